Context: an optimization exercise on an open-source flow, tuned for small area and a short achievable clock period. The choices shown serve that exercise and are no tape-out recipe.
RTL that was checked went through simulation tests only; none was proved equivalent to the original.
Runs are listed by start time; runs that overlapped did not see each other's results, and the first one shown may already differ from the original design.
The series may have gaps, and a smaller design here may also do less where the tests do not look.
For runs 3 to 7, only the layout was checked, not whether the RTL still works.

==> flow/run.sh <==
#!/bin/bash
# synth_recipe.tcl (not shown) runs the flow's synth.tcl, then flattens the netlist and writes it again
# the make line also repeats each setting of config.mk as NAME=value (left out here)
make -C /OpenROAD-flow-scripts/flow DESIGN_CONFIG=/design/flow/config.mk WORK_HOME=/design/flow/orfs CLKGATE_MAP_FILE= SYNTH_SCRIPT=/design/flow/synth_recipe.tcl finish
==> flow/design.v <==
`timescale 1ns/1ps
module dma_read_fifo #(
    parameter int  WIDTH     = 8,
    parameter int  PTR_BITS  = 2
) (
    input  logic     rst,
    input  logic     s_axi4l,
    input  logic [WIDTH-1:0] s_data,
    input  logic     s_valid,
    output logic     s_ready,
    output logic [WIDTH-1:0] m_data,
    output logic     m_valid,
    input  logic     m_ready
);
    localparam int DEPTH = 2 ** PTR_BITS;
    logic [WIDTH-1:0]    mem [DEPTH];
    logic [PTR_BITS-1:0] wr_ptr;
    logic [PTR_BITS-1:0] rd_ptr;
    logic [PTR_BITS:0]   count;
    logic                full;
    logic                push;
    logic                pop;
    assign full    = count == (PTR_BITS + 1)'(DEPTH);
    assign s_ready = ~full;
    assign push    = s_valid & s_ready;
    assign pop     = m_valid & m_ready;
    assign m_valid = count != '0;
    assign m_data  = mem[rd_ptr];
    always_ff @(posedge s_axi4l) begin
        if (push) begin
            mem[wr_ptr] <= s_data;
        end
    end
    always_ff @(posedge s_axi4l) begin
        if (rst) begin
            wr_ptr <= '0;
            rd_ptr <= '0;
            count  <= '0;
        end else begin
            if (push) begin
                wr_ptr <= wr_ptr + PTR_BITS'(1);
            end
            if (pop) begin
                rd_ptr <= rd_ptr + PTR_BITS'(1);
            end
            case ({push, pop})
                2'b10:   count <= count + (PTR_BITS + 1)'(1);
                2'b01:   count <= count - (PTR_BITS + 1)'(1);
                default: ;
            endcase
        end
    end
endmodule
`timescale 1ns/1ps
module dma_read_regs (
    input  logic        s_axi4l,
    input  logic        rst,
    input  logic        awvalid,
    output logic        awready,
    input  logic [31:0] awaddr,
    input  logic        wvalid,
    output logic        wready,
    input  logic [31:0] wdata,
    input  logic [3:0]  wstrb,
    output logic        bvalid,
    input  logic        bready,
    output logic [1:0]  bresp,
    input  logic        arvalid,
    output logic        arready,
    input  logic [31:0] araddr,
    output logic        rvalid,
    input  logic        rready,
    output logic [31:0] rdata,
    output logic [1:0]  rresp,
    output logic [68:0] cmd,
    output logic        cmd_valid,
    input  logic        cmd_ready,
    input  logic        busy
);
    localparam logic [29:0] REG_CORE_ID          = 30'h00;
    localparam logic [29:0] REG_CTL_STATUS       = 30'h08;
    localparam logic [29:0] REG_PARAM_ARID       = 30'h10;
    localparam logic [29:0] REG_PARAM_ARADDR     = 30'h11;
    localparam logic [29:0] REG_PARAM_ARLEN      = 30'h12;
    localparam logic [29:0] REG_PARAM_ARSIZE     = 30'h13;
    localparam logic [29:0] REG_PARAM_ARBURST    = 30'h14;
    localparam logic [29:0] REG_PARAM_ARLOCK     = 30'h15;
    localparam logic [29:0] REG_PARAM_ARCACHE    = 30'h16;
    localparam logic [29:0] REG_PARAM_ARPROT     = 30'h17;
    localparam logic [29:0] REG_PARAM_ARQOS      = 30'h18;
    localparam logic [29:0] REG_PARAM_ARREGION   = 30'h19;
    localparam logic [31:0] CORE_ID = 32'haa55_0002;
    logic [29:0] wr_idx;
    logic [29:0] rd_idx;
    logic        wr_en;
    logic        rd_en;
    logic [1:0]  status;
    logic [31:0] wr_word;
    logic        pending;
    logic        bvalid_q;
    logic        rvalid_q;
    logic [31:0] rdata_q;
    logic [7:0]  c_id;
    logic [31:0] c_addr;
    logic [7:0]  c_len;
    logic [2:0]  c_size;
    logic [1:0]  c_burst;
    logic        c_lock;
    logic [3:0]  c_cache;
    logic [2:0]  c_prot;
    logic [3:0]  c_qos;
    logic [3:0]  c_region;
    logic [31:0] wr_value;
    logic [31:0] rd_value;
    always_comb begin
        case (wr_idx)
            REG_CORE_ID:        wr_value = CORE_ID;
            REG_CTL_STATUS:     wr_value = 32'(status);
            REG_PARAM_ARID:     wr_value = 32'(c_id);
            REG_PARAM_ARADDR:   wr_value = 32'(c_addr);
            REG_PARAM_ARLEN:    wr_value = 32'(c_len);
            REG_PARAM_ARSIZE:   wr_value = 32'(c_size);
            REG_PARAM_ARBURST:  wr_value = 32'(c_burst);
            REG_PARAM_ARLOCK:   wr_value = 32'(c_lock);
            REG_PARAM_ARCACHE:  wr_value = 32'(c_cache);
            REG_PARAM_ARPROT:   wr_value = 32'(c_prot);
            REG_PARAM_ARQOS:    wr_value = 32'(c_qos);
            REG_PARAM_ARREGION: wr_value = 32'(c_region);
            default:            wr_value = '0;
        endcase
    end
    always_comb begin
        case (rd_idx)
            REG_CORE_ID:        rd_value = CORE_ID;
            REG_CTL_STATUS:     rd_value = 32'(status);
            REG_PARAM_ARID:     rd_value = 32'(c_id);
            REG_PARAM_ARADDR:   rd_value = 32'(c_addr);
            REG_PARAM_ARLEN:    rd_value = 32'(c_len);
            REG_PARAM_ARSIZE:   rd_value = 32'(c_size);
            REG_PARAM_ARBURST:  rd_value = 32'(c_burst);
            REG_PARAM_ARLOCK:   rd_value = 32'(c_lock);
            REG_PARAM_ARCACHE:  rd_value = 32'(c_cache);
            REG_PARAM_ARPROT:   rd_value = 32'(c_prot);
            REG_PARAM_ARQOS:    rd_value = 32'(c_qos);
            REG_PARAM_ARREGION: rd_value = 32'(c_region);
            default:            rd_value = '0;
        endcase
    end
    assign wr_idx  = awaddr[31:2];
    assign rd_idx  = araddr[31:2];
    assign wr_en   = awvalid & wvalid & (~bvalid_q | bready);
    assign rd_en   = arvalid & (~rvalid_q | rready);
    assign status  = {busy, pending};
    always_comb begin
        for (int i = 0; i < 4; i++) begin
            wr_word[8*i +: 8] = wstrb[i] ? wdata[8*i +: 8] : wr_value[8*i +: 8];
        end
    end
    always_ff @(posedge s_axi4l) begin
        if (rst) begin
            c_id     <= '0;
            c_addr   <= '0;
            c_len    <= '0;
            c_size   <= 3'd3;
            c_burst  <= 2'd1;
            c_lock   <= '0;
            c_cache  <= '0;
            c_prot   <= '0;
            c_qos    <= '0;
            c_region <= '0;
            pending  <= 1'b0;
        end else begin
            if (cmd_ready) begin
                pending <= 1'b0;
            end
            if (wr_en) begin
                case (wr_idx)
                    REG_PARAM_ARID:     c_id     <= wr_word[7:0];
                    REG_PARAM_ARADDR: begin
                        c_addr  <= wr_word;
                        pending <= 1'b1;
                    end
                    REG_PARAM_ARLEN:    c_len    <= wr_word[7:0];
                    REG_PARAM_ARSIZE:   c_size   <= wr_word[2:0];
                    REG_PARAM_ARBURST:  c_burst  <= wr_word[1:0];
                    REG_PARAM_ARLOCK:   c_lock   <= wr_word[0];
                    REG_PARAM_ARCACHE:  c_cache  <= wr_word[3:0];
                    REG_PARAM_ARPROT:   c_prot   <= wr_word[2:0];
                    REG_PARAM_ARQOS:    c_qos    <= wr_word[3:0];
                    REG_PARAM_ARREGION: c_region <= wr_word[3:0];
                    default: ;
                endcase
            end
        end
    end
    assign cmd       = {c_id, c_addr, c_len, c_size, c_burst, c_lock,
                        c_cache, c_prot, c_qos, c_region};
    assign cmd_valid = pending;
    always_ff @(posedge s_axi4l) begin
        if (rst) begin
            bvalid_q <= 1'b0;
            rvalid_q <= 1'b0;
        end else begin
            if (wr_en) begin
                bvalid_q <= 1'b1;
            end else if (bready) begin
                bvalid_q <= 1'b0;
            end
            if (rd_en) begin
                rvalid_q <= 1'b1;
            end else if (rready) begin
                rvalid_q <= 1'b0;
            end
        end
    end
    always_ff @(posedge s_axi4l) begin
        if (rd_en) begin
            rdata_q <= rd_value;
        end
    end
    assign awready = (~bvalid_q | bready) & wvalid;
    assign wready  = (~bvalid_q | bready) & awvalid;
    assign bvalid  = bvalid_q;
    assign bresp   = 2'b00;
    assign arready = ~rvalid_q | rready;
    assign rvalid  = rvalid_q;
    assign rdata   = rdata_q;
    assign rresp   = 2'b00;
endmodule
`timescale 1ns/1ps
module dma_read_issue #(
    parameter int CMD_PTR_BITS = 2
) (
    input  logic        s_axi4l,
    input  logic        rst,
    input  logic [68:0] cmd,
    input  logic        cmd_valid,
    output logic        cmd_ready,
    output logic [68:0] ar,
    output logic        arvalid,
    input  logic        arready,
    input  logic        beat_done,
    output logic        busy
);
    localparam int CNT_BITS = 16;
    logic                ar_hs;
    logic [7:0]          ar_len;
    logic [CNT_BITS-1:0] burst_beats;
    logic [CNT_BITS-1:0] open_beats;
    dma_read_fifo #(
        .WIDTH    (69),
        .PTR_BITS (CMD_PTR_BITS)
    ) cmd_fifo_i (
        .rst     (rst),
        .s_axi4l (s_axi4l),
        .s_data  (cmd),
        .s_valid (cmd_valid),
        .s_ready (cmd_ready),
        .m_data  (ar),
        .m_valid (arvalid),
        .m_ready (arready)
    );
    assign ar_hs       = arvalid & arready;
    assign ar_len      = ar[28:21];
    assign burst_beats = CNT_BITS'(ar_len) + CNT_BITS'(1);
    always_ff @(posedge s_axi4l) begin
        if (rst) begin
            open_beats <= '0;
        end else begin
            open_beats <= open_beats + (ar_hs ? burst_beats : '0) - CNT_BITS'(beat_done);
        end
    end
    assign busy = arvalid | (open_beats != '0);
endmodule
`timescale 1ns/1ps
module dma_read_stream #(
    parameter int DATA_PTR_BITS = 4
) (
    input  logic        s_axi4l,
    input  logic        rst,
    input  logic [63:0] rdata,
    input  logic        rvalid,
    output logic        rready,
    output logic [63:0] tdata,
    output logic        tvalid,
    input  logic        tready,
    output logic        beat_done
);
    dma_read_fifo #(
        .WIDTH    (64),
        .PTR_BITS (DATA_PTR_BITS)
    ) data_fifo_i (
        .rst     (rst),
        .s_axi4l (s_axi4l),
        .s_data  (rdata),
        .s_valid (rvalid),
        .s_ready (rready),
        .m_data  (tdata),
        .m_valid (tvalid),
        .m_ready (tready)
    );
    assign beat_done = tvalid & tready;
endmodule
`timescale 1ns/1ps
module dma_read (
    input  logic        clk,
    input  logic        rst,
    input  logic        s_awvalid,
    output logic        s_awready,
    input  logic [31:0] s_awaddr,
    input  logic        s_wvalid,
    output logic        s_wready,
    input  logic [31:0] s_wdata,
    input  logic [3:0]  s_wstrb,
    output logic        s_bvalid,
    input  logic        s_bready,
    output logic [1:0]  s_bresp,
    input  logic        s_arvalid,
    output logic        s_arready,
    input  logic [31:0] s_araddr,
    output logic        s_rvalid,
    input  logic        s_rready,
    output logic [31:0] s_rdata,
    output logic [1:0]  s_rresp,
    output logic [7:0]  m_arid,
    output logic [31:0] m_araddr,
    output logic [7:0]  m_arlen,
    output logic [2:0]  m_arsize,
    output logic [1:0]  m_arburst,
    output logic        m_arlock,
    output logic [3:0]  m_arcache,
    output logic [2:0]  m_arprot,
    output logic [3:0]  m_arqos,
    output logic [3:0]  m_arregion,
    output logic        m_arvalid,
    input  logic        m_arready,
    input  logic [63:0] m_rdata,
    input  logic        m_rvalid,
    output logic        m_rready,
    output logic [63:0] tdata,
    output logic        tvalid,
    input  logic        tready
);
    logic [68:0] ar;
    logic [68:0] cmd;
    logic        cmd_valid;
    logic        cmd_ready;
    logic        busy;
    logic        beat_done;
    assign m_arid     = ar[68:61];
    assign m_araddr   = ar[60:29];
    assign m_arlen    = ar[28:21];
    assign m_arsize   = ar[20:18];
    assign m_arburst  = ar[17:16];
    assign m_arlock   = ar[15];
    assign m_arcache  = ar[14:11];
    assign m_arprot   = ar[10:8];
    assign m_arqos    = ar[7:4];
    assign m_arregion = ar[3:0];
    dma_read_regs regs_i (
        .s_axi4l   (clk),
        .rst       (rst),
        .awvalid   (s_awvalid),
        .awready   (s_awready),
        .awaddr    (s_awaddr),
        .wvalid    (s_wvalid),
        .wready    (s_wready),
        .wdata     (s_wdata),
        .wstrb     (s_wstrb),
        .bvalid    (s_bvalid),
        .bready    (s_bready),
        .bresp     (s_bresp),
        .arvalid   (s_arvalid),
        .arready   (s_arready),
        .araddr    (s_araddr),
        .rvalid    (s_rvalid),
        .rready    (s_rready),
        .rdata     (s_rdata),
        .rresp     (s_rresp),
        .cmd       (cmd),
        .cmd_valid (cmd_valid),
        .cmd_ready (cmd_ready),
        .busy      (busy)
    );
    dma_read_issue #(
        .CMD_PTR_BITS (2)
    ) issue_i (
        .s_axi4l   (clk),
        .rst       (rst),
        .cmd       (cmd),
        .cmd_valid (cmd_valid),
        .cmd_ready (cmd_ready),
        .ar        (ar),
        .arvalid   (m_arvalid),
        .arready   (m_arready),
        .beat_done (beat_done),
        .busy      (busy)
    );
    dma_read_stream #(
        .DATA_PTR_BITS (4)
    ) stream_i (
        .s_axi4l   (clk),
        .rst       (rst),
        .rdata     (m_rdata),
        .rvalid    (m_rvalid),
        .rready    (m_rready),
        .tdata     (tdata),
        .tvalid    (tvalid),
        .tready    (tready),
        .beat_done (beat_done)
    );
endmodule
==> flow/constraint.sdc <==
create_clock -name core_clock -period 5.0 [get_ports {clk}]
set_input_delay 1.0000 -clock core_clock [delete_from_list [all_inputs] [get_ports {clk}]]
set_output_delay 1.0000 -clock core_clock [all_outputs]
set_load 0.01 [all_outputs]
==> flow/config.mk <==
export PLATFORM = sky130hd
export DESIGN_NAME = dma_read
export DESIGN_NICKNAME = dma_read
export VERILOG_FILES = /design/flow/design.v
export SDC_FILE = /design/flow/constraint.sdc
export NUM_CORES = 4
export LEC_CHECK = 0
export CAP_MARGIN = 20
export CORE_MARGIN = 2
export CORE_UTILIZATION = 40
export SLEW_MARGIN = 20
==> impl_metrics.ini, run 1 <==
[status]
status = complete, no violations

[timing]
fmax_mhz = 212
relSlewSlack_pct = 35.7
slew_viol_final = 0
tns_ns = 0
worst_pin_slew_ns = 0.965
fin_crit_ns = 4.72
setup_viol = 0
period_share_pct = 94.3
hold_viol = 0
clock_skew_ns = 0.0240
rsz0062_at_grt = no

[worst_hold_path]
hold_class = register to register
min_delay_path_depth = 2

[floorplan]
dieHeight_um = 378
core_area_um2 = 139000
die_w_um = 378
dieArea_um2 = 143000
io_pins = 351
placementRows = 137
start_util_pct = 40.2

[drt]
drt_wl_total_mm = 133
drtIter0Drc = 2113
wl_per_cell_um = 26.0
drc = 0
final_antenna_net_count = 0
via_count = 27800
viasPerCell = 5.44
detail_route.first_pass.iterations = 5

[logic_synthesis]
synth_seq_cells = 1446
synth_area_um2 = 56000
yosys.area.top_type = edfxtp_1
synthTopCellsByArea = edfxtp_1 (71%), mux4_2 (16%), dfxtp_1 (4.1%)
synth_edf_count = 1332
ys_warn_count = 4
yosys-top-cells-count = edfxtp_1 (1332), mux4_2 (389), dfxtp_1 (114)
synth-async-reset-ratio_pct = 0
synth-seq-area-share_pct = 75.5
synth_cell_type_count = 65
synth_most_common_cell = edfxtp_1
synth_top_area_share_pct = 71.5
synth_ff_type = edfxtp_1
avgSynthCellArea_um2 = 21.0
synthCells = 2670

[critical_path]
critical_path_class = register to output pin
cp_max_fo = 27
worst_path_most_repeated_cell = mux4_2
worstPathRequired_ns = 4.00
cp-end-kind = output pin
rr_worst_depth = 13
cpMaxStageDelayCell = dfxtp_4
start_kind = register
crit_chain = buf_4 > mux4_2 > mux4_2 > clkdlybuf4s50_1
critPathMaxStageDelay_ns = 0.80
worstPathArrival_ns = 3.72

[place]
io_buffers = 342
dp_hpwl_mm = 77.2
gp_congestion = 0.871

[grt]
gr-total-overflow = 0
antenna_found_initial = 12
grt_pass1_wl_mm = 193
grt_pass1_vias = 29300
grt.total_usage_pct = 18.6
grt_start_max_net_pins = 74

[cts]
cts_resized = 0
cts_setup_buffers = 0
cts_tree = done
clock_path_buffers = 3
cts_buffers = 150
hold_buffers = 0
h-tree-depth = 4
ctsRootBufferMaster = clkbuf_16
cts_sinks = 1446
clkTransAtPathRegs_ns = 0.06
worst_skew_pair.late_latency_ns = 0.78

[layout]
syn2layout_area_growth_pct = 19.9
drive_gt1_share_pct = 22.5
nNetsFinal = 3328

[run]
cap_violations = 0
-- metrics by stage --
stage          instances  hold slack [ns]  utilization (%)  setup WS, ns  area, µm²
2_1_floorplan       2673            0.471                -         0.254      56000
3_3_place_gp        4833            0.499             44.8         0.565      62400
3_5_place_dp        4833            0.503             44.8         0.425      62400
4_1_cts             5107            0.512             48.2         0.124      67100
5_1_grt             5107            0.542             48.2        0.0887      67100
6_report            5108            0.516             48.2         0.285      67100
-- critical path, delay by kind of cell (launching register included) --
family | cells | cell delay [ns]
DFF | 1 | 0.80
buffers and inverters | 2 | 0.98
muxes | 2 | 1.08
-- worst paths after layout --
check | start | end | slack, ns
worst max-delay path | register | tdata[53] | 0.28
worst min-delay path | regs_i.c_addr[15] | regs_i.c_addr[15] | 0.52
worst max register to register | register | issue_i.open_beats[14] | 0.78
worst min register to register | regs_i.c_addr[15] | regs_i.c_addr[15] | 0.52
-- cell families (layout without fill, tap and decap cells) --
group / count (synthesis) / count (layout) / share of synthesized area (%)
multiplexers: 421 / 421 / 16.2
buffers and inverters: 197 / 755 / 1.45
other: 1 / 5 / 0.00670
AO/OA/AOI/OAI: 173 / 173 / 2.05
flip-flops: 1446 / 1446 / 75.5
AND/OR/NAND/NOR: 357 / 357 / 3.19
adder cells (fa/ha/maj): 45 / 45 / 1.05
XOR/XNOR: 30 / 30 / 0.470
-- metal layers --
metal | up-vias | global-route usage (%) | part of all wire (%)
li1 | 11900 | - | -
met1 | 14700 | 23.0 | 39
met2 | 907 | 32.2 | 51
met3 | 209 | 4.58 | 6.9
met4 | 20 | 5.29 | 2.1
met5 | - | 0 | 0.095
-- flip-flops by register name (all words and copies together) (netlist names), 5 cells and up, named ones only --
name and cells:
issue_i.cmd_fifo_i.mem 276, regs_i.c_len 8, regs_i.rdata_q 32, regs_i.c_addr 32
stream_i.data_fifo_i.count 5, regs_i.c_id 8, issue_i.open_beats 16, stream_i.data_fifo_i.mem 1024
-- placed cells by master (no fill, tap or decap), types with 31 or more instances in the layout --
master,n
inv_1,58
ha_1,42
clkdlybuf4s50_1,341
buf_12,35
clkinv_1,31
mux4_2,389
edfxtp_1,1332
nand2_1,67
a21oi_1,57
clkbuf_16,154
nand3_1,50
dfxtp_1,108
nor2_1,97
a211oi_1,32
clkbuf_1,31
buf_4,47
-- layout make-up --
class,count,area [µm²]
fillers,11400,72100
flip-flops and latches,1446,42300
multi-input cells,1030,13000
repair buffers,423,4470
clock buffers,190,4040
well taps,1876,2350
clock inverters,84,703
inverters,58,218
diodes,1,2.50
Power of run 1 is not shown: the default activity estimate is doubtful for this run.
==> run 2: changes to the inputs <==
==> flow/design.v (replaced) <==
`timescale 1ns/1ps
module dma_read_fifo #(
    parameter int  WIDTH = 8,
    parameter int  DEPTH = 4
) (
    input  logic             rst,
    input  logic             s_axi4l,
    input  logic [WIDTH-1:0] s_data,
    input  logic             s_valid,
    output logic             s_ready,
    output logic [WIDTH-1:0] m_data,
    output logic             m_valid,
    input  logic             m_ready
);
    logic [WIDTH-1:0] mem [DEPTH];
    logic [DEPTH-1:0] wr_oh;
    logic [DEPTH-1:0] rd_oh;
    logic [DEPTH-1:0] fill;      
    logic             push;
    logic             pop;
    assign s_ready = ~fill[DEPTH-1];
    assign m_valid = fill[0];
    assign push    = s_valid & ~fill[DEPTH-1];
    assign pop     = fill[0] & m_ready;
    always_comb begin
        m_data = '0;
        for (int i = 0; i < DEPTH; i++) begin
            m_data = m_data | (mem[i] & {WIDTH{rd_oh[i]}});
        end
    end
    always_ff @(posedge s_axi4l) begin
        for (int i = 0; i < DEPTH; i++) begin
            if (push & wr_oh[i]) begin
                mem[i] <= s_data;
            end
        end
    end
    always_ff @(posedge s_axi4l) begin
        if (rst) begin
            wr_oh <= DEPTH'(1);
            rd_oh <= DEPTH'(1);
            fill  <= '0;
        end else begin
            if (push) begin
                wr_oh <= {wr_oh[DEPTH-2:0], wr_oh[DEPTH-1]};
            end
            if (pop) begin
                rd_oh <= {rd_oh[DEPTH-2:0], rd_oh[DEPTH-1]};
            end
            if (push & ~pop) begin
                fill <= {fill[DEPTH-2:0], 1'b1};
            end else if (pop & ~push) begin
                fill <= {1'b0, fill[DEPTH-1:1]};
            end
        end
    end
endmodule
`timescale 1ns/1ps
module dma_read_regs (
    input  logic        s_axi4l,
    input  logic        rst,
    input  logic        awvalid,
    output logic        awready,
    input  logic [31:0] awaddr,
    input  logic        wvalid,
    output logic        wready,
    input  logic [31:0] wdata,
    input  logic [3:0]  wstrb,
    output logic        bvalid,
    input  logic        bready,
    output logic [1:0]  bresp,
    input  logic        arvalid,
    output logic        arready,
    input  logic [31:0] araddr,
    output logic        rvalid,
    input  logic        rready,
    output logic [31:0] rdata,
    output logic [1:0]  rresp,
    output logic [68:0] cmd,
    output logic        cmd_valid,
    input  logic        cmd_ready,
    input  logic        busy
);
    localparam logic [31:0] CORE_ID = 32'haa55_0002;
    logic        wr_en;
    logic        rd_free;
    logic        wr_hi0;      
    logic        rd_hi0;
    logic        pending;
    logic        bvalid_q;
    logic        rvalid_q;
    logic [31:0] rdata_q;
    logic [31:0] rd_value;
    logic [7:0]  c_id;
    logic [31:0] c_addr;
    logic [7:0]  c_len;
    logic [2:0]  c_size;
    logic [1:0]  c_burst;
    logic        c_lock;
    logic [3:0]  c_cache;
    logic [2:0]  c_prot;
    logic [3:0]  c_qos;
    logic [3:0]  c_region;
    assign wr_en   = awvalid & wvalid & (~bvalid_q | bready);
    assign rd_free = ~rvalid_q | rready;
    assign wr_hi0  = awaddr[31:7] == '0;
    assign rd_hi0  = araddr[31:7] == '0;
    logic [31:0] wsel;      
    always_comb begin
        for (int k = 0; k < 32; k++) begin
            wsel[k] = wr_hi0 & (awaddr[6:2] == 5'(k));
        end
    end
    always_ff @(posedge s_axi4l) begin
        if (rst) begin
            c_id     <= '0;
            c_addr   <= '0;
            c_len    <= '0;
            c_size   <= 3'd3;
            c_burst  <= 2'd1;
            c_lock   <= '0;
            c_cache  <= '0;
            c_prot   <= '0;
            c_qos    <= '0;
            c_region <= '0;
            pending  <= 1'b0;
        end else begin
            if (cmd_ready) begin
                pending <= 1'b0;
            end
            if (wr_en) begin
                if (wsel['h11]) begin
                    pending <= 1'b1;
                    for (int b = 0; b < 4; b++) begin
                        if (wstrb[b]) c_addr[8*b +: 8] <= wdata[8*b +: 8];
                    end
                end
                if (wstrb[0]) begin
                    if (wsel['h10]) c_id     <= wdata[7:0];
                    if (wsel['h12]) c_len    <= wdata[7:0];
                    if (wsel['h13]) c_size   <= wdata[2:0];
                    if (wsel['h14]) c_burst  <= wdata[1:0];
                    if (wsel['h15]) c_lock   <= wdata[0];
                    if (wsel['h16]) c_cache  <= wdata[3:0];
                    if (wsel['h17]) c_prot   <= wdata[2:0];
                    if (wsel['h18]) c_qos    <= wdata[3:0];
                    if (wsel['h19]) c_region <= wdata[3:0];
                end
            end
        end
    end
    assign cmd       = {c_id, c_addr, c_len, c_size, c_burst, c_lock,
                        c_cache, c_prot, c_qos, c_region};
    assign cmd_valid = pending;
    always_comb begin
        rd_value = '0;
        if (rd_hi0) begin
            case (araddr[6:2])
                5'h00: rd_value = CORE_ID;
                5'h08: rd_value = 32'({busy, pending});
                5'h10: rd_value = 32'(c_id);
                5'h11: rd_value = c_addr;
                5'h12: rd_value = 32'(c_len);
                5'h13: rd_value = 32'(c_size);
                5'h14: rd_value = 32'(c_burst);
                5'h15: rd_value = 32'(c_lock);
                5'h16: rd_value = 32'(c_cache);
                5'h17: rd_value = 32'(c_prot);
                5'h18: rd_value = 32'(c_qos);
                5'h19: rd_value = 32'(c_region);
                default: rd_value = '0;
            endcase
        end
    end
    always_ff @(posedge s_axi4l) begin
        if (rd_free) begin
            rdata_q <= rd_value;
        end
    end
    always_ff @(posedge s_axi4l) begin
        if (rst) begin
            bvalid_q <= 1'b0;
            rvalid_q <= 1'b0;
        end else begin
            bvalid_q <= wr_en | (bvalid_q & ~bready);
            rvalid_q <= (arvalid & rd_free) | (rvalid_q & ~rready);
        end
    end
    assign awready = (~bvalid_q | bready) & wvalid;
    assign wready  = (~bvalid_q | bready) & awvalid;
    assign bvalid  = bvalid_q;
    assign bresp   = 2'b00;
    assign arready = rd_free;
    assign rvalid  = rvalid_q;
    assign rdata   = rdata_q;
    assign rresp   = 2'b00;
endmodule
`timescale 1ns/1ps
module dma_read_issue (
    input  logic        s_axi4l,
    input  logic        rst,
    input  logic [68:0] cmd,
    input  logic        cmd_valid,
    output logic        cmd_ready,
    output logic [68:0] ar,
    output logic        arvalid,
    input  logic        arready,
    input  logic        beat_done,
    output logic        busy
);
    logic        ar_hs;
    logic [15:0] open_beats;
    logic [15:0] sum_len;     
    logic [15:0] sum_len1;    
    logic [15:0] dec;         
    dma_read_fifo #(
        .WIDTH (69),
        .DEPTH (4)
    ) cmd_fifo_i (
        .rst     (rst),
        .s_axi4l (s_axi4l),
        .s_data  (cmd),
        .s_valid (cmd_valid),
        .s_ready (cmd_ready),
        .m_data  (ar),
        .m_valid (arvalid),
        .m_ready (arready)
    );
    assign ar_hs    = arvalid & arready;
    assign sum_len  = open_beats + 16'(ar[28:21]);
    assign sum_len1 = sum_len + 16'd1;
    assign dec      = open_beats - 16'd1;
    always_ff @(posedge s_axi4l) begin
        if (rst) begin
            open_beats <= '0;
        end else begin
            case ({ar_hs, beat_done})
                2'b10:   open_beats <= sum_len1;
                2'b11:   open_beats <= sum_len;
                2'b01:   open_beats <= dec;
                default: ;
            endcase
        end
    end
    assign busy = arvalid | (open_beats != '0);
endmodule
`timescale 1ns/1ps
module dma_read_stream (
    input  logic        s_axi4l,
    input  logic        rst,
    input  logic [63:0] rdata,
    input  logic        rvalid,
    output logic        rready,
    output logic [63:0] tdata,
    output logic        tvalid,
    input  logic        tready,
    output logic        beat_done
);
    dma_read_fifo #(
        .WIDTH (64),
        .DEPTH (16)
    ) data_fifo_i (
        .rst     (rst),
        .s_axi4l (s_axi4l),
        .s_data  (rdata),
        .s_valid (rvalid),
        .s_ready (rready),
        .m_data  (tdata),
        .m_valid (tvalid),
        .m_ready (tready)
    );
    assign beat_done = tvalid & tready;
endmodule
`timescale 1ns/1ps
module dma_read (
    input  logic        clk,
    input  logic        rst,
    input  logic        s_awvalid,
    output logic        s_awready,
    input  logic [31:0] s_awaddr,
    input  logic        s_wvalid,
    output logic        s_wready,
    input  logic [31:0] s_wdata,
    input  logic [3:0]  s_wstrb,
    output logic        s_bvalid,
    input  logic        s_bready,
    output logic [1:0]  s_bresp,
    input  logic        s_arvalid,
    output logic        s_arready,
    input  logic [31:0] s_araddr,
    output logic        s_rvalid,
    input  logic        s_rready,
    output logic [31:0] s_rdata,
    output logic [1:0]  s_rresp,
    output logic [7:0]  m_arid,
    output logic [31:0] m_araddr,
    output logic [7:0]  m_arlen,
    output logic [2:0]  m_arsize,
    output logic [1:0]  m_arburst,
    output logic        m_arlock,
    output logic [3:0]  m_arcache,
    output logic [2:0]  m_arprot,
    output logic [3:0]  m_arqos,
    output logic [3:0]  m_arregion,
    output logic        m_arvalid,
    input  logic        m_arready,
    input  logic [63:0] m_rdata,
    input  logic        m_rvalid,
    output logic        m_rready,
    output logic [63:0] tdata,
    output logic        tvalid,
    input  logic        tready
);
    logic [68:0] ar;
    logic [68:0] cmd;
    logic        cmd_valid;
    logic        cmd_ready;
    logic        busy;
    logic        beat_done;
    assign m_arid     = ar[68:61];
    assign m_araddr   = ar[60:29];
    assign m_arlen    = ar[28:21];
    assign m_arsize   = ar[20:18];
    assign m_arburst  = ar[17:16];
    assign m_arlock   = ar[15];
    assign m_arcache  = ar[14:11];
    assign m_arprot   = ar[10:8];
    assign m_arqos    = ar[7:4];
    assign m_arregion = ar[3:0];
    dma_read_regs regs_i (
        .s_axi4l   (clk),
        .rst       (rst),
        .awvalid   (s_awvalid),
        .awready   (s_awready),
        .awaddr    (s_awaddr),
        .wvalid    (s_wvalid),
        .wready    (s_wready),
        .wdata     (s_wdata),
        .wstrb     (s_wstrb),
        .bvalid    (s_bvalid),
        .bready    (s_bready),
        .bresp     (s_bresp),
        .arvalid   (s_arvalid),
        .arready   (s_arready),
        .araddr    (s_araddr),
        .rvalid    (s_rvalid),
        .rready    (s_rready),
        .rdata     (s_rdata),
        .rresp     (s_rresp),
        .cmd       (cmd),
        .cmd_valid (cmd_valid),
        .cmd_ready (cmd_ready),
        .busy      (busy)
    );
    dma_read_issue
    issue_i (
        .s_axi4l   (clk),
        .rst       (rst),
        .cmd       (cmd),
        .cmd_valid (cmd_valid),
        .cmd_ready (cmd_ready),
        .ar        (ar),
        .arvalid   (m_arvalid),
        .arready   (m_arready),
        .beat_done (beat_done),
        .busy      (busy)
    );
    dma_read_stream
    stream_i (
        .s_axi4l   (clk),
        .rst       (rst),
        .rdata     (m_rdata),
        .rvalid    (m_rvalid),
        .rready    (m_rready),
        .tdata     (tdata),
        .tvalid    (tvalid),
        .tready    (tready),
        .beat_done (beat_done)
    );
endmodule
==> run 2 against run 1 <==
Setup slack better by 0.45 ns. Critical path depth increased by 1. Maximum frequency is 11% higher. Wire length grew 14%. Critical path type unchanged. Sequential share of layout area grew 2.8 points. Non-clock buffer count grew 21. Design area down 2.5%. Area after synthesis fell by 2.5%. Register-to-register slack better by 0.16 ns. Worst hold slack lost 0.063 ns. Flip-flop and latch count up 34. Still clean. Global-route usage increased by 2.7 points.
==> impl_metrics.ini, run 2 <==
[status]
status = complete, no violations

[cts]
cts_buffers = 155
worst_skew_pair.late_latency_ns = 0.78
cts_setup_buffers = 0
hold_buffers = 0
clkTransAtPathRegs_ns = 0.06
cts_resized = 0
h-tree-depth = 4
ctsRootBufferMaster = clkbuf_16
cts_sinks = 1480
clock_path_buffers = 3
cts_tree = done

[grt]
gr-total-overflow = 0
grt_pass1_wl_mm = 218
grt_start_max_net_pins = 87
grt_pass1_vias = 31100
grt.total_usage_pct = 21.2
antenna_found_initial = 19

[drt]
wl_per_cell_um = 27.2
drtIter0Drc = 3117
drt_wl_total_mm = 151
via_count = 32200
detail_route.first_pass.iterations = 6
viasPerCell = 5.78
drc = 0
final_antenna_net_count = 0

[timing]
period_share_pct = 85.2
fmax_mhz = 235
worst_pin_slew_ns = 1.12
rsz0062_at_grt = no
clock_skew_ns = 0.0320
slew_viol_final = 0
fin_crit_ns = 4.26
hold_viol = 0
relSlewSlack_pct = 25.1
tns_ns = 0
setup_viol = 0

[logic_synthesis]
synth_edf_count = 1332
avgSynthCellArea_um2 = 16.7
synth_top_area_share_pct = 73.3
synth_cell_type_count = 77
ys_warn_count = 6
synth_area_um2 = 54600
synthTopCellsByArea = edfxtp_1 (73%), dfxtp_1 (5.4%), a221oi_1 (4.2%)
synth_seq_cells = 1480
synth_most_common_cell = edfxtp_1
synth-seq-area-share_pct = 78.7
synthCells = 3262
yosys-top-cells-count = edfxtp_1 (1332), a221oi_1 (260), a22o_1 (258)
synth-async-reset-ratio_pct = 0
synth_ff_type = edfxtp_1
yosys.area.top_type = edfxtp_1

[critical_path]
cp-end-kind = output pin
rr_worst_depth = 13
start_kind = register
r2r_start = issue_i.cmd_fifo_i.rd_oh[2]
cp_max_fo = 34
worstPathRequired_ns = 4.00
rrSetupSlack_ns = 0.94
critical_path.endpoint = tdata[24]
critPathMaxStageDelay_ns = 0.86
path_depth = 5
path_buf_inv = 2
crit_chain = buf_4 > a22o_1 > a221oi_1 > nand4_1 > clkdlybuf4s50_1
worstPathArrival_ns = 3.26
r2r_end = issue_i.open_beats[11]
critical_path.top_delay_family = buffers and inverters
critical_path_class = register to output pin
crit_start = stream_i.data_fifo_i.rd_oh[2]
cpMaxStageDelayCell = dfxtp_4

[layout]
nNetsFinal = 3840
final_util_pct = 48.3
drive_gt1_share_pct = 9.79
largest_reg_flops = 1024
syn2layout_area_growth_pct = 19.9
layout_commonest_cell = edfxtp_1
reg_top3 = stream_i.data_fifo_i.mem x1024, issue_i.cmd_fifo_i.mem x276
largest_register = stream_i.data_fifo_i.mem
final_cell_mix = edfxtp_1 (1332), clkdlybuf4s50_1 (341), a221oi_1 (260)

[floorplan]
start_util_pct = 40.3
io_pins = 351
core_area_um2 = 135000
dieHeight_um = 373
dieArea_um2 = 139000
die_w_um = 373
placementRows = 135

[worst_hold_path]
hold_class = register to register

[place]
dp_hpwl_mm = 84.6
io_buffers = 342
gp_congestion = 0.818

[run]
cap_violations = 0
[run 2: changes by cell type after synthesis, moves of 85 or more]
cell,delta
a221oi_1,+256
nand2_1,+150
mux4_2,-389
a22oi_1,+136
clkbuf_1,+85
a22o_1,+253
[run 2: cell type report]
type,instances,area (µm²)
sequential,1480,43000
tap,1781,2230
timing repair buffer,444,4450
antenna,5,12.5
inverter,33,161
fill,11400,70100
clock buffer,210,4230
multi-input combinational,1539,10600
clock inverter,74,678
[run 2: worst register-to-register path: cells and delay by family, from the launching register on]
| kind | cells | cell delay [ns] |
|---|---|---|
| AO/OA/AOI/OAI | 4 | 1.05 |
| XOR/XNOR | 1 | 0.39 |
| adder cells (fa/ha/maj) | 2 | 0.63 |
| buffers and inverters | 1 | 0.07 |
| flip-flops | 1 | 0.63 |
| multiplexers | 1 | 0.33 |
| AND/OR/NAND/NOR | 4 | 0.84 |
[run 2: metrics by stage]
step	cells	worst slack (ns)	hold slack [ns]	area [µm²]
after floorplan	3265	1.20	0.428	54600
after global placement	5277	1.05	0.443	60500
after detailed placement	5277	1.00	0.448	60500
after CTS	5561	0.731	0.456	65400
after global routing	5566	0.644	0.470	65400
final	5566	0.739	0.453	65400
[run 2: worst min-delay path by stage]
stage                     slack, ns                            from  depth (start not counted)                             end
after floorplan                0.43     issue_i.cmd_fifo_i.wr_oh[0]                          1     issue_i.cmd_fifo_i.wr_oh[0]
after global placement         0.44   stream_i.data_fifo_i.wr_oh[0]                          1   stream_i.data_fifo_i.wr_oh[0]
after detailed placement       0.45   stream_i.data_fifo_i.wr_oh[3]                          2   stream_i.data_fifo_i.wr_oh[3]
after CTS                      0.46   stream_i.data_fifo_i.wr_oh[3]                          2   stream_i.data_fifo_i.wr_oh[3]
after global routing           0.47  stream_i.data_fifo_i.wr_oh[15]                          2  stream_i.data_fifo_i.wr_oh[15]
final                          0.45   stream_i.data_fifo_i.wr_oh[3]                          2   stream_i.data_fifo_i.wr_oh[3]
[run 2: cell families (layout without fill, tap and decap cells)]
kind of cell             after synthesis  after routing  synth area share [%]
buffers and inverters                246            761                  1.87
flip-flops                          1480           1480                  78.7
AND/OR/NAND/NOR                      581            581                  5.11
multiplexers                          48             48                 0.894
XOR/XNOR                              30             30                 0.516
AO/OA/AOI/OAI                        863            863                  12.6
other                                  1              9               0.00687
adder cells (fa/ha/maj)               13             13                 0.312
[run 2: routing by layer]
| metal | GRT usage, % | up-vias | routed length [µm] |
|---|---|---|---|
| met1 | 28.3 | 16500 | 62600 |
| met3 | 4.97 | 204 | 12200 |
| li1 | - | 14100 | - |
| met5 | 0 | - | 162 |
| met2 | 35.0 | 1298 | 73700 |
| met4 | 5.53 | 24 | 2890 |
Power of run 2 is not shown: the default activity estimate is doubtful for this run.
==> run 3: changes to the inputs <==
--- a/flow/design.v
+++ b/flow/design.v
@@ -13,44 +13,63 @@
     input  logic             m_ready
 );
-    logic [WIDTH-1:0] mem [DEPTH];
-    logic [DEPTH-1:0] wr_oh;
-    logic [DEPTH-1:0] rd_oh;
-    logic [DEPTH-1:0] fill;      
+    localparam int MDEPTH = DEPTH - 1;
+    localparam int PBITS  = $clog2(MDEPTH);
+    localparam int CBITS  = $clog2(DEPTH + 1);
+    logic [WIDTH-1:0] mem [MDEPTH];
+    logic [WIDTH-1:0] head;
+    logic [PBITS-1:0] wr_ptr;
+    logic [PBITS-1:0] rd_ptr;
+    logic [CBITS-1:0] count;
+    logic [CBITS-1:0] count_n;
+    logic             nonempty;   
+    logic             multi;      
+    logic             full;       
     logic             push;
     logic             pop;
-    assign s_ready = ~fill[DEPTH-1];
-    assign m_valid = fill[0];
-    assign push    = s_valid & ~fill[DEPTH-1];
-    assign pop     = fill[0] & m_ready;
-    always_comb begin
-        m_data = '0;
-        for (int i = 0; i < DEPTH; i++) begin
-            m_data = m_data | (mem[i] & {WIDTH{rd_oh[i]}});
+    logic             head_ld;
+    logic             mem_push;
+    assign s_ready  = ~full;
+    assign m_valid  = nonempty;
+    assign m_data   = head;
+    assign push     = s_valid & ~full;
+    assign pop      = nonempty & m_ready;
+    assign head_ld  = ~nonempty | m_ready;
+    assign mem_push = push & (multi | (nonempty & ~m_ready));
+    always_ff @(posedge s_axi4l) begin
+        if (head_ld) begin
+            head <= multi ? mem[rd_ptr] : s_data;
         end
     end
     always_ff @(posedge s_axi4l) begin
-        for (int i = 0; i < DEPTH; i++) begin
-            if (push & wr_oh[i]) begin
+        for (int i = 0; i < MDEPTH; i++) begin
+            if (mem_push & (wr_ptr == PBITS'(i))) begin
                 mem[i] <= s_data;
             end
         end
     end
+    always_comb begin
+        count_n = count;
+        if (push & ~pop) count_n = count + CBITS'(1);
+        if (pop & ~push) count_n = count - CBITS'(1);
+    end
     always_ff @(posedge s_axi4l) begin
         if (rst) begin
-            wr_oh <= DEPTH'(1);
-            rd_oh <= DEPTH'(1);
-            fill  <= '0;
+            wr_ptr   <= '0;
+            rd_ptr   <= '0;
+            count    <= '0;
+            nonempty <= 1'b0;
+            multi    <= 1'b0;
+            full     <= 1'b0;
         end else begin
-            if (push) begin
-                wr_oh <= {wr_oh[DEPTH-2:0], wr_oh[DEPTH-1]};
-            end
-            if (pop) begin
-                rd_oh <= {rd_oh[DEPTH-2:0], rd_oh[DEPTH-1]};
+            if (mem_push) begin
+                wr_ptr <= (wr_ptr == PBITS'(MDEPTH - 1)) ? '0 : wr_ptr + PBITS'(1);
             end
-            if (push & ~pop) begin
-                fill <= {fill[DEPTH-2:0], 1'b1};
-            end else if (pop & ~push) begin
-                fill <= {1'b0, fill[DEPTH-1:1]};
+            if (pop & multi) begin
+                rd_ptr <= (rd_ptr == PBITS'(MDEPTH - 1)) ? '0 : rd_ptr + PBITS'(1);
             end
+            count    <= count_n;
+            nonempty <= count_n != '0;
+            multi    <= count_n > CBITS'(1);
+            full     <= count_n == CBITS'(DEPTH);
         end
     end
--- a/flow/config.mk
+++ b/flow/config.mk
@@ -9,3 +9,4 @@
 export CORE_MARGIN = 2
 export CORE_UTILIZATION = 40
+export SETUP_SLACK_MARGIN = 2.5
 export SLEW_MARGIN = 20
==> run 3 against run 2 <==
Critical path type is now register to register. Critical path depth up 6. Synthesized cell count up 1.7%. Maximum frequency up 32%. Clock skew up 0.027 ns. Largest cell class unchanged. Wire length up 1.6%. Highest routed layer unchanged. Flip-flop and latch count down 34. Die area down 0.25%. Setup slack better by 1.0 ns. Via count up 2.7%. Final cell count up 2.3%. Clock-buffer cell count down 17. Still clean. Area after synthesis down 0.25%.
==> impl_metrics.ini, run 3 <==
[grt]
grt_pass1_vias = 32000
gr-total-overflow = 0
grt.total_usage_pct = 21.5
grt_pass1_wl_mm = 221
antenna_found_initial = 17
grt_start_max_net_pins = 80

[floorplan]
start_util_pct = 40.2
core_area_um2 = 135000
dieArea_um2 = 139000
placementRows = 135
dieHeight_um = 373
die_w_um = 373
io_pins = 351

[critical_path]
r2r_start = issue_i.cmd_fifo_i.head[21]
start_kind = register
critical_path_class = register to register
crit_start = issue_i.cmd_fifo_i.head[21]
worstPathRequired_ns = 5.66
cp-end-kind = register
cp_max_fo = 3
worstPathArrival_ns = 3.90

[layout]
design_area_um2 = 67000
register_area_um2 = 42300
drive_gt1_share_pct = 16.9
layout_commonest_cell = edfxtp_1
multiInputGateArea_um2 = 12100
stdcell_count = 5696
final_cell_mix = edfxtp_1 (1332), a22oi_1 (241), nor2_1 (228)
fill_cells = 11200
nNetsFinal = 3980
final_util_pct = 49.5
syn2layout_area_growth_pct = 23.2
largest_register = stream_i.data_fifo_i.mem
largest_reg_flops = 960
reg_top3 = stream_i.data_fifo_i.mem x960, issue_i.cmd_fifo_i.mem x207, issue_i.cmd_fifo_i.head x69

[cts]
clkTransAtPathRegs_ns = 0.06
h-tree-depth = 4
cts_buffers = 151
clock_path_buffers = 3
cts_tree = done
cts_sinks = 1446
ctsRootBufferMaster = clkbuf_16
worst_skew_pair.late_latency_ns = 0.81

[status]
status = complete, no violations

[timing]
rsz0062_at_grt = yes
clock_skew_ns = 0.0587
slew_viol_final = 0
relSlewSlack_pct = 36.1
period_share_pct = 64.7
worst_pin_slew_ns = 0.945
hold_viol = 0
fin_crit_ns = 3.23
setup_viol = 0
tns_ns = 0
fmax_mhz = 309

[logic_synthesis]
synth_top_area_share_pct = 73.5
avgSynthCellArea_um2 = 16.4
synth_ff_type = edfxtp_1
synth_edf_count = 1332
synthCells = 3316
yosys.area_share.simple_pct = 5.52
synth_compound_area_share_pct = 11.9
synth_seq_cells = 1446
synth-async-reset-ratio_pct = 0
synth_comb_area_leader = compound AO/OA/AOI/OAI gates
synthTopCellsByArea = edfxtp_1 (73%), dfxtp_1 (4.2%), a22oi_1 (3.3%)
synth_cell_type_count = 76
yosys.area.top_type = edfxtp_1
synth_most_common_cell = edfxtp_1
ys_warn_count = 6
synth_adder_area_share_pct = 0.451
synthMuxAreaShare_pct = 2.29
synth_area_um2 = 54400
synth-seq-area-share_pct = 77.7
yosys-top-cells-count = edfxtp_1 (1332), nor2_1 (253), a22oi_1 (241)
synth_xor_area_share_pct = 0.547

[place]
io_buffers = 342
dp_hpwl_mm = 79.5
place_inst = 5326
gp_congestion = 0.830
placed_cell_area_um2 = 60600

[drt]
viasPerCell = 5.80
detail_route.first_pass.iterations = 6
final_antenna_net_count = 0
via_count = 33100
drt_wl_total_mm = 154
drc = 0
wl_per_cell_um = 27.0
drtIter0Drc = 3642

[worst_hold_path]
min-delay-start = issue_i.cmd_fifo_i.full
hold_class = register to register

[run]
cap_violations = 0
-- run 3: final cells by class --
class                           count  area share [%]
Sequential cell                  1446            63.1
Multi-Input combinational cell   1642            18.1
Timing Repair Buffer              522            7.97
Clock buffer                      193            6.01
Tap cell                         1781            3.32
Clock inverter                     85            1.32
Inverter                           24           0.138
Antenna cell                        3          0.0112
-- run 3: worst paths after layout --
check	end	slack, ns	cells past startpoint
hold / removal	regs_i.pending	0.48	2
setup / recovery	issue_i.open_beats[11]	1.77	11
setup reg to reg	issue_i.open_beats[11]	1.77	11
hold reg to reg	regs_i.pending	0.48	2
-- run 3: per-stage QoR --
stage                     worst slack (ns)  hold slack (ns)
after global routing                  1.66            0.504
after floorplan                      0.943            0.442
final                                 1.77            0.483
after global placement               0.909            0.466
after CTS                             1.81            0.472
after detailed placement             0.794            0.461
-- run 3: what timing repair did --
action,CTS,global route
gates cloned,7,6
pin swaps,40,32
hold buffers,0,0
setup endpoints to repair,969,614
setup buffers,57,19
gates resized for setup,500,109
-- run 3: kinds of logic after synthesis --
| group | count (synthesis) |
|---|---|
| AO/OA/AOI/OAI | 837 |
| XOR/XNOR | 34 |
| adder cells (fa/ha/maj) | 19 |
| buffers and inverters | 234 |
| flip-flops | 1446 |
| multiplexers | 114 |
| other | 1 |
| AND/OR/NAND/NOR | 631 |
-- run 3: worst max-delay path, cell delays in order (launching register included) --
cell and delay [ns]:
edfxtp_1 0.42, ha_2 0.21, fa_2 0.37, a211oi_4 0.27, buf_4 0.17, nor2_4 0.04
or4_4 0.45, a2111oi_4 0.35, o2111ai_2 0.21, buf_4 0.20, a31oi_4 0.13, mux2_4 0.31
-- run 3: routing by layer --
layer | vias up | part of all wire (%) | GRT usage, %
met2 | 1423 | 49 | 35.5
met4 | 26 | 2.1 | 5.58
met1 | 16900 | 42 | 29.1
met5 | - | 0.11 | 0
li1 | 14500 | - | -
met3 | 260 | 7.7 | 4.28
Power of run 3 is not shown: the default activity estimate is doubtful for this run.
==> run 4: changes to the inputs <==
--- a/flow/design.v
+++ b/flow/design.v
@@ -229,8 +229,16 @@
 );
     logic        ar_hs;
-    logic [15:0] open_beats;
+    logic [7:0]  len;
+    logic [7:0]  lo;          
+    logic [7:0]  hi;          
+    logic [8:0]  lo_add0;     
+    logic [8:0]  lo_add1;     
+    logic [7:0]  lo_dec;      
+    logic [7:0]  hi_inc;
+    logic [7:0]  hi_dec;
     logic [15:0] sum_len;     
     logic [15:0] sum_len1;    
     logic [15:0] dec;         
+    logic [15:0] open_beats;
     dma_read_fifo #(
         .WIDTH (69),
@@ -246,8 +254,16 @@
         .m_ready (arready)
     );
-    assign ar_hs    = arvalid & arready;
-    assign sum_len  = open_beats + 16'(ar[28:21]);
-    assign sum_len1 = sum_len + 16'd1;
-    assign dec      = open_beats - 16'd1;
+    assign ar_hs   = arvalid & arready;
+    assign len     = ar[28:21];
+    assign lo      = open_beats[7:0];
+    assign hi      = open_beats[15:8];
+    assign lo_add0 = {1'b0, lo} + {1'b0, len};
+    assign lo_add1 = {1'b0, lo} + {1'b0, len} + 9'd1;
+    assign lo_dec  = lo - 8'd1;
+    assign hi_inc  = hi + 8'd1;
+    assign hi_dec  = hi - 8'd1;
+    assign sum_len  = {lo_add0[8] ? hi_inc : hi, lo_add0[7:0]};
+    assign sum_len1 = {lo_add1[8] ? hi_inc : hi, lo_add1[7:0]};
+    assign dec      = {(lo == 8'd0) ? hi_dec : hi, lo_dec};
     always_ff @(posedge s_axi4l) begin
         if (rst) begin
==> run 4 against run 3 <==
Still clean. Global-route usage increased by 1.1 points. Register-to-register slack improved by 0.15 ns. Worst hold slack got worse by 0.00088 ns. Clock skew decreased by 0.019 ns. Final cell count increased by 4.6%. Area after synthesis increased by 1.8%. Die area increased by 1.8%. Sequential share of layout area decreased by 2.7 points. Wire length increased by 8.2%. Critical endpoint is now issue_i.open_beats[14].
==> impl_metrics.ini, run 4 <==
[logic_synthesis]
synth_edf_count = 1332
yosys.area.top_type = edfxtp_1
synth_seq_cells = 1446
ys_warn_count = 6
synth_top_area_share_pct = 72.2
synth_area_um2 = 55400
avgSynthCellArea_um2 = 16.0
synth_ff_type = edfxtp_1
synthTopCellsByArea = edfxtp_1 (72%), dfxtp_1 (4.1%), a22oi_1 (3.3%)
synth-async-reset-ratio_pct = 0
synth-seq-area-share_pct = 76.3
synthCells = 3468
yosys-top-cells-count = edfxtp_1 (1332), nor2_1 (247), a22oi_1 (242)
synth_most_common_cell = edfxtp_1
synth_cell_type_count = 79

[floorplan]
core_area_um2 = 137000
io_pins = 351
start_util_pct = 40.3
dieArea_um2 = 141000
placementRows = 136
die_w_um = 376
dieHeight_um = 376

[timing]
period_share_pct = 61.7
tns_ns = 0
relSlewSlack_pct = 35.1
fmax_mhz = 324
fin_crit_ns = 3.08
slew_viol_final = 0
clock_skew_ns = 0.0395
rsz0062_at_grt = yes
setup_viol = 0
hold_viol = 0
worst_pin_slew_ns = 0.974

[critical_path]
crit_chain = ha_4 > fa_2 > a21o_1 > and4_4 > or3_4 > and3_4 > or4_1 > o211ai_1 > mux2_1
cp_max_fo = 7
rr_worst_depth = 9
critical_path.top_delay_family = simple AND/OR/NAND/NOR gates
critPathMaxStageDelay_ns = 0.50
path_buf_inv = 0
start_kind = register
cpMaxStageDelayCell = edfxtp_1
rrSetupSlack_ns = 1.92
worstPathArrival_ns = 3.73
r2r_end = issue_i.open_beats[14]
r2r_start = issue_i.cmd_fifo_i.head[21]
cp-end-kind = register
critical_path_class = register to register
worstPathRequired_ns = 5.65
crit_start = issue_i.cmd_fifo_i.head[21]

[layout]
largest_register = stream_i.data_fifo_i.mem
drive_gt1_share_pct = 21.9
nNetsFinal = 4242
fill_cells = 11300
final_cell_mix = edfxtp_1 (1332), a22oi_1 (231), nor2_1 (220)
largest_reg_flops = 960
reg_top3 = stream_i.data_fifo_i.mem x960, issue_i.cmd_fifo_i.mem x207, issue_i.cmd_fifo_i.head x69
layout_commonest_cell = edfxtp_1
syn2layout_area_growth_pct = 26.4

[cts]
hold_buffers = 0
clock_path_buffers = 3
cts_tree = done
h-tree-depth = 4
ctsRootBufferMaster = clkbuf_16
worst_skew_pair.late_latency_ns = 0.79
clkTransAtPathRegs_ns = 0.05
cts_sinks = 1446
cts_buffers = 152

[drt]
final_antenna_net_count = 0
viasPerCell = 5.87
drt_wl_total_mm = 166
drtIter0Drc = 3718
via_count = 35000
drc = 0
detail_route.first_pass.iterations = 6
wl_per_cell_um = 27.9

[place]
dp_hpwl_mm = 91.0
io_buffers = 342
gp_congestion = 0.803

[run]
cap_violations = 0

[grt]
grt_start_max_net_pins = 72
grt_pass1_wl_mm = 234
grt_pass1_vias = 34100
grt.total_usage_pct = 22.6
antenna_found_initial = 16
gr-total-overflow = 0

[worst_hold_path]
min_delay_path_depth = 2
whs_endpoint = issue_i.cmd_fifo_i.rd_ptr[1]
hold_class = register to register
min-delay-start = issue_i.cmd_fifo_i.rd_ptr[1]

[status]
status = complete, no violations
## run 4: cell families (layout without fill, tap and decap cells)
logic type                 after synthesis  in the layout  synth area share [%]
xor gates and xnor gates                18             18                 0.285
muxes                                  188            188                  3.70
other                                    1              8               0.00677
buffers and inverters                  256            944                  1.82
adders and majority gates               23             23                 0.533
DFF                                   1446           1446                  76.3
and+or+nand+nor                        687            689                  5.87
AOI/OAI and AO/OA                      849            849                  11.5
## run 4: final cells by class
type                    instances  area (µm²)  area share (%)
diodes                          4        10.0          0.0143
clock buffers                 189        3950            5.64
clock inverters                81         776            1.11
inverters                      38         145           0.207
multi-input cells            1771       13600            19.4
flip-flops and latches       1446       42300            60.4
well taps                    1794        2240            3.21
repair buffers                636        7040            10.0
## run 4: repair_timing
item	CTS	global route
endpoints found under the setup margin	1490	921
cloned	14	8
resized for setup	507	237
pin swaps	67	118
setup buffers	113	49
## run 4: routing by layer
metal	track usage, %	share of wire (%)	vias up	wire [µm]
li1	-	-	15100	-
met1	29.2	40	17900	65800
met2	38.1	49	1627	81100
met3	4.40	8.4	303	14000
met4	7.53	3.3	10	5530
met5	0	0.040	-	67
## run 4: how the worst max path moves through the flow
stage,to,slack (ns),cells past startpoint
floorplan,stream_i.data_fifo_i.mem[2][0],0.88,4
global placement,regs_i.c_addr[23],0.92,8
detailed placement,regs_i.c_addr[16],0.91,8
CTS,issue_i.open_beats[14],1.93,9
global route,issue_i.open_beats[14],1.84,11
finish,issue_i.open_beats[14],1.92,9
## run 4: worst register-to-register path, stage by stage (launching register included)
cell,delay (ns)
edfxtp_1,0.50
ha_4,0.22
fa_2,0.39
a21o_1,0.20
and4_4,0.20
or3_4,0.33
and3_4,0.19
or4_1,0.50
o211ai_1,0.11
mux2_1,0.34
## run 4: per-stage QoR
stage / area, µm² / cells / util (%) / setup slack, ns / hold WS, ns
after floorplan: 55600 / 3471 / - / 0.876 / 0.453
after global placement: 61700 / 5501 / 44.9 / 0.921 / 0.471
after detailed placement: 61800 / 5501 / 44.9 / 0.909 / 0.479
after CTS: 68500 / 5898 / 49.9 / 1.93 / 0.487
after global routing: 70000 / 5956 / 50.9 / 1.84 / 0.521
final: 70000 / 5959 / 50.9 / 1.92 / 0.483
Power of run 4 is not shown: the default activity estimate is doubtful for this run.
==> run 5: changes to the inputs <==
--- a/flow/config.mk
+++ b/flow/config.mk
@@ -9,4 +9,4 @@
 export CORE_MARGIN = 2
 export CORE_UTILIZATION = 40
-export SETUP_SLACK_MARGIN = 2.5
+export SETUP_SLACK_MARGIN = 2.8
 export SLEW_MARGIN = 20
==> run 5 against run 4 <==
Still clean on timing, DRC and antenna. Wire length increased by 7.8%. Register-to-register slack about the same. Core utilization increased by 2.2 points. Synthesized cell count unchanged. Area after synthesis unchanged. Critical path depth unchanged. Die area unchanged. Maximum frequency increased by 0.17%. Clock skew increased by 0.025 ns. Sequential share of layout area decreased by 2.5 points. Setup slack improved by 0.0052 ns. Critical endpoint unchanged.
==> impl_metrics.ini, run 5 <==
[status]
status = complete, no violations

[logic_synthesis]
synth_most_common_cell = edfxtp_1
synth_seq_cells = 1446
synth_adder_area_share_pct = 0.533
synthCells = 3468
synthMuxAreaShare_pct = 3.70
synth_top_area_share_pct = 72.2
yosys-top-cells-count = edfxtp_1 (1332), nor2_1 (247), a22oi_1 (242)
synth_area_um2 = 55400
synthTopCellsByArea = edfxtp_1 (72%), dfxtp_1 (4.1%), a22oi_1 (3.3%)
yosys.area.top_type = edfxtp_1
synth_xor_area_share_pct = 0.285
synth_ff_type = edfxtp_1
ys_warn_count = 6
synth_edf_count = 1332
synth_comb_area_leader = compound AO/OA/AOI/OAI gates
synth-seq-area-share_pct = 76.3
yosys.area_share.simple_pct = 5.87
synth_compound_area_share_pct = 11.5
synth-async-reset-ratio_pct = 0
synth_cell_type_count = 79
avgSynthCellArea_um2 = 16.0

[cts]
clock_path_buffers = 3
h-tree-depth = 4
ctsRootBufferMaster = clkbuf_16
hold_buffers = 0
worst_skew_pair.late_latency_ns = 0.82
cts_buffers = 152
cts_tree = done
cts_sinks = 1446
clkTransAtPathRegs_ns = 0.06

[layout]
final_cell_mix = edfxtp_1 (1332), a22oi_1 (223), buf_4 (219)
reg_top3 = stream_i.data_fifo_i.mem x960, issue_i.cmd_fifo_i.mem x207, issue_i.cmd_fifo_i.head x69
layout_commonest_cell = edfxtp_1
largest_register = stream_i.data_fifo_i.mem
stdcell_count = 6160
drive_gt1_share_pct = 31.6
largest_reg_flops = 960
nNetsFinal = 4442
fill_cells = 10900
syn2layout_area_growth_pct = 31.8

[drt]
viasPerCell = 5.92
detail_route.first_pass.iterations = 8
drt_wl_total_mm = 179
wl_per_cell_um = 29.1
via_count = 36500
final_antenna_net_count = 0
drc = 0
drtIter0Drc = 4065

[grt]
grt_pass1_wl_mm = 250
grt.total_usage_pct = 24.2
gr-total-overflow = 0
grt_pass1_vias = 35600
antenna_found_initial = 13
grt_start_max_net_pins = 72

[place]
pre_cts_ws_ns = 0.909
io_buffers = 342
dp_hpwl_mm = 91.0
place_inst = 5501
gp_congestion = 0.803

[critical_path]
start_kind = register
critical_path_class = register to register
crit_chain = ha_4 > fa_2 > a21o_1 > and4_4 > or3_4 > and3_4 > or4_1 > o211ai_1 > mux2_1
cp-end-kind = register
rrSetupSlack_ns = 1.92
r2r_start = issue_i.cmd_fifo_i.head[21]
rr_worst_depth = 9
crit_start = issue_i.cmd_fifo_i.head[21]
r2r_end = issue_i.open_beats[14]
worstPathArrival_ns = 3.72
worstPathRequired_ns = 5.65
cpMaxStageDelayCell = edfxtp_1
cp_max_fo = 7
critPathMaxStageDelay_ns = 0.50

[timing]
fmax_mhz = 325
worst_pin_slew_ns = 1.02
clock_skew_ns = 0.0648
relSlewSlack_pct = 32.2
fin_crit_ns = 3.08
rsz0062_at_grt = yes
tns_ns = 0
hold_viol = 0
slew_viol_final = 0
setup_viol = 0
period_share_pct = 61.6
hold_ws_ns = 0.507
worst_slack_ns = 1.92

[worst_hold_path]
whs_endpoint = issue_i.cmd_fifo_i.rd_ptr[1]
min-delay-start = issue_i.cmd_fifo_i.rd_ptr[1]
min_delay_path_depth = 2
hold_class = register to register

[floorplan]
core_area_um2 = 137000
dieHeight_um = 376
start_util_pct = 40.3
die_w_um = 376
placementRows = 136
io_pins = 351
dieArea_um2 = 141000

[run]
cap_violations = 0
==> run 5: cell counts after synthesis <==
No cell type changed its count.
==> run 5: logic make-up (layout without fill, tap and decap cells) <==
family                   Yosys count  count (layout)
adder cells (fa/ha/maj)           23              23
buffers and inverters            256            1143
multiplexers                     188             188
XOR/XNOR                          18              18
AO/OA/AOI/OAI                    849             849
other                              1               9
flip-flops                      1446            1446
AND/OR/NAND/NOR                  687             690
==> run 5: layout make-up <==
type | instances | area, µm² | share of cell area (%)
Inverter | 38 | 149 | 0.204
Multi-Input combinational cell | 1772 | 14400 | 19.7
Tap cell | 1794 | 2240 | 3.07
Timing Repair Buffer | 835 | 9200 | 12.6
Clock buffer | 189 | 3950 | 5.41
Sequential cell | 1446 | 42300 | 57.9
Antenna cell | 5 | 12.5 | 0.0171
Clock inverter | 81 | 776 | 1.06
==> run 5: metal layers <==
layer	global-route usage (%)	wire length (µm)
met4	10.2	7630
met2	40.1	86600
met1	31.0	69000
met3	4.82	16100
met5	0	57
==> run 5: what timing repair did <==
item	in CTS	in global routing
setup buffers	272	70
gates resized for setup	1279	262
pin swaps	240	155
setup endpoints to repair	1608	954
gates cloned	31	11
==> run 5: critical path, delay by kind of cell, from the launching register on <==
family,cells,cell delay [ns]
adders and majority gates,2,0.61
and+or+nand+nor,4,1.22
DFF,1,0.50
AOI/OAI and AO/OA,2,0.30
muxes,1,0.34
==> run 5: stage by stage <==
step / instance area (µm²) / util (%)
detailed placement: 61800 / 44.9
CTS: 71200 / 51.8
global placement: 61700 / 44.9
floorplan: 55600 / -
global route: 73000 / 53.1
finish: 73000 / 53.1
==> run 5: worst max path at each step <==
stage / cells after the start / to
detailed placement: 8 / regs_i.c_addr[16]
global placement: 8 / regs_i.c_addr[23]
CTS: 9 / issue_i.open_beats[14]
global route: 9 / issue_i.open_beats[14]
finish: 9 / issue_i.open_beats[14]
floorplan: 4 / stream_i.data_fifo_i.mem[2][0]
Power of run 5 is not shown: the default activity estimate is doubtful for this run.
==> run 6: changes to the inputs <==
--- a/flow/design.v
+++ b/flow/design.v
@@ -229,15 +229,6 @@
 );
     logic        ar_hs;
-    logic [7:0]  len;
-    logic [7:0]  lo;          
-    logic [7:0]  hi;          
-    logic [8:0]  lo_add0;     
-    logic [8:0]  lo_add1;     
-    logic [7:0]  lo_dec;      
-    logic [7:0]  hi_inc;
-    logic [7:0]  hi_dec;
-    logic [15:0] sum_len;     
-    logic [15:0] sum_len1;    
-    logic [15:0] dec;         
+    logic [15:0] addend;
+    logic [15:0] open_next;
     logic [15:0] open_beats;
     dma_read_fifo #(
@@ -254,30 +245,53 @@
         .m_ready (arready)
     );
-    assign ar_hs   = arvalid & arready;
-    assign len     = ar[28:21];
-    assign lo      = open_beats[7:0];
-    assign hi      = open_beats[15:8];
-    assign lo_add0 = {1'b0, lo} + {1'b0, len};
-    assign lo_add1 = {1'b0, lo} + {1'b0, len} + 9'd1;
-    assign lo_dec  = lo - 8'd1;
-    assign hi_inc  = hi + 8'd1;
-    assign hi_dec  = hi - 8'd1;
-    assign sum_len  = {lo_add0[8] ? hi_inc : hi, lo_add0[7:0]};
-    assign sum_len1 = {lo_add1[8] ? hi_inc : hi, lo_add1[7:0]};
-    assign dec      = {(lo == 8'd0) ? hi_dec : hi, lo_dec};
+    assign ar_hs  = arvalid & arready;
+    assign addend = ar_hs ? {8'h00, ar[28:21]} : 16'hffff;
+    dma_read_add16 open_add_i (
+        .a   (open_beats),
+        .b   (addend),
+        .cin (~beat_done),
+        .s   (open_next)
+    );
     always_ff @(posedge s_axi4l) begin
         if (rst) begin
             open_beats <= '0;
         end else begin
-            case ({ar_hs, beat_done})
-                2'b10:   open_beats <= sum_len1;
-                2'b11:   open_beats <= sum_len;
-                2'b01:   open_beats <= dec;
-                default: ;
-            endcase
+            open_beats <= open_next;
         end
     end
     assign busy = arvalid | (open_beats != '0);
 endmodule
+module dma_read_add16 (
+    input  logic [15:0] a,
+    input  logic [15:0] b,
+    input  logic        cin,
+    output logic [15:0] s
+);
+    logic [15:0] p;
+    logic [15:0] gg [5];
+    logic [15:0] pp [5];
+    logic [15:0] c;
+    always_comb begin
+        p     = a ^ b;
+        gg[0] = a & b;
+        pp[0] = p;
+        for (int l = 1; l < 5; l++) begin
+            for (int i = 0; i < 16; i++) begin
+                if (i >= (1 << (l - 1))) begin
+                    gg[l][i] = gg[l-1][i] | (pp[l-1][i] & gg[l-1][i - (1 << (l - 1))]);
+                    pp[l][i] = pp[l-1][i] & pp[l-1][i - (1 << (l - 1))];
+                end else begin
+                    gg[l][i] = gg[l-1][i];
+                    pp[l][i] = pp[l-1][i];
+                end
+            end
+        end
+        c[0] = cin;
+        for (int i = 1; i < 16; i++) begin
+            c[i] = gg[4][i-1] | (pp[4][i-1] & cin);
+        end
+        s = p ^ c;
+    end
+endmodule
 `timescale 1ns/1ps
 module dma_read_stream (
==> flow/flow/run.sh (new file) <==
#!/bin/bash
# Layout flow: the standard ORFS flow, with the ports buffered by
# plain buffers (buf_2) instead of the delay cells buffer_ports picks by
# itself.  Every tool's output goes to a log file in this folder; ORFS
# keeps its per-step logs under orfs/logs.
set -euo pipefail
export BUFFER_PORTS_ARGS="-buffer_cell sky130_fd_sc_hd__buf_2"
bash standard.sh > standard_flow.log 2>&1
==> flow/standard.sh (new file) <==
#!/bin/bash
# synth_recipe.tcl (not shown) runs the flow's synth.tcl, then flattens the netlist and writes it again
# the make line also repeats each setting of config.mk as NAME=value (left out here)
make -C /OpenROAD-flow-scripts/flow DESIGN_CONFIG=/design/flow/config.mk WORK_HOME=/design/flow/orfs CLKGATE_MAP_FILE= SYNTH_SCRIPT=/design/flow/synth_recipe.tcl "${@:-finish}"
--- a/flow/config.mk
+++ b/flow/config.mk
@@ -9,4 +9,4 @@
 export CORE_MARGIN = 2
 export CORE_UTILIZATION = 40
-export SETUP_SLACK_MARGIN = 2.8
+export SETUP_SLACK_MARGIN = 2.5
 export SLEW_MARGIN = 20
removed: flow/run.sh
==> run 6 against run 5 <==
Still clean. Critical path depth increased by 1. First-iteration DRC count decreased by 8.5%. Worst hold slack got worse by 0.052 ns. Wire length decreased by 12%. Core utilization decreased by 5.2 points. Flip-flop and latch count unchanged. Global-route usage decreased by 2.2 points. Highest routed layer unchanged.
==> impl_metrics.ini, run 6 <==
[timing]
tns_ns = 0
relSlewSlack_pct = 31.8
clock_skew_ns = 0.0448
slew_viol_final = 0
worst_slack_ns = 2.50
fin_crit_ns = 2.50
fmax_mhz = 400
period_share_pct = 50.0
rsz0062_at_grt = yes
worst_pin_slew_ns = 1.02
hold_viol = 0
setup_viol = 0

[worst_hold_path]
hold_class = input pin to register
min_delay_path_depth = 3
min-delay-start = s_wdata[17]
whs_endpoint = regs_i.c_addr[17]

[cts]
cts_buffers = 148
cts_sinks = 1446
h-tree-depth = 4
worst_skew_pair.late_latency_ns = 0.79
clock_path_buffers = 3
ctsRootBufferMaster = clkbuf_16
clkTransAtPathRegs_ns = 0.06
cts_tree = done
hold_buffers = 0

[critical_path]
rr_worst_depth = 8
r2r_start = issue_i.cmd_fifo_i.head[28]
worstPathRequired_ns = 5.66
worstPathArrival_ns = 3.15
cp_max_fo = 8
rrSetupSlack_ns = 2.50
cp-end-kind = register
critical_path_class = input pin to register
start_kind = input pin
r2r_end = issue_i.open_beats[14]

[logic_synthesis]
yosys.area.top_type = edfxtp_1
yosys-top-cells-count = edfxtp_1 (1332), a22oi_1 (394), clkbuf_1 (189)
synth_edf_count = 1332
synth_top_area_share_pct = 73.3
avgSynthCellArea_um2 = 16.4
synthCells = 3322
synth_seq_cells = 1446
synth-async-reset-ratio_pct = 0
synth_ff_type = edfxtp_1
synth_area_um2 = 54600
synth-seq-area-share_pct = 77.5
synth_cell_type_count = 68
synth_most_common_cell = edfxtp_1
ys_warn_count = 9
synthTopCellsByArea = edfxtp_1 (73%), a22oi_1 (5.4%), dfxtp_1 (4.2%)

[layout]
drive_gt1_share_pct = 22.6
layout_commonest_cell = edfxtp_1
reg_top3 = stream_i.data_fifo_i.mem x960, issue_i.cmd_fifo_i.mem x207, issue_i.cmd_fifo_i.head x69
nNetsFinal = 3946
largest_reg_flops = 960
design_area_um2 = 65000
fill_cells = 11500
largest_register = stream_i.data_fifo_i.mem
final_cell_mix = edfxtp_1 (1332), a22oi_1 (394), buf_2 (339)
syn2layout_area_growth_pct = 19.0

[grt]
gr-total-overflow = 0
grt_pass1_wl_mm = 225
grt_pass1_vias = 31900
grt_start_max_net_pins = 72
grt.total_usage_pct = 22.0
antenna_found_initial = 37

[drt]
wl_per_cell_um = 27.9
drtIter0Drc = 3721
via_count = 33400
detail_route.first_pass.iterations = 7
final_antenna_net_count = 0
viasPerCell = 5.89
drc = 0
drt_wl_total_mm = 158

[status]
status = complete, no violations

[floorplan]
core_area_um2 = 135000
io_pins = 351
dieArea_um2 = 139000
die_w_um = 373
dieHeight_um = 373
placementRows = 135
start_util_pct = 40.3

[place]
pre_cts_ws_ns = 1.20
placed_cell_area_um2 = 58900
gp_congestion = 0.820
dp_hpwl_mm = 80.5
io_buffers = 342

[run]
cap_violations = 0
-- run 6: changes by cell type after synthesis, sizes merged, moves of 25 or more --
cell | previous run | this run
o21ai | 34 | 84
a21oi | 179 | 112
a221oi | 60 | 0
a211oi | 15 | 70
o221ai | 14 | 65
nor2 | 247 | 183
a22o | 104 | 1
inv | 38 | 91
a22oi | 242 | 394
nand2 | 152 | 40
nand4 | 39 | 71
mux2i | 52 | 77
mux2 | 136 | 75
-- run 6: critical path, stage by stage --
cell,delay [ns]
buf_2,0.16
and2_4,0.22
clkinvlp_4,0.11
buf_12,0.15
ha_4,0.26
a21o_1,0.17
a31o_4,0.22
a221o_1,0.29
a31oi_1,0.20
mux2_2,0.35
-- run 6: per-layer routing --
metal | GRT usage, % | routed length (µm)
met3 | 4.75 | 13500
met4 | 7.40 | 4750
met1 | 30.0 | 65400
met5 | 0 | 128
met2 | 34.9 | 74300
-- run 6: how the worst max path moves through the flow --
| stage | start | endpoint | depth (start not counted) |
|---|---|---|---|
| floorplan | m_rvalid | stream_i.data_fifo_i.mem[2][0] | 4 |
| global placement | m_arready | issue_i.open_beats[14] | 9 |
| detailed placement | m_arready | issue_i.open_beats[14] | 9 |
| CTS | s_awaddr[20] | regs_i.c_size[0] | 6 |
| global route | stream_i.data_fifo_i.rd_ptr[2] | stream_i.data_fifo_i.head[50] | 7 |
| finish | m_arready | issue_i.open_beats[14] | 10 |
-- run 6: cell type report --
class	instances	area (µm²)	share of cell area [%]
sequential	1446	42300	65.1
multi-input combinational	1575	11800	18.2
clock buffer	190	3910	6.02
timing repair buffer	485	3460	5.33
tap	1781	2230	3.43
clock inverter	79	842	1.30
inverter	91	359	0.553
antenna	12	30.0	0.0462
-- run 6: timing repair --
action                                   CTS  global route
endpoints found under the hold margin      0             0
gates cloned                              12             1
pin swaps                                 18            12
gates resized for setup                   71            44
endpoints found under the setup margin  1068           301
setup buffers                             41            17
-- run 6: logic make-up after synthesis --
family / Yosys count / share of synthesized area [%]
and+or+nand+nor: 542 / 5.47
DFF: 1446 / 77.5
buffers and inverters: 311 / 2.19
other: 1 / 0.00687
adders and majority gates: 27 / 0.624
AOI/OAI and AO/OA: 831 / 11.0
muxes: 155 / 3.08
xor gates and xnor gates: 9 / 0.144
-- run 6: metrics by stage --
stage / util, % / hold WS (ns) / cells
after CTS: 47.7 / 0.408 / 5629
after global routing: 47.9 / 0.438 / 5653
after detailed placement: 43.5 / 0.477 / 5307
after floorplan: - / 0.452 / 3325
final: 48.0 / 0.455 / 5659
after global placement: 43.5 / 0.467 / 5306
Power of run 6 is not shown: the default activity estimate is doubtful for this run.
==> run 7: changes to the inputs <==
--- a/flow/design.v
+++ b/flow/design.v
@@ -14,19 +14,19 @@
 );
     localparam int MDEPTH = DEPTH - 1;
-    localparam int PBITS  = $clog2(MDEPTH);
     localparam int CBITS  = $clog2(DEPTH + 1);
-    logic [WIDTH-1:0] mem [MDEPTH];
-    logic [WIDTH-1:0] head;
-    logic [PBITS-1:0] wr_ptr;
-    logic [PBITS-1:0] rd_ptr;
-    logic [CBITS-1:0] count;
-    logic [CBITS-1:0] count_n;
-    logic             nonempty;   
-    logic             multi;      
-    logic             full;       
-    logic             push;
-    logic             pop;
-    logic             head_ld;
-    logic             mem_push;
+    logic [WIDTH-1:0]  mem [MDEPTH];
+    logic [WIDTH-1:0]  head;
+    logic [WIDTH-1:0]  mem_rd;
+    logic [MDEPTH-1:0] wen;
+    logic [MDEPTH-1:0] rd_oh;
+    logic [CBITS-1:0]  count;
+    logic [CBITS-1:0]  count_n;
+    logic              nonempty;   
+    logic              multi;      
+    logic              full;       
+    logic              push;
+    logic              pop;
+    logic              head_ld;
+    logic              mem_push;
     assign s_ready  = ~full;
     assign m_valid  = nonempty;
@@ -36,12 +36,18 @@
     assign head_ld  = ~nonempty | m_ready;
     assign mem_push = push & (multi | (nonempty & ~m_ready));
+    always_comb begin
+        mem_rd = '0;
+        for (int i = 0; i < MDEPTH; i++) begin
+            mem_rd = mem_rd | (mem[i] & {WIDTH{rd_oh[i]}});
+        end
+    end
     always_ff @(posedge s_axi4l) begin
         if (head_ld) begin
-            head <= multi ? mem[rd_ptr] : s_data;
+            head <= multi ? mem_rd : s_data;
         end
     end
     always_ff @(posedge s_axi4l) begin
         for (int i = 0; i < MDEPTH; i++) begin
-            if (mem_push & (wr_ptr == PBITS'(i))) begin
+            if (s_valid & wen[i]) begin
                 mem[i] <= s_data;
             end
@@ -55,6 +61,6 @@
     always_ff @(posedge s_axi4l) begin
         if (rst) begin
-            wr_ptr   <= '0;
-            rd_ptr   <= '0;
+            wen      <= MDEPTH'(1);
+            rd_oh    <= MDEPTH'(1);
             count    <= '0;
             nonempty <= 1'b0;
@@ -62,9 +68,13 @@
             full     <= 1'b0;
         end else begin
-            if (mem_push) begin
-                wr_ptr <= (wr_ptr == PBITS'(MDEPTH - 1)) ? '0 : wr_ptr + PBITS'(1);
+            if (count_n == CBITS'(DEPTH)) begin
+                wen <= '0;
+            end else if (full) begin
+                wen <= rd_oh;
+            end else if (mem_push) begin
+                wen <= {wen[MDEPTH-2:0], wen[MDEPTH-1]};
             end
             if (pop & multi) begin
-                rd_ptr <= (rd_ptr == PBITS'(MDEPTH - 1)) ? '0 : rd_ptr + PBITS'(1);
+                rd_oh <= {rd_oh[MDEPTH-2:0], rd_oh[MDEPTH-1]};
             end
             count    <= count_n;
--- a/flow/config.mk
+++ b/flow/config.mk
@@ -8,5 +8,5 @@
 export CAP_MARGIN = 20
 export CORE_MARGIN = 2
-export CORE_UTILIZATION = 40
-export SETUP_SLACK_MARGIN = 2.5
+export CORE_UTILIZATION = 65
+export SETUP_SLACK_MARGIN = 2.9
 export SLEW_MARGIN = 20
==> run 7 against run 6 <==
Design area fell by 1.7%. Setup slack improved by 0.0051 ns. Core utilization rose by 30 points. Die area fell by 39%. Clock skew fell by 0.011 ns. Sequential share of layout area rose by 1.9 points. Wire length fell by 2.3%.
==> impl_metrics.ini, run 7 <==
[logic_synthesis]
synthMuxAreaShare_pct = 1.20
synth_compound_area_share_pct = 11.3
yosys-top-cells-count = edfxtp_1 (1332), a22oi_1 (299), nand2_1 (171)
synth_cell_type_count = 62
synth-seq-area-share_pct = 79.2
synth_most_common_cell = edfxtp_1
synth_seq_cells = 1470
synth_xor_area_share_pct = 0.292
synth-async-reset-ratio_pct = 0
synth_area_um2 = 54000
ys_warn_count = 9
yosys.area.top_type = edfxtp_1
synth_adder_area_share_pct = 0.477
synthCells = 3246
yosys.area_share.simple_pct = 5.82
synth_ff_type = edfxtp_1
synth_top_area_share_pct = 74.1
synthTopCellsByArea = edfxtp_1 (74%), dfxtp_1 (5.1%), a22oi_1 (4.2%)
synth_comb_area_leader = compound AO/OA/AOI/OAI gates
synth_edf_count = 1332
avgSynthCellArea_um2 = 16.6

[cts]
worst_skew_pair.late_latency_ns = 0.74
clkTransAtPathRegs_ns = 0.06
ctsRootBufferMaster = clkbuf_16
h-tree-depth = 4
cts_buffers = 143
clock_path_buffers = 3
cts_sinks = 1470
cts_tree = done

[critical_path]
cpMaxStageDelayCell = mux2_2
crit_chain = buf_6 > nand2_8 > or2_4 > ha_4 > nand2_4 > o211ai_1 > o211ai_1 > o221ai_4 > a21oi_2 > o21bai_1 > mux2_2
rr_worst_depth = 9
worstPathArrival_ns = 3.10
critPathMaxStageDelay_ns = 0.35
path_depth = 11
critical_path.top_delay_family = compound AO/OA/AOI/OAI gates
r2r_start = issue_i.cmd_fifo_i.head[28]
path_buf_inv = 1
cp_max_fo = 10
critical_path_class = input pin to register
start_kind = input pin
crit_start = m_arready
cp-end-kind = register
worst_path_most_repeated_cell = o211ai_1
worstPathRequired_ns = 5.61

[drt]
routed.top_layer = met5
drt_wl_total_mm = 155
drc = 0
final_antenna_net_count = 0
drtIter0Drc = 4650
wl_met1_mm = 54.2
route.met2.wl_mm = 77.5
detail_route.first_pass.iterations = 7
via_count = 33800
wl_per_cell_um = 31.7
viasPerCell = 6.94
met3_length_mm = 16.7

[place]
dp_hpwl_mm = 76.1
gp_congestion = 0.863
io_buffers = 342

[floorplan]
core_area_um2 = 82100
start_util_pct = 65.7
die_w_um = 292
dieArea_um2 = 85400
io_pins = 351
placementRows = 105
dieHeight_um = 292

[layout]
nNetsFinal = 3869
reg_top3 = stream_i.data_fifo_i.mem x960, issue_i.cmd_fifo_i.mem x207, issue_i.cmd_fifo_i.head x69
final_cell_mix = edfxtp_1 (1332), buf_2 (305), a22oi_1 (299)
largest_reg_flops = 960
layout_commonest_cell = edfxtp_1
syn2layout_area_growth_pct = 18.3
fill_cells = 4565
multiInputGateArea_um2 = 11700
drive_gt1_share_pct = 24.7
largest_register = stream_i.data_fifo_i.mem
register_area_um2 = 42800

[grt]
grt_pass1_wl_mm = 220
gr-total-overflow = 0
grt_start_max_net_pins = 81
grt.total_usage_pct = 35.8
grt_pass1_vias = 33200
antenna_found_initial = 17

[timing]
setup_viol = 0
hold_viol = 0
hold_ws_ns = 0.494
fin_crit_ns = 2.49
rsz0062_at_grt = yes
fmax_mhz = 401
tns_ns = 0
relSlewSlack_pct = 21.8
worst_pin_slew_ns = 1.17
slew_viol_final = 0
clock_skew_ns = 0.0339
period_share_pct = 49.9

[status]
status = complete, no violations

[worst_hold_path]
hold_class = input pin to register
min_delay_path_depth = 3
min-delay-start = s_arvalid

[run]
cap_violations = 0
==> run 7: changes by cell type in the layout (fill, tap and decap cells not counted), sizes merged, moves of 38 or more <==
| cell | previous run | this run |
|---|---|---|
| nand4 | 71 | 124 |
| a21oi | 112 | 150 |
| o21ai | 84 | 10 |
| a22oi | 394 | 299 |
| inv | 95 | 26 |
| mux2 | 75 | 7 |
| o22a | 0 | 64 |
| o221ai | 65 | 2 |
| a211oi | 70 | 19 |
| a22o | 1 | 77 |
| nand2 | 40 | 171 |
| a221oi | 0 | 78 |
==> run 7: cells by family (layout without fill, tap and decap cells) <==
| group | Yosys count | after routing |
|---|---|---|
| AOI/OAI and AO/OA | 801 | 802 |
| xor gates and xnor gates | 18 | 18 |
| adders and majority gates | 20 | 20 |
| buffers and inverters | 232 | 754 |
| DFF | 1470 | 1470 |
| muxes | 64 | 64 |
| other | 1 | 15 |
| and+or+nand+nor | 640 | 657 |
==> run 7: area by class of cell <==
class / instances / share of cell area [%]
diodes: 11 / 0.0431
clock buffers: 199 / 6.14
clock inverters: 60 / 1.02
inverters: 19 / 0.123
multi-input cells: 1565 / 18.3
flip-flops and latches: 1470 / 67.1
well taps: 1070 / 2.10
repair buffers: 476 / 5.18
==> run 7: metal layers <==
layer,up-vias,track usage (%)
li1,14100,-
met1,17100,46.8
met2,2175,59.9
met3,362,6.55
met4,12,14.6
met5,-,0
==> run 7: final timing paths <==
kind | endpoint | slack, ns
setup / recovery | issue_i.open_beats[13] | 2.51
setup reg to reg | issue_i.open_beats[13] | 2.52
hold / removal | regs_i.rvalid_q | 0.49
hold reg to reg | issue_i.cmd_fifo_i.mem[2][9] | 0.53
==> run 7: repair_timing <==
action	in CTS	in global routing
gates resized for setup	167	118
cloned	18	5
endpoints found under the hold margin	0	0
endpoints found under the setup margin	711	407
hold buffers	0	0
pin swaps	73	47
setup buffers	41	21
==> run 7: tightest hold or removal path: stages <==
cell	delay, ns
buf_2	0.09
inv_1	0.04
a21oi_1	0.04
==> run 7: through the flow <==
| step | instances | utilization, % | setup slack [ns] | instance area, µm² |
|---|---|---|---|---|
| final | 4870 | 77.8 | 2.51 | 63900 |
| after global routing | 4865 | 77.8 | 2.44 | 63900 |
| after CTS | 4833 | 76.8 | 2.54 | 63100 |
| after detailed placement | 4515 | 69.7 | 1.45 | 57200 |
| after global placement | 4515 | 69.7 | 1.52 | 57200 |
| after floorplan | 3249 | - | 1.92 | 54600 |
Power of run 7 is not shown: the default activity estimate is doubtful for this run.
==> run 8: changes to the inputs <==
--- a/flow/design.v
+++ b/flow/design.v
@@ -2,5 +2,6 @@
 module dma_read_fifo #(
     parameter int  WIDTH = 8,
-    parameter int  DEPTH = 4
+    parameter int  DEPTH = 4,
+    parameter int  CBITS = 3      
 ) (
     input  logic             rst,
@@ -14,5 +15,4 @@
 );
     localparam int MDEPTH = DEPTH - 1;
-    localparam int CBITS  = $clog2(DEPTH + 1);
     logic [WIDTH-1:0]  mem [MDEPTH];
     logic [WIDTH-1:0]  head;
@@ -244,5 +244,6 @@
     dma_read_fifo #(
         .WIDTH (69),
-        .DEPTH (4)
+        .DEPTH (4),
+        .CBITS (3)
     ) cmd_fifo_i (
         .rst     (rst),
@@ -318,5 +319,6 @@
     dma_read_fifo #(
         .WIDTH (64),
-        .DEPTH (16)
+        .DEPTH (16),
+        .CBITS (5)
     ) data_fifo_i (
         .rst     (rst),
--- a/flow/config.mk
+++ b/flow/config.mk
@@ -9,4 +9,4 @@
 export CORE_MARGIN = 2
 export CORE_UTILIZATION = 65
-export SETUP_SLACK_MARGIN = 2.9
+export SETUP_SLACK_MARGIN = 2.7
 export SLEW_MARGIN = 20
==> run 8 against run 7 <==
Still clean. Clock skew is 0.0082 ns lower. Die area stayed put. First-iteration DRC count is 19% lower. Highest routed layer unchanged.
==> impl_metrics.ini, run 8 <==
[status]
status = complete, no violations

[floorplan]
start_util_pct = 65.7
io_pins = 351
core_area_um2 = 82100
dieHeight_um = 292
die_w_um = 292
dieArea_um2 = 85400
placementRows = 105

[critical_path]
rr_worst_depth = 10
cp-end-kind = output pin
worst_path_most_repeated_cell = buf_6
path_depth = 4
crit_chain = buf_6 > nand2b_4 > and2_4 > buf_6
r2r_start = issue_i.cmd_fifo_i.nonempty
critical_path.endpoint = s_awready
cp_max_fo = 3
start_kind = input pin
crit_start = s_bready
critical_path_class = input pin to output pin
cpMaxStageDelayCell = nand2b_4
r2r_end = issue_i.open_beats[13]
critical_path.top_delay_family = simple AND/OR/NAND/NOR gates
worstPathArrival_ns = 1.47
rrSetupSlack_ns = 2.54
worstPathRequired_ns = 4.00
critPathMaxStageDelay_ns = 0.13
path_buf_inv = 2

[timing]
rsz0062_at_grt = yes
slew_viol_final = 0
fin_crit_ns = 2.47
hold_ws_ns = 0.518
clock_skew_ns = 0.0257
relSlewSlack_pct = 28.9
period_share_pct = 49.4
setup_viol = 0
fmax_mhz = 405
tns_ns = 0
hold_viol = 0
worst_slack_ns = 2.53
worst_pin_slew_ns = 1.07

[logic_synthesis]
synth_comb_area_leader = compound AO/OA/AOI/OAI gates
synth-async-reset-ratio_pct = 0
synth-seq-area-share_pct = 79.2
yosys.area_share.simple_pct = 5.82
synthCells = 3246
synth_ff_type = edfxtp_1
synth_adder_area_share_pct = 0.477
synth_most_common_cell = edfxtp_1
ys_warn_count = 9
synth_edf_count = 1332
yosys-top-cells-count = edfxtp_1 (1332), a22oi_1 (299), nand2_1 (171)
avgSynthCellArea_um2 = 16.6
synthMuxAreaShare_pct = 1.20
yosys.area.top_type = edfxtp_1
synth_xor_area_share_pct = 0.292
synth_compound_area_share_pct = 11.3
synth_top_area_share_pct = 74.1
synth_seq_cells = 1470
synth_area_um2 = 54000
synthTopCellsByArea = edfxtp_1 (74%), dfxtp_1 (5.1%), a22oi_1 (4.2%)
synth_cell_type_count = 62

[cts]
hold_buffers = 0
clkTransAtPathRegs_ns = 0.06
clock_path_buffers = 3
cts_tree = done
h-tree-depth = 4
cts_buffers = 144
ctsRootBufferMaster = clkbuf_16
worst_skew_pair.late_latency_ns = 0.74
cts_sinks = 1470

[place]
io_buffers = 342
pre_cts_ws_ns = 1.64
gp_congestion = 0.885
dp_hpwl_mm = 75.2

[layout]
largest_register = stream_i.data_fifo_i.mem
syn2layout_area_growth_pct = 16.0
nNetsFinal = 3827
layout_commonest_cell = edfxtp_1
reg_top3 = stream_i.data_fifo_i.mem x960, issue_i.cmd_fifo_i.mem x207, issue_i.cmd_fifo_i.head x69
drive_gt1_share_pct = 21.6
fill_cells = 4729
final_cell_mix = edfxtp_1 (1332), buf_2 (316), a22oi_1 (299)
register_area_um2 = 42800
largest_reg_flops = 960
multiInputGateArea_um2 = 11000

[grt]
grt_pass1_vias = 32500
antenna_found_initial = 17
gr-total-overflow = 0
grt_start_max_net_pins = 93
grt_pass1_wl_mm = 208
grt.total_usage_pct = 33.3

[run]
cap_violations = 0

[drt]
via_count = 32800
drt_wl_total_mm = 143
drtIter0Drc = 3771
drc = 0
detail_route.first_pass.iterations = 8
wl_per_cell_um = 29.7
final_antenna_net_count = 0
viasPerCell = 6.79

[worst_hold_path]
hold_class = register to register
min-delay-start = regs_i.c_addr[1]
==> run 8: repair_timing <==
item | 4_1_cts | 5_1_grt
setup endpoints to repair | 323 | 171
resized for setup | 47 | 48
hold endpoints to repair | 0 | 0
setup buffers | 16 | 20
pin swaps | 14 | 21
gates cloned | 3 | 4
==> run 8: worst reg2reg max path, stage by stage (launching register included) <==
cell	delay (ns)
dfxtp_4	0.40
nand2_8	0.07
or2_4	0.24
ha_4	0.30
nand2_4	0.06
o211ai_1	0.17
o211ai_1	0.20
o221ai_4	0.31
a21oi_2	0.11
o21bai_1	0.16
mux2_2	0.34
==> run 8: routing by layer <==
layer / global-route usage, % / vias to the layer above / wire length [µm]
met1: 43.5 / 16500 / 52300
met2: 57.0 / 1957 / 72500
li1: - / 14000 / -
met5: 0 / - / 82
met3: 5.84 / 331 / 14000
met4: 11.8 / 14 / 4630
==> run 8: logic make-up (layout without fill, tap and decap cells) <==
family / Yosys count / count (layout)
flops: 1470 / 1470
compound gates: 801 / 801
other cells: 1 / 15
simple gates: 640 / 643
mux: 64 / 64
buf+inv: 232 / 730
fa+ha+maj: 20 / 20
xor+xnor: 18 / 18
==> run 8: per-stage QoR <==
stage | utilization, % | instance area, µm² | instances
finish | 76.3 | 62600 | 4831
CTS | 75.7 | 62200 | 4796
detailed placement | 69.7 | 57200 | 4514
global route | 76.3 | 62600 | 4825
floorplan | - | 54500 | 3249
global placement | 69.7 | 57200 | 4514
==> run 8: layout make-up <==
class                      count  area share [%]
sequential                  1470            68.4
multi-input combinational   1550            17.6
clock buffer                 182            6.13
timing repair buffer         448            4.52
tap                         1070            2.14
clock inverter                81            1.11
inverter                      19           0.122
antenna                       11          0.0439
==> run 8: worst min path at each step <==
stage	end	cells past startpoint
final	regs_i.c_addr[1]	2
after CTS	regs_i.rvalid_q	3
after floorplan	regs_i.c_addr[9]	2
after global routing	regs_i.c_addr[8]	3
after detailed placement	regs_i.c_addr[1]	2
after global placement	regs_i.bvalid_q	2
Power of run 8 is not shown: the default activity estimate is doubtful for this run.
==> run 9: changes to the inputs <==
--- a/flow/design.v
+++ b/flow/design.v
@@ -118,4 +118,5 @@
     logic        pending;
     logic        bvalid_q;
+    logic        bfree_q;     
     logic        rvalid_q;
     logic [31:0] rdata_q;
@@ -131,5 +132,5 @@
     logic [3:0]  c_qos;
     logic [3:0]  c_region;
-    assign wr_en   = awvalid & wvalid & (~bvalid_q | bready);
+    assign wr_en   = awvalid & wvalid & (bfree_q | bready);
     assign rd_free = ~rvalid_q | rready;
     assign wr_hi0  = awaddr[31:7] == '0;
@@ -210,12 +211,14 @@
         if (rst) begin
             bvalid_q <= 1'b0;
+            bfree_q  <= 1'b1;
             rvalid_q <= 1'b0;
         end else begin
             bvalid_q <= wr_en | (bvalid_q & ~bready);
+            bfree_q  <= ~wr_en & (bfree_q | bready);
             rvalid_q <= (arvalid & rd_free) | (rvalid_q & ~rready);
         end
     end
-    assign awready = (~bvalid_q | bready) & wvalid;
-    assign wready  = (~bvalid_q | bready) & awvalid;
+    assign awready = (bfree_q | bready) & wvalid;
+    assign wready  = (bfree_q | bready) & awvalid;
     assign bvalid  = bvalid_q;
     assign bresp   = 2'b00;
@@ -239,6 +242,7 @@
 );
     logic        ar_hs;
-    logic [15:0] addend;
-    logic [15:0] open_next;
+    logic [15:0] sum0;        
+    logic [15:0] sum1;        
+    logic [15:0] dec;         
     logic [15:0] open_beats;
     dma_read_fifo #(
@@ -256,11 +260,14 @@
         .m_ready (arready)
     );
-    assign ar_hs  = arvalid & arready;
-    assign addend = ar_hs ? {8'h00, ar[28:21]} : 16'hffff;
+    assign ar_hs = arvalid & arready;
     dma_read_add16 open_add_i (
-        .a   (open_beats),
-        .b   (addend),
-        .cin (~beat_done),
-        .s   (open_next)
+        .a    (open_beats),
+        .b    ({8'h00, ar[28:21]}),
+        .s0   (sum0),
+        .s1   (sum1)
+    );
+    dma_read_dec16 open_dec_i (
+        .a (open_beats),
+        .d (dec)
     );
     always_ff @(posedge s_axi4l) begin
@@ -268,5 +275,10 @@
             open_beats <= '0;
         end else begin
-            open_beats <= open_next;
+            case ({ar_hs, beat_done})
+                2'b10:   open_beats <= sum1;
+                2'b11:   open_beats <= sum0;
+                2'b01:   open_beats <= dec;
+                default: ;
+            endcase
         end
     end
@@ -276,11 +288,12 @@
     input  logic [15:0] a,
     input  logic [15:0] b,
-    input  logic        cin,
-    output logic [15:0] s
+    output logic [15:0] s0,
+    output logic [15:0] s1
 );
     logic [15:0] p;
     logic [15:0] gg [5];
     logic [15:0] pp [5];
-    logic [15:0] c;
+    logic [15:0] c0;
+    logic [15:0] c1;
     always_comb begin
         p     = a ^ b;
@@ -298,9 +311,34 @@
             end
         end
-        c[0] = cin;
+        c0[0] = 1'b0;
+        c1[0] = 1'b1;
+        for (int i = 1; i < 16; i++) begin
+            c0[i] = gg[4][i-1];
+            c1[i] = gg[4][i-1] | pp[4][i-1];
+        end
+        s0 = p ^ c0;
+        s1 = p ^ c1;
+    end
+endmodule
+module dma_read_dec16 (
+    input  logic [15:0] a,
+    output logic [15:0] d
+);
+    logic [15:0] z [5];    
+    always_comb begin
+        z[0] = ~a;
+        for (int l = 1; l < 5; l++) begin
+            for (int i = 0; i < 16; i++) begin
+                if (i >= (1 << (l - 1))) begin
+                    z[l][i] = z[l-1][i] & z[l-1][i - (1 << (l - 1))];
+                end else begin
+                    z[l][i] = z[l-1][i];
+                end
+            end
+        end
+        d[0] = ~a[0];
         for (int i = 1; i < 16; i++) begin
-            c[i] = gg[4][i-1] | (pp[4][i-1] & cin);
+            d[i] = a[i] ^ z[4][i-1];
         end
-        s = p ^ c;
     end
 endmodule
--- a/flow/config.mk
+++ b/flow/config.mk
@@ -9,4 +9,6 @@
 export CORE_MARGIN = 2
 export CORE_UTILIZATION = 65
-export SETUP_SLACK_MARGIN = 2.7
+export CTS_CLUSTER_DIAMETER = 100
+export CTS_CLUSTER_SIZE = 25
+export SETUP_SLACK_MARGIN = 2.8
 export SLEW_MARGIN = 20
==> run 9 against run 8 <==
Still clean. Maximum frequency grew 2.2%. Critical path depth decreased by 1. Setup slack better by 0.053 ns. Worst hold slack worse by 0.0045 ns. Via count is 3.1% lower. Synthesized cell count decreased by 0.59%. Die area grew 0.14%. Area after synthesis grew 0.15%.
==> impl_metrics.ini, run 9 <==
[status]
status = complete, no violations

[layout]
layout_commonest_cell = edfxtp_1
drive_gt1_share_pct = 17.9
largest_register = stream_i.data_fifo_i.mem
largest_reg_flops = 960
multiInputGateArea_um2 = 10900
final_util_pct = 72.9
fill_cells = 5124
nNetsFinal = 3724
syn2layout_area_growth_pct = 11.0
reg_top3 = stream_i.data_fifo_i.mem x960, issue_i.cmd_fifo_i.mem x207, issue_i.cmd_fifo_i.head x69
final_cell_mix = edfxtp_1 (1332), buf_2 (317), a22oi_1 (254)
register_area_um2 = 42900

[drt]
wl_per_cell_um = 30.5
detail_route.first_pass.iterations = 8
via_count = 31800
drtIter0Drc = 3800
drt_wl_total_mm = 142
viasPerCell = 6.85
drc = 0
final_antenna_net_count = 0

[timing]
fin_crit_ns = 2.41
setup_viol = 0
relSlewSlack_pct = 27.9
hold_viol = 0
slew_viol_final = 0
tns_ns = 0
rsz0062_at_grt = yes
fmax_mhz = 414
clock_skew_ns = 0.0232
worst_pin_slew_ns = 1.08
period_share_pct = 48.3

[logic_synthesis]
synth-async-reset-ratio_pct = 0
synthTopCellsByArea = edfxtp_1 (74%), dfxtp_1 (5.1%), a22oi_1 (3.5%)
synth_top_area_share_pct = 74.0
yosys-top-cells-count = edfxtp_1 (1332), a22oi_1 (254), nor2_1 (202)
synth_ff_type = edfxtp_1
synth_compound_area_share_pct = 11.2
synth_most_common_cell = edfxtp_1
synth_area_um2 = 54100
avgSynthCellArea_um2 = 16.8
synthCells = 3227
synth_edf_count = 1332
synth_xor_area_share_pct = 0.486
yosys.area_share.simple_pct = 5.45
synth_comb_area_leader = compound AO/OA/AOI/OAI gates
ys_warn_count = 11
synth-seq-area-share_pct = 79.1
synthMuxAreaShare_pct = 1.75
synth_cell_type_count = 66
synth_adder_area_share_pct = 0.361
synth_seq_cells = 1471
yosys.area.top_type = edfxtp_1

[critical_path]
critical_path_class = input pin to output pin
r2r_start = issue_i.cmd_fifo_i.head[28]
cp-end-kind = output pin
start_kind = input pin
path_buf_inv = 2
r2r_end = issue_i.open_beats[10]
critPathMaxStageDelay_ns = 0.18
rrSetupSlack_ns = 2.63
worstPathArrival_ns = 1.41
critical_path.top_delay_family = buffers and inverters
critical_path.endpoint = s_arready
path_depth = 3
rr_worst_depth = 8
crit_chain = buf_8 > nand2b_4 > buf_6
cp_max_fo = 2
worstPathRequired_ns = 4.00
crit_start = s_rready
cpMaxStageDelayCell = nand2b_4

[cts]
h-tree-depth = 3
cts_sinks = 1471
hold_buffers = 0
cts_tree = done
clock_path_buffers = 3
cts_buffers = 68
ctsRootBufferMaster = clkbuf_16
worst_skew_pair.late_latency_ns = 0.64
clkTransAtPathRegs_ns = 0.10

[place]
gp_congestion = 0.837
io_buffers = 342
dp_hpwl_mm = 73.5

[floorplan]
die_w_um = 292
dieArea_um2 = 85500
dieHeight_um = 292
placementRows = 105
io_pins = 351
start_util_pct = 65.7
core_area_um2 = 82200

[run]
cap_violations = 0

[grt]
grt_pass1_vias = 31500
gr-total-overflow = 0
grt_start_max_net_pins = 131
grt_pass1_wl_mm = 204
antenna_found_initial = 20
grt.total_usage_pct = 32.6

[worst_hold_path]
hold_class = register to register
run 9: worst min path at each step:
stage	start	endpoint	slack [ns]	depth (start not counted)
2_1_floorplan	issue_i.open_beats[15]	issue_i.open_beats[15]	0.48	2
3_3_place_gp	regs_i.bvalid_q	regs_i.bvalid_q	0.47	2
3_5_place_dp	regs_i.bvalid_q	regs_i.bvalid_q	0.49	2
4_1_cts	regs_i.bvalid_q	regs_i.bvalid_q	0.52	2
5_1_grt	regs_i.bvalid_q	regs_i.bvalid_q	0.53	2
6_report	regs_i.bvalid_q	regs_i.bvalid_q	0.51	2
run 9: metal layers:
metal	wire (µm)	vias up	GRT usage (%)	part of all wire [%]
li1	-	13700	-	-
met1	52400	16200	43.3	37
met4	4190	18	11.0	3.0
met2	71500	1649	55.7	50
met3	13400	247	5.21	9.4
met5	110	-	0	0.078
run 9: cell families (layout without fill, tap and decap cells):
family,after synthesis,count (layout)
DFF,1471,1471
muxes,94,94
buffers and inverters,229,562
xor gates and xnor gates,30,30
AOI/OAI and AO/OA,776,776
and+or+nand+nor,610,611
adders and majority gates,16,16
other,1,10
run 9: final cells by class:
| type | instances | share of cell area [%] |
|---|---|---|
| Sequential cell | 1471 | 71.4 |
| Timing Repair inverter | 1 | 0.00834 |
| Clock inverter | 5 | 0.127 |
| Inverter | 22 | 0.150 |
| Antenna cell | 6 | 0.0250 |
| Timing Repair Buffer | 441 | 4.72 |
| Multi-Input combinational cell | 1531 | 18.2 |
| Clock buffer | 93 | 3.10 |
| Tap cell | 1070 | 2.23 |
run 9: timing repair:
action                     CTS  global route
gates cloned                 2             1
setup buffers               19            16
pin swaps                   16            14
setup endpoints to repair  653           290
gates resized for setup     78            36
hold endpoints to repair     0             0
run 9: tightest hold or removal path, delay by kind of cell (launching register included):
family,cells,cell delay [ns]
and+or+nand+nor,1,0.07
DFF,1,0.35
AOI/OAI and AO/OA,1,0.07
run 9: through the flow:
step | hold slack (ns) | std cells | area (µm²) | setup WS [ns]
finish | 0.513 | 4640 | 60000 | 2.59
global route | 0.529 | 4638 | 60000 | 2.55
CTS | 0.515 | 4617 | 59600 | 2.59
detailed placement | 0.490 | 4498 | 57100 | 1.59
global placement | 0.469 | 4497 | 57100 | 1.63
floorplan | 0.477 | 3230 | 54300 | 2.25
Power of run 9 is not shown: the default activity estimate is doubtful for this run.
==> run 10: changes to the inputs <==
--- a/flow/config.mk
+++ b/flow/config.mk
@@ -8,5 +8,5 @@
 export CAP_MARGIN = 20
 export CORE_MARGIN = 2
-export CORE_UTILIZATION = 65
+export CORE_UTILIZATION = 75
 export CTS_CLUSTER_DIAMETER = 100
 export CTS_CLUSTER_SIZE = 25
==> run 10 against run 9 <==
Core utilization grew 11 points. Maximum frequency grew 0.89%. Flip-flop and latch count did not move. Critical path depth stayed put. Clock-buffer cell count up 1. Setup slack better by 0.021 ns. Worst hold slack lost 0.0070 ns. Global-route usage increased by 3.7 points. Critical path type unchanged.
==> impl_metrics.ini, run 10 <==
[layout]
nNetsFinal = 3707
largest_register = stream_i.data_fifo_i.mem
layout_commonest_cell = edfxtp_1
reg_top3 = stream_i.data_fifo_i.mem x960, issue_i.cmd_fifo_i.mem x207, issue_i.cmd_fifo_i.head x69
drive_gt1_share_pct = 17.4
syn2layout_area_growth_pct = 10.3
final_cell_mix = edfxtp_1 (1332), buf_2 (317), a22oi_1 (254)
largest_reg_flops = 960

[timing]
fin_crit_ns = 2.39
worst_pin_slew_ns = 1.10
tns_ns = 0
relSlewSlack_pct = 26.7
setup_viol = 0
rsz0062_at_grt = yes
slew_viol_final = 0
worst_slack_ns = 2.61
clock_skew_ns = 0.0224
period_share_pct = 47.9
fmax_mhz = 418
hold_viol = 0

[drt]
drc = 0
drtIter0Drc = 4904
viasPerCell = 7.26
via_count = 32700
detail_route.first_pass.iterations = 6
final_antenna_net_count = 0
drt_wl_total_mm = 137
wl_per_cell_um = 30.4

[grt]
antenna_found_initial = 15
gr-total-overflow = 0
grt_pass1_vias = 32300
grt_start_max_net_pins = 89
grt_pass1_wl_mm = 198
grt.total_usage_pct = 36.3

[critical_path]
rrSetupSlack_ns = 2.65
rr_worst_depth = 8
worstPathArrival_ns = 1.39
cpMaxStageDelayCell = o21a_1
crit_chain = buf_8 > o21a_1 > buf_2
critical_path_class = input pin to output pin
cp-end-kind = output pin
cp_max_fo = 4
r2r_start = issue_i.cmd_fifo_i.head[28]
worstPathRequired_ns = 4.00
start_kind = input pin
critPathMaxStageDelay_ns = 0.16
r2r_end = issue_i.open_beats[9]

[logic_synthesis]
avgSynthCellArea_um2 = 16.8
synth_ff_type = edfxtp_1
synth-seq-area-share_pct = 79.1
synth_top_area_share_pct = 74.0
ys_warn_count = 11
synth_seq_cells = 1471
synth_edf_count = 1332
yosys.area.top_type = edfxtp_1
synth_area_um2 = 54100
yosys-top-cells-count = edfxtp_1 (1332), a22oi_1 (254), nor2_1 (202)
synth_cell_type_count = 66
synth_most_common_cell = edfxtp_1
synthTopCellsByArea = edfxtp_1 (74%), dfxtp_1 (5.1%), a22oi_1 (3.5%)
synth-async-reset-ratio_pct = 0
synthCells = 3227

[floorplan]
placementRows = 98
dieArea_um2 = 74200
core_area_um2 = 71400
io_pins = 351
die_w_um = 272
start_util_pct = 75.8
dieHeight_um = 272

[worst_hold_path]
hold_class = register to register
min-delay-start = regs_i.bvalid_q
whs_endpoint = regs_i.bvalid_q
min_delay_path_depth = 2

[cts]
clock_path_buffers = 3
hold_buffers = 0
h-tree-depth = 3
worst_skew_pair.late_latency_ns = 0.65
ctsRootBufferMaster = clkbuf_16
cts_buffers = 68
clkTransAtPathRegs_ns = 0.10
cts_sinks = 1471
cts_tree = done

[run]
cap_violations = 0

[place]
gp_congestion = 0.842
io_buffers = 342
pre_cts_ws_ns = 1.57
dp_hpwl_mm = 73.5

[status]
status = complete, no violations
==> run 10: cell counts after synthesis <==
No cell type changed its count.
==> run 10: cell families (layout without fill, tap and decap cells) <==
logic type,count (synthesis),in the layout,synth area share [%]
xor+xnor,30,30,0.486
fa+ha+maj,16,16,0.361
simple gates,610,611,5.45
compound gates,776,776,11.2
other cells,1,14,0.00694
mux,94,94,1.75
buf+inv,229,546,1.63
flops,1471,1471,79.1
==> run 10: final cells by class <==
class,count,area (µm²)
Clock inverter,5,80.1
Timing Repair Buffer,425,2620
Fill cell,3413,11800
Sequential cell,1471,42900
Inverter,22,92.6
Clock buffer,94,1860
Multi-Input combinational cell,1531,10900
Tap cell,950,1190
Antenna cell,10,25.0
==> run 10: worst max-delay path by stage <==
| stage | endpoint | cells after the start | from | slack (ns) |
|---|---|---|---|---|
| 2_1_floorplan | regs_i.c_len[0] | 7 | s_awaddr[30] | 2.25 |
| 5_1_grt | s_wready | 3 | s_bready | 2.59 |
| 3_5_place_dp | stream_i.data_fifo_i.wen[10] | 7 | m_rvalid | 1.57 |
| 3_3_place_gp | stream_i.data_fifo_i.wen[3] | 7 | m_rvalid | 1.67 |
| 4_1_cts | s_wready | 3 | s_bready | 2.59 |
| 6_report | s_wready | 3 | s_bready | 2.61 |
==> run 10: worst max-delay path: cells and delay by family <==
family	cells	cell delay, ns
buffers and inverters	2	0.23
AOI/OAI and AO/OA	1	0.16
==> run 10: timing repair <==
item                       4_1_cts  5_1_grt
cloned                           1        0
pin swaps                       14        9
setup endpoints to repair      333      274
setup buffers                   16        6
gates resized for setup         77       51
==> run 10: per-stage QoR <==
step,util [%],hold slack [ns],std cells,cell area (µm²)
2_1_floorplan,-,0.477,3230,54300
3_3_place_gp,79.7,0.471,4376,56900
3_5_place_dp,79.7,0.482,4376,56900
4_1_cts,83.1,0.507,4492,59300
5_1_grt,83.5,0.547,4506,59600
6_report,83.5,0.506,4508,59600
==> run 10: layer usage <==
metal,track usage (%),vias up,wire [µm]
li1,-,13600,-
met1,47.5,16200,46100
met2,60.9,2580,69300
met3,6.57,357,16400
met4,15.8,10,5450
met5,0,-,71
Power of run 10 is not shown: the default activity estimate is doubtful for this run.
==> run 11: changes to the inputs <==
==> flow/flow/run.sh (replaced) <==
#!/bin/bash
# Layout flow: the standard ORFS flow, with the ports buffered by
# plain buffers (buf_1) instead of the delay cells buffer_ports picks by
# itself.  Every tool's output goes to a log file in this folder; ORFS
# keeps its per-step logs under orfs/logs.
set -euo pipefail
export BUFFER_PORTS_ARGS="-buffer_cell sky130_fd_sc_hd__buf_1"
bash standard.sh > standard_flow.log 2>&1
--- a/flow/config.mk
+++ b/flow/config.mk
@@ -8,5 +8,5 @@
 export CAP_MARGIN = 20
 export CORE_MARGIN = 2
-export CORE_UTILIZATION = 75
+export CORE_UTILIZATION = 65
 export CTS_CLUSTER_DIAMETER = 100
 export CTS_CLUSTER_SIZE = 25
==> run 11 against run 10 <==
Non-clock buffer count up 15. Clock skew up 0.0076 ns. Core utilization down 11 points. Global-route usage down 3.8 points. Sequential share of layout area down 0.17 points. Highest routed layer unchanged. Die area up 15%. Design area up 0.25%. Area after synthesis unchanged.
==> impl_metrics.ini, run 11 <==
[status]
status = complete, no violations

[timing]
relSlewSlack_pct = 34.7
setup_viol = 0
worst_pin_slew_ns = 0.979
worst_slack_ns = 2.59
clock_skew_ns = 0.0301
hold_viol = 0
slew_viol_final = 0
fin_crit_ns = 2.41
period_share_pct = 48.2
tns_ns = 0
fmax_mhz = 415
rsz0062_at_grt = yes

[logic_synthesis]
synth-async-reset-ratio_pct = 0
synth_top_area_share_pct = 74.0
synth_cell_type_count = 66
synth_adder_area_share_pct = 0.361
synth_most_common_cell = edfxtp_1
synth_edf_count = 1332
synth_xor_area_share_pct = 0.486
synth-seq-area-share_pct = 79.1
ys_warn_count = 11
synthTopCellsByArea = edfxtp_1 (74%), dfxtp_1 (5.1%), a22oi_1 (3.5%)
yosys.area.top_type = edfxtp_1
synth_ff_type = edfxtp_1
yosys-top-cells-count = edfxtp_1 (1332), a22oi_1 (254), nor2_1 (202)
synth_comb_area_leader = compound AO/OA/AOI/OAI gates
synthMuxAreaShare_pct = 1.75
synth_area_um2 = 54100
synth_seq_cells = 1471
yosys.area_share.simple_pct = 5.45
synth_compound_area_share_pct = 11.2
synthCells = 3227
avgSynthCellArea_um2 = 16.8

[cts]
ctsRootBufferMaster = clkbuf_16
cts_sinks = 1471
h-tree-depth = 3
cts_buffers = 68
clkTransAtPathRegs_ns = 0.09
hold_buffers = 0
clock_path_buffers = 3
cts_tree = done
worst_skew_pair.late_latency_ns = 0.66

[drt]
detail_route.first_pass.iterations = 9
viasPerCell = 6.87
routed.top_layer = met5
met3_length_mm = 13.8
wl_per_cell_um = 30.9
drc = 0
final_antenna_net_count = 0
drt_wl_total_mm = 144
route.met2.wl_mm = 72.1
drtIter0Drc = 4101
wl_met1_mm = 53.3
via_count = 31900

[place]
gp_congestion = 0.839
dp_hpwl_mm = 72.0
place_inst = 4488
io_buffers = 342
pre_cts_ws_ns = 1.21

[critical_path]
worstPathRequired_ns = 4.00
critical_path_class = input pin to output pin
start_kind = input pin
critical_path.top_delay_family = buffers and inverters
crit_chain = buf_8 > nand2b_4 > buf_6
critPathMaxStageDelay_ns = 0.17
cp_max_fo = 2
cp-end-kind = output pin
path_buf_inv = 2
worstPathArrival_ns = 1.41
cpMaxStageDelayCell = nand2b_4

[layout]
drive_gt1_share_pct = 11.5
layout_commonest_cell = edfxtp_1
syn2layout_area_growth_pct = 10.6
largest_reg_flops = 960
fill_cells = 5095
reg_top3 = stream_i.data_fifo_i.mem x960, issue_i.cmd_fifo_i.mem x207, issue_i.cmd_fifo_i.head x69
final_util_pct = 72.7
largest_register = stream_i.data_fifo_i.mem
final_cell_mix = edfxtp_1 (1332), a22oi_1 (254), buf_1 (229)
stdcell_count = 4645
nNetsFinal = 3725

[worst_hold_path]
hold_class = register to register

[floorplan]
die_w_um = 292
io_pins = 351
dieHeight_um = 292
start_util_pct = 65.7
core_area_um2 = 82200
dieArea_um2 = 85500
placementRows = 105

[run]
cap_violations = 0

[grt]
antenna_found_initial = 14
grt_start_max_net_pins = 97
grt_pass1_wl_mm = 203
gr-total-overflow = 0
grt_pass1_vias = 31200
grt.total_usage_pct = 32.5
## run 11: cell counts after synthesis
No cell type changed its count.
## run 11: per-layer routing
metal / track usage, % / vias to the layer above
met5: 0 / -
met4: 10.7 / 14
met3: 5.52 / 302
met2: 55.2 / 1819
met1: 43.3 / 16100
li1: - / 13700
## run 11: logic make-up after synthesis
kind of cell               after synthesis
DFF                                   1471
adders and majority gates               16
buffers and inverters                  229
AOI/OAI and AO/OA                      776
xor gates and xnor gates                30
and+or+nand+nor                        610
other                                    1
muxes                                   94
## run 11: per-stage QoR
| step | area, µm² | hold WS (ns) |
|---|---|---|
| floorplan | 54300 | 0.477 |
| global placement | 56700 | 0.473 |
| detailed placement | 56700 | 0.481 |
| CTS | 59100 | 0.502 |
| global route | 59800 | 0.530 |
| finish | 59800 | 0.497 |
## run 11: path summary, 6_finish.rpt
path / startpoint / end / slack (ns) / cells after the start
worst max-delay path: s_rready / s_arready / 2.59 / 3
worst max register to register: issue_i.cmd_fifo_i.head[28] / issue_i.open_beats[14] / 2.62 / 9
worst min-delay path: regs_i.bvalid_q / regs_i.bvalid_q / 0.50 / 2
worst min register to register: regs_i.bvalid_q / regs_i.bvalid_q / 0.50 / 2
## run 11: cell type report
cell class	instances	area (µm²)	share of cell area, %
Sequential cell	1471	42900	71.7
Multi-Input combinational cell	1531	10900	18.2
Timing Repair Buffer	440	2650	4.43
Clock buffer	93	1840	3.08
Tap cell	1070	1340	2.24
Inverter	22	90.1	0.151
Clock inverter	7	58.8	0.0984
Antenna cell	8	20.0	0.0335
Timing Repair inverter	3	17.5	0.0293
## run 11: worst register-to-register path: cells and delay by family (launching register included)
kind | cells | cell delay, ns
adder cells (fa/ha/maj) | 1 | 0.21
AND/OR/NAND/NOR | 3 | 0.98
buffers and inverters | 2 | 0.34
flip-flops | 1 | 0.42
XOR/XNOR | 1 | 0.14
AO/OA/AOI/OAI | 2 | 0.16
## run 11: timing repair
| item | 4_1_cts | 5_1_grt |
|---|---|---|
| pin swaps | 12 | 15 |
| endpoints found under the setup margin | 928 | 341 |
| resized for setup | 95 | 139 |
| cloned | 4 | 0 |
| endpoints found under the hold margin | 0 | 0 |
| setup buffers | 23 | 22 |
Power of run 11 is not shown: the default activity estimate is doubtful for this run.
==> run 12: changes to the inputs <==
--- a/flow/design.v
+++ b/flow/design.v
@@ -263,5 +263,5 @@
     dma_read_add16 open_add_i (
         .a    (open_beats),
-        .b    ({8'h00, ar[28:21]}),
+        .b    (ar[28:21]),
         .s0   (sum0),
         .s1   (sum1)
@@ -287,19 +287,22 @@
 module dma_read_add16 (
     input  logic [15:0] a,
-    input  logic [15:0] b,
+    input  logic [7:0]  b,
     output logic [15:0] s0,
     output logic [15:0] s1
 );
-    logic [15:0] p;
-    logic [15:0] gg [5];
-    logic [15:0] pp [5];
-    logic [15:0] c0;
-    logic [15:0] c1;
+    logic [7:0] p;
+    logic [7:0] gg [4];
+    logic [7:0] pp [4];
+    logic [8:0] c0;
+    logic [8:0] c1;
+    logic [7:0] hi;
+    logic [7:0] hi_inc;
+    logic [7:0] ones [4];   
     always_comb begin
-        p     = a ^ b;
-        gg[0] = a & b;
+        p     = a[7:0] ^ b;
+        gg[0] = a[7:0] & b;
         pp[0] = p;
-        for (int l = 1; l < 5; l++) begin
-            for (int i = 0; i < 16; i++) begin
+        for (int l = 1; l < 4; l++) begin
+            for (int i = 0; i < 8; i++) begin
                 if (i >= (1 << (l - 1))) begin
                     gg[l][i] = gg[l-1][i] | (pp[l-1][i] & gg[l-1][i - (1 << (l - 1))]);
@@ -313,10 +316,25 @@
         c0[0] = 1'b0;
         c1[0] = 1'b1;
-        for (int i = 1; i < 16; i++) begin
-            c0[i] = gg[4][i-1];
-            c1[i] = gg[4][i-1] | pp[4][i-1];
+        for (int i = 1; i < 9; i++) begin
+            c0[i] = gg[3][i-1];
+            c1[i] = gg[3][i-1] | pp[3][i-1];
         end
-        s0 = p ^ c0;
-        s1 = p ^ c1;
+        hi      = a[15:8];
+        ones[0] = hi;
+        for (int l = 1; l < 4; l++) begin
+            for (int i = 0; i < 8; i++) begin
+                if (i >= (1 << (l - 1))) begin
+                    ones[l][i] = ones[l-1][i] & ones[l-1][i - (1 << (l - 1))];
+                end else begin
+                    ones[l][i] = ones[l-1][i];
+                end
+            end
+        end
+        hi_inc[0] = ~hi[0];
+        for (int i = 1; i < 8; i++) begin
+            hi_inc[i] = hi[i] ^ ones[3][i-1];
+        end
+        s0 = {c0[8] ? hi_inc : hi, p ^ c0[7:0]};
+        s1 = {c1[8] ? hi_inc : hi, p ^ c1[7:0]};
     end
 endmodule
==> flow/flow/run.sh (replaced) <==
#!/bin/bash
# Layout flow: the standard ORFS flow, with the ports buffered by
# plain buffers (buf_2) instead of the delay cells buffer_ports picks by
# itself.  Every tool's output goes to a log file in this folder; ORFS
# keeps its per-step logs under orfs/logs.
set -euo pipefail
export BUFFER_PORTS_ARGS="-buffer_cell sky130_fd_sc_hd__buf_2"
bash standard.sh > standard_flow.log 2>&1
--- a/flow/config.mk
+++ b/flow/config.mk
@@ -8,5 +8,5 @@
 export CAP_MARGIN = 20
 export CORE_MARGIN = 2
-export CORE_UTILIZATION = 65
+export CORE_UTILIZATION = 75
 export CTS_CLUSTER_DIAMETER = 100
 export CTS_CLUSTER_SIZE = 25
==> run 12 against run 11 <==
Still clean on timing, DRC and antenna. Critical path depth unchanged. Flip-flop and latch count unchanged. Clock skew up 0.0075 ns.
==> impl_metrics.ini, run 12 <==
[cts]
ctsRootBufferMaster = clkbuf_16
cts_tree = done
cts_sinks = 1471
cts_buffers = 68
h-tree-depth = 3
clock_path_buffers = 3
hold_buffers = 0
worst_skew_pair.late_latency_ns = 0.67
clkTransAtPathRegs_ns = 0.10

[timing]
setup_viol = 0
fin_crit_ns = 2.38
worst_pin_slew_ns = 1.03
slew_viol_final = 0
period_share_pct = 47.7
clock_skew_ns = 0.0376
fmax_mhz = 419
rsz0062_at_grt = yes
tns_ns = 0
hold_viol = 0
relSlewSlack_pct = 30.9

[layout]
syn2layout_area_growth_pct = 10.3
final_cell_mix = edfxtp_1 (1332), buf_2 (321), a22oi_1 (303)
drive_gt1_share_pct = 18.7
register_area_um2 = 42900
reg_top3 = stream_i.data_fifo_i.mem x960, issue_i.cmd_fifo_i.mem x207, issue_i.cmd_fifo_i.head x69
multiInputGateArea_um2 = 11600
largest_register = stream_i.data_fifo_i.mem
fill_cells = 3511
largest_reg_flops = 960
layout_commonest_cell = edfxtp_1
nNetsFinal = 3830

[grt]
gr-total-overflow = 0
grt.total_usage_pct = 38.1
antenna_found_initial = 13
grt_pass1_wl_mm = 208
grt_pass1_vias = 33000
grt_start_max_net_pins = 89

[critical_path]
critical_path_class = input pin to output pin
cp_max_fo = 4
worstPathArrival_ns = 1.38
start_kind = input pin
cp-end-kind = output pin
worstPathRequired_ns = 4.00

[drt]
detail_route.first_pass.iterations = 6
via_count = 34600
viasPerCell = 7.45
drt_wl_total_mm = 146
drtIter0Drc = 5265
drc = 0
final_antenna_net_count = 0
wl_per_cell_um = 31.5

[logic_synthesis]
synth_ff_type = edfxtp_1
synthCells = 3347
avgSynthCellArea_um2 = 16.4
yosys.area.top_type = edfxtp_1
synth-async-reset-ratio_pct = 0
synth_top_area_share_pct = 73.0
synthTopCellsByArea = edfxtp_1 (73%), dfxtp_1 (5.1%), a22oi_1 (4.2%)
synth_area_um2 = 54800
ys_warn_count = 12
synth_edf_count = 1332
synth_seq_cells = 1471
yosys-top-cells-count = edfxtp_1 (1332), a22oi_1 (307), a21oi_1 (168)
synth_most_common_cell = edfxtp_1
synth-seq-area-share_pct = 78.0
synth_cell_type_count = 81

[floorplan]
placementRows = 99
dieHeight_um = 274
dieArea_um2 = 75300
core_area_um2 = 72700
io_pins = 351
start_util_pct = 75.4
die_w_um = 274

[run]
cap_violations = 0

[place]
io_buffers = 342
dp_hpwl_mm = 76.5
gp_congestion = 0.929

[status]
status = complete, no violations

[worst_hold_path]
hold_class = register to register
-- run 12: cell types whose count changed in the layout (fill, tap and decap cells not counted), sizes merged, moves of 49 or more --
cell	change
clkbuf	-63
nor2	-77
a22oi	+53
mux2i	-49
o21ai	+80
a21oi	+55
buf	+73
-- run 12: worst max-delay path: stages --
cell	delay, ns
buf_8	0.10
o21a_1	0.15
buf_2	0.13
-- run 12: final cells by class --
class,instances,area share [%]
Sequential cell,1471,70.9
Multi-Input combinational cell,1637,19.2
Timing Repair Buffer,437,4.48
Clock buffer,107,3.19
Tap cell,959,1.98
Inverter,25,0.170
Clock inverter,4,0.0828
Antenna cell,9,0.0372
-- run 12: logic make-up after synthesis --
group / Yosys count / synth area share (%)
adders and majority gates: 18 / 0.402
muxes: 52 / 0.995
DFF: 1471 / 78.0
other: 1 / 0.00684
buffers and inverters: 254 / 1.86
and+or+nand+nor: 611 / 5.93
xor gates and xnor gates: 16 / 0.269
AOI/OAI and AO/OA: 924 / 12.5
-- run 12: path summary, 6_finish.rpt --
path	cells after the start	slack, ns	end	startpoint
max	3	2.62	s_wready	s_bready
min	2	0.52	regs_i.bvalid_q	regs_i.bvalid_q
max reg2reg	7	2.79	issue_i.open_beats[13]	issue_i.cmd_fifo_i.head[26]
min reg2reg	2	0.52	regs_i.bvalid_q	regs_i.bvalid_q
-- run 12: what timing repair did --
action,4_1_cts,5_1_grt
resized for setup,64,59
pin swaps,13,22
endpoints found under the setup margin,515,560
setup buffers,14,16
gates cloned,10,3
-- run 12: metrics by stage --
stage                     util, %  worst slack (ns)  instances  hold slack (ns)  area [µm²]
final                        83.2              2.62       4649            0.516       60500
after detailed placement     79.2              1.73       4486            0.486       57600
after global routing         83.1              2.60       4645            0.546       60500
after CTS                    82.5              2.56       4621            0.506       60000
after floorplan                 -              2.49       3350            0.473       55200
after global placement       79.2              1.85       4486            0.472       57600
-- run 12: layer usage --
layer | up-vias | global-route usage [%] | routed length, µm
met5 | - | 0 | 84
met1 | 17000 | 50.4 | 48600
met2 | 2929 | 62.5 | 71900
met4 | 14 | 16.9 | 6350
li1 | 14200 | - | -
met3 | 485 | 7.56 | 19200
Power of run 12 is not shown: the default activity estimate is doubtful for this run.
==> run 13: changes to the inputs <==
--- a/flow/config.mk
+++ b/flow/config.mk
@@ -6,4 +6,5 @@
 export NUM_CORES = 4
 export LEC_CHECK = 0
+export ABC_AREA = 1
 export CAP_MARGIN = 20
 export CORE_MARGIN = 2
==> run 13 against run 12 <==
Sequential share of layout area down 1.6 points. Register-to-register slack worse by 0.03 ns. First-iteration DRC count down 6.9%. Global-route usage up 0.37 points. Clock skew down 0.012 ns. Critical path depth up 2. Design area up 2.3%. Still clean. Clock-buffer cell count down 13. Wire length up 2.7%. Final cell count up 20%. Critical endpoint is now s_awready. Worst hold slack worse by 0.044 ns.
==> impl_metrics.ini, run 13 <==
[timing]
worst_pin_slew_ns = 1.09
fmax_mhz = 390
worst_slack_ns = 2.44
fin_crit_ns = 2.56
period_share_pct = 51.3
hold_ws_ns = 0.472
rsz0062_at_grt = yes
hold_viol = 0
clock_skew_ns = 0.0252
setup_viol = 0
slew_viol_final = 0
relSlewSlack_pct = 27.5
tns_ns = 0

[layout]
drive_gt1_share_pct = 13.6
largest_reg_flops = 960
design_area_um2 = 61900
reg_top3 = stream_i.data_fifo_i.mem x960, issue_i.cmd_fifo_i.mem x207, issue_i.cmd_fifo_i.head x69
syn2layout_area_growth_pct = 10.3
largest_register = stream_i.data_fifo_i.mem
layout_commonest_cell = edfxtp_1
final_cell_mix = edfxtp_1 (1332), nand2_1 (1032), nor2_1 (378)
nNetsFinal = 4773

[critical_path]
critical_path.top_delay_family = buffers and inverters
cp_max_fo = 2
start_kind = input pin
worstPathArrival_ns = 1.56
crit_chain = buf_6 > or2_1 > inv_2 > nor2_2 > buf_2
cp-end-kind = output pin
worstPathRequired_ns = 4.00
cpMaxStageDelayCell = or2_1
path_buf_inv = 3
critical_path_class = input pin to output pin
critPathMaxStageDelay_ns = 0.22

[grt]
grt_start_max_net_pins = 71
grt_pass1_wl_mm = 217
gr-total-overflow = 0
antenna_found_initial = 18
grt_pass1_vias = 35800
grt.total_usage_pct = 38.5

[floorplan]
start_util_pct = 75.5
placementRows = 100
dieHeight_um = 278
core_area_um2 = 74300
dieArea_um2 = 77000
io_pins = 351
die_w_um = 278

[place]
io_buffers = 342
placed_cell_area_um2 = 59000
pre_cts_ws_ns = 1.43
dp_hpwl_mm = 77.7
gp_congestion = 0.921

[logic_synthesis]
synth_seq_cells = 1471
synth_area_um2 = 56100
avgSynthCellArea_um2 = 13.1
synthTopCellsByArea = edfxtp_1 (71%), nand2_1 (7.0%), dfxtp_1 (5.0%)
synth_edf_count = 1332
ys_warn_count = 12
synth_xor_area_share_pct = 0.125
synth_most_common_cell = edfxtp_1
yosys.area.top_type = edfxtp_1
synth_adder_area_share_pct = 0.357
synth_cell_type_count = 46
synth_compound_area_share_pct = 7.95
synth-seq-area-share_pct = 76.2
synthMuxAreaShare_pct = 0.0178
synthCells = 4272
yosys.area_share.simple_pct = 12.4
yosys-top-cells-count = edfxtp_1 (1332), nand2_1 (1049), nor2_1 (386)
synth_comb_area_leader = simple AND/OR/NAND/NOR gates
synth_ff_type = edfxtp_1
synth_top_area_share_pct = 71.3
synth-async-reset-ratio_pct = 0

[cts]
cts_buffers = 68
hold_buffers = 0
ctsRootBufferMaster = clkbuf_16
worst_skew_pair.late_latency_ns = 0.65
h-tree-depth = 3
cts_sinks = 1471
clkTransAtPathRegs_ns = 0.10
cts_tree = done
clock_path_buffers = 3

[drt]
via_count = 37000
viasPerCell = 6.61
final_antenna_net_count = 0
drc = 0
wl_per_cell_um = 26.9
drtIter0Drc = 4903
drt_wl_total_mm = 150
detail_route.first_pass.iterations = 8

[run]
cap_violations = 0

[worst_hold_path]
hold_class = register to register

[status]
status = complete, no violations
[run 13: cell count changes after synthesis, sizes merged, moves of 64 or more]
| cell | change |
|---|---|
| a222oi | -69 |
| a22oi | -307 |
| nor2 | +264 |
| inv | +187 |
| nand4 | -64 |
| nand2 | +919 |
[run 13: stage by stage]
| stage | util, % | cells |
|---|---|---|
| 2_1_floorplan | - | 4275 |
| 3_5_place_dp | 79.3 | 5435 |
| 5_1_grt | 83.3 | 5588 |
| 6_report | 83.3 | 5591 |
| 3_3_place_gp | 79.3 | 5434 |
| 4_1_cts | 82.8 | 5567 |
[run 13: layer usage]
layer	wire [µm]	global-route usage (%)
met1	50600	50.4
met2	72500	62.7
met3	19100	7.14
met4	7830	20.1
met5	58	0
[run 13: final cells by class]
type	instances	area, µm²
Sequential cell	1471	42900
Fill cell	3824	12400
Multi-Input combinational cell	2385	12000
Timing Repair Buffer	434	2910
Clock buffer	94	1860
Tap cell	969	1210
Inverter	213	896
Clock inverter	5	80.1
Timing Repair inverter	10	66.3
Antenna cell	10	25.0
[run 13: path summary, 6_finish.rpt]
check | from | endpoint | slack, ns | depth (start not counted)
worst max-delay path | s_bready | s_awready | 2.44 | 5
worst min-delay path | regs_i.bvalid_q | regs_i.bvalid_q | 0.47 | 2
worst max register to register | stream_i.data_fifo_i.rd_oh[1] | stream_i.data_fifo_i.head[21] | 2.76 | 5
worst min register to register | regs_i.bvalid_q | regs_i.bvalid_q | 0.47 | 2
[run 13: timing repair]
action,4_1_cts,5_1_grt
gates resized for setup,66,44
gates cloned,9,2
setup endpoints to repair,1008,380
pin swaps,1,1
setup buffers,24,11
[run 13: cells by family after synthesis]
group                    after synthesis
flip-flops                          1471
AND/OR/NAND/NOR                     1715
XOR/XNOR                               8
AO/OA/AOI/OAI                        640
adder cells (fa/ha/maj)               16
other                                  1
buffers and inverters                420
multiplexers                           1
[run 13: worst min-delay path, stage by stage (launching register included)]
cell     delay [ns]
dfxtp_1        0.32
nand2_1        0.06
a21oi_1        0.05
Power of run 13 is not shown: the default activity estimate is doubtful for this run.
==> run 14: changes to the inputs <==
--- a/flow/design.v
+++ b/flow/design.v
@@ -263,5 +263,5 @@
     dma_read_add16 open_add_i (
         .a    (open_beats),
-        .b    (ar[28:21]),
+        .b    ({8'h00, ar[28:21]}),
         .s0   (sum0),
         .s1   (sum1)
@@ -287,22 +287,19 @@
 module dma_read_add16 (
     input  logic [15:0] a,
-    input  logic [7:0]  b,
+    input  logic [15:0] b,
     output logic [15:0] s0,
     output logic [15:0] s1
 );
-    logic [7:0] p;
-    logic [7:0] gg [4];
-    logic [7:0] pp [4];
-    logic [8:0] c0;
-    logic [8:0] c1;
-    logic [7:0] hi;
-    logic [7:0] hi_inc;
-    logic [7:0] ones [4];   
+    logic [15:0] p;
+    logic [15:0] gg [5];
+    logic [15:0] pp [5];
+    logic [15:0] c0;
+    logic [15:0] c1;
     always_comb begin
-        p     = a[7:0] ^ b;
-        gg[0] = a[7:0] & b;
+        p     = a ^ b;
+        gg[0] = a & b;
         pp[0] = p;
-        for (int l = 1; l < 4; l++) begin
-            for (int i = 0; i < 8; i++) begin
+        for (int l = 1; l < 5; l++) begin
+            for (int i = 0; i < 16; i++) begin
                 if (i >= (1 << (l - 1))) begin
                     gg[l][i] = gg[l-1][i] | (pp[l-1][i] & gg[l-1][i - (1 << (l - 1))]);
@@ -316,25 +313,10 @@
         c0[0] = 1'b0;
         c1[0] = 1'b1;
-        for (int i = 1; i < 9; i++) begin
-            c0[i] = gg[3][i-1];
-            c1[i] = gg[3][i-1] | pp[3][i-1];
+        for (int i = 1; i < 16; i++) begin
+            c0[i] = gg[4][i-1];
+            c1[i] = gg[4][i-1] | pp[4][i-1];
         end
-        hi      = a[15:8];
-        ones[0] = hi;
-        for (int l = 1; l < 4; l++) begin
-            for (int i = 0; i < 8; i++) begin
-                if (i >= (1 << (l - 1))) begin
-                    ones[l][i] = ones[l-1][i] & ones[l-1][i - (1 << (l - 1))];
-                end else begin
-                    ones[l][i] = ones[l-1][i];
-                end
-            end
-        end
-        hi_inc[0] = ~hi[0];
-        for (int i = 1; i < 8; i++) begin
-            hi_inc[i] = hi[i] ^ ones[3][i-1];
-        end
-        s0 = {c0[8] ? hi_inc : hi, p ^ c0[7:0]};
-        s1 = {c1[8] ? hi_inc : hi, p ^ c1[7:0]};
+        s0 = p ^ c0;
+        s1 = p ^ c1;
     end
 endmodule
==> flow/flow/run.sh (replaced) <==
#!/bin/bash
# Layout flow: the standard ORFS flow, with the ports buffered by
# plain buffers (buf_1) instead of the delay cells buffer_ports picks by
# itself.  Every tool's output goes to a log file in this folder; ORFS
# keeps its per-step logs under orfs/logs.
set -euo pipefail
export BUFFER_PORTS_ARGS="-buffer_cell sky130_fd_sc_hd__buf_1"
bash standard.sh > standard_flow.log 2>&1
--- a/flow/config.mk
+++ b/flow/config.mk
@@ -6,10 +6,9 @@
 export NUM_CORES = 4
 export LEC_CHECK = 0
-export ABC_AREA = 1
 export CAP_MARGIN = 20
 export CORE_MARGIN = 2
 export CORE_UTILIZATION = 75
-export CTS_CLUSTER_DIAMETER = 100
-export CTS_CLUSTER_SIZE = 25
+export CTS_CLUSTER_DIAMETER = 105
+export CTS_CLUSTER_SIZE = 28
 export SETUP_SLACK_MARGIN = 2.8
 export SLEW_MARGIN = 20
==> run 14 against run 13 <==
Critical path type is now register to register. Global-route usage decreased by 2.2 points. Maximum frequency is 4.9% higher. Final cell count shrank 20%. Sequential share of layout area grew 3.2 points. Largest cell class unchanged. Still clean. Setup slack gained 0.12 ns. Design area shrank 4.4%.
==> impl_metrics.ini, run 14 <==
[status]
status = complete, no violations

[floorplan]
start_util_pct = 75.8
io_pins = 351
core_area_um2 = 71400
dieArea_um2 = 74200
dieHeight_um = 272
die_w_um = 272
placementRows = 98

[critical_path]
cpMaxStageDelayCell = or4_4
worst_path_most_repeated_cell = buf_6
critPathMaxStageDelay_ns = 0.54
critical_path_class = register to register
rr_worst_depth = 9
worstPathRequired_ns = 5.56
cp_max_fo = 8
cp-end-kind = register
crit_chain = ha_2 > or4_4 > or3b_4 > o211ai_1 > buf_6 > buf_6 > o21ai_4 > xnor2_1 > nor2_1
start_kind = register
worstPathArrival_ns = 3.01

[logic_synthesis]
synth_cell_type_count = 66
synth_ff_type = edfxtp_1
synthTopCellsByArea = edfxtp_1 (74%), dfxtp_1 (5.1%), a22oi_1 (3.5%)
synth_area_um2 = 54100
synth-seq-area-share_pct = 79.1
avgSynthCellArea_um2 = 16.8
yosys.area.top_type = edfxtp_1
synth-async-reset-ratio_pct = 0
synth_seq_cells = 1471
synth_most_common_cell = edfxtp_1
synth_edf_count = 1332
yosys-top-cells-count = edfxtp_1 (1332), a22oi_1 (254), nor2_1 (202)
ys_warn_count = 11
synth_top_area_share_pct = 74.0
synthCells = 3227

[drt]
wl_per_cell_um = 30.6
detail_route.first_pass.iterations = 8
drc = 0
final_antenna_net_count = 0
via_count = 32400
drtIter0Drc = 4758
viasPerCell = 7.21
drt_wl_total_mm = 138

[layout]
largest_register = stream_i.data_fifo_i.mem
syn2layout_area_growth_pct = 9.50
layout_commonest_cell = edfxtp_1
drive_gt1_share_pct = 12.0
reg_top3 = stream_i.data_fifo_i.mem x960, issue_i.cmd_fifo_i.mem x207, issue_i.cmd_fifo_i.head x69
nNetsFinal = 3700
final_cell_mix = edfxtp_1 (1332), a22oi_1 (254), nor2_1 (198)
largest_reg_flops = 960
final_util_pct = 82.9

[timing]
clock_skew_ns = 0.0294
tns_ns = 0
hold_ws_ns = 0.520
relSlewSlack_pct = 29.4
worst_pin_slew_ns = 1.06
rsz0062_at_grt = yes
slew_viol_final = 0
fin_crit_ns = 2.44
fmax_mhz = 409
setup_viol = 0
period_share_pct = 48.9
hold_viol = 0

[cts]
h-tree-depth = 2
clkTransAtPathRegs_ns = 0.11
cts_sinks = 1471
clock_path_buffers = 3
ctsRootBufferMaster = clkbuf_16
worst_skew_pair.late_latency_ns = 0.69
cts_tree = done
cts_buffers = 58

[grt]
grt_pass1_wl_mm = 197
grt.total_usage_pct = 36.3
gr-total-overflow = 0
grt_start_max_net_pins = 92
antenna_found_initial = 14
grt_pass1_vias = 31700

[worst_hold_path]
min_delay_path_depth = 2
hold_class = register to register

[place]
dp_hpwl_mm = 71.4
io_buffers = 342
gp_congestion = 0.848

[run]
cap_violations = 0
-- run 14: per-stage QoR --
step | setup WS (ns) | instances | area [µm²]
finish | 2.56 | 4498 | 59200
global route | 2.48 | 4493 | 59200
CTS | 2.59 | 4478 | 58700
detailed placement | 1.27 | 4372 | 56500
global placement | 1.34 | 4372 | 56500
floorplan | 2.25 | 3230 | 54300
-- run 14: final timing paths --
kind                                                    from                           end  slack (ns)
worst max-delay path             issue_i.cmd_fifo_i.head[25]        issue_i.open_beats[11]        2.56
worst min-delay path            stream_i.data_fifo_i.wen[14]  stream_i.data_fifo_i.wen[14]        0.52
worst max register to register   issue_i.cmd_fifo_i.head[25]        issue_i.open_beats[11]        2.56
worst min register to register  stream_i.data_fifo_i.wen[14]  stream_i.data_fifo_i.wen[14]        0.52
-- run 14: critical path, delay by kind of cell (launching register included) --
kind                     cells  cell delay (ns)
AO/OA/AOI/OAI                2             0.18
XOR/XNOR                     1             0.18
adder cells (fa/ha/maj)      1             0.21
buffers and inverters        2             0.33
flip-flops                   1             0.43
AND/OR/NAND/NOR              3             0.99
-- run 14: kinds of logic (layout without fill, tap and decap cells) --
logic type,count (synthesis),after routing,synth area share [%]
DFF,1471,1471,79.1
xor gates and xnor gates,30,30,0.486
other,1,15,0.00694
muxes,94,94,1.75
and+or+nand+nor,610,611,5.45
buffers and inverters,229,535,1.63
AOI/OAI and AO/OA,776,776,11.2
adders and majority gates,16,16,0.361
-- run 14: repair_timing --
action | in CTS | in global routing
hold buffers | 0 | 0
pin swaps | 14 | 18
resized for setup | 113 | 184
gates cloned | 2 | 0
endpoints found under the setup margin | 1002 | 333
setup buffers | 19 | 9
-- run 14: final cells by class --
cell class | instances | area (µm²)
flip-flops and latches | 1471 | 42900
fillers | 3494 | 12200
multi-input cells | 1531 | 10900
repair buffers | 427 | 2470
clock buffers | 82 | 1560
well taps | 950 | 1190
inverters | 22 | 92.6
clock inverters | 3 | 45.0
diodes | 11 | 27.5
repair inverters | 1 | 7.51
-- run 14: routing by layer --
layer  GRT usage, %  wire length (µm)  part of all wire, %  vias up
li1               -                 -                    -    13600
met1           47.7             46900                   34    16200
met2           62.2             70200                   51     2293
met3           6.07             15400                   11      359
met4           13.3              5080                  3.7       10
met5              0                53                0.038        -
Power of run 14 is not shown: the default activity estimate is doubtful for this run.
==> run 15: changes to the inputs <==
==> flow/flow/run.sh (replaced) <==
#!/bin/bash
# Layout flow: the standard ORFS flow, with the ports buffered by
# plain buffers (buf_2) instead of the delay cells buffer_ports picks by
# itself.  Every tool's output goes to a log file in this folder; ORFS
# keeps its per-step logs under orfs/logs.
set -euo pipefail
export BUFFER_PORTS_ARGS="-buffer_cell sky130_fd_sc_hd__buf_2"
bash standard.sh > standard_flow.log 2>&1
--- a/flow/config.mk
+++ b/flow/config.mk
@@ -8,7 +8,7 @@
 export CAP_MARGIN = 20
 export CORE_MARGIN = 2
-export CORE_UTILIZATION = 75
-export CTS_CLUSTER_DIAMETER = 105
-export CTS_CLUSTER_SIZE = 28
+export CORE_UTILIZATION = 65
+export CTS_CLUSTER_DIAMETER = 110
+export CTS_CLUSTER_SIZE = 30
 export SETUP_SLACK_MARGIN = 2.8
 export SLEW_MARGIN = 20
==> run 15 against run 14 <==
Still clean on timing, DRC and antenna. Wire length grew 2.7%. Design area grew 0.68%. Sequential share of layout area shrank 0.50 points. Die area grew 15%. Critical endpoint is now s_arready.
==> impl_metrics.ini, run 15 <==
[run]
cap_violations = 0

[layout]
final_cell_mix = edfxtp_1 (1332), buf_2 (313), a22oi_1 (254)
fill_cells = 5149
largest_reg_flops = 960
largest_register = stream_i.data_fifo_i.mem
nNetsFinal = 3705
drive_gt1_share_pct = 17.3
reg_top3 = stream_i.data_fifo_i.mem x960, issue_i.cmd_fifo_i.mem x207, issue_i.cmd_fifo_i.head x69
syn2layout_area_growth_pct = 10.2
layout_commonest_cell = edfxtp_1

[critical_path]
start_kind = input pin
r2r_end = issue_i.open_beats[10]
critical_path_class = input pin to output pin
worstPathArrival_ns = 1.40
worstPathRequired_ns = 4.00
cp-end-kind = output pin
rr_worst_depth = 8
rrSetupSlack_ns = 2.64
cp_max_fo = 2
r2r_start = issue_i.cmd_fifo_i.head[25]

[grt]
grt_pass1_wl_mm = 202
gr-total-overflow = 0
antenna_found_initial = 20
grt.total_usage_pct = 32.2
grt_start_max_net_pins = 131
grt_pass1_vias = 31200

[logic_synthesis]
synthCells = 3227
yosys-top-cells-count = edfxtp_1 (1332), a22oi_1 (254), nor2_1 (202)
yosys.area_share.simple_pct = 5.45
synth_compound_area_share_pct = 11.2
synth_most_common_cell = edfxtp_1
synth_seq_cells = 1471
synth_xor_area_share_pct = 0.486
synth_adder_area_share_pct = 0.361
synthTopCellsByArea = edfxtp_1 (74%), dfxtp_1 (5.1%), a22oi_1 (3.5%)
synth-seq-area-share_pct = 79.1
synth-async-reset-ratio_pct = 0
synth_cell_type_count = 66
synth_top_area_share_pct = 74.0
synth_edf_count = 1332
synth_ff_type = edfxtp_1
synth_area_um2 = 54100
avgSynthCellArea_um2 = 16.8
synth_comb_area_leader = compound AO/OA/AOI/OAI gates
yosys.area.top_type = edfxtp_1
ys_warn_count = 11
synthMuxAreaShare_pct = 1.75

[timing]
slew_viol_final = 0
setup_viol = 0
fin_crit_ns = 2.40
rsz0062_at_grt = yes
relSlewSlack_pct = 29.4
period_share_pct = 48.0
worst_pin_slew_ns = 1.06
clock_skew_ns = 0.0319
tns_ns = 0
hold_viol = 0
fmax_mhz = 417

[drt]
drc = 0
drtIter0Drc = 3754
via_count = 31800
wl_per_cell_um = 30.6
final_antenna_net_count = 0
viasPerCell = 6.89
detail_route.first_pass.iterations = 9
drt_wl_total_mm = 141

[place]
dp_hpwl_mm = 73.5
io_buffers = 342
gp_congestion = 0.837

[worst_hold_path]
min_delay_path_depth = 2
min-delay-start = regs_i.bvalid_q
hold_class = register to register
whs_endpoint = regs_i.bvalid_q

[floorplan]
core_area_um2 = 82200
io_pins = 351
die_w_um = 292
dieArea_um2 = 85500
dieHeight_um = 292
start_util_pct = 65.7
placementRows = 105

[cts]
cts_sinks = 1471
clkTransAtPathRegs_ns = 0.11
worst_skew_pair.late_latency_ns = 0.69
cts_tree = done
clock_path_buffers = 3
ctsRootBufferMaster = clkbuf_16
h-tree-depth = 2
cts_buffers = 55
hold_buffers = 0

[status]
status = complete, no violations
==> run 15: worst max-delay path by stage <==
stage / from / end / slack (ns) / cells past startpoint
finish: s_rready / s_arready / 2.60 / 3
global route: issue_i.cmd_fifo_i.head[28] / issue_i.open_beats[11] / 2.57 / 9
CTS: s_bready / s_awready / 2.59 / 3
detailed placement: m_rvalid / stream_i.data_fifo_i.wen[14] / 1.59 / 7
global placement: tready / stream_i.data_fifo_i.head[50] / 1.63 / 4
floorplan: s_awaddr[30] / regs_i.c_len[0] / 2.25 / 7
==> run 15: routing by layer <==
metal | GRT usage [%] | share of wire (%)
met1 | 43.3 | 37
met2 | 55.4 | 50
met3 | 4.59 | 9.6
met4 | 10.1 | 3.1
met5 | 0 | 0.049
==> run 15: kinds of logic after synthesis <==
family,count (synthesis)
xor+xnor,30
fa+ha+maj,16
compound gates,776
other cells,1
mux,94
simple gates,610
buf+inv,229
flops,1471
==> run 15: critical path, stage by stage <==
cell and delay [ns]:
buf_8 0.09, nand2b_4 0.17, buf_6 0.13
==> run 15: repair_timing <==
action / 4_1_cts / 5_1_grt
pin swaps: 10 / 16
endpoints found under the setup margin: 600 / 273
cloned: 1 / 1
gates resized for setup: 67 / 46
setup buffers: 17 / 13
==> run 15: area by class of cell <==
type,count,area (µm²),share of cell area (%)
sequential,1471,42900,71.9
clock inverter,4,77.6,0.130
clock buffer,76,1500,2.51
inverter,22,92.6,0.155
tap,1070,1340,2.25
antenna,11,27.5,0.0462
multi-input combinational,1531,10900,18.3
timing repair buffer,436,2830,4.75
==> run 15: stage by stage <==
| step | utilization, % | instances | worst slack, ns | hold slack (ns) | area [µm²] |
|---|---|---|---|---|---|
| floorplan | - | 3230 | 2.25 | 0.477 | 54300 |
| global placement | 69.4 | 4497 | 1.63 | 0.469 | 57100 |
| detailed placement | 69.4 | 4498 | 1.59 | 0.490 | 57100 |
| CTS | 71.9 | 4596 | 2.59 | 0.510 | 59200 |
| global route | 72.4 | 4616 | 2.57 | 0.531 | 59600 |
| finish | 72.5 | 4621 | 2.60 | 0.511 | 59600 |
Power of run 15 is not shown: the default activity estimate is doubtful for this run.
==> run 16: changes to the inputs <==
--- a/flow/config.mk
+++ b/flow/config.mk
@@ -8,7 +8,7 @@
 export CAP_MARGIN = 20
 export CORE_MARGIN = 2
-export CORE_UTILIZATION = 65
-export CTS_CLUSTER_DIAMETER = 110
-export CTS_CLUSTER_SIZE = 30
-export SETUP_SLACK_MARGIN = 2.8
+export CORE_UTILIZATION = 70
+export CTS_CLUSTER_DIAMETER = 100
+export CTS_CLUSTER_SIZE = 25
+export SETUP_SLACK_MARGIN = 2.7
 export SLEW_MARGIN = 20
==> run 16 against run 15 <==
Wire length shrank 2.4%. Design area shrank 0.29%. Non-clock buffer count shrank 12. Flip-flop and latch count is the same. Critical path type unchanged. Sequential share of layout area grew 0.18 points. Die area shrank 7.0%. Maximum frequency grew 0.66%. Clock-buffer cell count grew 18.
==> impl_metrics.ini, run 16 <==
[layout]
syn2layout_area_growth_pct = 9.91
reg_top3 = stream_i.data_fifo_i.mem x960, issue_i.cmd_fifo_i.mem x207, issue_i.cmd_fifo_i.head x69
fill_cells = 4241
layout_commonest_cell = edfxtp_1
register_area_um2 = 42800
largest_register = stream_i.data_fifo_i.mem
multiInputGateArea_um2 = 10800
nNetsFinal = 3707
drive_gt1_share_pct = 17.1
final_cell_mix = edfxtp_1 (1332), buf_2 (336), a22oi_1 (254)
largest_reg_flops = 960

[drt]
final_antenna_net_count = 0
drt_wl_total_mm = 138
via_count = 32300
drtIter0Drc = 4713
met3_length_mm = 15.0
detail_route.first_pass.iterations = 9
drc = 0
route.met2.wl_mm = 69.4
viasPerCell = 7.05
wl_met1_mm = 48.3
wl_per_cell_um = 30.1
routed.top_layer = met5

[grt]
grt_pass1_wl_mm = 197
grt_start_max_net_pins = 87
gr-total-overflow = 0
grt_pass1_vias = 31300
grt.total_usage_pct = 34.1
antenna_found_initial = 15

[critical_path]
cp_max_fo = 5
r2r_start = issue_i.cmd_fifo_i.head[27]
crit_start = s_bready
cp-end-kind = output pin
worstPathArrival_ns = 1.38
r2r_end = issue_i.open_beats[10]
critical_path_class = input pin to output pin
worstPathRequired_ns = 4.00
crit_chain = buf_8 > o21a_1 > buf_2
rr_worst_depth = 8
rrSetupSlack_ns = 2.67
cpMaxStageDelayCell = o21a_1
critPathMaxStageDelay_ns = 0.15
start_kind = input pin

[timing]
fmax_mhz = 419
worst_pin_slew_ns = 1.05
clock_skew_ns = 0.0227
period_share_pct = 47.7
hold_viol = 0
worst_slack_ns = 2.62
relSlewSlack_pct = 30.0
rsz0062_at_grt = yes
tns_ns = 0
fin_crit_ns = 2.38
setup_viol = 0
slew_viol_final = 0

[logic_synthesis]
synth_ff_type = edfxtp_1
yosys.area_share.simple_pct = 5.45
synthTopCellsByArea = edfxtp_1 (74%), dfxtp_1 (5.1%), a22oi_1 (3.5%)
yosys-top-cells-count = edfxtp_1 (1332), a22oi_1 (254), nor2_1 (202)
synth_top_area_share_pct = 74.0
synth_cell_type_count = 66
synth-async-reset-ratio_pct = 0
synth_seq_cells = 1471
synthCells = 3227
synth_xor_area_share_pct = 0.486
synth_adder_area_share_pct = 0.361
ys_warn_count = 11
synth_edf_count = 1332
synth_area_um2 = 54100
synth_most_common_cell = edfxtp_1
avgSynthCellArea_um2 = 16.8
synth_compound_area_share_pct = 11.2
yosys.area.top_type = edfxtp_1
synth_comb_area_leader = compound AO/OA/AOI/OAI gates
synthMuxAreaShare_pct = 1.75
synth-seq-area-share_pct = 79.1

[worst_hold_path]
hold_class = register to register
min-delay-start = regs_i.bvalid_q
min_delay_path_depth = 2
whs_endpoint = regs_i.bvalid_q

[cts]
ctsRootBufferMaster = clkbuf_16
clkTransAtPathRegs_ns = 0.10
h-tree-depth = 3
cts_tree = done
cts_buffers = 68
worst_skew_pair.late_latency_ns = 0.64
clock_path_buffers = 3
hold_buffers = 0
cts_sinks = 1471

[floorplan]
start_util_pct = 70.9
core_area_um2 = 76200
placementRows = 101
dieArea_um2 = 79500
io_pins = 351
die_w_um = 282
dieHeight_um = 282

[place]
dp_hpwl_mm = 74.0
pre_cts_ws_ns = 1.56
io_buffers = 342
gp_congestion = 0.868

[run]
cap_violations = 0

[status]
status = complete, no violations
run 16: cell types whose count changed in the layout (fill, tap and decap cells not counted), sizes merged:
cell,change
clkbuf,+17
buf,-11
diode,-5
inv,+2
clkinv,+1
run 16: logic make-up after synthesis:
kind of cell    Yosys count
fa+ha+maj                16
flops                  1471
compound gates          776
simple gates            610
mux                      94
buf+inv                 229
xor+xnor                 30
other cells               1
run 16: worst max-delay path: cells and delay by family:
family                 cells  cell delay (ns)
AO/OA/AOI/OAI              1             0.15
buffers and inverters      2             0.23
run 16: what timing repair did:
action,CTS,global route
cloned,2,0
endpoints found under the hold margin,0,0
resized for setup,36,23
setup buffers,10,6
pin swaps,6,14
endpoints found under the setup margin,275,71
run 16: cell type report:
type	count	share of cell area, %
repair inverters	1	0.00842
diodes	6	0.0253
multi-input cells	1531	18.1
flip-flops and latches	1471	72.1
inverters	22	0.152
clock buffers	94	3.10
well taps	1030	2.17
repair buffers	424	4.21
clock inverters	6	0.137
run 16: routing by layer:
layer / track usage, % / up-vias
met4: 13.1 / 18
met2: 57.9 / 2127
met1: 45.2 / 16200
met5: 0 / -
met3: 5.27 / 343
li1: - / 13600
run 16: how the worst max path moves through the flow:
stage                                              end  cells after the start
after detailed placement  stream_i.data_fifo_i.wen[10]                      7
after global routing            issue_i.open_beats[10]                      8
final                                        s_awready                      3
after floorplan                        regs_i.c_len[0]                      7
after global placement     stream_i.data_fifo_i.wen[3]                      7
after CTS                                     s_wready                      3
run 16: per-stage QoR:
| step | instances | hold WS (ns) | utilization, % | area, µm² |
|---|---|---|---|---|
| after CTS | 4573 | 0.515 | 77.7 | 59200 |
| after detailed placement | 4461 | 0.491 | 74.8 | 57000 |
| after global placement | 4460 | 0.469 | 74.8 | 57000 |
| after floorplan | 3230 | 0.477 | - | 54300 |
| final | 4585 | 0.514 | 78.0 | 59400 |
| after global routing | 4583 | 0.550 | 78.0 | 59400 |
Power of run 16 is not shown: the default activity estimate is doubtful for this run.
==> run 17: changes to the inputs <==
--- a/flow/config.mk
+++ b/flow/config.mk
@@ -9,6 +9,6 @@
 export CORE_MARGIN = 2
 export CORE_UTILIZATION = 70
-export CTS_CLUSTER_DIAMETER = 100
-export CTS_CLUSTER_SIZE = 25
+export CTS_CLUSTER_DIAMETER = 110
+export CTS_CLUSTER_SIZE = 28
 export SETUP_SLACK_MARGIN = 2.7
 export SLEW_MARGIN = 20
==> run 17 against run 16 <==
Still clean. Sequential share of layout area increased by 0.45 points. Synthesized cell count unchanged. Register-to-register slack about the same. Critical path type unchanged. Highest routed layer unchanged.
==> impl_metrics.ini, run 17 <==
[status]
status = complete, no violations

[place]
gp_congestion = 0.868
dp_hpwl_mm = 74.0
io_buffers = 342

[grt]
grt.total_usage_pct = 34.1
gr-total-overflow = 0
grt_pass1_vias = 31100
antenna_found_initial = 16
grt_pass1_wl_mm = 197
grt_start_max_net_pins = 87

[drt]
via_count = 32100
drt_wl_total_mm = 137
detail_route.first_pass.iterations = 9
drtIter0Drc = 4377
drc = 0
viasPerCell = 7.04
wl_per_cell_um = 30.0
final_antenna_net_count = 0

[cts]
clock_path_buffers = 3
cts_sinks = 1471
hold_buffers = 0
cts_buffers = 58
clkTransAtPathRegs_ns = 0.11
ctsRootBufferMaster = clkbuf_16
h-tree-depth = 2
cts_tree = done
worst_skew_pair.late_latency_ns = 0.68

[logic_synthesis]
synthTopCellsByArea = edfxtp_1 (74%), dfxtp_1 (5.1%), a22oi_1 (3.5%)
synth_edf_count = 1332
synthCells = 3227
synth_top_area_share_pct = 74.0
yosys-top-cells-count = edfxtp_1 (1332), a22oi_1 (254), nor2_1 (202)
avgSynthCellArea_um2 = 16.8
synth_seq_cells = 1471
synth_cell_type_count = 66
synth_area_um2 = 54100
synth-async-reset-ratio_pct = 0
synth_most_common_cell = edfxtp_1
yosys.area.top_type = edfxtp_1
ys_warn_count = 11
synth_ff_type = edfxtp_1
synth-seq-area-share_pct = 79.1

[timing]
fin_crit_ns = 2.38
fmax_mhz = 420
setup_viol = 0
slew_viol_final = 0
rsz0062_at_grt = yes
clock_skew_ns = 0.0321
period_share_pct = 47.7
hold_viol = 0
tns_ns = 0
worst_pin_slew_ns = 1.07
relSlewSlack_pct = 28.4

[critical_path]
r2r_start = issue_i.cmd_fifo_i.head[25]
critical_path_class = input pin to output pin
cp_max_fo = 5
cp-end-kind = output pin
critical_path.top_delay_family = buffers and inverters
worstPathArrival_ns = 1.38
start_kind = input pin
path_buf_inv = 2
cpMaxStageDelayCell = o21a_1
worstPathRequired_ns = 4.00
rrSetupSlack_ns = 2.68
crit_chain = buf_8 > o21a_1 > buf_2
rr_worst_depth = 8
r2r_end = issue_i.open_beats[10]
critPathMaxStageDelay_ns = 0.15

[layout]
nNetsFinal = 3692
reg_top3 = stream_i.data_fifo_i.mem x960, issue_i.cmd_fifo_i.mem x207, issue_i.cmd_fifo_i.head x69
layout_commonest_cell = edfxtp_1
largest_register = stream_i.data_fifo_i.mem
drive_gt1_share_pct = 16.6
largest_reg_flops = 960
syn2layout_area_growth_pct = 9.24
final_cell_mix = edfxtp_1 (1332), buf_2 (330), a22oi_1 (254)

[floorplan]
placementRows = 101
io_pins = 351
die_w_um = 282
dieHeight_um = 282
start_util_pct = 70.9
dieArea_um2 = 79500
core_area_um2 = 76200

[worst_hold_path]
whs_endpoint = regs_i.bvalid_q
hold_class = register to register
min-delay-start = regs_i.bvalid_q
min_delay_path_depth = 2

[run]
cap_violations = 0
-- run 17: cell counts after synthesis --
Identical to the previous run, type by type.
-- run 17: routing by layer --
layer / track usage, % / vias up / part of all wire [%]
met1: 45.3 / 16200 / 35
met3: 5.39 / 287 / 11
met2: 57.8 / 2068 / 51
li1: - / 13600 / -
met5: 0 / - / 0.090
met4: 12.4 / 20 / 3.4
-- run 17: kinds of logic (layout without fill, tap and decap cells) --
family | after synthesis | in the layout | synth area share (%)
and+or+nand+nor | 610 | 611 | 5.45
muxes | 94 | 94 | 1.75
adders and majority gates | 16 | 16 | 0.361
xor gates and xnor gates | 30 | 30 | 0.486
AOI/OAI and AO/OA | 776 | 776 | 11.2
other | 1 | 13 | 0.00694
buffers and inverters | 229 | 525 | 1.63
DFF | 1471 | 1471 | 79.1
-- run 17: cell type report --
class                   instances  area (µm²)
clock buffers                  81        1540
repair inverters                1        5.00
well taps                    1030        1290
clock inverters                 2        32.5
multi-input cells            1531       10800
diodes                          9        22.5
repair buffers                419        2470
flip-flops and latches       1471       42800
fillers                      4297       17200
inverters                      22        90.1
-- run 17: tightest hold or removal path, stage by stage, from the launching register on --
cell and delay, ns:
dfxtp_1 0.34, a21oi_1 0.07, nor2_1 0.07
-- run 17: timing repair --
item	CTS	global route
gates cloned	2	0
setup endpoints to repair	241	173
pin swaps	5	13
resized for setup	31	34
setup buffers	9	2
-- run 17: worst max path at each step --
stage / from / to / slack [ns] / depth (start not counted)
2_1_floorplan: s_awaddr[30] / regs_i.c_len[0] / 2.25 / 7
3_3_place_gp: m_rvalid / stream_i.data_fifo_i.wen[3] / 1.66 / 7
3_5_place_dp: m_rvalid / stream_i.data_fifo_i.wen[10] / 1.56 / 7
4_1_cts: s_bready / s_wready / 2.60 / 3
5_1_grt: issue_i.cmd_fifo_i.head[22] / issue_i.open_beats[10] / 2.60 / 8
6_report: s_bready / s_wready / 2.62 / 3
-- run 17: metrics by stage --
stage	area [µm²]	hold slack (ns)	worst slack (ns)	cells	util (%)
2_1_floorplan	54300	0.477	2.25	3230	-
3_3_place_gp	57000	0.469	1.66	4460	74.8
3_5_place_dp	57000	0.491	1.56	4461	74.8
4_1_cts	58800	0.516	2.60	4555	77.2
5_1_grt	59000	0.538	2.60	4562	77.5
6_report	59100	0.511	2.62	4566	77.5
Power of run 17 is not shown: the default activity estimate is doubtful for this run.
==> run 18: changes to the inputs <==
--- a/flow/config.mk
+++ b/flow/config.mk
@@ -8,7 +8,7 @@
 export CAP_MARGIN = 20
 export CORE_MARGIN = 2
-export CORE_UTILIZATION = 70
+export CORE_UTILIZATION = 72
 export CTS_CLUSTER_DIAMETER = 110
-export CTS_CLUSTER_SIZE = 28
+export CTS_CLUSTER_SIZE = 30
 export SETUP_SLACK_MARGIN = 2.7
 export SLEW_MARGIN = 20
==> run 18 against run 17 <==
Register-to-register slack lost 0.03 ns. Clock-buffer cell count down 3. Synthesized cell count unchanged.
==> impl_metrics.ini, run 18 <==
[status]
status = complete, no violations

[drt]
via_count = 32200
drt_wl_total_mm = 136
drtIter0Drc = 4256
final_antenna_net_count = 0
wl_per_cell_um = 30.2
detail_route.first_pass.iterations = 9
drc = 0
viasPerCell = 7.14

[floorplan]
die_w_um = 278
dieArea_um2 = 77300
dieHeight_um = 278
core_area_um2 = 74400
start_util_pct = 72.6
placementRows = 100
io_pins = 351

[timing]
fmax_mhz = 415
rsz0062_at_grt = yes
relSlewSlack_pct = 26.6
clock_skew_ns = 0.0310
tns_ns = 0
setup_viol = 0
fin_crit_ns = 2.41
period_share_pct = 48.2
hold_viol = 0
slew_viol_final = 0
worst_pin_slew_ns = 1.10
worst_slack_ns = 2.59

[layout]
largest_reg_flops = 960
layout_commonest_cell = edfxtp_1
drive_gt1_share_pct = 16.8
stdcell_count = 4509
design_area_um2 = 58900
nNetsFinal = 3694
syn2layout_area_growth_pct = 8.94
final_cell_mix = edfxtp_1 (1332), buf_2 (336), a22oi_1 (254)
reg_top3 = stream_i.data_fifo_i.mem x960, issue_i.cmd_fifo_i.mem x207, issue_i.cmd_fifo_i.head x69
largest_register = stream_i.data_fifo_i.mem

[critical_path]
cp_max_fo = 2
rr_worst_depth = 8
worstPathRequired_ns = 4.00
cp-end-kind = output pin
crit_start = s_rready
rrSetupSlack_ns = 2.65
start_kind = input pin
r2r_end = issue_i.open_beats[10]
critical_path_class = input pin to output pin
r2r_start = issue_i.cmd_fifo_i.head[27]
worstPathArrival_ns = 1.41
critical_path.endpoint = s_arready

[grt]
gr-total-overflow = 0
grt_pass1_wl_mm = 198
antenna_found_initial = 17
grt_pass1_vias = 31700
grt.total_usage_pct = 34.8
grt_start_max_net_pins = 95

[place]
io_buffers = 342
place_inst = 4397
dp_hpwl_mm = 74.1
gp_congestion = 0.890
pre_cts_ws_ns = 1.55
placed_cell_area_um2 = 56900

[logic_synthesis]
yosys-top-cells-count = edfxtp_1 (1332), a22oi_1 (254), nor2_1 (202)
synth_seq_cells = 1471
synth_cell_type_count = 66
synthTopCellsByArea = edfxtp_1 (74%), dfxtp_1 (5.1%), a22oi_1 (3.5%)
yosys.area.top_type = edfxtp_1
synth_top_area_share_pct = 74.0
synth_most_common_cell = edfxtp_1
ys_warn_count = 11
synth_edf_count = 1332
synth-seq-area-share_pct = 79.1
synth_area_um2 = 54100
synthCells = 3227
avgSynthCellArea_um2 = 16.8
synth_ff_type = edfxtp_1
synth-async-reset-ratio_pct = 0

[cts]
h-tree-depth = 2
clkTransAtPathRegs_ns = 0.11
cts_buffers = 55
cts_sinks = 1471
clock_path_buffers = 3
ctsRootBufferMaster = clkbuf_16
hold_buffers = 0
cts_tree = done
worst_skew_pair.late_latency_ns = 0.68

[worst_hold_path]
hold_class = register to register

[run]
cap_violations = 0
[run 18: cell count changes in the layout (fill, tap and decap cells not counted), sizes merged]
cell	before	now
buf	418	422
clkbuf	82	79
clkinvlp	3	4
diode	9	10
inv	20	21
[run 18: critical path, stage by stage]
cell      delay [ns]
buf_8           0.09
nand2b_4        0.17
buf_6           0.14
[run 18: cell type report]
type	instances	area (µm²)
Multi-Input combinational cell	1531	10700
Timing Repair inverter	2	15.0
Inverter	22	90.1
Tap cell	969	1210
Antenna cell	10	25.0
Fill cell	4013	15600
Timing Repair Buffer	423	2430
Clock buffer	78	1480
Clock inverter	3	55.1
Sequential cell	1471	42800
[run 18: worst min path at each step]
| stage | startpoint | to | slack, ns | depth (start not counted) |
|---|---|---|---|---|
| 2_1_floorplan | issue_i.open_beats[15] | issue_i.open_beats[15] | 0.48 | 2 |
| 5_1_grt | regs_i.c_addr[11] | issue_i.cmd_fifo_i.mem[1][40] | 0.54 | 0 |
| 6_report | regs_i.bvalid_q | regs_i.bvalid_q | 0.52 | 2 |
| 3_3_place_gp | regs_i.bvalid_q | regs_i.bvalid_q | 0.47 | 2 |
| 3_5_place_dp | regs_i.bvalid_q | regs_i.bvalid_q | 0.50 | 2 |
| 4_1_cts | regs_i.bvalid_q | regs_i.bvalid_q | 0.53 | 2 |
[run 18: cells by family after synthesis]
| family | synth area share, % |
|---|---|
| AO/OA/AOI/OAI | 11.2 |
| flip-flops | 79.1 |
| other | 0.00694 |
| buffers and inverters | 1.63 |
| adder cells (fa/ha/maj) | 0.361 |
| AND/OR/NAND/NOR | 5.45 |
| multiplexers | 1.75 |
| XOR/XNOR | 0.486 |
[run 18: per-layer routing]
| metal | vias to the layer above | GRT usage [%] | share of wire [%] |
|---|---|---|---|
| li1 | 13600 | - | - |
| met5 | - | 0 | 0.066 |
| met2 | 2062 | 59.6 | 51 |
| met4 | 16 | 13.7 | 3.8 |
| met1 | 16200 | 45.2 | 35 |
| met3 | 343 | 5.87 | 10 |
[run 18: metrics by stage]
| stage | util (%) | hold slack [ns] |
|---|---|---|
| floorplan | - | 0.477 |
| global placement | 76.4 | 0.469 |
| detailed placement | 76.4 | 0.497 |
| CTS | 78.8 | 0.527 |
| global route | 79.1 | 0.543 |
| finish | 79.1 | 0.521 |
[run 18: timing repair]
item	4_1_cts	5_1_grt
cloned	3	0
endpoints found under the hold margin	0	0
pin swaps	4	13
setup buffers	10	7
gates resized for setup	40	24
endpoints found under the setup margin	376	192
Power of run 18 is not shown: the default activity estimate is doubtful for this run.
==> run 19: changes to the inputs <==
--- a/flow/config.mk
+++ b/flow/config.mk
@@ -8,7 +8,7 @@
 export CAP_MARGIN = 20
 export CORE_MARGIN = 2
-export CORE_UTILIZATION = 72
+export CORE_UTILIZATION = 70
 export CTS_CLUSTER_DIAMETER = 110
-export CTS_CLUSTER_SIZE = 30
-export SETUP_SLACK_MARGIN = 2.7
+export CTS_CLUSTER_SIZE = 28
+export SETUP_SLACK_MARGIN = 2.65
 export SLEW_MARGIN = 20
==> run 19 against run 18 <==
Still clean on timing, DRC and antenna. Wire length is 1.0% higher. Core utilization is 1.7 points lower. Maximum frequency is 0.61% lower. Area after synthesis stayed put. Non-clock buffer count is 5 lower. Critical path depth stayed put. Worst hold slack worse by 0.019 ns. Setup slack worse by 0.015 ns. First-iteration DRC count is 4.3% lower. Final cell count is 1.6% higher. Largest cell class unchanged.
==> impl_metrics.ini, run 19 <==
[status]
status = complete, no violations

[timing]
tns_ns = 0
hold_ws_ns = 0.502
slew_viol_final = 0
period_share_pct = 48.5
hold_viol = 0
clock_skew_ns = 0.0308
rsz0062_at_grt = yes
fmax_mhz = 412
fin_crit_ns = 2.42
setup_viol = 0
worst_pin_slew_ns = 1.14
relSlewSlack_pct = 24.3

[place]
io_buffers = 342
dp_hpwl_mm = 73.9
placed_cell_area_um2 = 57000
place_inst = 4458
gp_congestion = 0.902

[floorplan]
start_util_pct = 70.9
core_area_um2 = 76200
io_pins = 351
placementRows = 101
dieArea_um2 = 79500
dieHeight_um = 282
die_w_um = 282

[critical_path]
worstPathRequired_ns = 4.00
cpMaxStageDelayCell = nand2b_4
critical_path_class = input pin to output pin
cp-end-kind = output pin
worstPathArrival_ns = 1.42
crit_chain = buf_8 > nand2b_4 > buf_6
cp_max_fo = 2
start_kind = input pin
critical_path.top_delay_family = buffers and inverters
path_buf_inv = 2
r2r_start = stream_i.data_fifo_i.rd_oh[14]
crit_start = s_rready
critPathMaxStageDelay_ns = 0.18

[grt]
grt_pass1_vias = 31200
grt_start_max_net_pins = 97
gr-total-overflow = 0
grt.total_usage_pct = 33.8
antenna_found_initial = 14
grt_pass1_wl_mm = 196

[layout]
syn2layout_area_growth_pct = 9.12
nNetsFinal = 3691
largest_register = stream_i.data_fifo_i.mem
largest_reg_flops = 960
drive_gt1_share_pct = 16.4
final_cell_mix = edfxtp_1 (1332), buf_2 (337), a22oi_1 (254)
layout_commonest_cell = edfxtp_1
reg_top3 = stream_i.data_fifo_i.mem x960, issue_i.cmd_fifo_i.mem x207, issue_i.cmd_fifo_i.head x69
stdcell_count = 4583
fill_cells = 4338
design_area_um2 = 59000

[drt]
viasPerCell = 7.00
final_antenna_net_count = 0
wl_per_cell_um = 30.0
drtIter0Drc = 4071
drc = 0
drt_wl_total_mm = 137
via_count = 32100
detail_route.first_pass.iterations = 6

[cts]
cts_sinks = 1471
clock_path_buffers = 3
worst_skew_pair.late_latency_ns = 0.69
hold_buffers = 0
ctsRootBufferMaster = clkbuf_16
clkTransAtPathRegs_ns = 0.11
cts_buffers = 58
h-tree-depth = 2
cts_tree = done

[logic_synthesis]
synth_edf_count = 1332
yosys-top-cells-count = edfxtp_1 (1332), a22oi_1 (254), nor2_1 (202)
synth_top_area_share_pct = 74.0
ys_warn_count = 11
synthTopCellsByArea = edfxtp_1 (74%), dfxtp_1 (5.1%), a22oi_1 (3.5%)
avgSynthCellArea_um2 = 16.8
synth-async-reset-ratio_pct = 0
synthCells = 3227
synth_cell_type_count = 66
synth_most_common_cell = edfxtp_1
synth_seq_cells = 1471
synth_ff_type = edfxtp_1
synth_area_um2 = 54100
synth-seq-area-share_pct = 79.1
yosys.area.top_type = edfxtp_1

[run]
cap_violations = 0

[worst_hold_path]
min-delay-start = regs_i.bvalid_q
hold_class = register to register
-- run 19: worst paths after layout --
path | endpoint | slack [ns] | cells after the start
worst min register to register | regs_i.bvalid_q | 0.50 | 2
worst max register to register | stream_i.data_fifo_i.head[19] | 2.62 | 4
worst min-delay path | regs_i.bvalid_q | 0.50 | 2
worst max-delay path | s_arready | 2.58 | 3
-- run 19: cell families (layout without fill, tap and decap cells) --
logic type / Yosys count / in the layout / synth area share [%]
flip-flops: 1471 / 1471 / 79.1
buffers and inverters: 229 / 539 / 1.63
AO/OA/AOI/OAI: 776 / 776 / 11.2
multiplexers: 94 / 94 / 1.75
XOR/XNOR: 30 / 30 / 0.486
adder cells (fa/ha/maj): 16 / 16 / 0.361
AND/OR/NAND/NOR: 610 / 611 / 5.45
other: 1 / 16 / 0.00694
-- run 19: what timing repair did --
action	4_1_cts	5_1_grt
pin swaps	6	4
setup endpoints to repair	195	176
resized for setup	28	26
setup buffers	8	5
hold endpoints to repair	0	0
gates cloned	1	1
-- run 19: per-stage QoR --
stage	utilization, %	setup WS (ns)
finish	77.4	2.58
global route	77.4	2.58
CTS	77.2	2.58
detailed placement	74.7	1.54
global placement	74.7	1.65
floorplan	-	2.25
-- run 19: final cells by class --
| class | count | area [µm²] | area share, % |
|---|---|---|---|
| Sequential cell | 1471 | 42800 | 72.6 |
| Tap cell | 1030 | 1290 | 2.18 |
| Multi-Input combinational cell | 1531 | 10700 | 18.1 |
| Inverter | 22 | 90.1 | 0.153 |
| Timing Repair inverter | 1 | 5.00 | 0.00848 |
| Antenna cell | 12 | 30.0 | 0.0509 |
| Clock buffer | 95 | 1610 | 2.73 |
| Timing Repair Buffer | 418 | 2390 | 4.05 |
| Clock inverter | 3 | 45.0 | 0.0764 |
-- run 19: layer usage --
layer / wire length [µm] / up-vias / GRT usage (%)
li1: - / 13600 / -
met1: 49000 / 16200 / 44.5
met2: 69500 / 1919 / 57.6
met3: 13700 / 322 / 5.63
met4: 5150 / 10 / 12.5
met5: 57 / - / 0
-- run 19: tightest hold or removal path, delay by kind of cell (launching register included) --
family          cells  cell delay, ns
flops               1            0.34
compound gates      1            0.06
simple gates        1            0.07
Power of run 19 is not shown: the default activity estimate is doubtful for this run.

-- static timing again, ports no longer ideal --
The results above use ideal ports. As a check the final layouts listed here were re-extracted and re-timed, cells and wires unchanged. Step 1 assumes that a clkbuf_16 drives the clock port and a buf_2 every other input. Step 2, shift: input delay + t, output delay - t, t = (earliest + latest rising clock arrival at the registers) / 2. This alone moves slack from input paths to output paths. Slacks: ideal / step 1 / step 2; pairs: ideal / step 1.
run | t, ns | setup WS [ns] | worst hold slack (ns)
run 1 | 0.837 | 0.285 / 0.214 / 0.407 | 0.516 / 0.516 / 0.516
run 2 | 0.836 | 0.739 / 0.667 / 0.940 | 0.453 / 0.453 / 0.453
run 3 | 0.867 | 1.767 / 1.767 / 1.229 | 0.483 / 0.483 / 0.483
run 4 | 0.845 | 1.916 / 1.916 / 1.613 | 0.483 / 0.483 / 0.483
run 5 | 0.857 | 1.922 / 1.922 / 1.437 | 0.507 / 0.507 / 0.507
run 6 | 0.850 | 2.502 / 2.449 / 1.653 | 0.455 / 0.405 / 0.490
run 7 | 0.796 | 2.507 / 2.483 / 1.741 | 0.494 / 0.446 / 0.533
run 8 | 0.791 | 2.532 / 2.464 / 1.770 | 0.518 / 0.484 / 0.518
run 9 | 0.702 | 2.585 / 2.538 / 2.104 | 0.513 / 0.513 / 0.513
run 10 | 0.712 | 2.607 / 2.559 / 2.070 | 0.506 / 0.506 / 0.506
run 11 | 0.716 | 2.590 / 2.548 / 2.079 | 0.497 / 0.497 / 0.497
run 12 | 0.720 | 2.615 / 2.574 / 2.047 | 0.516 / 0.516 / 0.516
run 13 | 0.712 | 2.436 / 2.401 / 1.953 | 0.472 / 0.472 / 0.472
run 14 | 0.744 | 2.556 / 2.552 / 2.045 | 0.520 / 0.511 / 0.520
run 15 | 0.745 | 2.600 / 2.552 / 2.078 | 0.511 / 0.507 / 0.511
run 16 | 0.702 | 2.615 / 2.570 / 2.058 | 0.514 / 0.514 / 0.514
run 17 | 0.736 | 2.617 / 2.572 / 2.047 | 0.511 / 0.502 / 0.511
run 18 | 0.738 | 2.590 / 2.546 / 2.016 | 0.521 / 0.517 / 0.521
run 19 | 0.746 | 2.575 / 2.534 / 2.020 | 0.502 / 0.501 / 0.502
After both steps setup and hold are still met in every run listed. The setup slack of run 6, which loses most, moves by -0.053 ns with the drivers and by -0.849 ns with both steps.
